This design comes from an exercise in tuning for small area on the open sky130 flow, not from production work.
Where RTL was checked, it was by simulation tests only, not by an equivalence proof against the original.
Order is by start time. A run may have started before the one above it ended, and the first run may already hold edits.
Some runs may be left out. An edit can pass the tests and still lose a function that they never use.
No functional check of the RTL was part of runs 2 to 4.
Power and IR drop assume default switching activity.

## config.mk

```make
export PLATFORM = sky130hd
export DESIGN_NAME = cnn_pool_top
export DESIGN_NICKNAME = cnn_pool_top
export VERILOG_FILES = /design/flow/design.v
export SDC_FILE = /design/flow/constraint.sdc
export NUM_CORES = 4
export LEC_CHECK = 0
export CAP_MARGIN = 20
export CORE_MARGIN = 2
export CORE_UTILIZATION = 40
export SLEW_MARGIN = 20
```

## constraint.sdc

```tcl
create_clock -name core_clock -period 10.0 [get_ports {clk}]
set_input_delay 2.0000 -clock core_clock [delete_from_list [all_inputs] [get_ports {clk}]]
set_output_delay 2.0000 -clock core_clock [all_outputs]
set_load 0.01 [all_outputs]
```

## design.v

```verilog
package cnn_geom_pkg;
    localparam int CI     = 3;
    localparam int PIX_BW = 16;
    localparam int IMG_W  = 8;
    localparam int IMG_H  = 8;
    localparam int POOL_W = IMG_W / 2;
    localparam int COL_BW = 3;
    localparam int ROW_BW = 3;
endpackage
package cnn_ctrl_pkg;
    typedef enum logic {
        POOL_MAX = 1'b0,
        POOL_AVG = 1'b1
    } pool_op_e;
    typedef enum logic [1:0] {
        S_IDLE = 2'd0,
        S_RUN  = 2'd1,
        S_HOLD = 2'd2
    } pool_state_e;
endpackage
import cnn_geom_pkg::*;
module relu_stage (
    input  logic [CI*PIX_BW-1:0] i_pixel,
    output logic [CI*PIX_BW-1:0] o_pixel
);
    for (genvar c = 0; c < CI; c++) begin : g_ch
        logic [PIX_BW-1:0] ch_pix;
        logic              ch_neg;
        assign ch_pix = i_pixel[c*PIX_BW +: PIX_BW];
        assign ch_neg = ch_pix[PIX_BW-1];
        assign o_pixel[c*PIX_BW +: PIX_BW] = ch_neg ? '0 : ch_pix;
    end
endmodule
import cnn_geom_pkg::*;
module line_buffer (
    input  logic              clk,
    input  logic              reset_n,
    input  logic              i_shift,
    input  logic [PIX_BW-1:0] i_pixel,
    input  logic [COL_BW-1:0] i_col,
    output logic [PIX_BW-1:0] o_win00,
    output logic [PIX_BW-1:0] o_win01,
    output logic [PIX_BW-1:0] o_win10,
    output logic [PIX_BW-1:0] o_win11
);
    logic [PIX_BW-1:0] row_mem [IMG_W];
    logic [PIX_BW-1:0] prev_pix;
    logic [COL_BW-1:0] col_prev;
    assign col_prev = i_col - 1'b1;
    always_ff @(posedge clk or negedge reset_n) begin
        if (!reset_n) begin
            for (int i = 0; i < IMG_W; i++) begin
                row_mem[i] <= '0;
            end
            prev_pix <= '0;
        end else if (i_shift) begin
            row_mem[col_prev] <= prev_pix;
            prev_pix          <= i_pixel;
        end
    end
    assign o_win00 = row_mem[col_prev];
    assign o_win01 = row_mem[i_col];
    assign o_win10 = prev_pix;
    assign o_win11 = i_pixel;
endmodule
import cnn_geom_pkg::*;
import cnn_ctrl_pkg::*;
module pool_unit (
    input  cnn_ctrl_pkg::pool_op_e          i_op,
    input  logic [PIX_BW-1:0] i_win00,
    input  logic [PIX_BW-1:0] i_win01,
    input  logic [PIX_BW-1:0] i_win10,
    input  logic [PIX_BW-1:0] i_win11,
    output logic [PIX_BW-1:0] o_result
);
    logic        [PIX_BW-1:0] max_top;
    logic        [PIX_BW-1:0] max_bot;
    logic        [PIX_BW-1:0] max_all;
    logic signed [PIX_BW+1:0] sum;
    logic signed [PIX_BW+1:0] avg;
    assign max_top = ($signed(i_win00) > $signed(i_win01)) ? i_win00 : i_win01;
    assign max_bot = ($signed(i_win10) > $signed(i_win11)) ? i_win10 : i_win11;
    assign max_all = ($signed(max_top) > $signed(max_bot)) ? max_top : max_bot;
    assign sum = $signed({{2{i_win00[PIX_BW-1]}}, i_win00})
               + $signed({{2{i_win01[PIX_BW-1]}}, i_win01})
               + $signed({{2{i_win10[PIX_BW-1]}}, i_win10})
               + $signed({{2{i_win11[PIX_BW-1]}}, i_win11});
    assign avg = sum >>> 2;
    always_comb begin
        case (i_op)
            POOL_AVG: o_result = avg[PIX_BW-1:0];
            default:  o_result = max_all;
        endcase
    end
endmodule
import cnn_geom_pkg::*;
import cnn_ctrl_pkg::*;
module pool_ctrl (
    input  logic                 clk,
    input  logic                 reset_n,
    input  logic                 i_valid,
    output logic                 o_ready,
    input  cnn_ctrl_pkg::pool_op_e             i_pool_op,
    output cnn_ctrl_pkg::pool_op_e             o_op,
    output logic                 o_shift,
    output logic [COL_BW-1:0]    o_col,
    input  logic [CI*PIX_BW-1:0] i_result,
    output logic                 o_valid,
    output logic [CI*PIX_BW-1:0] o_pool,
    output logic                 o_last,
    input  logic                 i_ready
);
    cnn_ctrl_pkg::pool_state_e       state;
    cnn_ctrl_pkg::pool_state_e       state_next;
    cnn_ctrl_pkg::pool_op_e          op_q;
    logic [COL_BW-1:0] col;
    logic [ROW_BW-1:0] row;
    logic              accept;
    logic              hold;
    logic              frame_start;
    logic              win_done;
    logic              last_win;
    logic              taken_last;
    assign hold    = o_valid & ~i_ready;
    assign o_ready = ~hold;
    assign accept  = i_valid & o_ready;
    assign o_shift = accept;
    assign o_col   = col;
    assign o_op    = op_q;
    assign frame_start = accept & (row == '0) & (col == '0);
    assign win_done    = accept & row[0] & col[0];
    assign last_win    = win_done & (row == ROW_BW'(IMG_H - 1))
                       & (col[COL_BW-1:1] == (COL_BW-1)'(POOL_W - 1));
    assign taken_last  = o_valid & i_ready & o_last;
    always_comb begin
        state_next = state;
        case (state)
            S_IDLE: if (accept) state_next = S_RUN;
            S_RUN: begin
                if (hold) begin
                    state_next = S_HOLD;
                end else if (taken_last && !accept) begin
                    state_next = S_IDLE;
                end
            end
            S_HOLD: begin
                if (!hold) state_next = (taken_last && !accept) ? S_IDLE : S_RUN;
            end
            default: state_next = S_IDLE;
        endcase
    end
    always_ff @(posedge clk or negedge reset_n) begin
        if (!reset_n) begin
            state   <= S_IDLE;
            op_q    <= POOL_MAX;
            col     <= '0;
            row     <= '0;
            o_valid <= 1'b0;
            o_last  <= 1'b0;
        end else begin
            state <= state_next;
            if (frame_start) op_q <= i_pool_op;
            if (accept) begin
                if (col == COL_BW'(IMG_W - 1)) begin
                    col <= '0;
                    row <= (row == ROW_BW'(IMG_H - 1)) ? '0 : row + 1'b1;
                end else begin
                    col <= col + 1'b1;
                end
            end
            if (win_done) begin
                o_valid <= 1'b1;
                o_last  <= last_win;
            end else if (o_valid && i_ready) begin
                o_valid <= 1'b0;
                o_last  <= 1'b0;
            end
        end
    end
    always_ff @(posedge clk) begin
        if (win_done) o_pool <= i_result;
    end
endmodule
import cnn_geom_pkg::*;
import cnn_ctrl_pkg::*;
module cnn_pool_top (
    input  logic                 clk,
    input  logic                 reset_n,
    input  logic                 i_valid,
    output logic                 o_ready,
    input  logic [CI*PIX_BW-1:0] i_pixel,
    input  cnn_ctrl_pkg::pool_op_e             i_pool_op,
    output logic                 o_valid,
    output logic [CI*PIX_BW-1:0] o_pool,
    output logic                 o_last,
    input  logic                 i_ready
);
    logic [CI*PIX_BW-1:0] relu_pix;
    logic [CI*PIX_BW-1:0] pool_res;
    logic                 shift;
    logic [COL_BW-1:0]    col;
    cnn_ctrl_pkg::pool_op_e             op;
    relu_stage u_relu (
        .i_pixel (i_pixel),
        .o_pixel (relu_pix)
    );
    for (genvar c = 0; c < CI; c++) begin : g_ch
        logic [PIX_BW-1:0] win00;
        logic [PIX_BW-1:0] win01;
        logic [PIX_BW-1:0] win10;
        logic [PIX_BW-1:0] win11;
        line_buffer u_line_buffer (
            .clk     (clk),
            .reset_n (reset_n),
            .i_shift (shift),
            .i_pixel (relu_pix[c*PIX_BW +: PIX_BW]),
            .i_col   (col),
            .o_win00 (win00),
            .o_win01 (win01),
            .o_win10 (win10),
            .o_win11 (win11)
        );
        pool_unit u_pool_unit (
            .i_op     (op),
            .i_win00  (win00),
            .i_win01  (win01),
            .i_win10  (win10),
            .i_win11  (win11),
            .o_result (pool_res[c*PIX_BW +: PIX_BW])
        );
    end
    pool_ctrl u_pool_ctrl (
        .clk       (clk),
        .reset_n   (reset_n),
        .i_valid   (i_valid),
        .o_ready   (o_ready),
        .i_pool_op (i_pool_op),
        .o_op      (op),
        .o_shift   (shift),
        .o_col     (col),
        .i_result  (pool_res),
        .o_valid   (o_valid),
        .o_pool    (o_pool),
        .o_last    (o_last),
        .i_ready   (i_ready)
    );
endmodule
```

## run.sh

```bash
#!/bin/bash
# synth_recipe.tcl (not shown) runs the flow's synth.tcl, then flattens the netlist and writes it again
# the make line also repeats each setting of config.mk as NAME=value (left out here)
make -C /OpenROAD-flow-scripts/flow DESIGN_CONFIG=/design/flow/config.mk WORK_HOME=/design/flow/orfs CLKGATE_MAP_FILE= SYNTH_SCRIPT=/design/flow/synth_recipe.tcl finish
```

==> flow_summary_export.csv, run 1 <==
group,metric,value,unit
sta,maxSlewViolCount,0,
clock_network,clk_latency,0.62,ns
placement,placed_cells,4423,
clock_network,root_buffer,"clkbuf_16",
worst_setup_path,required,10.36,ns
yosys,synth_area_leaders,"dfrtp_1 34%, nand2_1 8.7%, o21ai_0 7.9%",
yosys,synthArstFlopShare,90.2,%
layout,antenna_cells,0,
layout,drive_gt1_share,8.86,%
floorplanning,floorplan.die.height,281,um
yosys,ys_ff_latch,459,
floorplanning,io_pins,104,
flow_run,drv_cap,0,
floorplanning,coreArea,75900,um2
placement,gp_congestion,0.977,
clock_network,post_cts_buffers,0,
floorplanning,die_x,281,um
placement,hpwl,67100,um
floorplanning,start_util,40.4,%
clock_network,numCtsBuffers,53,
route,vias,25900,
route,drt-initial-drc-count,2126,
status,status,"no timing/DRC/antenna violations",
grt,antenna_found_initial,0,
sta,setup_viol,0,
yosys,yosysWarnings,4,
grt,grt_use_total,25.5,%
sta,tightestPinTransition,1.03,ns
worst_setup_path,critPathKind,"flip-flop to flip-flop",
yosys,synth_top_area_share,33.8,%
worst_setup_path,crit_path_max_fanout,67,
grt,grt_pass1_wl,156000,um
sta,period_needed,8.15,ns
worst_setup_path,crit_path_end_kind,"flip-flop",
sta,hold_violations,0,
sta,rsz0062_at_grt,"false",
route,avgRoutedWirePerCell,22.0,um
yosys,syn_inst,3473,
clock_network,cts_buffer_depth,3,
yosys,synth_edf_count,45,
clock_network,clk_pin_slew_worst_paths,0.07,ns
sta,fmax,123,MHz
layout,fin_cells,4519,
route,drtAntennaViolNets,0,
clock_network,htreeDepth,2,
placement,port_buffers,100,
grt,gr-total-overflow,0,
worst_setup_path,startpoint_type,"flip-flop",
route,wl,99200,um
clock_network,cts_tree,"done",
yosys,synth_area,30700,um2
yosys,yosysTopAreaCell,"dfrtp_1",
route,firstDrtPassIters,7,
clock_network,cts_num_sinks,459,
grt,grt_max_degree,167,
sta,maxSlewHeadroom,31.2,%
sta,layout_setup_ws,1.85,ns
grt,grt_pass1_vias,26200,
floorplanning,dieArea,78900,um2
layout,fin_nets,3773,
worst_setup_path,arrival,8.51,ns
route,viasPerCell,5.74,
yosys,ys_types,79,
sta,fin_setup_tns,0,ns
yosys,syn_avg_cell_area,8.83,um2
clock_network,postCtsResizedCells,0,
yosys,ys.flop_type,"dfrtp_1",
layout,syn_to_final_growth,12.3,%
layout,nFillCells,7500,
sta,fin_skew,0.0140,ns
sta,period_share,81.5,%
min_path,min_path_type,"flip-flop to flip-flop",
floorplanning,num_rows,101,
placement,place_ws,2.00,ns
yosys,ys_seq_area_share,38.2,%
route,route.detailed.drc,0,
clock_network,post_cts_hold_buffer_count,0,
[logic make-up after synthesis]
kind of cell,after synthesis,synth area share [%]
fa+ha+maj,276,13.4
xor+xnor,34,0.971
buf+inv,438,5.55
compound gates,988,20.3
other cells,1,0.0122
mux,166,5.96
flops,459,38.2
simple gates,1111,15.6
[critical path, cell delays in order, from the launching register on]
cell	delay (ns)
dfrtp_4	0.98
inv_1	0.25
ha_2	0.26
or4_4	0.55
or2_4	0.55
buf_4	0.38
o21ai_0	0.59
ha_1	0.36
a21oi_1	0.12
o21ai_0	0.15
a221oi_1	0.46
nand2_1	0.15
a22oi_1	0.19
buf_4	0.29
mux2i_1	0.33
ha_1	0.31
a21o_1	0.16
a21o_1	0.17
a21oi_1	0.20
o21ai_0	0.10
a31oi_1	0.38
o22ai_1	0.36
o311ai_0	0.54
[flip-flops by register name (all words and copies together) (netlist names)]
register	count
u_pool_ctrl.o_valid	1
g_ch.u_line_buffer.prev_pix	45
u_pool_ctrl.row	3
u_pool_ctrl.op_q	1
u_pool_ctrl.o_last	1
g_ch.u_line_buffer.row_mem	360
u_pool_ctrl.o_pool	45
u_pool_ctrl.col	3
[cell usage in the layout, fill, tap and decap left out, types with 36 or more instances in the layout]
master / n
inv_1: 196
dfrtp_1: 412
clkbuf_16: 54
edfxtp_1: 45
nand2b_1: 46
a22oi_1: 36
clkdlybuf4s50_1: 99
fa_1: 90
nand2_1: 712
a222oi_1: 69
nand4_1: 52
a21oi_1: 139
buf_4: 37
nand3_1: 48
o21ai_0: 486
a221oi_1: 52
mux2_2: 134
ha_1: 175
nor2_1: 123
[layer usage]
layer | share of wire [%] | global-route usage (%) | vias up
met3 | 5.1 | 2.96 | 210
met5 | 0 | 0 | -
li1 | - | - | 12300
met2 | 49 | 44.6 | 838
met1 | 42 | 32.2 | 12600
met4 | 3.8 | 9.65 | 0
[layout make-up]
| type | count | area, um2 | area share [%] |
|---|---|---|---|
| clock inverter | 22 | 244 | 0.708 |
| clock buffer | 73 | 1530 | 4.45 |
| tap | 1030 | 1290 | 3.74 |
| timing repair buffer | 142 | 1390 | 4.04 |
| sequential | 459 | 11700 | 34.0 |
| inverter | 215 | 807 | 2.34 |
| multi-input combinational | 2578 | 17500 | 50.7 |
[final timing paths]
| check | startpoint | end | slack, ns | depth (start not counted) |
|---|---|---|---|---|
| setup / recovery | u_pool_ctrl.col[2] | u_pool_ctrl.o_pool[34] | 1.85 | 22 |
| min in group asynchronous | reset_n | g_ch[0].u_line_buffer.row_mem[4][12] | 1.31 | 1 |
| setup reg to reg | u_pool_ctrl.col[2] | u_pool_ctrl.o_pool[34] | 1.85 | 22 |
| max in group asynchronous | reset_n | g_ch[2].u_line_buffer.prev_pix[0] | 6.69 | 3 |
| hold reg to reg | g_ch[2].u_line_buffer.row_mem[0][5] | g_ch[2].u_line_buffer.row_mem[0][5] | 0.50 | 2 |
| hold / removal | g_ch[2].u_line_buffer.row_mem[0][5] | g_ch[2].u_line_buffer.row_mem[0][5] | 0.50 | 2 |
[Yosys cell counts, types with 18 or more instances]
cell      number
inv_1        197
a21oi_1      141
ha_1         181
buf_1         28
o21ai_0      486
fa_1          90
mux2_2       134
clkbuf_1     177
o21a_1        18
a222oi_1      69
nand2_1      714
nor3_1        35
a211oi_1      24
nor2b_1       22
nand2b_1      46
nand3_1       55
xnor2_1       20
edfxtp_1      45
a21o_1        26
nand4_1       52
a221oi_1      52
nor2_1       123
a22oi_1       36
dfrtp_1      414
clkinv_1      18
mux2i_1       32
[stage by stage]
step                hold WS [ns]  instance area [um2]  util (%)
floorplan                  0.461                30700         -
global placement           0.473                32600      43.0
detailed placement         0.482                32600      43.0
CTS                        0.495                34400      45.3
global route               0.528                34400      45.4
finish                     0.497                34400      45.4
Power of run 1 is left out: the tool's default activity adds up to more than one toggle a clock period on the data nets, which glitch-free logic cannot reach.
==> run 2: changes to the inputs <==
==> design.v (replaced) <==
package cnn_geom_pkg;
    localparam int CI     = 3;
    localparam int PIX_BW = 16;
    localparam int IMG_W  = 8;
    localparam int IMG_H  = 8;
    localparam int POOL_W = IMG_W / 2;
    localparam int COL_BW = 3;
    localparam int ROW_BW = 3;
endpackage
package cnn_ctrl_pkg;
    typedef enum logic {
        POOL_MAX = 1'b0,
        POOL_AVG = 1'b1
    } pool_op_e;
    typedef enum logic [1:0] {
        S_IDLE = 2'd0,
        S_RUN  = 2'd1,
        S_HOLD = 2'd2
    } pool_state_e;
endpackage
import cnn_geom_pkg::*;
module relu_stage (
    input  logic [CI*PIX_BW-1:0]     i_pixel,
    output logic [CI*(PIX_BW-1)-1:0] o_pixel
);
    for (genvar c = 0; c < CI; c++) begin : g_ch
        logic [PIX_BW-1:0] ch_pix;
        assign ch_pix = i_pixel[c*PIX_BW +: PIX_BW];
        assign o_pixel[c*(PIX_BW-1) +: PIX_BW-1] =
            ch_pix[PIX_BW-1] ? '0 : ch_pix[PIX_BW-2:0];
    end
endmodule
import cnn_geom_pkg::*;
module line_buffer (
    input  logic              clk,
    input  logic              i_shift,
    input  logic              i_odd_col,
    input  logic              i_odd_row,
    input  cnn_ctrl_pkg::pool_op_e i_op,
    input  logic [PIX_BW-2:0] i_word,
    output logic [PIX_BW-2:0] o_result
);
    logic [PIX_BW:0] ring [POOL_W];
    logic [PIX_BW:0] acc_in;
    logic [PIX_BW:0] acc_out;
    assign acc_in = i_odd_col ? ring[POOL_W-1]
                  : (i_odd_row ? ring[0] : '0);
    pool_unit u_pool_unit (
        .i_op   (i_op),
        .i_acc  (acc_in),
        .i_word (i_word),
        .o_acc  (acc_out)
    );
    always_ff @(posedge clk) begin
        if (i_shift) begin
            ring[POOL_W-1] <= acc_out;
            if (!i_odd_col) begin
                for (int i = 0; i < POOL_W-1; i++) begin
                    ring[i] <= ring[i+1];
                end
            end
        end
    end
    assign o_result = ring[POOL_W-1][PIX_BW:2];
endmodule
import cnn_geom_pkg::*;
import cnn_ctrl_pkg::*;
module pool_unit (
    input  cnn_ctrl_pkg::pool_op_e  i_op,
    input  logic [PIX_BW:0]         i_acc,
    input  logic [PIX_BW-2:0]       i_word,
    output logic [PIX_BW:0]         o_acc
);
    logic [PIX_BW:0]   sum;
    logic [PIX_BW+1:0] carry;
    logic [PIX_BW-1:0] borrow;
    logic [PIX_BW-2:0] top;
    logic              keep;
    assign carry[0] = 1'b0;
    for (genvar i = 0; i <= PIX_BW; i++) begin : g_add
        if (i < PIX_BW-1) begin : g_fa
            assign sum[i]     = i_acc[i] ^ i_word[i] ^ carry[i];
            assign carry[i+1] = (i_acc[i] & i_word[i]) | (carry[i] & (i_acc[i] ^ i_word[i]));
        end else begin : g_ha
            assign sum[i]     = i_acc[i] ^ carry[i];
            assign carry[i+1] = i_acc[i] & carry[i];
        end
    end
    assign top       = i_acc[PIX_BW:2];
    assign borrow[0] = 1'b0;
    for (genvar i = 0; i < PIX_BW-1; i++) begin : g_cmp
        assign borrow[i+1] = (~top[i] & i_word[i]) | (~(top[i] ^ i_word[i]) & borrow[i]);
    end
    assign keep = ~borrow[PIX_BW-1];
    always_comb begin
        case (i_op)
            POOL_AVG: o_acc = sum;
            default:  o_acc = keep ? {top, 2'b00} : {i_word, 2'b00};
        endcase
    end
endmodule
import cnn_geom_pkg::*;
import cnn_ctrl_pkg::*;
module pool_ctrl (
    input  logic                 clk,
    input  logic                 reset_n,
    input  logic                 i_valid,
    output logic                 o_ready,
    input  cnn_ctrl_pkg::pool_op_e i_pool_op,
    output cnn_ctrl_pkg::pool_op_e o_op,
    output logic                 o_shift,
    output logic                 o_odd_col,
    output logic                 o_odd_row,
    output logic                 o_valid,
    output logic                 o_last,
    input  logic                 i_ready
);
    cnn_ctrl_pkg::pool_op_e op_q;
    logic [COL_BW-1:0] col;
    logic [ROW_BW-1:0] row;
    logic              accept;
    logic              frame_start;
    logic              win_done;
    assign o_ready = ~(o_valid & ~i_ready);
    assign accept  = i_valid & o_ready;
    assign frame_start = (row == '0) & (col == '0);
    assign win_done    = accept & row[0] & col[0];
    assign o_op      = cnn_ctrl_pkg::pool_op_e'(frame_start ? i_pool_op : op_q);
    assign o_shift   = accept;
    assign o_odd_col = col[0];
    assign o_odd_row = row[0];
    always_ff @(posedge clk or negedge reset_n) begin
        if (!reset_n) begin
            op_q    <= POOL_MAX;
            col     <= '0;
            row     <= '0;
            o_valid <= 1'b0;
            o_last  <= 1'b0;
        end else begin
            if (accept) begin
                if (frame_start) op_q <= i_pool_op;
                {row, col} <= {row, col} + 1'b1;
            end
            if (win_done) begin
                o_valid <= 1'b1;
                o_last  <= (row == ROW_BW'(IMG_H - 1)) & (col == COL_BW'(IMG_W - 1));
            end else if (i_ready) begin
                o_valid <= 1'b0;
                o_last  <= 1'b0;
            end
        end
    end
endmodule
import cnn_geom_pkg::*;
import cnn_ctrl_pkg::*;
module cnn_pool_top (
    input  logic                 clk,
    input  logic                 reset_n,
    input  logic                 i_valid,
    output logic                 o_ready,
    input  logic [CI*PIX_BW-1:0] i_pixel,
    input  cnn_ctrl_pkg::pool_op_e             i_pool_op,
    output logic                 o_valid,
    output logic [CI*PIX_BW-1:0] o_pool,
    output logic                 o_last,
    input  logic                 i_ready
);
    logic [CI*(PIX_BW-1)-1:0] relu_pix;
    logic                     shift;
    logic                     odd_col;
    logic                     odd_row;
    cnn_ctrl_pkg::pool_op_e   op;
    relu_stage u_relu (
        .i_pixel (i_pixel),
        .o_pixel (relu_pix)
    );
    for (genvar c = 0; c < CI; c++) begin : g_ch
        logic [PIX_BW-2:0] result;
        line_buffer u_line_buffer (
            .clk       (clk),
            .i_shift   (shift),
            .i_odd_col (odd_col),
            .i_odd_row (odd_row),
            .i_op      (op),
            .i_word    (relu_pix[c*(PIX_BW-1) +: PIX_BW-1]),
            .o_result  (result)
        );
        assign o_pool[c*PIX_BW +: PIX_BW] = {1'b0, result};
    end
    pool_ctrl u_pool_ctrl (
        .clk       (clk),
        .reset_n   (reset_n),
        .i_valid   (i_valid),
        .o_ready   (o_ready),
        .i_pool_op (i_pool_op),
        .o_op      (op),
        .o_shift   (shift),
        .o_odd_col (odd_col),
        .o_odd_row (odd_row),
        .o_valid   (o_valid),
        .o_last    (o_last),
        .i_ready   (i_ready)
    );
endmodule
==> run 2 against run 1 <==
Sequential share of layout area is 15 points higher. Final area fell by 63%. Worst setup slack got worse by 0.43 ns. First-iteration DRC count down 80%. Die area fell by 63%. Clock skew shrank 0.0038 ns. Final cell count decreased by 73%. Largest cell class is now flip-flops and latches. Critical path type is now input port to flip-flop. Synthesized area decreased by 64%. Still clean on timing, DRC and antenna. Critical endpoint is now g_ch[0].u_line_buffer.ring[3][15]. Wire length decreased by 77%. Register-to-register slack improved by 0.83 ns. Via count is 75% lower.
==> flow_summary_export.csv, run 2 <==
group,metric,value,unit
pwr,power_density,318,nW/um2
sta,rsz0062_at_grt,"false",
clock_network,clk_latency,0.51,ns
layout,syn_to_final_growth,16.1,%
layout,reg.largest.list,"g_ch.u_line_buffer.ring (204), u_pool_ctrl.col (3), u_pool_ctrl.row (3)",
yosys,synth_edf_count,204,
grt,antenna_found_initial,0,
sta,tightestPinTransition,1.07,ns
floorplanning,die_x,170,um
layout,fin_nets,1013,
yosys,synth_most_common_cell,"edfxtp_1",
min_path,min_path_cells,0,
clock_network,postCtsResizedCells,0,
layout,final_common_cell,"edfxtp_1",
yosys,ys_seq_area_share,57.4,%
flow_run,drv_cap,0,
sta,fmax,117,MHz
sta,fin_skew,0.0102,ns
route,avgRoutedWirePerCell,18.5,um
worst_setup_path,r2r_slack,2.68,ns
layout,largest_reg_flops,204,
clock_network,htreeDepth,1,
worst_setup_path,crit_path_end_kind,"flip-flop",
worst_setup_path,arrival,8.82,ns
floorplanning,io_pins,104,
route,drt-initial-drc-count,418,
sta,period_share,85.8,%
yosys,ys_types,55,
yosys,synth_comb_area_leader,"adder cells",
worst_setup_path,cp_top_family,"adder cells",
layout,final_cell_mix,"204 x edfxtp_1, 100 x clkdlybuf4s50_1, 78 x inv_1",
floorplanning,num_rows,60,
yosys,syn_avg_cell_area,13.8,um2
sta,period_needed,8.58,ns
route,viasPerCell,5.27,
route,vias,6436,
floorplanning,floorplan.die.height,170,um
layout,regMostFlops,"g_ch.u_line_buffer.ring",
worst_setup_path,reg2reg_depth,27,
route,route.detailed.drc,0,
yosys,synth_area_leaders,"edfxtp_1 55%, fa_1 7.6%, ha_1 6.1%",
sta,hold_violations,0,
worst_setup_path,critPathBufInv,7,
yosys,synth_simple_gate_area_share,7.82,%
worst_setup_path,required,10.24,ns
grt,grt_pass1_wl,36300,um
layout,fin_cells,1221,
floorplanning,coreArea,27000,um2
clock_network,post_cts_buffers,0,
placement,hpwl,15000,um
floorplanning,start_util,40.9,%
worst_setup_path,startpoint_type,"input port",
pwr,peakVddDrop,0.158,mV
grt,grt_pass1_vias,6626,
yosys,yosysWarnings,4,
worst_setup_path,r2r_start,"u_pool_ctrl.col[0]",
worst_setup_path,cpPeakStageDelay,0.82,ns
route,firstDrtPassIters,5,
sta,fin_setup_tns,0,ns
min_path,hold_end,"g_ch[1].u_line_buffer.ring[1][14]",
sta,maxSlewViolCount,0,
yosys,synth_area,11100,um2
yosys,yosysTopAreaCell,"edfxtp_1",
layout,drive_gt1_share,7.27,%
route,wl,22600,um
floorplanning,dieArea,29000,um2
route,drtAntennaViolNets,0,
placement,port_buffers,100,
grt,grt_max_degree,82,
clock_network,cts_num_sinks,213,
placement,gp_congestion,0.823,
worst_setup_path,crit_path_max_fanout,15,
clock_network,root_buffer,"clkbuf_16",
clock_network,cts_buffer_depth,3,
pwr,power.total,0.00408,W
grt,grt_use_total,15.9,%
clock_network,clk_pin_slew_worst_paths,0.06,ns
layout,nFillCells,2428,
min_path,hp-start,"g_ch[1].u_line_buffer.ring[2][14]",
yosys,syn_inst,799,
clock_network,cts_tree,"done",
worst_setup_path,crit_slowest_cell,"clkdlybuf4s50_1",
yosys,synthMuxAreaShare,2.38,%
placement,placed_cells,1179,
worst_setup_path,critPathKind,"input port to flip-flop",
yosys,synthArstFlopShare,4.23,%
pwr,leakage,5.04,nW
grt,gr-total-overflow,0,
worst_setup_path,rr_endpoint,"g_ch[2].u_line_buffer.ring[3][16]",
yosys,ys.flop_type,"edfxtp_1",
yosys,synth_top_cells_by_count,"204 x edfxtp_1, 78 x inv_1, 54 x ha_1",
yosys,synth_top_area_share,55.4,%
layout,antenna_cells,0,
yosys,ys_ff_latch,213,
clock_network,numCtsBuffers,24,
sta,maxSlewHeadroom,28.8,%
yosys,synth_compound_area_share,10.9,%
worst_setup_path,critPathMostFrequentCell,"fa_1",
min_path,min_path_type,"flip-flop to flip-flop",
clock_network,post_cts_hold_buffer_count,0,
status,status,"no timing/DRC/antenna violations",
yosys,synthAdderAreaFrac,13.7,%
sta,setup_viol,0,
yosys,synthXorXnorAreaFrac,0.554,%
run 2: cell families (layout without fill, tap and decap cells):
group / count (synthesis) / after routing
AO/OA/AOI/OAI: 148 / 148
XOR/XNOR: 7 / 7
adder cells (fa/ha/maj): 96 / 96
buffers and inverters: 154 / 233
flip-flops: 213 / 213
multiplexers: 26 / 26
other: 1 / 3
AND/OR/NAND/NOR: 154 / 154
run 2: report_power, final:
group	total (W)	switching [W]	internal (W)
Clock	0.000821	0.000341	0.000480
Sequential	0.00159	0.000169	0.00142
Combinational	0.00166	0.000948	0.000716
Total	0.00408	0.00146	0.00262
run 2: layout make-up:
cell class              instances  area (um2)  area share [%]
repair buffers                112        1090            8.50
flip-flops and latches        213        6350            49.5
clock buffers                  31         648            5.05
inverters                      79         297            2.31
multi-input cells             434        3940            30.7
clock inverters                11        78.8           0.614
well taps                     341         427            3.32
run 2: how the worst max path moves through the flow:
stage | start | to | slack, ns | depth (start not counted)
final | i_pixel[15] | g_ch[0].u_line_buffer.ring[3][15] | 1.42 | 26
after global routing | i_pixel[15] | g_ch[0].u_line_buffer.ring[3][16] | 1.12 | 27
after CTS | i_pixel[15] | g_ch[0].u_line_buffer.ring[3][15] | 1.42 | 26
after detailed placement | i_pixel[15] | g_ch[0].u_line_buffer.ring[3][15] | 0.89 | 26
after global placement | i_pixel[31] | g_ch[1].u_line_buffer.ring[3][15] | 1.07 | 26
after floorplan | i_ready | g_ch[0].u_line_buffer.ring[0][0] | 0.66 | 3
run 2: worst reg2reg max path, stage by stage, from the launching register on:
cell     delay, ns
dfrtp_2       0.57
buf_4         0.38
a22o_1        0.32
ha_1          0.17
inv_1         0.07
fa_1          0.18
inv_1         0.06
fa_1          0.36
inv_1         0.10
fa_1          0.16
inv_1         0.05
fa_1          0.38
fa_1          0.39
fa_1          0.39
fa_1          0.39
fa_1          0.39
fa_1          0.40
fa_1          0.40
fa_1          0.40
fa_1          0.37
inv_1         0.08
fa_1          0.16
inv_1         0.05
fa_1          0.36
ha_1          0.21
xnor2_1       0.12
nor2_1        0.09
a21oi_1       0.05
run 2: layer usage:
layer | global-route usage [%] | wire length, um | share of wire, %
met1 | 22.9 | 10600 | 47
met2 | 24.8 | 10300 | 46
met3 | 2.98 | 1160 | 5.1
met4 | 4.09 | 513 | 2.3
met5 | 0 | 0 | 0
run 2: through the flow:
step / setup WS, ns / area, um2 / util [%] / hold WS [ns]
floorplan: 0.660 / 11100 / - / 0.400
global route: 1.12 / 12800 / 47.5 / 0.414
finish: 1.42 / 12800 / 47.5 / 0.411
global placement: 1.07 / 12100 / 44.8 / 0.400
detailed placement: 0.890 / 12100 / 44.8 / 0.405
CTS: 1.42 / 12800 / 47.5 / 0.410
==> run 3: changes to the inputs <==
--- a/design.v
+++ b/design.v
@@ -22,11 +22,8 @@
 module relu_stage (
-    input  logic [CI*PIX_BW-1:0]     i_pixel,
-    output logic [CI*(PIX_BW-1)-1:0] o_pixel
-);
-    for (genvar c = 0; c < CI; c++) begin : g_ch
-        logic [PIX_BW-1:0] ch_pix;
-        assign ch_pix = i_pixel[c*PIX_BW +: PIX_BW];
-        assign o_pixel[c*(PIX_BW-1) +: PIX_BW-1] =
-            ch_pix[PIX_BW-1] ? '0 : ch_pix[PIX_BW-2:0];
-    end
+    input  logic [PIX_BW-1:0] i_pixel,
+    output logic [PIX_BW-2:0] o_mag,
+    output logic              o_neg
+);
+    assign o_mag = i_pixel[PIX_BW-2:0];
+    assign o_neg = i_pixel[PIX_BW-1];
 endmodule
@@ -39,3 +36,4 @@
     input  cnn_ctrl_pkg::pool_op_e i_op,
-    input  logic [PIX_BW-2:0] i_word,
+    input  logic [PIX_BW-2:0] i_mag,
+    input  logic              i_neg,
     output logic [PIX_BW-2:0] o_result
@@ -50,3 +48,4 @@
         .i_acc  (acc_in),
-        .i_word (i_word),
+        .i_mag  (i_mag),
+        .i_neg  (i_neg),
         .o_acc  (acc_out)
@@ -70,5 +69,7 @@
     input  logic [PIX_BW:0]         i_acc,
-    input  logic [PIX_BW-2:0]       i_word,
+    input  logic [PIX_BW-2:0]       i_mag,
+    input  logic                    i_neg,
     output logic [PIX_BW:0]         o_acc
 );
+    logic [PIX_BW-2:0] addend;
     logic [PIX_BW:0]   sum;
@@ -78,2 +79,3 @@
     logic              keep;
+    assign addend = (i_op == POOL_AVG && !i_neg) ? i_mag : '0;
     assign carry[0] = 1'b0;
@@ -81,4 +83,4 @@
         if (i < PIX_BW-1) begin : g_fa
-            assign sum[i]     = i_acc[i] ^ i_word[i] ^ carry[i];
-            assign carry[i+1] = (i_acc[i] & i_word[i]) | (carry[i] & (i_acc[i] ^ i_word[i]));
+            assign sum[i]     = i_acc[i] ^ addend[i] ^ carry[i];
+            assign carry[i+1] = (i_acc[i] & addend[i]) | (carry[i] & (i_acc[i] ^ addend[i]));
         end else begin : g_ha
@@ -91,11 +93,6 @@
     for (genvar i = 0; i < PIX_BW-1; i++) begin : g_cmp
-        assign borrow[i+1] = (~top[i] & i_word[i]) | (~(top[i] ^ i_word[i]) & borrow[i]);
-    end
-    assign keep = ~borrow[PIX_BW-1];
-    always_comb begin
-        case (i_op)
-            POOL_AVG: o_acc = sum;
-            default:  o_acc = keep ? {top, 2'b00} : {i_word, 2'b00};
-        endcase
-    end
+        assign borrow[i+1] = (~top[i] & i_mag[i]) | (~top[i] & borrow[i]) | (i_mag[i] & borrow[i]);
+    end
+    assign keep = i_neg | ~borrow[PIX_BW-1];
+    assign o_acc = (i_op == POOL_AVG || keep) ? sum : {i_mag, 2'b00};
 endmodule
@@ -167,3 +164,2 @@
 );
-    logic [CI*(PIX_BW-1)-1:0] relu_pix;
     logic                     shift;
@@ -172,8 +168,11 @@
     cnn_ctrl_pkg::pool_op_e   op;
-    relu_stage u_relu (
-        .i_pixel (i_pixel),
-        .o_pixel (relu_pix)
-    );
     for (genvar c = 0; c < CI; c++) begin : g_ch
         logic [PIX_BW-2:0] result;
+        logic [PIX_BW-2:0] mag;
+        logic              neg;
+        relu_stage u_relu (
+            .i_pixel (i_pixel[c*PIX_BW +: PIX_BW]),
+            .o_mag   (mag),
+            .o_neg   (neg)
+        );
         line_buffer u_line_buffer (
@@ -184,3 +183,4 @@
             .i_op      (op),
-            .i_word    (relu_pix[c*(PIX_BW-1) +: PIX_BW-1]),
+            .i_mag     (mag),
+            .i_neg     (neg),
             .o_result  (result)
--- a/config.mk
+++ b/config.mk
@@ -7,5 +7,7 @@
 export LEC_CHECK = 0
+export ABC_AREA = 1
 export CAP_MARGIN = 20
 export CORE_MARGIN = 2
-export CORE_UTILIZATION = 40
+export CORE_UTILIZATION = 60
+export CTS_BUF_LIST = sky130_fd_sc_hd__clkbuf_4
 export SLEW_MARGIN = 20
==> run 3 against run 2 <==
Sequential cell count stayed put. Hold slack worse by 0.017 ns. Final area is 7.2% lower. Largest power group is now sequential cells. Final cell count is 3.4% higher.
==> flow_summary_export.csv, run 3 <==
group,metric,value,unit
status,status,"no timing/DRC/antenna violations",
placement,hpwl,13600,um
yosys,yosysWarnings,3,
worst_setup_path,reg2reg_depth,27,
grt,grt_use_total,23.4,%
yosys,ys.flop_type,"edfxtp_1",
yosys,yosysTopAreaCell,"edfxtp_1",
clock_network,clk_pin_slew_worst_paths,0.07,ns
yosys,synth_edf_count,204,
yosys,ys_types,29,
clock_network,post_cts_buffers,0,
placement,gp_congestion,0.915,
clock_network,htreeDepth,2,
clock_network,post_cts_hold_buffer_count,0,
floorplanning,num_rows,48,
layout,reg.largest.list,"g_ch.u_line_buffer.ring (204), u_pool_ctrl.col (3), u_pool_ctrl.row (3)",
route,vias,6744,
min_path,hp-start,"g_ch[0].u_line_buffer.ring[2][7]",
yosys,synth_top_cells_by_count,"220 x nand2_1, 204 x edfxtp_1, 132 x inv_1",
yosys,synth_most_common_cell,"nand2_1",
sta,tightestPinTransition,0.986,ns
clock_network,cts_buffer_depth,3,
floorplanning,coreArea,17100,um2
min_path,min_path_type,"flip-flop to flip-flop",
layout,regMostFlops,"g_ch.u_line_buffer.ring",
worst_setup_path,r2r_slack,1.91,ns
pwr,seqPwrFrac,42.1,%
yosys,synth_compound_area_share,4.82,%
route,viasPerCell,5.34,
floorplanning,die_x,136,um
yosys,syn_avg_cell_area,11.5,um2
pwr,power_density,316,nW/um2
layout,fin_cells,1262,
layout,syn_to_final_growth,14.7,%
route,drtAntennaViolNets,0,
worst_setup_path,startpoint_type,"input port",
yosys,synth_area,10400,um2
floorplanning,start_util,60.7,%
grt,gr-total-overflow,0,
clock_network,cts_tree,"done",
yosys,synthXorXnorAreaFrac,0.591,%
pwr,pwr-share-comb,37.9,%
clock_network,cts_num_sinks,213,
flow_run,drv_cap,0,
placement,place_ws,0.444,ns
clock_network,numCtsBuffers,55,
route,route.detailed.drc,0,
route,drt-initial-drc-count,519,
clock_network,root_buffer,"clkbuf_4",
sta,fin_setup_tns,0,ns
worst_setup_path,required,10.41,ns
layout,nFillCells,1268,
yosys,synth_area_leaders,"edfxtp_1 59%, fa_1 8.1%, nand2_1 8.0%",
sta,maxSlewHeadroom,34.1,%
yosys,synthAdderAreaFrac,9.18,%
sta,period_needed,8.93,ns
sta,rsz0062_at_grt,"false",
pwr,switching_share,37.1,%
layout,largest_reg_flops,204,
layout,final_cell_mix,"220 x nand2_1, 204 x edfxtp_1, 131 x inv_1",
grt,grt_max_degree,66,
worst_setup_path,cpPeakStageDelay,0.42,ns
worst_setup_path,crit_path_end,"g_ch[2].u_line_buffer.ring[3][16]",
worst_setup_path,arrival,9.34,ns
floorplanning,dieArea,18400,um2
grt,grt_pass1_vias,6679,
sta,period_share,89.3,%
sta,hold_violations,0,
yosys,ys_seq_area_share,61.2,%
pwr,switchingPower,0.00140,W
clock_network,postCtsResizedCells,0,
sta,maxSlewViolCount,0,
yosys,synthArstFlopShare,4.23,%
route,firstDrtPassIters,6,
sta,fin_skew,0.0367,ns
route,avgRoutedWirePerCell,16.6,um
layout,final_common_cell,"nand2_1",
worst_setup_path,r2r_start,"u_pool_ctrl.col[0]",
worst_setup_path,rr_endpoint,"g_ch[2].u_line_buffer.ring[3][16]",
route,wl,20900,um
floorplanning,io_pins,104,
grt,antenna_found_initial,2,
yosys,synthMuxAreaShare,0,%
layout,drive_gt1_share,10.1,%
worst_setup_path,critPathMostFrequentCell,"fa_1",
yosys,syn_inst,903,
yosys,synth_comb_area_leader,"simple AND/OR/NAND/NOR gates",
pwr,p_clk_share,20.0,%
sta,setup_viol,0,
pwr,peakVddDrop,0.175,mV
pwr,intPower,0.00237,W
sta,layout_setup_ws,1.07,ns
yosys,synth_top_area_share,59.0,%
clock_network,clk_latency,0.66,ns
sta,fmax,112,MHz
placement,placed_cells,1165,
yosys,synth_simple_gate_area_share,14.2,%
grt,grt_pass1_wl,33300,um
worst_setup_path,crit_path_end_kind,"flip-flop",
worst_setup_path,crit_path_max_fanout,13,
placement,port_buffers,100,
yosys,ys_ff_latch,213,
floorplanning,floorplan.die.height,136,um
layout,fin_nets,1101,
worst_setup_path,crit_slowest_cell,"clkdlybuf4s50_1",
worst_setup_path,critPathKind,"input port to flip-flop",
worst_setup_path,startpoint,"i_pool_op",
pwr,leakage,5.22,nW
run 3: changes by cell type after synthesis, sizes merged, moves of 21 or more:
cell / previous run / this run
nand2: 18 / 227
nand3: 8 / 75
inv: 78 / 134
ha: 54 / 9
nor2b: 34 / 0
mux2i: 24 / 0
o22ai: 0 / 21
run 3: critical path: cells and delay by family:
kind	cells	cell delay, ns
compound gates	1	0.25
fa+ha+maj	16	5.49
buf+inv	7	1.11
simple gates	4	0.31
xor+xnor	1	0.18
run 3: logic make-up after synthesis:
family,count (synthesis)
buf+inv,206
other cells,1
xor+xnor,7
simple gates,352
fa+ha+maj,51
compound gates,73
flops,213
run 3: worst min-delay path by stage:
stage / slack (ns) / end / depth (start not counted)
final: 0.39 / g_ch[0].u_line_buffer.ring[1][7] / 0
after global routing: 0.41 / g_ch[1].u_line_buffer.ring[0][8] / 0
after CTS: 0.40 / g_ch[0].u_line_buffer.ring[1][7] / 0
after detailed placement: 0.40 / g_ch[1].u_line_buffer.ring[0][1] / 0
after global placement: 0.40 / g_ch[0].u_line_buffer.ring[1][11] / 0
after floorplan: 0.40 / g_ch[0].u_line_buffer.ring[0][0] / 0
run 3: final cells by class:
type / count / area [um2] / share of cell area, %
Timing Repair Buffer: 107 / 1050 / 8.85
Tap cell: 225 / 282 / 2.36
Antenna cell: 1 / 2.50 / 0.0210
Inverter: 134 / 503 / 4.22
Sequential cell: 213 / 6350 / 53.3
Clock inverter: 19 / 129 / 1.08
Clock buffer: 77 / 578 / 4.85
Multi-Input combinational cell: 486 / 3010 / 25.3
run 3: power groups by stage:
stage / Sequential, W / Clock, W / Combinational (W)
after global routing: 0.00162 / 0.000822 / 0.00161
after detailed placement: 0.00160 / 0 / 0.00142
after global placement: 0.00159 / 0 / 0.00137
after floorplan: 0.00157 / 0 / 0.00110
final: 0.00158 / 0.000752 / 0.00143
after CTS: 0.00159 / 0.000780 / 0.00143
run 3: per-layer routing:
layer	global-route usage (%)	share of wire (%)
met5	0	0
met4	8.45	1.4
met3	5.27	7.9
met2	34.2	45
met1	34.9	46
run 3: metrics by stage:
step                util (%)  total power (W)  hold slack [ns]  instance area, um2
detailed placement      65.4          0.00302            0.405               11200
global route            69.6          0.00405            0.407               11900
global placement        65.4          0.00296            0.400               11200
CTS                     69.6          0.00380            0.400               11900
finish                  69.6          0.00376            0.394               11900
floorplan                  -          0.00267            0.400               10400
==> run 4: changes to the inputs <==
--- a/config.mk
+++ b/config.mk
@@ -10,4 +10,3 @@
 export CORE_MARGIN = 2
-export CORE_UTILIZATION = 60
-export CTS_BUF_LIST = sky130_fd_sc_hd__clkbuf_4
+export CORE_UTILIZATION = 40
 export SLEW_MARGIN = 20
==> run 4 against run 3 <==
Register-to-register slack better by 0.22 ns. Sequential cell count did not move. Global-route usage decreased by 8.1 points. Critical path depth stayed put. Sequential share of layout area shrank 0.85 points. Clock skew decreased by 0.029 ns. Combinational power about the same. Fmax increased by 0.28%. Final cell count up 4.4%. Largest cell class unchanged. Largest power group unchanged.
==> flow_summary_export.csv, run 4 <==
group,metric,value,unit
placement,port_buffers,100,
route,viasPerCell,4.78,
yosys,ys_seq_area_share,61.2,%
worst_setup_path,startpoint_type,"input port",
sta,tightestPinTransition,1.01,ns
yosys,synth_top_cells_by_count,"220 x nand2_1, 204 x edfxtp_1, 132 x inv_1",
worst_setup_path,critPathMostFrequentCell,"fa_1",
route,wl,20500,um
status,status,"no timing/DRC/antenna violations",
route,avgRoutedWirePerCell,15.6,um
worst_setup_path,crit_path_max_fanout,13,
worst_setup_path,critPathBufInv,7,
worst_setup_path,crit_slowest_cell,"fa_1",
sta,fmax,112,MHz
worst_setup_path,critPathKind,"input port to flip-flop",
placement,gp_congestion,0.852,
grt,gr-total-overflow,0,
yosys,synth_area,10400,um2
layout,largest_reg_flops,204,
yosys,ys_types,29,
clock_network,root_buffer,"clkbuf_16",
yosys,syn_avg_cell_area,11.5,um2
layout,final_common_cell,"nand2_1",
yosys,synth_area_leaders,"edfxtp_1 59%, fa_1 8.1%, nand2_1 8.0%",
placement,hpwl,13600,um
clock_network,clk_latency,0.50,ns
floorplanning,die_x,165,um
min_path,min_path_type,"flip-flop to flip-flop",
pwr,leakage,5.18,nW
yosys,synth_top_area_share,59.0,%
yosys,synthArstFlopShare,4.23,%
clock_network,post_cts_buffers,0,
route,route.detailed.drc,0,
floorplanning,floorplan.die.height,165,um
clock_network,clk_pin_slew_worst_paths,0.06,ns
placement,dpl_cell_area,11300,um2
worst_setup_path,cp_top_family,"adder cells",
worst_setup_path,cpPeakStageDelay,0.41,ns
route,drt-initial-drc-count,571,
layout,fin_nets,1071,
worst_setup_path,required,10.25,ns
floorplanning,io_pins,104,
yosys,synth_edf_count,204,
sta,period_share,89.0,%
grt,antenna_found_initial,2,
yosys,yosysTopAreaCell,"edfxtp_1",
clock_network,cts_num_sinks,213,
pwr,power_density,317,nW/um2
floorplanning,coreArea,25300,um2
layout,drive_gt1_share,5.89,%
layout,regMostFlops,"g_ch.u_line_buffer.ring",
layout,final_area,12100,um2
yosys,ys.flop_type,"edfxtp_1",
layout,final_cell_mix,"220 x nand2_1, 204 x edfxtp_1, 131 x inv_1",
floorplanning,start_util,41.0,%
sta,period_needed,8.90,ns
clock_network,post_cts_hold_buffer_count,0,
floorplanning,dieArea,27300,um2
worst_setup_path,crit_path_end_kind,"flip-flop",
route,drtAntennaViolNets,0,
sta,rsz0062_at_grt,"false",
clock_network,cts_tree,"done",
pwr,peakVddDrop,0.121,mV
clock_network,cts_buffer_depth,3,
grt,grt_pass1_vias,6011,
clock_network,numCtsBuffers,25,
clock_network,postCtsResizedCells,0,
grt,grt_use_total,15.3,%
yosys,syn_inst,903,
sta,maxSlewHeadroom,32.6,%
sta,hold_violations,0,
floorplanning,num_rows,58,
clock_network,htreeDepth,1,
layout,reg.largest.list,"g_ch.u_line_buffer.ring (204), u_pool_ctrl.col (3), u_pool_ctrl.row (3)",
worst_setup_path,arrival,9.16,ns
yosys,ys_ff_latch,213,
route,vias,6292,
sta,fin_skew,0.00807,ns
yosys,yosysWarnings,3,
grt,grt_max_degree,82,
yosys,synth_most_common_cell,"nand2_1",
layout,syn_to_final_growth,16.6,%
sta,maxSlewViolCount,0,
grt,grt_pass1_wl,32700,um
sta,setup_viol,0,
sta,fin_setup_tns,0,ns
flow_run,drv_cap,0,
route,firstDrtPassIters,5,
[run 4: logic make-up (layout without fill, tap and decap cells)]
logic type      count (synthesis)  count (layout)  share of synthesized area (%)
simple gates                  352             352                           14.2
flops                         213             213                           61.2
buf+inv                       206             286                           10.0
other cells                     1               5                         0.0361
compound gates                 73              73                           4.82
xor+xnor                        7               7                          0.591
fa+ha+maj                      51              51                           9.18
[run 4: area by class of cell]
type | instances | area [um2]
timing repair buffer | 107 | 1050
antenna | 2 | 5.00
inverter | 134 | 503
fill | 2254 | 13200
clock buffer | 29 | 641
tap | 330 | 413
clock inverter | 16 | 126
sequential | 213 | 6350
multi-input combinational | 486 | 3010
[run 4: through the flow]
stage / util (%) / hold slack, ns / power (W) / instances / worst slack, ns
global route: 47.8 / 0.422 / 0.00414 / 1317 / 0.769
finish: 47.8 / 0.415 / 0.00383 / 1317 / 1.10
global placement: 44.7 / 0.400 / 0.00300 / 1270 / 0.767
detailed placement: 44.7 / 0.405 / 0.00301 / 1270 / 0.562
CTS: 47.8 / 0.415 / 0.00388 / 1315 / 1.10
floorplan: - / 0.400 / 0.00267 / 905 / 0.647
[run 4: routing by layer]
layer | vias up | routed length, um | part of all wire (%) | global-route usage, %
li1 | 3078 | - | - | -
met5 | - | 0 | 0 | 0
met4 | 0 | 294 | 1.4 | 4.35
met2 | 171 | 8530 | 42 | 21.2
met3 | 23 | 1170 | 5.7 | 2.45
met1 | 3020 | 10500 | 51 | 24.5
[run 4: path summary, 6_finish.rpt]
kind / start / endpoint / slack (ns) / depth (start not counted)
max: i_pool_op / g_ch[0].u_line_buffer.ring[3][16] / 1.10 / 29
min: g_ch[0].u_line_buffer.ring[2][9] / g_ch[0].u_line_buffer.ring[1][9] / 0.42 / 0
max reg2reg: u_pool_ctrl.col[0] / g_ch[0].u_line_buffer.ring[3][16] / 2.13 / 31
min reg2reg: g_ch[0].u_line_buffer.ring[2][9] / g_ch[0].u_line_buffer.ring[1][9] / 0.42 / 0
max in group asynchronous: reset_n / u_pool_ctrl.col[0] / 7.87 / 1
min in group asynchronous: reset_n / u_pool_ctrl.row[2] / 1.81 / 1
[run 4: worst register-to-register path, delay by kind of cell (launching register included)]
kind | cells | cell delay [ns]
AOI/OAI and AO/OA | 1 | 0.26
buffers and inverters | 7 | 0.89
DFF | 1 | 0.41
and+or+nand+nor | 5 | 0.37
xor gates and xnor gates | 1 | 0.15
adders and majority gates | 17 | 5.54
[run 4: report_power, final]
part | leakage, nW | internal (W) | switching (W)
sequential | 2.05 | 0.00143 | 0.000155
clock | 0.380 | 0.000507 | 0.000338
combinational | 2.75 | 0.000529 | 0.000873
==> run 5: changes to the inputs <==
--- a/design.v
+++ b/design.v
@@ -40,7 +40,14 @@
 );
-    logic [PIX_BW:0] ring [POOL_W];
-    logic [PIX_BW:0] acc_in;
-    logic [PIX_BW:0] acc_out;
-    assign acc_in = i_odd_col ? ring[POOL_W-1]
-                  : (i_odd_row ? ring[0] : '0);
+    logic [PIX_BW:0]   tail;
+    logic [PIX_BW-1:0] ring [POOL_W-1];
+    logic [PIX_BW-1:0] folded;
+    logic [PIX_BW:0]   head;
+    logic [PIX_BW:0]   acc_in;
+    logic [PIX_BW:0]   acc_out;
+    logic              avg;
+    assign avg = (i_op == cnn_ctrl_pkg::POOL_AVG);
+    assign folded = {tail[PIX_BW-1:1], avg ? tail[0] : tail[PIX_BW]};
+    assign head   = {~avg & ring[0][0], ring[0][PIX_BW-1:1], avg & ring[0][0]};
+    assign acc_in = i_odd_col ? tail
+                  : (i_odd_row ? head : '0);
     pool_unit u_pool_unit (
@@ -54,5 +61,6 @@
         if (i_shift) begin
-            ring[POOL_W-1] <= acc_out;
+            tail <= acc_out;
             if (!i_odd_col) begin
-                for (int i = 0; i < POOL_W-1; i++) begin
+                ring[POOL_W-2] <= folded;
+                for (int i = 0; i < POOL_W-2; i++) begin
                     ring[i] <= ring[i+1];
@@ -62,3 +70,3 @@
     end
-    assign o_result = ring[POOL_W-1][PIX_BW:2];
+    assign o_result = tail[PIX_BW:2];
 endmodule
@@ -124,2 +132,3 @@
     assign win_done    = accept & row[0] & col[0];
+    assign o_last = o_valid & frame_start;
     assign o_op      = cnn_ctrl_pkg::pool_op_e'(frame_start ? i_pool_op : op_q);
@@ -134,3 +143,2 @@
             o_valid <= 1'b0;
-            o_last  <= 1'b0;
         end else begin
@@ -142,6 +150,4 @@
                 o_valid <= 1'b1;
-                o_last  <= (row == ROW_BW'(IMG_H - 1)) & (col == COL_BW'(IMG_W - 1));
             end else if (i_ready) begin
                 o_valid <= 1'b0;
-                o_last  <= 1'b0;
             end
==> run 5 against run 4 <==
Still clean on timing, DRC and antenna. First-iteration DRC count decreased by 42%. Clock skew increased by 0.0073 ns. Die area decreased by 2.5%. Via count decreased by 0.92%. Sequential cell count decreased by 10. Global-route usage increased by 0.21 points. Core utilization decreased by 0.64 points. Register-to-register slack got worse by 0.37 ns. Synthesized area decreased by 2.5%. Clock power decreased by 3.9%. Sequential power decreased by 8%. Hold slack got worse by 0.00056 ns. Critical path type unchanged. Critical endpoint is now g_ch[0].u_line_buffer.tail[16].
==> flow_summary_export.csv, run 5 <==
group,metric,value,unit
status,status,"no timing/DRC/antenna violations",
grt,grt_use_total,15.5,%
yosys,ys_types,36,
sta,rsz0062_at_grt,"false",
layout,final_common_cell,"nand2_1",
yosys,synth_top_cells_by_count,"202 x nand2_1, 195 x edfxtp_1, 127 x inv_1",
placement,gp_congestion,0.804,
yosys,ys_seq_area_share,59.8,%
flow_run,drv_cap,0,
placement,placed_cells,1252,
pwr,seqPwrFrac,41.2,%
pwr,peakVddDrop,0.120,mV
grt,gr-total-overflow,0,
route,viasPerCell,4.83,
route,wl,20000,um
layout,drive_gt1_share,6.44,%
yosys,syn_inst,885,
yosys,synth_most_common_cell,"nand2_1",
sta,setup_viol,0,
yosys,synth_area,10100,um2
pwr,intPower,0.00230,W
clock_network,post_cts_buffers,0,
yosys,ys.flop_type,"edfxtp_1",
layout,final_cell_mix,"202 x nand2_1, 195 x edfxtp_1, 126 x inv_1",
worst_setup_path,startpoint,"i_pool_op",
layout,fin_nets,1050,
sta,tightestPinTransition,1.01,ns
grt,grt_max_degree,82,
sta,timing.hold.ws,0.415,ns
route,vias,6234,
clock_network,postCtsResizedCells,0,
clock_network,cts_num_sinks,203,
route,firstDrtPassIters,5,
worst_setup_path,crit_path_end_kind,"flip-flop",
sta,hold_violations,0,
clock_network,numCtsBuffers,23,
placement,hpwl,13000,um
sta,fmax,111,MHz
clock_network,htreeDepth,1,
layout,nFillCells,2300,
worst_setup_path,cpPeakStageDelay,0.42,ns
sta,fin_skew,0.0153,ns
floorplanning,io_pins,104,
route,route.detailed.drc,0,
worst_setup_path,crit_slowest_cell,"clkdlybuf4s50_1",
worst_setup_path,rr_endpoint,"g_ch[0].u_line_buffer.tail[16]",
worst_setup_path,critPathKind,"input port to flip-flop",
layout,antenna_cells,0,
route,avgRoutedWirePerCell,15.5,um
placement,port_buffers,100,
worst_setup_path,crit_path_end,"g_ch[0].u_line_buffer.tail[16]",
pwr,switchingPower,0.00125,W
yosys,synth_top_area_share,57.9,%
pwr,leakage,5.03,nW
placement,dpl_cell_area,11100,um2
layout,syn_to_final_growth,16.6,%
worst_setup_path,reg2reg_depth,31,
pwr,pwr-share-comb,35.9,%
sta,period_share,90.4,%
floorplanning,floorplan.die.height,163,um
sta,maxSlewHeadroom,32.8,%
yosys,ys_ff_latch,203,
clock_network,cts_tree,"done",
worst_setup_path,r2r_start,"u_pool_ctrl.col[0]",
floorplanning,dieArea,26600,um2
clock_network,root_buffer,"clkbuf_16",
yosys,synth_edf_count,195,
pwr,power_density,301,nW/um2
floorplanning,coreArea,25000,um2
floorplanning,start_util,40.4,%
yosys,yosysTopAreaCell,"edfxtp_1",
worst_setup_path,crit_path_max_fanout,6,
sta,fin_setup_tns,0,ns
layout,regMostFlops,"g_ch.u_line_buffer.ring",
clock_network,clk_latency,0.50,ns
yosys,synthArstFlopShare,3.94,%
layout,fin_cells,1292,
grt,grt_pass1_wl,32500,um
clock_network,cts_buffer_depth,3,
route,drtAntennaViolNets,0,
yosys,yosysWarnings,3,
worst_setup_path,startpoint_type,"input port",
route,drt-initial-drc-count,330,
yosys,synth_area_leaders,"edfxtp_1 58%, fa_1 8.3%, nand2_1 7.5%",
layout,reg.largest.list,"g_ch.u_line_buffer.ring (144), g_ch.u_line_buffer.tail (51)",
pwr,switching_share,35.2,%
layout,final_area,11800,um2
layout,largest_reg_flops,144,
sta,maxSlewViolCount,0,
floorplanning,die_x,163,um
min_path,min_path_type,"flip-flop to flip-flop",
grt,grt_pass1_vias,6264,
pwr,p_clk_share,22.8,%
floorplanning,num_rows,58,
worst_setup_path,required,10.25,ns
grt,antenna_found_initial,0,
pwr,power.total,0.00355,W
yosys,syn_avg_cell_area,11.4,um2
worst_setup_path,r2r_slack,1.76,ns
clock_network,clk_pin_slew_worst_paths,0.06,ns
worst_setup_path,critPathMostFrequentCell,"fa_1",
worst_setup_path,arrival,9.30,ns
sta,period_needed,9.04,ns
clock_network,post_cts_hold_buffer_count,0,
-- run 5: cell count changes after synthesis, moves of 4 or more --
cell / before / now
nand2_1: 220 / 202
buf_2: 5 / 9
or2_2: 0 / 5
edfxtp_1: 204 / 195
nand3_1: 75 / 71
inv_1: 132 / 127
buf_6: 8 / 4
-- run 5: worst min-delay path by stage --
| stage | cells after the start | startpoint | to | slack (ns) |
|---|---|---|---|---|
| floorplan | 0 | g_ch[0].u_line_buffer.ring[1][0] | g_ch[0].u_line_buffer.ring[0][0] | 0.40 |
| global placement | 0 | g_ch[2].u_line_buffer.ring[2][10] | g_ch[2].u_line_buffer.ring[1][10] | 0.40 |
| detailed placement | 0 | g_ch[0].u_line_buffer.ring[2][11] | g_ch[0].u_line_buffer.ring[1][11] | 0.40 |
| CTS | 0 | g_ch[1].u_line_buffer.ring[2][10] | g_ch[1].u_line_buffer.ring[1][10] | 0.42 |
| global route | 0 | g_ch[1].u_line_buffer.ring[1][3] | g_ch[1].u_line_buffer.ring[0][3] | 0.42 |
| finish | 0 | g_ch[2].u_line_buffer.ring[1][10] | g_ch[2].u_line_buffer.ring[0][10] | 0.41 |
-- run 5: worst max-delay path, delay by kind of cell --
kind	cells	cell delay, ns
AOI/OAI and AO/OA	2	0.19
xor gates and xnor gates	1	0.16
adders and majority gates	16	5.36
buffers and inverters	6	0.99
and+or+nand+nor	4	0.58
-- run 5: cells by family (layout without fill, tap and decap cells) --
kind of cell / Yosys count / in the layout / synth area share [%]
simple gates: 341 / 341 / 14.8
flops: 203 / 203 / 59.8
buf+inv: 203 / 278 / 10.0
compound gates: 79 / 79 / 5.35
fa+ha+maj: 50 / 50 / 9.30
xor+xnor: 8 / 8 / 0.692
other cells: 1 / 3 / 0.0371
-- run 5: routing by layer --
metal	track usage, %	vias to the layer above	wire length (um)
li1	-	3023	-
met4	3.70	0	350
met5	0	-	0
met2	24.1	131	8920
met1	22.3	3056	9690
met3	3.30	24	1010
-- run 5: power by group through the flow --
| stage | registers [W] | logic [W] | clock network (W) |
|---|---|---|---|
| floorplan | 0.00145 | 0.00101 | 0 |
| global placement | 0.00148 | 0.00128 | 0 |
| detailed placement | 0.00148 | 0.00129 | 0 |
| CTS | 0.00147 | 0.00130 | 0.000837 |
| global route | 0.00150 | 0.00146 | 0.000870 |
| finish | 0.00146 | 0.00128 | 0.000812 |
-- run 5: layout make-up --
type	count	area [um2]	area share, %
Clock inverter	8	110	0.933
Inverter	130	488	4.13
Tap cell	330	413	3.50
Multi-Input combinational cell	481	3070	26.0
Sequential cell	203	6060	51.3
Clock buffer	32	609	5.16
Timing Repair Buffer	108	1060	8.99
-- run 5: through the flow --
stage | worst slack [ns] | utilization (%)
2_1_floorplan | 0.960 | -
3_3_place_gp | 0.537 | 44.3
6_report | 0.957 | 47.1
4_1_cts | 0.952 | 47.1
3_5_place_dp | 0.418 | 44.3
5_1_grt | 0.659 | 47.1
==> run 6: changes to the inputs <==
--- a/config.mk
+++ b/config.mk
@@ -11,2 +11,5 @@
 export CORE_UTILIZATION = 40
+export CTS_BUF_LIST = sky130_fd_sc_hd__clkbuf_2 sky130_fd_sc_hd__clkbuf_4 sky130_fd_sc_hd__clkbuf_8
+export CTS_CLUSTER_DIAMETER = 60
+export CTS_CLUSTER_SIZE = 20
 export SLEW_MARGIN = 20
==> run 6 against run 5 <==
Still clean on timing, DRC and antenna. Final cell count decreased by 0.62%. Synthesized area unchanged. Die area unchanged. Clock power decreased by 36%. Largest cell class unchanged. Largest power group unchanged.
==> flow_summary_export.csv, run 6 <==
group,metric,value,unit
status,status,"no timing/DRC/antenna violations",
placement,hpwl,13000,um
worst_setup_path,crit_slowest_cell,"clkdlybuf4s50_1",
yosys,synth_area_leaders,"edfxtp_1 58%, fa_1 8.3%, nand2_1 7.5%",
clock_network,root_buffer,"clkbuf_8",
pwr,power_density,284,nW/um2
yosys,syn_avg_cell_area,11.4,um2
min_path,min_path_type,"flip-flop to flip-flop",
yosys,ys.flop_type,"edfxtp_1",
sta,period_needed,9.01,ns
layout,antenna_cells,0,
placement,place_ws,0.418,ns
yosys,yosysWarnings,3,
worst_setup_path,cpPeakStageDelay,0.42,ns
clock_network,clk_pin_slew_worst_paths,0.10,ns
floorplanning,floorplan.die.height,163,um
yosys,synth_area,10100,um2
pwr,peakVddDrop,0.128,mV
yosys,yosysTopAreaCell,"edfxtp_1",
clock_network,postCtsResizedCells,0,
grt,grt_pass1_wl,32500,um
layout,syn_to_final_growth,13.4,%
clock_network,clk_latency,0.53,ns
sta,rsz0062_at_grt,"false",
route,route.detailed.drc,0,
clock_network,cts_tree,"done",
clock_network,post_cts_buffers,0,
layout,largest_reg_flops,144,
clock_network,htreeDepth,1,
floorplanning,io_pins,104,
yosys,syn_inst,885,
yosys,ys_types,36,
yosys,ys_seq_area_share,59.8,%
worst_setup_path,critPathBufInv,6,
sta,fmax,111,MHz
floorplanning,coreArea,25000,um2
sta,maxSlewHeadroom,32.1,%
route,drtAntennaViolNets,0,
layout,nFillCells,2345,
sta,layout_setup_ws,0.994,ns
route,vias,6178,
sta,period_share,90.1,%
route,drt-initial-drc-count,369,
layout,final_common_cell,"nand2_1",
grt,grt_pass1_vias,6164,
clock_network,cts_buffer_depth,3,
yosys,ys_ff_latch,203,
worst_setup_path,critPathMostFrequentCell,"fa_1",
sta,setup_viol,0,
layout,post-route-util,45.8,%
route,viasPerCell,4.81,
flow_run,drv_cap,0,
worst_setup_path,arrival,9.30,ns
floorplanning,start_util,40.4,%
sta,maxSlewViolCount,0,
grt,gr-total-overflow,0,
clock_network,numCtsBuffers,18,
placement,gp_congestion,0.804,
layout,final_cell_mix,"202 x nand2_1, 195 x edfxtp_1, 126 x inv_1",
route,firstDrtPassIters,5,
layout,regMostFlops,"g_ch.u_line_buffer.ring",
pwr,power.total,0.00326,W
worst_setup_path,required,10.29,ns
floorplanning,die_x,163,um
sta,hold_violations,0,
floorplanning,dieArea,26600,um2
route,avgRoutedWirePerCell,15.6,um
clock_network,post_cts_hold_buffer_count,0,
sta,tightestPinTransition,1.02,ns
sta,fin_skew,0.0186,ns
sta,fin_setup_tns,0,ns
placement,port_buffers,100,
yosys,synth_top_cells_by_count,"202 x nand2_1, 195 x edfxtp_1, 127 x inv_1",
worst_setup_path,critPathKind,"input port to flip-flop",
worst_setup_path,crit_path_max_fanout,6,
route,wl,20000,um
yosys,synth_edf_count,195,
yosys,synthArstFlopShare,3.94,%
yosys,synth_top_area_share,57.9,%
grt,grt_max_degree,82,
pwr,leakage,4.88,nW
layout,fin_nets,1045,
grt,grt_use_total,15.4,%
worst_setup_path,cp_top_family,"adder cells",
yosys,synth_most_common_cell,"nand2_1",
worst_setup_path,startpoint_type,"input port",
clock_network,cts_num_sinks,203,
worst_setup_path,crit_path_end_kind,"flip-flop",
layout,drive_gt1_share,6.81,%
grt,antenna_found_initial,0,
layout,reg.largest.list,"g_ch.u_line_buffer.ring (144), g_ch.u_line_buffer.tail (51)",
floorplanning,num_rows,58,
## run 6: cell count changes in the layout (fill, tap and decap cells not counted), sizes merged
cell      before  now
bufinv         3    1
clkbuf        32   19
clkinvlp       0    2
inv          129  134
## run 6: area by class of cell
type / count / area (um2) / share of cell area [%]
flip-flops and latches: 203 / 6060 / 52.8
multi-input cells: 481 / 3070 / 26.7
repair buffers: 108 / 1060 / 9.24
inverters: 130 / 488 / 4.25
well taps: 330 / 413 / 3.60
clock buffers: 19 / 262 / 2.28
clock inverters: 13 / 133 / 1.16
## run 6: worst paths after layout
check	slack, ns	from	endpoint	depth (start not counted)
worst max-delay path	0.99	i_pool_op	g_ch[0].u_line_buffer.tail[16]	29
worst min register to register	0.42	g_ch[1].u_line_buffer.ring[1][3]	g_ch[1].u_line_buffer.ring[0][3]	0
worst min-delay path	0.42	g_ch[1].u_line_buffer.ring[1][3]	g_ch[1].u_line_buffer.ring[0][3]	0
worst max register to register	1.75	u_pool_ctrl.col[0]	g_ch[0].u_line_buffer.tail[16]	31
max in group asynchronous	7.92	reset_n	u_pool_ctrl.col[0]	1
min in group asynchronous	1.75	reset_n	u_pool_ctrl.op_q	1
## run 6: cell families (layout without fill, tap and decap cells)
| kind of cell | after synthesis | count (layout) | share of synthesized area, % |
|---|---|---|---|
| and+or+nand+nor | 341 | 341 | 14.8 |
| DFF | 203 | 203 | 59.8 |
| buffers and inverters | 203 | 270 | 10.0 |
| AOI/OAI and AO/OA | 79 | 79 | 5.35 |
| adders and majority gates | 50 | 50 | 9.30 |
| xor gates and xnor gates | 8 | 8 | 0.692 |
| other | 1 | 3 | 0.0371 |
## run 6: power by group
part           internal [W]  switching [W]  total (W)
clock              0.000220       0.000303   0.000523
sequential          0.00133       0.000136    0.00146
combinational      0.000473       0.000802    0.00128
## run 6: through the flow
step           area [um2]  hold slack (ns)  cells
2_1_floorplan       10100            0.400    887
5_1_grt             11500            0.424   1284
3_3_place_gp        11100            0.400   1252
6_report            11500            0.419   1284
4_1_cts             11500            0.421   1284
3_5_place_dp        11100            0.405   1252
## run 6: per-layer routing
layer	GRT usage (%)	routed length (um)
met5	0	0
met4	3.58	374
met3	3.17	1050
met2	24.1	8980
met1	22.3	9570
==> run 7: changes to the inputs <==
==> flow/run.sh (new file) <==
#!/bin/bash
# The standard layout (standard.sh, unchanged ORFS steps) with
# three settings that only reduce cell area:
#  - ABC maps the logic for area alone (flow/abc_area.script: no buffering
#    or upsizing in ABC; OpenROAD repairs slew, load and timing later);
#  - the port buffers are the smallest buffer, buf_1, not clkdlybuf4s50_1;
#  - CTS uses small clock buffers and no dummy loads.
# Each tool's output goes to a log file of its own in this folder.
set -euo pipefail
W=$PWD

rm -rf "$W/scripts_area"
cp -r "$FLOW_HOME/scripts" "$W/scripts_area"
cp "$W/flow/abc_area.script" "$W/scripts_area/abc_area.script"
export SCRIPTS_DIR="$W/scripts_area"

export BUFFER_PORTS_ARGS="-buffer_cell sky130_fd_sc_hd__buf_1"
export CTS_ARGS="-sink_clustering_enable -repair_clock_nets -sink_clustering_size 20 -sink_clustering_max_diameter 60 -buf_list {sky130_fd_sc_hd__clkbuf_2 sky130_fd_sc_hd__clkbuf_4 sky130_fd_sc_hd__clkbuf_8} -dont_use_dummy_load"

bash standard.sh synth > "$W/synth.log" 2>&1
bash standard.sh > "$W/layout.log" 2>&1
==> flow/abc_area.script (new file) <==
strash
dc2
dch -f
map -a
topo
==> standard.sh (new file) <==
#!/bin/bash
# synth_recipe.tcl (not shown) runs the flow's synth.tcl, then flattens the netlist and writes it again
# the make line also repeats each setting of config.mk as NAME=value (left out here)
make -C /OpenROAD-flow-scripts/flow DESIGN_CONFIG=/design/flow/config.mk WORK_HOME=/design/flow/orfs CLKGATE_MAP_FILE= SYNTH_SCRIPT=/design/flow/synth_recipe.tcl "${@:-finish}"
--- a/config.mk
+++ b/config.mk
@@ -11,5 +11,2 @@
 export CORE_UTILIZATION = 40
-export CTS_BUF_LIST = sky130_fd_sc_hd__clkbuf_2 sky130_fd_sc_hd__clkbuf_4 sky130_fd_sc_hd__clkbuf_8
-export CTS_CLUSTER_DIAMETER = 60
-export CTS_CLUSTER_SIZE = 20
 export SLEW_MARGIN = 20
removed: run.sh
==> run 7 against run 6 <==
Non-clock buffer count increased by 2. Sequential share of layout area up 7.0 points. First-iteration DRC count increased by 22%. Final cell count fell by 16%. Final area down 12%. Global-route usage shrank 0.42 points. Highest routed layer unchanged.
==> flow_summary_export.csv, run 7 <==
group,metric,value,unit
worst_setup_path,rr_endpoint,"g_ch[0].u_line_buffer.tail[16]",
sta,hold_violations,0,
grt,grt-busiest-layer,"met2",
floorplanning,io_pins,104,
layout,largest_reg_flops,144,
route,vias,5402,
yosys,syn_avg_cell_area,13.7,um2
yosys,ys_types,25,
pwr,switchingPower,0.00107,W
status,status,"no timing/DRC/antenna violations",
floorplanning,floorplan.die.height,157,um
placement,placed_cells,1059,
yosys,synth_most_common_cell,"edfxtp_1",
sta,setup_viol,0,
worst_setup_path,r2r_start,"u_pool_ctrl.col[0]",
route,wl,18000,um
yosys,synth_edf_count,195,
sta,fin_skew,0.0585,ns
layout,drive_gt1_share,9.54,%
floorplanning,num_rows,55,
clock_network,numCtsBuffers,19,
yosys,synth_compound_area_share,11.6,%
layout,fin_cells,1079,
worst_setup_path,r2r_slack,1.58,ns
layout,final_cell_mix,"195 x edfxtp_1, 100 x buf_1, 99 x nor2_1",
sta,rsz0062_at_grt,"false",
grt,antenna_found_initial,2,
worst_setup_path,crit_path_end_kind,"flip-flop",
yosys,syn_inst,682,
sta,tightestPinTransition,1.02,ns
placement,gp_congestion,0.829,
yosys,synth_simple_gate_area_share,5.69,%
grt,grt_pass1_wl,29000,um
layout,final_area,10100,um2
grt,grtUsageMet3,2.69,%
yosys,synthArstFlopShare,3.94,%
worst_setup_path,required,10.25,ns
grt,use_met2,22.8,%
route,route.detailed.drc,0,
sta,period_needed,9.06,ns
clock_network,cts_buffer_depth,3,
grt,use_met1,21.8,%
route,avgRoutedWirePerCell,16.7,um
grt,grt_pass1_vias,5404,
min_path,hp-start,"g_ch[2].u_line_buffer.ring[2][2]",
pwr,p_clk_share,14.4,%
yosys,ys.flop_type,"edfxtp_1",
clock_network,clk_pin_slew_worst_paths,0.09,ns
yosys,yosysWarnings,3,
min_path,min_path_type,"flip-flop to flip-flop",
worst_setup_path,arrival,9.31,ns
layout,regMostFlops,"g_ch.u_line_buffer.ring",
grt,grt_max_degree,77,
layout,reg.largest.list,"g_ch.u_line_buffer.ring (144), g_ch.u_line_buffer.tail (51)",
min_path,hold_end,"g_ch[2].u_line_buffer.ring[1][2]",
yosys,synthXorXnorAreaFrac,0.750,%
yosys,yosysTopAreaCell,"edfxtp_1",
clock_network,post_cts_buffers,0,
yosys,synthMuxAreaShare,0,%
route,firstDrtPassIters,4,
clock_network,postCtsResizedCells,0,
placement,dpl_cell_area,9870,um2
sta,fin_setup_tns,0,ns
pwr,pwr-share-comb,35.6,%
yosys,synth_area_leaders,"edfxtp_1 63%, fa_1 9.0%, nor2_1 4.1%",
sta,timing.hold.ws,0.400,ns
yosys,ys_seq_area_share,64.8,%
sta,period_share,90.6,%
pwr,seqPwrFrac,50.1,%
worst_setup_path,critPathKind,"input port to flip-flop",
clock_network,clk_latency,0.52,ns
grt,grt_use_total,15.0,%
clock_network,post_cts_hold_buffer_count,0,
pwr,switching_share,36.2,%
pwr,peakVddDrop,0.141,mV
floorplanning,start_util,41.0,%
layout,syn_to_final_growth,8.39,%
sta,fmax,110,MHz
clock_network,root_buffer,"clkbuf_8",
clock_network,cts_tree,"done",
flow_run,drv_cap,0,
yosys,synth_comb_area_leader,"compound AO/OA/AOI/OAI gates",
clock_network,cts_num_sinks,203,
placement,hpwl,12000,um
yosys,synth_area,9350,um2
clock_network,htreeDepth,1,
floorplanning,dieArea,24600,um2
route,drtAntennaViolNets,0,
route,viasPerCell,5.01,
worst_setup_path,crit_path_max_fanout,7,
yosys,ys_ff_latch,203,
worst_setup_path,startpoint_type,"input port",
floorplanning,coreArea,22800,um2
floorplanning,die_x,157,um
yosys,synthAdderAreaFrac,10.1,%
layout,fin_nets,870,
pwr,intPower,0.00188,W
route,drt-initial-drc-count,449,
sta,maxSlewHeadroom,31.9,%
yosys,synth_top_cells_by_count,"195 x edfxtp_1, 101 x nor2_1, 79 x clkinv_1",
sta,maxSlewViolCount,0,
grt,gr-total-overflow,0,
worst_setup_path,reg2reg_depth,30,
pwr,power_density,292,nW/um2
yosys,synth_top_area_share,62.7,%
layout,final_common_cell,"edfxtp_1",
placement,port_buffers,100,
min_path,min_path_cells,0,
pwr,leakage,3.49,nW
[run 7: cell count changes after synthesis, sizes merged, moves of 5 or more]
cell and delta:
o221ai +6, inv -129, a21oi +48, nand3 -69, nor2 +51, buf -21
o22ai -5, a221oi +6, nand2 -188, a22o +25, clkinv +78
[run 7: cell type report]
| cell class | count | area (um2) |
|---|---|---|
| clock buffers | 19 | 262 |
| flip-flops and latches | 203 | 6060 |
| inverters | 79 | 297 |
| diodes | 1 | 2.50 |
| multi-input cells | 354 | 2670 |
| repair buffers | 110 | 450 |
| fillers | 2060 | 12600 |
| well taps | 313 | 392 |
[run 7: power by group through the flow]
stage                     clock network (W)  logic [W]  registers [W]
after floorplan                           0   0.000848        0.00149
after global placement                    0    0.00105        0.00149
after detailed placement                  0    0.00106        0.00150
after CTS                          0.000445    0.00107        0.00149
after global routing               0.000479    0.00120        0.00151
final                              0.000424    0.00105        0.00148
[run 7: worst max-delay path by stage]
stage                    from                             end  slack [ns]  cells past startpoint
global placement    i_pool_op  g_ch[0].u_line_buffer.tail[16]        0.55                     28
detailed placement  i_pool_op  g_ch[0].u_line_buffer.tail[16]        0.43                     28
global route        i_pool_op  g_ch[0].u_line_buffer.tail[16]        0.52                     28
finish              i_pool_op  g_ch[0].u_line_buffer.tail[16]        0.94                     28
CTS                 i_pool_op  g_ch[0].u_line_buffer.tail[16]        0.96                     28
floorplan           i_pool_op  g_ch[1].u_line_buffer.tail[15]        0.83                     27
[run 7: cells by family after synthesis]
family                   count (synthesis)
buffers and inverters                  127
adder cells (fa/ha/maj)                 50
AND/OR/NAND/NOR                        136
other                                    1
AO/OA/AOI/OAI                          157
XOR/XNOR                                 8
flip-flops                             203
[run 7: worst max-delay path: stages]
cell and delay [ns]:
buf_1 0.06, or2_2 0.28, o21ai_1 0.31, clkinv_1 0.38
nand3_1 0.14, o21ai_0 0.14, ha_1 0.23, clkinv_1 0.05
fa_1 0.15, clkinv_1 0.07, fa_1 0.36, clkinv_1 0.07
fa_1 0.16, clkinv_1 0.08, fa_1 0.39, fa_1 0.39
fa_1 0.39, fa_1 0.40, fa_1 0.40, fa_1 0.40
fa_1 0.40, fa_1 0.41, fa_1 0.41, fa_1 0.42
fa_1 0.39, ha_1 0.20, xor2_1 0.14, o21ai_0 0.08
[run 7: per-layer routing]
| layer | vias up | wire length [um] |
|---|---|---|
| met5 | - | 0 |
| met4 | 0 | 527 |
| met3 | 39 | 796 |
| met2 | 111 | 8120 |
| met1 | 2681 | 8570 |
| li1 | 2571 | - |
[run 7: through the flow]
stage	worst slack, ns	utilization [%]	total power (W)
after floorplan	0.830	-	0.00234
after global placement	0.547	43.3	0.00254
after detailed placement	0.429	43.3	0.00256
after CTS	0.963	44.5	0.00300
after global routing	0.522	44.5	0.00319
final	0.940	44.5	0.00295
==> run 8: changes to the inputs <==
--- a/flow/run.sh
+++ b/flow/run.sh
@@ -15,7 +15,8 @@
 export SCRIPTS_DIR="$W/scripts_area"
+DU_SYNTH="sky130_fd_sc_hd__a22o_2"
 
 export BUFFER_PORTS_ARGS="-buffer_cell sky130_fd_sc_hd__buf_1"
-export CTS_ARGS="-sink_clustering_enable -repair_clock_nets -sink_clustering_size 20 -sink_clustering_max_diameter 60 -buf_list {sky130_fd_sc_hd__clkbuf_2 sky130_fd_sc_hd__clkbuf_4 sky130_fd_sc_hd__clkbuf_8} -dont_use_dummy_load"
+export CTS_ARGS="-sink_clustering_enable -repair_clock_nets -sink_clustering_size 30 -sink_clustering_max_diameter 80 -buf_list {sky130_fd_sc_hd__clkbuf_4 sky130_fd_sc_hd__clkbuf_8 sky130_fd_sc_hd__clkbuf_16} -dont_use_dummy_load"
 
-bash standard.sh synth > "$W/synth.log" 2>&1
+DONT_USE_CELLS="$DU_SYNTH" bash standard.sh synth > "$W/synth.log" 2>&1
 bash standard.sh > "$W/layout.log" 2>&1
==> run 8 against run 7 <==
Power increased by 2.9%. Sequential power about the same. Die area unchanged. Hold slack got worse by 0.025 ns. Critical endpoint unchanged. Largest cell class unchanged. Largest power group unchanged. Highest routed layer unchanged.
==> flow_summary_export.csv, run 8 <==
group,metric,value,unit
clock_network,postCtsResizedCells,0,
worst_setup_path,crit_path_end,"g_ch[0].u_line_buffer.tail[16]",
layout,fin_cells,1074,
grt,grt_use_total,15.0,%
floorplanning,num_rows,55,
placement,placed_cells,1059,
clock_network,clk_pin_slew_worst_paths,0.10,ns
grt,grt_pass1_wl,28900,um
sta,fin_skew,0.0408,ns
layout,final_area,10200,um2
yosys,ys_types,25,
worst_setup_path,startpoint_type,"input port",
pwr,p_clk_share,16.7,%
yosys,synth_simple_gate_area_share,5.69,%
route,vias,5423,
clock_network,cts_buffer_depth,3,
worst_setup_path,r2r_slack,1.55,ns
yosys,ys.flop_type,"edfxtp_1",
pwr,intPower,0.00196,W
yosys,yosysWarnings,3,
clock_network,post_cts_hold_buffer_count,0,
sta,period_needed,9.14,ns
yosys,synthArstFlopShare,3.94,%
layout,final_cell_mix,"195 x edfxtp_1, 100 x buf_1, 99 x nor2_1",
placement,hpwl,12000,um
layout,regMostFlops,"g_ch.u_line_buffer.ring",
worst_setup_path,rr_endpoint,"g_ch[0].u_line_buffer.tail[16]",
placement,gp_congestion,0.829,
floorplanning,die_x,157,um
placement,place_ws,0.429,ns
yosys,synth_edf_count,195,
floorplanning,floorplan.die.height,157,um
yosys,synthAdderAreaFrac,10.1,%
yosys,synth_top_cells_by_count,"195 x edfxtp_1, 101 x nor2_1, 79 x clkinv_1",
pwr,power_density,298,nW/um2
pwr,leakage,3.53,nW
clock_network,post_cts_buffers,0,
route,firstDrtPassIters,4,
route,avgRoutedWirePerCell,16.8,um
sta,fmax,109,MHz
yosys,ys_seq_area_share,64.8,%
floorplanning,dieArea,24600,um2
route,drtAntennaViolNets,0,
pwr,switchingPower,0.00108,W
layout,reg.largest.list,"g_ch.u_line_buffer.ring (144), g_ch.u_line_buffer.tail (51)",
layout,largest_reg_flops,144,
sta,fin_setup_tns,0,ns
clock_network,htreeDepth,1,
pwr,pwr-share-comb,34.5,%
grt,grt_pass1_vias,5384,
layout,syn_to_final_growth,9.34,%
worst_setup_path,arrival,9.30,ns
grt,gr-total-overflow,0,
yosys,yosysTopAreaCell,"edfxtp_1",
route,wl,18000,um
status,status,"no timing/DRC/antenna violations",
pwr,peakVddDrop,0.160,mV
sta,layout_setup_ws,0.863,ns
worst_setup_path,r2r_start,"u_pool_ctrl.col[0]",
placement,port_buffers,100,
yosys,synthXorXnorAreaFrac,0.750,%
yosys,synth_compound_area_share,11.6,%
worst_setup_path,required,10.16,ns
worst_setup_path,startpoint,"i_pool_op",
layout,fin_nets,865,
worst_setup_path,critPathKind,"input port to flip-flop",
layout,final_common_cell,"edfxtp_1",
clock_network,numCtsBuffers,14,
worst_setup_path,reg2reg_depth,30,
yosys,synth_area_leaders,"edfxtp_1 63%, fa_1 9.0%, nor2_1 4.1%",
floorplanning,start_util,41.0,%
sta,setup_viol,0,
layout,drive_gt1_share,8.95,%
yosys,syn_inst,682,
sta,period_share,91.4,%
clock_network,cts_num_sinks,203,
pwr,switching_share,35.4,%
clock_network,root_buffer,"clkbuf_16",
grt,grt_max_degree,77,
flow_run,drv_cap,0,
yosys,synth_comb_area_leader,"compound AO/OA/AOI/OAI gates",
floorplanning,coreArea,22800,um2
route,viasPerCell,5.05,
clock_network,clk_latency,0.47,ns
sta,maxSlewHeadroom,31.8,%
yosys,synthMuxAreaShare,0,%
sta,rsz0062_at_grt,"false",
pwr,seqPwrFrac,48.8,%
grt,antenna_found_initial,2,
sta,maxSlewViolCount,0,
clock_network,cts_tree,"done",
route,drt-initial-drc-count,384,
worst_setup_path,crit_path_end_kind,"flip-flop",
min_path,min_path_type,"flip-flop to flip-flop",
route,route.detailed.drc,0,
sta,tightestPinTransition,1.02,ns
yosys,synth_top_area_share,62.7,%
placement,dpl_cell_area,9870,um2
sta,hold_violations,0,
yosys,synth_area,9350,um2
yosys,synth_most_common_cell,"edfxtp_1",
yosys,ys_ff_latch,203,
worst_setup_path,crit_path_max_fanout,7,
yosys,syn_avg_cell_area,13.7,um2
layout,nFillCells,2047,
floorplanning,io_pins,104,
==> run 8: changes by cell type in the layout (fill, tap and decap cells not counted) <==
cell / delta
clkbuf_8: -19
clkbuf_16: +14
==> run 8: through the flow <==
stage | total power [W] | util [%] | hold WS [ns]
floorplan | 0.00234 | - | 0.400
global placement | 0.00254 | 43.3 | 0.401
detailed placement | 0.00256 | 43.3 | 0.405
CTS | 0.00309 | 44.9 | 0.370
global route | 0.00328 | 44.9 | 0.362
finish | 0.00304 | 44.9 | 0.375
==> run 8: how the worst min path moves through the flow <==
stage                                       from                                 to  slack, ns  depth (start not counted)
6_report        g_ch[0].u_line_buffer.ring[1][1]   g_ch[0].u_line_buffer.ring[0][1]       0.38                          0
5_1_grt         g_ch[0].u_line_buffer.ring[1][1]   g_ch[0].u_line_buffer.ring[0][1]       0.36                          0
4_1_cts         g_ch[0].u_line_buffer.ring[1][1]   g_ch[0].u_line_buffer.ring[0][1]       0.37                          0
3_5_place_dp   g_ch[0].u_line_buffer.ring[1][11]  g_ch[0].u_line_buffer.ring[0][11]       0.40                          0
3_3_place_gp   g_ch[0].u_line_buffer.ring[1][10]  g_ch[0].u_line_buffer.ring[0][10]       0.40                          0
2_1_floorplan   g_ch[0].u_line_buffer.ring[1][0]   g_ch[0].u_line_buffer.ring[0][0]       0.40                          0
==> run 8: cell families (layout without fill, tap and decap cells) <==
kind of cell,after synthesis,after routing
compound gates,157,157
xor+xnor,8,8
fa+ha+maj,50,50
buf+inv,127,203
flops,203,203
other cells,1,4
simple gates,136,136
==> run 8: final cells by class <==
| class | instances | area [um2] | share of cell area (%) |
|---|---|---|---|
| inverter | 79 | 297 | 2.90 |
| multi-input combinational | 354 | 2670 | 26.1 |
| tap | 313 | 392 | 3.83 |
| sequential | 203 | 6060 | 59.3 |
| timing repair buffer | 110 | 450 | 4.41 |
| antenna | 1 | 2.50 | 0.0245 |
| clock buffer | 14 | 350 | 3.43 |
==> run 8: power groups by stage <==
stage / Clock [W] / Sequential (W) / Combinational [W]
after floorplan: 0 / 0.00149 / 0.000848
after CTS: 0.000534 / 0.00149 / 0.00107
after detailed placement: 0 / 0.00150 / 0.00106
after global routing: 0.000561 / 0.00151 / 0.00120
final: 0.000508 / 0.00148 / 0.00105
after global placement: 0 / 0.00149 / 0.00105
==> run 8: worst max-delay path, cell delays in order <==
cell and delay, ns:
buf_1 0.06, or2_2 0.28, o21ai_1 0.31, clkinv_1 0.38
nand3_1 0.14, o21ai_0 0.14, ha_1 0.23, clkinv_1 0.05
fa_1 0.15, clkinv_1 0.07, fa_1 0.36, clkinv_1 0.07
fa_1 0.16, clkinv_1 0.08, fa_1 0.39, fa_1 0.39
fa_1 0.39, fa_1 0.40, fa_1 0.40, fa_1 0.40
fa_1 0.40, fa_1 0.41, fa_1 0.41, fa_1 0.42
fa_1 0.39, ha_1 0.20, xor2_1 0.14, o21ai_0 0.08
==> run 8: layer usage <==
layer | global-route usage [%] | up-vias | part of all wire, %
met2 | 23.1 | 121 | 46
met4 | 4.50 | 0 | 2.7
li1 | - | 2566 | -
met3 | 2.69 | 29 | 4.5
met1 | 21.8 | 2707 | 47
met5 | 0 | - | 0
==> run 9: changes to the inputs <==
--- a/design.v
+++ b/design.v
@@ -50,3 +50,3 @@
     assign head   = {~avg & ring[0][0], ring[0][PIX_BW-1:1], avg & ring[0][0]};
-    assign acc_in = i_odd_col ? tail
+    assign acc_in = (i_odd_col || !i_shift) ? tail
                   : (i_odd_row ? head : '0);
@@ -54,2 +54,3 @@
         .i_op   (i_op),
+        .i_hold (~i_shift),
         .i_acc  (acc_in),
@@ -60,9 +61,7 @@
     always_ff @(posedge clk) begin
-        if (i_shift) begin
-            tail <= acc_out;
-            if (!i_odd_col) begin
-                ring[POOL_W-2] <= folded;
-                for (int i = 0; i < POOL_W-2; i++) begin
-                    ring[i] <= ring[i+1];
-                end
+        tail <= acc_out;
+        if (i_shift && !i_odd_col) begin
+            ring[POOL_W-2] <= folded;
+            for (int i = 0; i < POOL_W-2; i++) begin
+                ring[i] <= ring[i+1];
             end
@@ -76,2 +75,3 @@
     input  cnn_ctrl_pkg::pool_op_e  i_op,
+    input  logic                    i_hold,
     input  logic [PIX_BW:0]         i_acc,
@@ -87,3 +87,3 @@
     logic              keep;
-    assign addend = (i_op == POOL_AVG && !i_neg) ? i_mag : '0;
+    assign addend = (i_op == POOL_AVG && !i_neg && !i_hold) ? i_mag : '0;
     assign carry[0] = 1'b0;
@@ -104,3 +104,3 @@
     assign keep = i_neg | ~borrow[PIX_BW-1];
-    assign o_acc = (i_op == POOL_AVG || keep) ? sum : {i_mag, 2'b00};
+    assign o_acc = (i_op == POOL_AVG || keep || i_hold) ? sum : {i_mag, 2'b00};
 endmodule
@@ -144,6 +144,4 @@
         end else begin
-            if (accept) begin
-                if (frame_start) op_q <= i_pool_op;
-                {row, col} <= {row, col} + 1'b1;
-            end
+            if (accept && frame_start) op_q <= i_pool_op;
+            {row, col} <= {row, col} + (COL_BW+ROW_BW)'(accept);
             if (win_done) begin
--- a/flow/run.sh
+++ b/flow/run.sh
@@ -14,9 +14,11 @@
 cp "$W/flow/abc_area.script" "$W/scripts_area/abc_area.script"
+# ABC keeps a22o_2 over the smaller a22o_1 of the same function; synthesis
+# leaves it out (OpenROAD may still use it later)
+sed -i '1i set ::env(DONT_USE_CELLS) "$::env(DONT_USE_CELLS) sky130_fd_sc_hd__a22o_2"' "$W/scripts_area/synth_preamble.tcl"
 export SCRIPTS_DIR="$W/scripts_area"
-DU_SYNTH="sky130_fd_sc_hd__a22o_2"
 
 export BUFFER_PORTS_ARGS="-buffer_cell sky130_fd_sc_hd__buf_1"
-export CTS_ARGS="-sink_clustering_enable -repair_clock_nets -sink_clustering_size 30 -sink_clustering_max_diameter 80 -buf_list {sky130_fd_sc_hd__clkbuf_4 sky130_fd_sc_hd__clkbuf_8 sky130_fd_sc_hd__clkbuf_16} -dont_use_dummy_load"
+export CTS_ARGS="-sink_clustering_enable -repair_clock_nets -sink_clustering_size 12 -sink_clustering_max_diameter 40 -buf_list {sky130_fd_sc_hd__clkbuf_4} -dont_use_dummy_load"
 
-DONT_USE_CELLS="$DU_SYNTH" bash standard.sh synth > "$W/synth.log" 2>&1
+bash standard.sh synth > "$W/synth.log" 2>&1
 bash standard.sh > "$W/layout.log" 2>&1
==> run 9 against run 8 <==
Sequential share of layout area down 1.6 points. Combinational power shrank 16%. Critical endpoint is now g_ch[0].u_line_buffer.tail[15]. Clock power fell by 17%. Final cell count did not move. Clock skew increased by 0.048 ns. Wire length fell by 6.7%. First-iteration DRC count shrank 8.6%. Via count down 1.4%. Register-to-register slack better by 0.57 ns. Sequential cell count unchanged. Clock-buffer cell count up 21. Critical path depth is 3 higher.
==> flow_summary_export.csv, run 9 <==
group,metric,value,unit
status,status,"no timing/DRC/antenna violations",
floorplanning,io_pins,104,
clock_network,root_buffer,"clkbuf_4",
clock_network,cts_buffer_depth,3,
layout,nFillCells,2094,
sta,fmax,113,MHz
yosys,synth_most_common_cell,"edfxtp_1",
sta,period_share,88.9,%
sta,setup_viol,0,
yosys,ys_types,29,
route,route.detailed.drc,0,
placement,gp_congestion,0.811,
sta,layout_setup_ws,1.11,ns
yosys,synth_top_cells_by_count,"144 x edfxtp_1, 87 x clkinv_1, 78 x nor2_1",
yosys,syn_avg_cell_area,12.8,um2
worst_setup_path,r2r_start,"u_pool_ctrl.row[0]",
layout,syn_to_final_growth,8.71,%
floorplanning,floorplan.die.height,153,um
route,drtAntennaViolNets,0,
yosys,yosysWarnings,3,
sta,tightestPinTransition,1.03,ns
floorplanning,start_util,40.6,%
layout,fin_nets,899,
min_path,min_path_type,"flip-flop to flip-flop",
route,vias,5349,
worst_setup_path,crit_path_max_fanout,24,
yosys,synth_area,8840,um2
pwr,peakVddDrop,0.134,mV
clock_network,clk_pin_slew_worst_paths,0.09,ns
clock_network,cts_num_sinks,203,
clock_network,post_cts_hold_buffer_count,0,
yosys,ys.flop_type,"edfxtp_1",
placement,place_ws,0.484,ns
grt,antenna_found_initial,1,
worst_setup_path,critPathBufInv,7,
worst_setup_path,rr_endpoint,"g_ch[0].u_line_buffer.tail[15]",
worst_setup_path,reg2reg_depth,29,
clock_network,htreeDepth,2,
pwr,leakage,3.46,nW
worst_setup_path,arrival,9.29,ns
grt,grt_max_degree,73,
floorplanning,die_x,153,um
layout,final_common_cell,"edfxtp_1",
route,firstDrtPassIters,4,
min_path,min_path_cells,0,
worst_setup_path,crit_path_end_kind,"flip-flop",
clock_network,clk_latency,0.63,ns
layout,regMostFlops,"g_ch.u_line_buffer.ring",
clock_network,postCtsResizedCells,0,
clock_network,numCtsBuffers,35,
sta,period_needed,8.89,ns
placement,hpwl,11200,um
grt,grt_pass1_vias,5493,
sta,rsz0062_at_grt,"false",
layout,seqCellArea,5550,um2
route,wl,16800,um
grt,gr-total-overflow,0,
placement,port_buffers,100,
worst_setup_path,r2r_slack,2.12,ns
worst_setup_path,cp_top_family,"adder cells",
worst_setup_path,critPathMostFrequentCell,"fa_1",
worst_setup_path,critPathKind,"input port to flip-flop",
worst_setup_path,required,10.41,ns
sta,fin_skew,0.0887,ns
yosys,synthArstFlopShare,3.94,%
yosys,synth_edf_count,144,
floorplanning,coreArea,21800,um2
layout,multiInputGateArea,2650,um2
layout,largest_reg_flops,144,
yosys,ys_seq_area_share,62.7,%
sta,fin_setup_tns,0,ns
yosys,synth_area_leaders,"edfxtp_1 49%, dfxtp_1 12%, fa_1 9.5%",
route,avgRoutedWirePerCell,15.6,um
floorplanning,dieArea,23300,um2
pwr,power_density,281,nW/um2
min_path,hp-start,"g_ch[0].u_line_buffer.ring[1][0]",
sta,maxSlewViolCount,0,
layout,drive_gt1_share,6.94,%
clock_network,post_cts_buffers,0,
layout,reg.largest.list,"g_ch.u_line_buffer.ring (144), g_ch.u_line_buffer.tail (51)",
flow_run,drv_cap,0,
floorplanning,num_rows,54,
layout,final_cell_mix,"144 x edfxtp_1, 100 x buf_1, 86 x clkinv_1",
sta,maxSlewHeadroom,30.8,%
sta,hold_violations,0,
worst_setup_path,startpoint_type,"input port",
yosys,synth_top_area_share,48.9,%
yosys,syn_inst,693,
worst_setup_path,cpPeakStageDelay,0.41,ns
grt,grt_pass1_wl,27900,um
min_path,hold_end,"g_ch[0].u_line_buffer.ring[0][0]",
clock_network,cts_tree,"done",
yosys,yosysTopAreaCell,"edfxtp_1",
route,viasPerCell,4.98,
worst_setup_path,crit_slowest_cell,"fa_1",
yosys,ys_ff_latch,203,
route,drt-initial-drc-count,351,
grt,grt_use_total,14.8,%
-- run 9: power breakdown --
group / internal (W) / switching, W
combinational: 0.000330 / 0.000556
sequential: 0.00125 / 0.000134
clock: 0.000161 / 0.000263
total: 0.00175 / 0.000952
-- run 9: worst max path at each step --
stage | slack [ns] | cells after the start | from | to
after CTS | 1.13 | 31 | i_ready | g_ch[0].u_line_buffer.tail[15]
after global placement | 0.62 | 32 | i_ready | g_ch[1].u_line_buffer.tail[16]
after global routing | 0.74 | 29 | i_ready | g_ch[0].u_line_buffer.tail[15]
after floorplan | 0.02 | 30 | i_ready | g_ch[0].u_line_buffer.tail[15]
after detailed placement | 0.48 | 31 | i_ready | g_ch[0].u_line_buffer.tail[16]
final | 1.11 | 31 | i_ready | g_ch[0].u_line_buffer.tail[15]
-- run 9: layout make-up --
type	count	area share (%)
multi-input combinational	357	27.5
clock buffer	35	2.73
timing repair buffer	111	4.81
tap	280	3.65
sequential	203	57.7
inverter	87	3.53
antenna	1	0.0260
-- run 9: cell families after synthesis --
group / Yosys count / share of synthesized area (%)
flops: 203 / 62.7
compound gates: 155 / 11.8
fa+ha+maj: 51 / 10.8
xor+xnor: 7 / 0.694
simple gates: 141 / 6.19
other cells: 1 / 0.0424
buf+inv: 135 / 7.77
-- run 9: metrics by stage --
step,instances,power [W],hold slack [ns],utilization (%),area [um2]
6_report,1074,0.00270,0.337,44.2,9610
5_1_grt,1074,0.00292,0.354,44.2,9610
4_1_cts,1072,0.00275,0.330,44.1,9590
3_5_place_dp,1037,0.00230,0.405,42.9,9330
3_3_place_gp,1037,0.00229,0.400,42.9,9330
2_1_floorplan,695,0.00211,0.400,-,8870
-- run 9: routing by layer --
layer	vias to the layer above	share of wire [%]	global-route usage, %
li1	2592	-	-
met1	2567	48	21.3
met2	150	43	21.7
met3	40	6.5	3.87
met4	0	2.5	5.34
met5	-	0	0
==> run 10: changes to the inputs <==
--- a/flow/run.sh
+++ b/flow/run.sh
@@ -20,3 +20,3 @@
 export BUFFER_PORTS_ARGS="-buffer_cell sky130_fd_sc_hd__buf_1"
-export CTS_ARGS="-sink_clustering_enable -repair_clock_nets -sink_clustering_size 12 -sink_clustering_max_diameter 40 -buf_list {sky130_fd_sc_hd__clkbuf_4} -dont_use_dummy_load"
+export CTS_ARGS="-sink_clustering_enable -repair_clock_nets -sink_clustering_size 20 -sink_clustering_max_diameter 60 -buf_list {sky130_fd_sc_hd__clkbuf_2 sky130_fd_sc_hd__clkbuf_4 sky130_fd_sc_hd__clkbuf_8} -dont_use_dummy_load"
 
==> run 10 against run 9 <==
Synthesized cell count did not move. Wire length decreased by 0.76%. Hold slack improved by 0.056 ns. Register-to-register slack got worse by 0.05 ns. Clock power down 3%. Critical path type unchanged. Final cell count down 1.7%. Power decreased by 0.40%. Combinational power about the same. Final area decreased by 0.18%. Sequential power is essentially flat.
==> flow_summary_export.csv, run 10 <==
group,metric,value,unit
placement,gp_congestion,0.811,
layout,drive_gt1_share,4.90,%
sta,maxSlewHeadroom,31.4,%
yosys,synth_simple_gate_area_share,6.19,%
sta,rsz0062_at_grt,"false",
status,status,"no timing/DRC/antenna violations",
route,vias,5270,
clock_network,root_buffer,"clkbuf_8",
worst_setup_path,crit_slowest_cell,"fa_1",
layout,final_common_cell,"edfxtp_1",
sta,maxSlewViolCount,0,
yosys,synth_top_cells_by_count,"144 x edfxtp_1, 87 x clkinv_1, 78 x nor2_1",
grt,grt_pass1_vias,5293,
clock_network,clk_latency,0.53,ns
layout,seqCellArea,5550,um2
floorplanning,num_rows,54,
worst_setup_path,startpoint_type,"input port",
floorplanning,dieArea,23300,um2
yosys,synth_compound_area_share,11.8,%
worst_setup_path,startpoint,"i_ready",
clock_network,post_cts_hold_buffer_count,0,
sta,setup_viol,0,
sta,tightestPinTransition,1.03,ns
layout,final_cell_mix,"144 x edfxtp_1, 100 x buf_1, 86 x clkinv_1",
yosys,yosysTopAreaCell,"edfxtp_1",
min_path,hp-start,"g_ch[1].u_line_buffer.ring[2][15]",
route,drt-initial-drc-count,276,
yosys,synthArstFlopShare,3.94,%
yosys,syn_avg_cell_area,12.8,um2
route,wl,16700,um
sta,hold_violations,0,
pwr,leakage,3.43,nW
placement,port_buffers,100,
yosys,ys_seq_area_share,62.7,%
yosys,yosysWarnings,3,
sta,fmax,111,MHz
layout,reg.largest.list,"g_ch.u_line_buffer.ring (144), g_ch.u_line_buffer.tail (51)",
min_path,min_path_cells,0,
yosys,ys.flop_type,"edfxtp_1",
worst_setup_path,cpPeakStageDelay,0.41,ns
layout,fin_nets,882,
yosys,synthMuxAreaShare,0,%
min_path,min_path_type,"flip-flop to flip-flop",
sta,fin_setup_tns,0,ns
worst_setup_path,arrival,9.33,ns
clock_network,cts_buffer_depth,3,
layout,syn_to_final_growth,8.51,%
worst_setup_path,crit_path_end_kind,"flip-flop",
grt,gr-total-overflow,0,
sta,fin_skew,0.0521,ns
yosys,synth_edf_count,144,
sta,timing.hold.ws,0.393,ns
floorplanning,start_util,40.6,%
yosys,ys_ff_latch,203,
flow_run,drv_cap,0,
route,firstDrtPassIters,4,
yosys,synth_most_common_cell,"edfxtp_1",
yosys,syn_inst,693,
route,avgRoutedWirePerCell,15.8,um
layout,regMostFlops,"g_ch.u_line_buffer.ring",
worst_setup_path,critPathMostFrequentCell,"fa_1",
layout,nFillCells,2082,
worst_setup_path,r2r_slack,2.07,ns
layout,largest_reg_flops,144,
clock_network,cts_tree,"done",
floorplanning,io_pins,104,
yosys,synth_area,8840,um2
sta,period_needed,8.97,ns
worst_setup_path,r2r_start,"u_pool_ctrl.row[0]",
min_path,hold_end,"g_ch[1].u_line_buffer.ring[1][15]",
pwr,power_density,280,nW/um2
worst_setup_path,crit_path_max_fanout,24,
floorplanning,coreArea,21800,um2
yosys,synth_top_area_share,48.9,%
grt,grt_pass1_wl,27400,um
layout,multiInputGateArea,2650,um2
route,viasPerCell,4.99,
clock_network,htreeDepth,1,
clock_network,postCtsResizedCells,0,
layout,antenna_cells,0,
floorplanning,floorplan.die.height,153,um
clock_network,cts_num_sinks,203,
clock_network,numCtsBuffers,18,
pwr,peakVddDrop,0.130,mV
placement,hpwl,11200,um
floorplanning,die_x,153,um
route,route.detailed.drc,0,
yosys,synth_area_leaders,"edfxtp_1 49%, dfxtp_1 12%, fa_1 9.5%",
worst_setup_path,critPathKind,"input port to flip-flop",
worst_setup_path,required,10.36,ns
yosys,ys_types,29,
sta,period_share,89.7,%
yosys,synthXorXnorAreaFrac,0.694,%
worst_setup_path,reg2reg_depth,29,
route,drtAntennaViolNets,0,
yosys,synth_comb_area_leader,"compound AO/OA/AOI/OAI gates",
yosys,synthAdderAreaFrac,10.8,%
worst_setup_path,rr_endpoint,"g_ch[0].u_line_buffer.tail[16]",
grt,grt_use_total,14.4,%
grt,antenna_found_initial,0,
grt,grt_max_degree,73,
clock_network,post_cts_buffers,0,
clock_network,clk_pin_slew_worst_paths,0.10,ns
-- run 10: cells by family (layout without fill, tap and decap cells) --
family	count (synthesis)	count (layout)
flip-flops	203	203
adder cells (fa/ha/maj)	51	51
AND/OR/NAND/NOR	141	141
other	1	3
buffers and inverters	135	216
AO/OA/AOI/OAI	155	155
XOR/XNOR	7	7
-- run 10: layout make-up --
| class | instances | area share (%) |
|---|---|---|
| clock buffer | 18 | 2.58 |
| inverter | 87 | 3.54 |
| multi-input combinational | 357 | 27.6 |
| sequential | 203 | 57.8 |
| tap | 280 | 3.65 |
| timing repair buffer | 111 | 4.81 |
-- run 10: metal layers --
metal / global-route usage [%] / vias to the layer above / wire length [um]
li1: - / 2544 / -
met1: 21.3 / 2560 / 8120
met2: 21.7 / 138 / 7220
met3: 2.87 / 28 / 984
met4: 3.70 / 0 / 342
met5: 0 / - / 0
-- run 10: metrics by stage --
step	power, W	instance area, um2	setup slack (ns)	util (%)	std cells
2_1_floorplan	0.00211	8870	0.0202	-	695
3_3_place_gp	0.00229	9330	0.615	42.9	1037
3_5_place_dp	0.00230	9330	0.484	42.9	1037
4_1_cts	0.00273	9580	1.04	44.0	1055
5_1_grt	0.00290	9590	0.675	44.1	1056
6_report	0.00269	9590	1.03	44.1	1056
-- run 10: power by group --
group / switching, W / internal, W
sequential: 0.000135 / 0.00125
combinational: 0.000558 / 0.000330
clock: 0.000249 / 0.000162
-- run 10: critical path, delay by kind of cell --
family / cells / cell delay, ns
AO/OA/AOI/OAI: 2 / 0.27
XOR/XNOR: 1 / 0.14
adder cells (fa/ha/maj): 17 / 5.69
buffers and inverters: 7 / 0.57
AND/OR/NAND/NOR: 4 / 0.64
-- run 10: worst max path at each step --
stage,cells past startpoint,end,slack (ns)
2_1_floorplan,30,g_ch[0].u_line_buffer.tail[15],0.02
3_3_place_gp,32,g_ch[1].u_line_buffer.tail[16],0.62
3_5_place_dp,31,g_ch[0].u_line_buffer.tail[16],0.48
4_1_cts,31,g_ch[0].u_line_buffer.tail[16],1.04
5_1_grt,29,g_ch[0].u_line_buffer.tail[16],0.67
6_report,31,g_ch[0].u_line_buffer.tail[16],1.03
==> run 11: changes to the inputs <==
--- a/flow/run.sh
+++ b/flow/run.sh
@@ -20,3 +20,3 @@
 export BUFFER_PORTS_ARGS="-buffer_cell sky130_fd_sc_hd__buf_1"
-export CTS_ARGS="-sink_clustering_enable -repair_clock_nets -sink_clustering_size 20 -sink_clustering_max_diameter 60 -buf_list {sky130_fd_sc_hd__clkbuf_2 sky130_fd_sc_hd__clkbuf_4 sky130_fd_sc_hd__clkbuf_8} -dont_use_dummy_load"
+export CTS_ARGS="-sink_clustering_enable -repair_clock_nets -sink_clustering_size 35 -sink_clustering_max_diameter 100 -buf_list {sky130_fd_sc_hd__clkbuf_16} -dont_use_dummy_load"
 
==> run 11 against run 10 <==
Still clean. Largest cell class unchanged. Largest power group unchanged. Highest routed layer unchanged. Final area is essentially flat. Critical endpoint unchanged. Core utilization is essentially flat. First-iteration DRC count grew 13%. Power grew 0.17%. Register-to-register slack gained 0.02 ns. Critical path depth is the same. Sequential share of layout area is essentially flat.
==> flow_summary_export.csv, run 11 <==
group,metric,value,unit
status,status,"no timing/DRC/antenna violations",
yosys,synth_area,8840,um2
grt,antenna_found_initial,0,
yosys,syn_inst,693,
layout,multiInputGateArea,2650,um2
route,drtAntennaViolNets,0,
layout,final_common_cell,"edfxtp_1",
clock_network,numCtsBuffers,10,
layout,final_area,9590,um2
layout,fin_nets,874,
sta,tightestPinTransition,1.01,ns
route,viasPerCell,4.98,
yosys,ys_seq_area_share,62.7,%
yosys,yosysTopAreaCell,"edfxtp_1",
clock_network,postCtsResizedCells,0,
yosys,syn_avg_cell_area,12.8,um2
floorplanning,floorplan.die.height,153,um
clock_network,root_buffer,"clkbuf_16",
worst_setup_path,rr_endpoint,"g_ch[0].u_line_buffer.tail[16]",
clock_network,clk_latency,0.46,ns
clock_network,cts_tree,"done",
sta,setup_viol,0,
worst_setup_path,arrival,9.33,ns
flow_run,drv_cap,0,
layout,drive_gt1_share,3.91,%
clock_network,clk_pin_slew_worst_paths,0.10,ns
placement,hpwl,11200,um
pwr,peakVddDrop,0.145,mV
sta,timing.hold.ws,0.401,ns
yosys,synth_simple_gate_area_share,6.19,%
yosys,synth_area_leaders,"edfxtp_1 49%, dfxtp_1 12%, fa_1 9.5%",
clock_network,htreeDepth,1,
min_path,min_path_type,"flip-flop to flip-flop",
clock_network,cts_buffer_depth,3,
sta,period_needed,9.01,ns
layout,nFillCells,2074,
yosys,synth_compound_area_share,11.8,%
floorplanning,io_pins,104,
yosys,synth_top_area_share,48.9,%
worst_setup_path,cpPeakStageDelay,0.41,ns
worst_setup_path,startpoint_type,"input port",
layout,final_cell_mix,"144 x edfxtp_1, 100 x buf_1, 86 x clkinv_1",
floorplanning,num_rows,54,
floorplanning,dieArea,23300,um2
yosys,synthAdderAreaFrac,10.8,%
sta,fin_skew,0.0259,ns
route,firstDrtPassIters,4,
worst_setup_path,r2r_slack,2.09,ns
min_path,hp-start,"g_ch[0].u_line_buffer.ring[2][15]",
worst_setup_path,reg2reg_depth,29,
yosys,synth_most_common_cell,"edfxtp_1",
clock_network,post_cts_buffers,0,
yosys,ys_types,29,
worst_setup_path,crit_path_end_kind,"flip-flop",
sta,maxSlewViolCount,0,
grt,gr-total-overflow,0,
sta,fin_setup_tns,0,ns
yosys,yosysWarnings,3,
route,wl,16400,um
floorplanning,coreArea,21800,um2
yosys,synthMuxAreaShare,0,%
grt,grt_pass1_wl,27100,um
sta,hold_violations,0,
placement,dpl_cell_area,9330,um2
worst_setup_path,startpoint,"i_ready",
sta,maxSlewHeadroom,32.7,%
yosys,ys.flop_type,"edfxtp_1",
yosys,synth_edf_count,144,
worst_setup_path,crit_path_max_fanout,24,
layout,seqCellArea,5550,um2
yosys,synthArstFlopShare,3.94,%
yosys,synth_top_cells_by_count,"144 x edfxtp_1, 87 x clkinv_1, 78 x nor2_1",
pwr,leakage,3.42,nW
sta,fmax,111,MHz
grt,grt_pass1_vias,5249,
placement,gp_congestion,0.811,
layout,largest_reg_flops,144,
floorplanning,die_x,153,um
pwr,power_density,281,nW/um2
worst_setup_path,critPathKind,"input port to flip-flop",
worst_setup_path,crit_path_end,"g_ch[0].u_line_buffer.tail[16]",
clock_network,post_cts_hold_buffer_count,0,
layout,antenna_cells,0,
grt,grt_use_total,14.2,%
sta,period_share,90.1,%
worst_setup_path,r2r_start,"u_pool_ctrl.row[0]",
yosys,synth_comb_area_leader,"compound AO/OA/AOI/OAI gates",
grt,grt_max_degree,73,
clock_network,cts_num_sinks,203,
yosys,ys_ff_latch,203,
layout,syn_to_final_growth,8.54,%
sta,rsz0062_at_grt,"false",
route,vias,5220,
worst_setup_path,required,10.32,ns
layout,reg.largest.list,"g_ch.u_line_buffer.ring (144), g_ch.u_line_buffer.tail (51)",
worst_setup_path,crit_slowest_cell,"fa_1",
placement,port_buffers,100,
floorplanning,start_util,40.6,%
route,drt-initial-drc-count,311,
yosys,synthXorXnorAreaFrac,0.694,%
worst_setup_path,critPathMostFrequentCell,"fa_1",
route,route.detailed.drc,0,
layout,regMostFlops,"g_ch.u_line_buffer.ring",
route,avgRoutedWirePerCell,15.7,um
run 11: how the worst min path moves through the flow:
| stage | endpoint | slack, ns | cells after the start |
|---|---|---|---|
| floorplan | g_ch[0].u_line_buffer.ring[0][0] | 0.40 | 0 |
| global placement | g_ch[1].u_line_buffer.ring[0][10] | 0.40 | 0 |
| detailed placement | g_ch[2].u_line_buffer.ring[1][11] | 0.40 | 0 |
| CTS | g_ch[0].u_line_buffer.ring[1][15] | 0.40 | 0 |
| global route | g_ch[0].u_line_buffer.ring[1][0] | 0.41 | 0 |
| finish | g_ch[0].u_line_buffer.ring[1][15] | 0.40 | 0 |
run 11: layer usage:
metal / track usage (%) / share of wire (%) / up-vias / wire length, um
met5: 0 / 0 / - / 0
met4: 2.87 / 1.2 / 0 / 204
met3: 2.36 / 6.0 / 14 / 980
met2: 21.7 / 44 / 151 / 7230
met1: 21.4 / 49 / 2525 / 8010
li1: - / - / 2530 / -
run 11: cell families (layout without fill, tap and decap cells):
kind of cell / count (synthesis) / after routing
DFF: 203 / 203
AOI/OAI and AO/OA: 155 / 155
and+or+nand+nor: 141 / 141
buffers and inverters: 135 / 208
adders and majority gates: 51 / 51
xor gates and xnor gates: 7 / 7
other: 1 / 3
run 11: final cells by class:
class / instances / area share (%)
clock buffers: 10 / 2.61
inverters: 87 / 3.53
multi-input cells: 357 / 27.6
flip-flops and latches: 203 / 57.8
well taps: 280 / 3.65
repair buffers: 111 / 4.81
run 11: worst max-delay path, delay by kind of cell:
kind / cells / cell delay (ns)
fa+ha+maj: 17 / 5.69
simple gates: 4 / 0.64
buf+inv: 7 / 0.57
compound gates: 2 / 0.27
xor+xnor: 1 / 0.14
run 11: power breakdown:
part	leakage, nW	switching, W	internal, W
combinational	1.41	0.000557	0.000330
clock	0.123	0.000236	0.000181
sequential	1.88	0.000135	0.00125
run 11: per-stage QoR:
| stage | cells | setup slack [ns] | total power (W) | utilization [%] |
|---|---|---|---|---|
| floorplan | 695 | 0.0202 | 0.00211 | - |
| finish | 1048 | 0.993 | 0.00269 | 44.1 |
| CTS | 1047 | 0.987 | 0.00273 | 44.0 |
| global route | 1048 | 0.620 | 0.00290 | 44.1 |
| detailed placement | 1037 | 0.484 | 0.00230 | 42.9 |
| global placement | 1037 | 0.615 | 0.00229 | 42.9 |
==> run 12: changes to the inputs <==
--- a/flow/run.sh
+++ b/flow/run.sh
@@ -20,3 +20,3 @@
 export BUFFER_PORTS_ARGS="-buffer_cell sky130_fd_sc_hd__buf_1"
-export CTS_ARGS="-sink_clustering_enable -repair_clock_nets -sink_clustering_size 35 -sink_clustering_max_diameter 100 -buf_list {sky130_fd_sc_hd__clkbuf_16} -dont_use_dummy_load"
+export CTS_ARGS="-sink_clustering_enable -repair_clock_nets -sink_clustering_size 20 -sink_clustering_max_diameter 60 -buf_list {sky130_fd_sc_hd__clkbuf_2 sky130_fd_sc_hd__clkbuf_4 sky130_fd_sc_hd__clkbuf_8} -dont_use_dummy_load"
 
--- a/config.mk
+++ b/config.mk
@@ -10,3 +10,3 @@
 export CORE_MARGIN = 2
-export CORE_UTILIZATION = 40
+export CORE_UTILIZATION = 65
 export SLEW_MARGIN = 20
==> run 12 against run 11 <==
Core utilization up 27 points. Critical endpoint is now g_ch[2].u_line_buffer.tail[16]. Wire length down 1.5%. Sequential cell count unchanged. Critical path depth up 1. Non-clock buffer count down 4. Worst setup slack worse by 0.15 ns. Sequential share of layout area up 1.2 points.
==> flow_summary_export.csv, run 12 <==
group,metric,value,unit
yosys,synth_top_cells_by_count,"144 x edfxtp_1, 87 x clkinv_1, 78 x nor2_1",
pwr,power_density,283,nW/um2
pwr,seqPwrFrac,52.6,%
placement,placed_cells,929,
pwr,intPower,0.00172,W
yosys,syn_avg_cell_area,12.8,um2
worst_setup_path,crit_slowest_cell,"fa_1",
worst_setup_path,cpPeakStageDelay,0.40,ns
pwr,peakVddDrop,0.175,mV
floorplanning,start_util,66.7,%
sta,tightestPinTransition,1.00,ns
clock_network,cts_num_sinks,203,
clock_network,post_cts_hold_buffer_count,0,
yosys,ys_types,29,
yosys,synth_area,8840,um2
sta,maxSlewHeadroom,32.8,%
route,firstDrtPassIters,5,
route,wl,16200,um
clock_network,cts_buffer_depth,3,
worst_setup_path,critPathBufInv,7,
clock_network,numCtsBuffers,15,
grt,grt_pass1_wl,26400,um
worst_setup_path,startpoint_type,"input port",
layout,final_area,9400,um2
pwr,switchingPower,0.000937,W
floorplanning,io_pins,104,
sta,period_needed,9.16,ns
pwr,pwr-share-comb,33.4,%
floorplanning,dieArea,14500,um2
yosys,synth_edf_count,144,
sta,setup_viol,0,
worst_setup_path,critPathMostFrequentCell,"fa_1",
status,status,"no timing/DRC/antenna violations",
clock_network,post_cts_buffers,0,
grt,grt_use_total,23.0,%
layout,nFillCells,968,
worst_setup_path,critPathKind,"input port to flip-flop",
layout,antenna_cells,0,
worst_setup_path,rr_endpoint,"g_ch[0].u_line_buffer.tail[15]",
layout,final_common_cell,"edfxtp_1",
yosys,ys.flop_type,"edfxtp_1",
grt,grt_pass1_vias,5375,
placement,hpwl,10800,um
yosys,ys_seq_area_share,62.7,%
yosys,syn_inst,693,
sta,fmax,109,MHz
yosys,synth_most_common_cell,"edfxtp_1",
clock_network,clk_latency,0.50,ns
worst_setup_path,r2r_slack,1.83,ns
layout,fin_cells,945,
min_path,min_path_type,"flip-flop to flip-flop",
worst_setup_path,crit_path_end,"g_ch[2].u_line_buffer.tail[16]",
worst_setup_path,crit_path_end_kind,"flip-flop",
worst_setup_path,required,10.33,ns
worst_setup_path,cp_num_cells,32,
clock_network,root_buffer,"clkbuf_8",
flow_run,drv_cap,0,
yosys,ys_ff_latch,203,
sta,fin_skew,0.0300,ns
route,route.detailed.drc,0,
sta,period_share,91.6,%
layout,drive_gt1_share,4.03,%
layout,fin_nets,875,
layout,syn_to_final_growth,6.37,%
worst_setup_path,r2r_start,"u_pool_ctrl.col[0]",
grt,grt_max_degree,150,
worst_setup_path,arrival,9.48,ns
route,drt-initial-drc-count,499,
floorplanning,coreArea,13200,um2
clock_network,postCtsResizedCells,0,
layout,reg.largest.list,"g_ch.u_line_buffer.ring (144), g_ch.u_line_buffer.tail (51)",
route,viasPerCell,5.75,
sta,maxSlewViolCount,0,
worst_setup_path,crit_path_max_fanout,36,
layout,final_cell_mix,"144 x edfxtp_1, 100 x buf_1, 86 x clkinv_1",
clock_network,clk_pin_slew_worst_paths,0.11,ns
worst_setup_path,reg2reg_depth,29,
pwr,p_clk_share,14.0,%
worst_setup_path,cp_top_family,"adder cells",
sta,rsz0062_at_grt,"false",
route,avgRoutedWirePerCell,17.1,um
min_path,min_path_cells,0,
route,vias,5436,
yosys,yosysTopAreaCell,"edfxtp_1",
sta,hold_violations,0,
yosys,yosysWarnings,3,
layout,largest_reg_flops,144,
grt,antenna_found_initial,0,
sta,fin_setup_tns,0,ns
floorplanning,num_rows,42,
placement,gp_congestion,0.899,
placement,dpl_cell_area,9180,um2
layout,regMostFlops,"g_ch.u_line_buffer.ring",
pwr,switching_share,35.3,%
pwr,leakage,3.39,nW
grt,gr-total-overflow,0,
placement,port_buffers,100,
yosys,synth_top_area_share,48.9,%
yosys,synthArstFlopShare,3.94,%
clock_network,htreeDepth,1,
floorplanning,die_x,121,um
route,drtAntennaViolNets,0,
floorplanning,floorplan.die.height,121,um
yosys,synth_area_leaders,"edfxtp_1 49%, dfxtp_1 12%, fa_1 9.5%",
clock_network,cts_tree,"done",
worst_setup_path,startpoint,"i_ready",
-- run 12: cell types whose count changed in the layout (fill, tap and decap cells not counted), sizes merged --
cell    previous run  this run
clkbuf            10        15
buf              111       107
-- run 12: worst min path at each step --
stage / start / end / slack (ns)
2_1_floorplan: g_ch[0].u_line_buffer.ring[1][0] / g_ch[0].u_line_buffer.ring[0][0] / 0.40
3_3_place_gp: g_ch[2].u_line_buffer.ring[2][5] / g_ch[2].u_line_buffer.ring[1][5] / 0.40
3_5_place_dp: g_ch[1].u_line_buffer.ring[2][12] / g_ch[1].u_line_buffer.ring[1][12] / 0.40
4_1_cts: g_ch[1].u_line_buffer.ring[1][0] / g_ch[1].u_line_buffer.ring[0][0] / 0.41
5_1_grt: g_ch[1].u_line_buffer.ring[1][0] / g_ch[1].u_line_buffer.ring[0][0] / 0.41
6_report: g_ch[1].u_line_buffer.ring[2][2] / g_ch[1].u_line_buffer.ring[1][2] / 0.41
-- run 12: layer usage --
layer  routed length (um)  vias up  global-route usage, %  share of wire, %
met4                  315        0                   5.60               1.9
met5                    0        -                      0                 0
met3                  996       27                   3.44               6.2
met1                 7150     2676                   33.3                44
met2                 7710      199                   37.4                48
li1                     -     2534                      -                 -
-- run 12: area by class of cell --
| cell class | count | area [um2] | share of cell area [%] |
|---|---|---|---|
| Sequential cell | 203 | 5550 | 59.0 |
| Multi-Input combinational cell | 357 | 2650 | 28.1 |
| Timing Repair Buffer | 107 | 444 | 4.72 |
| Inverter | 87 | 339 | 3.61 |
| Tap cell | 176 | 220 | 2.34 |
| Clock buffer | 15 | 206 | 2.20 |
-- run 12: power by group through the flow --
| stage | sequential, W | clock, W | combinational, W |
|---|---|---|---|
| 3_3_place_gp | 0.00140 | 0 | 0.000852 |
| 5_1_grt | 0.00143 | 0.000408 | 0.00101 |
| 6_report | 0.00140 | 0.000371 | 0.000888 |
| 4_1_cts | 0.00140 | 0.000382 | 0.000890 |
| 2_1_floorplan | 0.00136 | 0 | 0.000750 |
| 3_5_place_dp | 0.00141 | 0 | 0.000881 |
-- run 12: through the flow --
step                      setup slack [ns]  util, %  hold WS (ns)  total power (W)
after floorplan                     0.0202        -         0.400          0.00211
after global placement               0.573     69.4         0.401          0.00225
after detailed placement             0.318     69.4         0.405          0.00229
after CTS                            0.830     70.9         0.410          0.00267
after global routing                 0.439     71.0         0.411          0.00284
final                                0.843     71.0         0.407          0.00266
-- run 12: logic make-up after synthesis --
| family | count (synthesis) | share of synthesized area (%) |
|---|---|---|
| other | 1 | 0.0424 |
| xor gates and xnor gates | 7 | 0.694 |
| AOI/OAI and AO/OA | 155 | 11.8 |
| DFF | 203 | 62.7 |
| buffers and inverters | 135 | 7.77 |
| and+or+nand+nor | 141 | 6.19 |
| adders and majority gates | 51 | 10.8 |
==> run 13: changes to the inputs <==
--- a/design.v
+++ b/design.v
@@ -81,26 +81,28 @@
 );
-    logic [PIX_BW-2:0] addend;
-    logic [PIX_BW:0]   sum;
-    logic [PIX_BW+1:0] carry;
+    logic [PIX_BW:0]   nacc;
+    logic [PIX_BW-2:0] naddend;
+    logic [PIX_BW:0]   nsum;
+    logic [PIX_BW+1:0] ncarry;
     logic [PIX_BW-1:0] borrow;
-    logic [PIX_BW-2:0] top;
     logic              keep;
-    assign addend = (i_op == POOL_AVG && !i_neg && !i_hold) ? i_mag : '0;
-    assign carry[0] = 1'b0;
+    assign nacc    = ~i_acc;
+    assign naddend = (i_op == POOL_AVG && !i_neg && !i_hold) ? ~i_mag : '1;
+    assign ncarry[0] = 1'b1;
     for (genvar i = 0; i <= PIX_BW; i++) begin : g_add
         if (i < PIX_BW-1) begin : g_fa
-            assign sum[i]     = i_acc[i] ^ addend[i] ^ carry[i];
-            assign carry[i+1] = (i_acc[i] & addend[i]) | (carry[i] & (i_acc[i] ^ addend[i]));
+            assign nsum[i]     = nacc[i] ^ naddend[i] ^ ncarry[i];
+            assign ncarry[i+1] = (nacc[i] & naddend[i]) | (nacc[i] & ncarry[i])
+                               | (naddend[i] & ncarry[i]);
         end else begin : g_ha
-            assign sum[i]     = i_acc[i] ^ carry[i];
-            assign carry[i+1] = i_acc[i] & carry[i];
+            assign nsum[i]     = ~(nacc[i] ^ ncarry[i]);
+            assign ncarry[i+1] = nacc[i] | ncarry[i];
         end
     end
-    assign top       = i_acc[PIX_BW:2];
     assign borrow[0] = 1'b0;
     for (genvar i = 0; i < PIX_BW-1; i++) begin : g_cmp
-        assign borrow[i+1] = (~top[i] & i_mag[i]) | (~top[i] & borrow[i]) | (i_mag[i] & borrow[i]);
+        assign borrow[i+1] = (nacc[i+2] & i_mag[i]) | (nacc[i+2] & borrow[i])
+                           | (i_mag[i] & borrow[i]);
     end
     assign keep = i_neg | ~borrow[PIX_BW-1];
-    assign o_acc = (i_op == POOL_AVG || keep || i_hold) ? sum : {i_mag, 2'b00};
+    assign o_acc = (i_op == POOL_AVG || keep || i_hold) ? ~nsum : {i_mag, 2'b00};
 endmodule
--- a/flow/run.sh
+++ b/flow/run.sh
@@ -2,5 +2,8 @@
 # The standard layout (standard.sh, unchanged ORFS steps) with
-# three settings that only reduce cell area:
-#  - ABC maps the logic for area alone (flow/abc_area.script: no buffering
-#    or upsizing in ABC; OpenROAD repairs slew, load and timing later);
+# settings that only reduce cell area:
+#  - Yosys's synth skips its quick ABC pass (-noabc), so the adders reach
+#    extract_fa as written and map to full adders without inverters between
+#    them; the final ABC run maps the logic for area alone
+#    (flow/abc_area.script: no buffering or upsizing in ABC; OpenROAD
+#    repairs slew, load and timing later);
 #  - the port buffers are the smallest buffer, buf_1, not clkdlybuf4s50_1;
@@ -19,2 +22,3 @@
 
+export SYNTH_ARGS="-noabc"
 export BUFFER_PORTS_ARGS="-buffer_cell sky130_fd_sc_hd__buf_1"
==> run 13 against run 12 <==
Clock-buffer cell count stayed put. Non-clock buffer count is 7 higher. Wire length is 2.3% lower. Sequential cell count stayed put. Critical endpoint is now g_ch[1].u_line_buffer.tail[16]. Fmax is 3.2% lower.
==> flow_summary_export.csv, run 13 <==
group,metric,value,unit
grt,grt_pass1_wl,26000,um
flow_run,drv_cap,0,
yosys,synthArstFlopShare,3.94,%
layout,final_cell_mix,"144 x edfxtp_1, 100 x buf_1, 74 x nor2_1",
clock_network,post_cts_hold_buffer_count,0,
layout,nFillCells,931,
pwr,peakVddDrop,0.174,mV
clock_network,numCtsBuffers,15,
route,avgRoutedWirePerCell,17.1,um
sta,rsz0062_at_grt,"false",
worst_setup_path,required,10.36,ns
layout,fin_nets,857,
yosys,synth_area,8770,um2
clock_network,cts_tree,"done",
sta,maxSlewHeadroom,35.7,%
worst_setup_path,crit_path_end_kind,"flip-flop",
sta,fin_setup_tns,0,ns
worst_setup_path,r2r_slack,1.32,ns
placement,placed_cells,910,
grt,grt_use_total,22.8,%
pwr,switchingPower,0.000912,W
sta,hold_violations,0,
layout,reg.largest.list,"g_ch.u_line_buffer.ring (144), g_ch.u_line_buffer.tail (51)",
floorplanning,die_x,120,um
yosys,yosysWarnings,3,
yosys,ys_types,27,
grt,grt_max_degree,79,
sta,fin_skew,0.0541,ns
placement,place_ws,-0.0622,ns
pwr,power.total,0.00263,W
sta,maxSlewViolCount,0,
floorplanning,dieArea,14400,um2
grt,grt_pass1_vias,5283,
grt,gr-total-overflow,0,
worst_setup_path,arrival,9.82,ns
placement,hpwl,10800,um
yosys,syn_inst,667,
layout,antenna_cells,0,
pwr,leakage,3.45,nW
pwr,switching_share,34.6,%
floorplanning,start_util,66.5,%
worst_setup_path,critPathMostFrequentCell,"fa_1",
worst_setup_path,crit_slowest_cell,"fa_1",
layout,multiInputGateArea,2660,um2
worst_setup_path,reg2reg_depth,27,
clock_network,cts_num_sinks,203,
pwr,intPower,0.00172,W
pwr,power_density,281,nW/um2
layout,final_common_cell,"edfxtp_1",
yosys,ys.flop_type,"edfxtp_1",
pwr,pwr-share-comb,33.2,%
yosys,ys_ff_latch,203,
layout,fin_cells,926,
yosys,synth_top_area_share,49.3,%
sta,layout_setup_ws,0.539,ns
worst_setup_path,critPathKind,"input port to flip-flop",
layout,regMostFlops,"g_ch.u_line_buffer.ring",
placement,port_buffers,100,
yosys,yosysTopAreaCell,"edfxtp_1",
placement,dpl_cell_area,9170,um2
sta,setup_viol,0,
yosys,syn_avg_cell_area,13.2,um2
grt,antenna_found_initial,0,
floorplanning,coreArea,13200,um2
min_path,min_path_type,"flip-flop to flip-flop",
route,route.detailed.drc,0,
clock_network,postCtsResizedCells,0,
route,firstDrtPassIters,4,
clock_network,root_buffer,"clkbuf_8",
sta,tightestPinTransition,0.965,ns
sta,period_share,94.6,%
worst_setup_path,crit_path_end,"g_ch[1].u_line_buffer.tail[16]",
route,wl,15800,um
layout,final_area,9380,um2
yosys,ys_seq_area_share,63.2,%
yosys,synth_most_common_cell,"edfxtp_1",
worst_setup_path,critPathBufInv,3,
yosys,synth_top_cells_by_count,"144 x edfxtp_1, 75 x nor2_1, 68 x clkinv_1",
pwr,p_clk_share,14.2,%
floorplanning,io_pins,104,
worst_setup_path,crit_path_max_fanout,14,
route,vias,5236,
clock_network,htreeDepth,1,
floorplanning,num_rows,42,
pwr,seqPwrFrac,52.6,%
clock_network,cts_buffer_depth,3,
route,drt-initial-drc-count,420,
status,status,"no timing/DRC/antenna violations",
sta,fmax,106,MHz
layout,largest_reg_flops,144,
clock_network,clk_latency,0.51,ns
yosys,synth_area_leaders,"edfxtp_1 49%, dfxtp_1 12%, fa_1 9.6%",
worst_setup_path,cp_top_family,"adder cells",
route,viasPerCell,5.65,
worst_setup_path,r2r_start,"u_pool_ctrl.row[0]",
route,drtAntennaViolNets,0,
yosys,synth_edf_count,144,
layout,seqCellArea,5550,um2
clock_network,clk_pin_slew_worst_paths,0.11,ns
layout,syn_to_final_growth,6.93,%
worst_setup_path,cpPeakStageDelay,0.44,ns
sta,period_needed,9.46,ns
clock_network,post_cts_buffers,0,
layout,drive_gt1_share,5.47,%
worst_setup_path,rr_endpoint,"g_ch[1].u_line_buffer.tail[16]",
floorplanning,floorplan.die.height,120,um
worst_setup_path,cp_num_cells,28,
worst_setup_path,startpoint,"i_ready",
placement,gp_congestion,0.845,
worst_setup_path,startpoint_type,"input port",
[run 13: cell types whose count changed after synthesis, moves of 4 or more]
cell / delta
nand3_1: -4
a22o_1: +11
o22ai_1: +7
a22oi_1: -8
clkinv_1: -19
o21ai_0: -5
[run 13: through the flow]
step | hold slack, ns | util (%)
final | 0.410 | 71.1
after global routing | 0.411 | 71.1
after CTS | 0.405 | 71.0
after detailed placement | 0.405 | 69.5
after global placement | 0.400 | 69.5
after floorplan | 0.400 | -
[run 13: worst min-delay path by stage]
stage	from	endpoint	slack [ns]	depth (start not counted)
after floorplan	g_ch[0].u_line_buffer.ring[1][0]	g_ch[0].u_line_buffer.ring[0][0]	0.40	0
after global placement	g_ch[0].u_line_buffer.ring[2][6]	g_ch[0].u_line_buffer.ring[1][6]	0.40	0
after detailed placement	g_ch[0].u_line_buffer.ring[1][15]	g_ch[0].u_line_buffer.ring[0][15]	0.40	0
after CTS	g_ch[2].u_line_buffer.tail[5]	g_ch[2].u_line_buffer.ring[2][5]	0.40	0
after global routing	g_ch[1].u_line_buffer.ring[1][1]	g_ch[1].u_line_buffer.ring[0][1]	0.41	0
final	g_ch[1].u_line_buffer.ring[2][10]	g_ch[1].u_line_buffer.ring[1][10]	0.41	0
[run 13: cell type report]
cell class	count	area share, %
well taps	176	2.35
repair buffers	114	5.16
multi-input cells	350	28.3
inverters	68	2.85
flip-flops and latches	203	59.1
clock buffers	15	2.20
[run 13: worst reg2reg max path, cell delays in order, from the launching register on]
cell	delay, ns
dfrtp_1	0.45
nor2_1	0.12
nand2_1	0.05
nor4_1	0.19
clkinv_1	0.18
o21ai_1	0.25
clkinv_1	0.27
nand2_1	0.16
buf_4	0.21
nor2_1	0.08
fa_1	0.44
fa_1	0.42
fa_1	0.43
fa_1	0.42
fa_1	0.43
fa_1	0.43
fa_1	0.42
fa_1	0.43
fa_1	0.43
fa_1	0.42
fa_1	0.43
fa_1	0.43
fa_1	0.44
fa_1	0.41
ha_1	0.22
xor2_1	0.16
nand2_1	0.08
o21ai_0	0.12
[run 13: power by group through the flow]
stage / Combinational, W / Clock [W] / Sequential (W)
3_5_place_dp: 0.000869 / 0 / 0.00140
2_1_floorplan: 0.000727 / 0 / 0.00137
5_1_grt: 0.000985 / 0.000419 / 0.00141
3_3_place_gp: 0.000844 / 0 / 0.00139
4_1_cts: 0.000879 / 0.000389 / 0.00139
6_report: 0.000874 / 0.000374 / 0.00139
[run 13: logic make-up (layout without fill, tap and decap cells)]
kind of cell,Yosys count,in the layout,share of synthesized area [%]
DFF,203,203,63.2
AOI/OAI and AO/OA,157,157,12.3
and+or+nand+nor,131,131,5.73
buffers and inverters,116,197,7.02
adders and majority gates,52,52,11.0
xor gates and xnor gates,7,7,0.699
other,1,3,0.0427
[run 13: metal layers]
metal / wire (um) / GRT usage (%) / vias up
li1: - / - / 2488
met1: 7140 / 32.9 / 2569
met2: 7470 / 36.4 / 153
met3: 925 / 3.92 / 26
met4: 266 / 6.47 / 0
met5: 0 / 0 / -
==> run 14: changes to the inputs <==
--- a/config.mk
+++ b/config.mk
@@ -10,3 +10,3 @@
 export CORE_MARGIN = 2
-export CORE_UTILIZATION = 65
+export CORE_UTILIZATION = 80
 export SLEW_MARGIN = 20
==> run 14 against run 13 <==
Still clean. Core utilization is 15 points higher. Clock power shrank 3%. Sequential cell count unchanged. Wire length is 8.3% higher. Final area down 0.63%. First-iteration DRC count rose by 40%. Worst setup slack lost 0.079 ns. Synthesized area unchanged. Largest power group unchanged.
==> flow_summary_export.csv, run 14 <==
group,metric,value,unit
status,status,"no timing/DRC/antenna violations",
worst_setup_path,startpoint_type,"input port",
worst_setup_path,r2r_start,"u_pool_ctrl.row[0]",
route,viasPerCell,6.29,
layout,regMostFlops,"g_ch.u_line_buffer.ring",
placement,placed_cells,874,
worst_setup_path,cpPeakStageDelay,0.44,ns
sta,fin_skew,0.0215,ns
pwr,switching_share,35.7,%
clock_network,root_buffer,"clkbuf_8",
route,firstDrtPassIters,7,
clock_network,cts_num_sinks,203,
floorplanning,start_util,81.3,%
floorplanning,coreArea,10800,um2
clock_network,numCtsBuffers,14,
pwr,power_density,286,nW/um2
pwr,pwr-share-comb,34.0,%
layout,syn_to_final_growth,6.26,%
clock_network,clk_latency,0.49,ns
layout,antenna_cells,0,
yosys,synthArstFlopShare,3.94,%
yosys,synth_most_common_cell,"edfxtp_1",
clock_network,clk_pin_slew_worst_paths,0.12,ns
placement,gp_congestion,0.931,
yosys,yosysWarnings,3,
yosys,synth_edf_count,144,
yosys,syn_inst,667,
layout,reg.largest.list,"g_ch.u_line_buffer.ring (144), g_ch.u_line_buffer.tail (51)",
route,avgRoutedWirePerCell,19.2,um
pwr,p_clk_share,13.6,%
sta,rsz0062_at_grt,"false",
sta,tightestPinTransition,0.983,ns
route,wl,17100,um
yosys,ys_ff_latch,203,
floorplanning,die_x,109,um
layout,fin_nets,856,
sta,maxSlewHeadroom,34.3,%
min_path,hp-start,"g_ch[2].u_line_buffer.ring[2][14]",
worst_setup_path,required,10.33,ns
route,drtAntennaViolNets,0,
worst_setup_path,r2r_slack,1.24,ns
grt,grt_pass1_wl,26300,um
grt,gr-total-overflow,0,
yosys,synth_top_area_share,49.3,%
pwr,leakage,3.45,nW
pwr,power.total,0.00267,W
yosys,yosysTopAreaCell,"edfxtp_1",
layout,largest_reg_flops,144,
pwr,intPower,0.00172,W
yosys,synth_area,8770,um2
worst_setup_path,arrival,9.87,ns
layout,final_cell_mix,"144 x edfxtp_1, 100 x buf_1, 74 x nor2_1",
min_path,hold_end,"g_ch[2].u_line_buffer.ring[1][14]",
placement,port_buffers,100,
clock_network,cts_buffer_depth,3,
grt,antenna_found_initial,0,
floorplanning,num_rows,38,
placement,hpwl,11500,um
grt,grt_max_degree,79,
yosys,synth_top_cells_by_count,"144 x edfxtp_1, 75 x nor2_1, 68 x clkinv_1",
worst_setup_path,rr_endpoint,"g_ch[2].u_line_buffer.tail[16]",
layout,fin_cells,889,
min_path,min_path_type,"flip-flop to flip-flop",
clock_network,cts_tree,"done",
sta,setup_viol,0,
layout,final_common_cell,"edfxtp_1",
route,route.detailed.drc,0,
min_path,min_path_cells,0,
yosys,synth_area_leaders,"edfxtp_1 49%, dfxtp_1 12%, fa_1 9.6%",
worst_setup_path,crit_path_end_kind,"flip-flop",
clock_network,post_cts_buffers,0,
worst_setup_path,reg2reg_depth,27,
layout,drive_gt1_share,5.34,%
worst_setup_path,critPathMostFrequentCell,"fa_1",
flow_run,drv_cap,0,
sta,fin_setup_tns,0,ns
worst_setup_path,critPathKind,"input port to flip-flop",
worst_setup_path,crit_slowest_cell,"fa_1",
clock_network,postCtsResizedCells,0,
pwr,switchingPower,0.000952,W
sta,hold_violations,0,
pwr,peakVddDrop,0.219,mV
clock_network,post_cts_hold_buffer_count,0,
sta,period_share,95.4,%
floorplanning,floorplan.die.height,109,um
yosys,ys_types,27,
worst_setup_path,crit_path_max_fanout,7,
sta,period_needed,9.54,ns
pwr,seqPwrFrac,52.4,%
sta,fmax,105,MHz
yosys,syn_avg_cell_area,13.2,um2
clock_network,htreeDepth,1,
floorplanning,dieArea,11800,um2
grt,grt_pass1_vias,5468,
yosys,ys_seq_area_share,63.2,%
grt,grt_use_total,29.1,%
sta,maxSlewViolCount,0,
route,drt-initial-drc-count,590,
route,vias,5589,
floorplanning,io_pins,104,
yosys,ys.flop_type,"edfxtp_1",
[run 14: cell counts after synthesis]
No cell type changed its count.
[run 14: area by class of cell]
type | instances | area [um2]
Inverter | 68 | 268
Multi-Input combinational cell | 350 | 2660
Sequential cell | 203 | 5550
Fill cell | 511 | 1470
Tap cell | 140 | 175
Clock buffer | 14 | 193
Timing Repair Buffer | 114 | 484
[run 14: power by group through the flow]
stage / Sequential, W / Clock [W] / Combinational (W)
3_3_place_gp: 0.00139 / 0 / 0.000831
5_1_grt: 0.00142 / 0.000390 / 0.000994
2_1_floorplan: 0.00137 / 0 / 0.000727
3_5_place_dp: 0.00141 / 0 / 0.000881
4_1_cts: 0.00139 / 0.000367 / 0.000897
6_report: 0.00140 / 0.000363 / 0.000907
[run 14: through the flow]
stage               worst slack (ns)  instance area, um2  utilization [%]  hold slack [ns]
floorplan                     0.0184                8810                -            0.400
global placement               0.118                9120             84.5            0.400
detailed placement           -0.0739                9120             84.5            0.405
CTS                            0.419                9310             86.3            0.424
global route                   0.125                9320             86.4            0.429
finish                         0.460                9320             86.4            0.427
[run 14: worst max path at each step]
stage / start / end / slack, ns / cells past startpoint
6_report: i_ready / g_ch[2].u_line_buffer.tail[16] / 0.46 / 28
5_1_grt: i_ready / g_ch[1].u_line_buffer.tail[16] / 0.13 / 28
4_1_cts: i_ready / g_ch[2].u_line_buffer.tail[16] / 0.42 / 28
3_5_place_dp: i_ready / g_ch[1].u_line_buffer.tail[16] / -0.07 / 28
3_3_place_gp: i_ready / g_ch[2].u_line_buffer.tail[16] / 0.12 / 28
2_1_floorplan: i_ready / g_ch[2].u_line_buffer.tail[16] / 0.02 / 27
[run 14: cells by family after synthesis]
family,after synthesis,share of synthesized area (%)
AO/OA/AOI/OAI,157,12.3
flip-flops,203,63.2
XOR/XNOR,7,0.699
AND/OR/NAND/NOR,131,5.73
buffers and inverters,116,7.02
adder cells (fa/ha/maj),52,11.0
other,1,0.0427
[run 14: worst max-delay path, delay by kind of cell]
kind | cells | cell delay [ns]
adder cells (fa/ha/maj) | 17 | 6.64
AND/OR/NAND/NOR | 5 | 0.62
buffers and inverters | 3 | 0.23
AO/OA/AOI/OAI | 2 | 0.19
XOR/XNOR | 1 | 0.17
[run 14: layer usage]
metal | track usage (%) | vias up | share of wire [%]
met5 | 0 | - | 0
li1 | - | 2489 | -
met1 | 39.4 | 2727 | 40
met2 | 48.7 | 314 | 49
met4 | 10.2 | 0 | 3.4
met3 | 5.14 | 59 | 7.7
==> run 15: changes to the inputs <==
--- a/flow/run.sh
+++ b/flow/run.sh
@@ -24,3 +24,3 @@
 export BUFFER_PORTS_ARGS="-buffer_cell sky130_fd_sc_hd__buf_1"
-export CTS_ARGS="-sink_clustering_enable -repair_clock_nets -sink_clustering_size 20 -sink_clustering_max_diameter 60 -buf_list {sky130_fd_sc_hd__clkbuf_2 sky130_fd_sc_hd__clkbuf_4 sky130_fd_sc_hd__clkbuf_8} -dont_use_dummy_load"
+export CTS_ARGS="-sink_clustering_enable -repair_clock_nets -sink_clustering_size 24 -sink_clustering_max_diameter 50 -buf_list {sky130_fd_sc_hd__clkbuf_4 sky130_fd_sc_hd__clkbuf_8} -dont_use_dummy_load"
 
--- a/config.mk
+++ b/config.mk
@@ -10,3 +10,3 @@
 export CORE_MARGIN = 2
-export CORE_UTILIZATION = 80
+export CORE_UTILIZATION = 65
 export SLEW_MARGIN = 20
==> run 15 against run 14 <==
Die area grew 22%. Fmax increased by 0.55%. Combinational power down 3.9%. Synthesized area is the same. Clock power increased by 9.6%. Critical path depth did not move. Hold slack worse by 0.041 ns. Sequential share of layout area shrank 0.63 points. Via count down 5.7%. Global-route usage shrank 6.5 points. Clock-buffer cell count rose by 4. Register-to-register slack better by 0.09 ns. Critical path type unchanged. Largest cell class unchanged.
==> flow_summary_export.csv, run 15 <==
group,metric,value,unit
status,status,"no timing/DRC/antenna violations",
placement,hpwl,10800,um
layout,syn_to_final_growth,7.40,%
sta,tightestPinTransition,0.971,ns
yosys,synth_top_area_share,49.3,%
yosys,synth_edf_count,144,
sta,hold_violations,0,
grt,grt_pass1_vias,5282,
layout,reg.largest.list,"g_ch.u_line_buffer.ring (144), g_ch.u_line_buffer.tail (51)",
pwr,peakVddDrop,0.200,mV
layout,largest_reg_flops,144,
sta,rsz0062_at_grt,"false",
route,drtAntennaViolNets,0,
clock_network,root_buffer,"clkbuf_8",
yosys,ys_types,27,
yosys,syn_inst,667,
clock_network,post_cts_buffers,0,
route,drt-initial-drc-count,502,
grt,antenna_found_initial,0,
floorplanning,dieArea,14400,um2
pwr,power_density,282,nW/um2
pwr,seqPwrFrac,52.2,%
pwr,intPower,0.00175,W
layout,fin_nets,860,
sta,maxSlewHeadroom,35.3,%
placement,gp_congestion,0.845,
sta,setup_viol,0,
worst_setup_path,critPathKind,"input port to flip-flop",
floorplanning,coreArea,13200,um2
placement,dpl_cell_area,9170,um2
yosys,synth_area_leaders,"edfxtp_1 49%, dfxtp_1 12%, fa_1 9.6%",
clock_network,cts_buffer_depth,3,
clock_network,clk_latency,0.50,ns
grt,gr-total-overflow,0,
clock_network,clk_pin_slew_worst_paths,0.09,ns
worst_setup_path,arrival,9.82,ns
worst_setup_path,crit_path_end_kind,"flip-flop",
route,firstDrtPassIters,6,
clock_network,numCtsBuffers,18,
route,wl,15700,um
yosys,yosysWarnings,3,
route,avgRoutedWirePerCell,16.8,um
yosys,syn_avg_cell_area,13.2,um2
clock_network,cts_tree,"done",
worst_setup_path,crit_path_max_fanout,14,
yosys,synth_most_common_cell,"edfxtp_1",
layout,final_common_cell,"edfxtp_1",
clock_network,cts_num_sinks,203,
sta,period_needed,9.49,ns
yosys,ys.flop_type,"edfxtp_1",
grt,grt_max_degree,79,
floorplanning,floorplan.die.height,120,um
layout,nFillCells,934,
placement,port_buffers,100,
yosys,synth_top_cells_by_count,"144 x edfxtp_1, 75 x nor2_1, 68 x clkinv_1",
layout,multiInputGateArea,2660,um2
yosys,yosysTopAreaCell,"edfxtp_1",
worst_setup_path,startpoint_type,"input port",
sta,timing.hold.ws,0.386,ns
min_path,hp-start,"g_ch[1].u_line_buffer.tail[1]",
pwr,pwr-share-comb,32.8,%
worst_setup_path,required,10.33,ns
floorplanning,start_util,66.5,%
clock_network,postCtsResizedCells,0,
floorplanning,io_pins,104,
yosys,ys_seq_area_share,63.2,%
clock_network,htreeDepth,1,
pwr,switchingPower,0.000909,W
layout,final_area,9420,um2
min_path,min_path_type,"flip-flop to flip-flop",
yosys,synth_area,8770,um2
flow_run,drv_cap,0,
pwr,p_clk_share,15.0,%
pwr,switching_share,34.2,%
route,viasPerCell,5.68,
pwr,leakage,3.48,nW
floorplanning,num_rows,42,
worst_setup_path,r2r_start,"u_pool_ctrl.row[0]",
layout,seqCellArea,5550,um2
grt,grt_use_total,22.6,%
grt,grt_pass1_wl,25900,um
floorplanning,die_x,120,um
layout,drive_gt1_share,5.84,%
sta,period_share,94.9,%
sta,fin_skew,0.0759,ns
layout,antenna_cells,0,
route,route.detailed.drc,0,
layout,regMostFlops,"g_ch.u_line_buffer.ring",
worst_setup_path,startpoint,"i_ready",
clock_network,post_cts_hold_buffer_count,0,
yosys,ys_ff_latch,203,
layout,final_cell_mix,"144 x edfxtp_1, 100 x buf_1, 74 x nor2_1",
route,vias,5273,
yosys,synthArstFlopShare,3.94,%
sta,maxSlewViolCount,0,
sta,fmax,105,MHz
## run 15: cell counts after synthesis
Identical to the previous run, type by type.
## run 15: layer usage
metal | track usage [%] | vias to the layer above | wire length (um)
met4 | 6.54 | 0 | 237
met1 | 32.2 | 2586 | 6860
met2 | 36.4 | 168 | 7480
met3 | 4.20 | 23 | 1070
met5 | 0 | - | 0
li1 | - | 2496 | -
## run 15: cells by family after synthesis
kind of cell,count (synthesis),share of synthesized area [%]
AO/OA/AOI/OAI,157,12.3
XOR/XNOR,7,0.699
adder cells (fa/ha/maj),52,11.0
buffers and inverters,116,7.02
flip-flops,203,63.2
other,1,0.0427
AND/OR/NAND/NOR,131,5.73
## run 15: power groups by stage
stage               clock (W)  sequential [W]  combinational [W]
floorplan                   0         0.00137           0.000727
global placement            0         0.00139           0.000844
detailed placement          0         0.00140           0.000869
CTS                  0.000416         0.00139           0.000878
global route         0.000447         0.00142           0.000985
finish               0.000398         0.00139           0.000872
## run 15: cell type report
| class | instances | share of cell area (%) |
|---|---|---|
| clock buffers | 18 | 2.63 |
| flip-flops and latches | 203 | 58.8 |
| repair buffers | 114 | 5.14 |
| inverters | 68 | 2.84 |
| multi-input cells | 350 | 28.2 |
| well taps | 176 | 2.34 |
## run 15: critical path, cell delays in order
cell and delay, ns:
buf_1 0.07, or2_2 0.32, nand2_2 0.08, clkinv_1 0.08
ha_2 0.22, clkinv_8 0.10, nor2_4 0.06, nand2_1 0.08
o22ai_1 0.09, ha_1 0.20, fa_1 0.41, fa_1 0.42
fa_1 0.43, fa_1 0.42, fa_1 0.43, fa_1 0.43
fa_1 0.42, fa_1 0.43, fa_1 0.43, fa_1 0.42
fa_1 0.43, fa_1 0.43, fa_1 0.44, fa_1 0.41
ha_1 0.22, xor2_1 0.16, nand2_1 0.08, o21ai_0 0.12
## run 15: stage by stage
step                      cells  utilization, %  setup slack, ns  power, W  setup TNS (ns)
after floorplan             669               -           0.0184   0.00209               0
after global placement      910            69.5           0.0772   0.00224               0
after detailed placement    910            69.5          -0.0622   0.00227          -0.121
after CTS                   928            71.4            0.474   0.00268               0
after global routing        929            71.4            0.152   0.00285               0
final                       929            71.4            0.512   0.00266               0
## run 15: final timing paths
path / to / slack [ns] / depth (start not counted)
max reg2reg: g_ch[1].u_line_buffer.tail[16] / 1.33 / 27
min reg2reg: g_ch[1].u_line_buffer.ring[2][1] / 0.39 / 0
max in group asynchronous: u_pool_ctrl.o_valid / 8.26 / 1
max: g_ch[1].u_line_buffer.tail[16] / 0.51 / 28
min: g_ch[1].u_line_buffer.ring[2][1] / 0.39 / 0
min in group asynchronous: u_pool_ctrl.col[0] / 1.41 / 1
==> run 16: changes to the inputs <==
--- a/flow/run.sh
+++ b/flow/run.sh
@@ -24,3 +24,3 @@
 export BUFFER_PORTS_ARGS="-buffer_cell sky130_fd_sc_hd__buf_1"
-export CTS_ARGS="-sink_clustering_enable -repair_clock_nets -sink_clustering_size 24 -sink_clustering_max_diameter 50 -buf_list {sky130_fd_sc_hd__clkbuf_4 sky130_fd_sc_hd__clkbuf_8} -dont_use_dummy_load"
+export CTS_ARGS="-sink_clustering_enable -repair_clock_nets -sink_clustering_size 35 -sink_clustering_max_diameter 60 -buf_list {sky130_fd_sc_hd__clkbuf_16} -dont_use_dummy_load"
 
--- a/config.mk
+++ b/config.mk
@@ -10,3 +10,3 @@
 export CORE_MARGIN = 2
-export CORE_UTILIZATION = 65
+export CORE_UTILIZATION = 80
 export SLEW_MARGIN = 20
==> run 16 against run 15 <==
Synthesized cell count stayed put. Register-to-register slack worse by 0.30 ns. Sequential share of layout area is 0.23 points lower. Global-route usage rose by 8.4 points. Wire length increased by 16%. Via count is 6.6% higher. Power increased by 5.8%. Synthesized area unchanged. Die area decreased by 18%. First-iteration DRC count is 29% higher. Critical endpoint is now g_ch[2].u_line_buffer.tail[16]. Largest cell class unchanged.
==> flow_summary_export.csv, run 16 <==
group,metric,value,unit
clock_network,clk_pin_slew_worst_paths,0.11,ns
layout,final_common_cell,"edfxtp_1",
layout,nFillCells,475,
floorplanning,coreArea,10800,um2
route,wl,18100,um
yosys,synth_edf_count,144,
layout,reg.largest.list,"g_ch.u_line_buffer.ring (144), g_ch.u_line_buffer.tail (51)",
placement,gp_congestion,0.931,
yosys,synth_top_area_share,49.3,%
floorplanning,dieArea,11800,um2
route,route.detailed.drc,0,
sta,hold_violations,0,
grt,use_met1,41.4,%
floorplanning,start_util,81.3,%
clock_network,numCtsBuffers,13,
sta,maxSlewHeadroom,34.2,%
min_path,min_path_type,"flip-flop to flip-flop",
grt,grtUsageMet3,5.50,%
clock_network,cts_num_sinks,203,
floorplanning,io_pins,104,
grt,grt_pass1_wl,27900,um
yosys,syn_avg_cell_area,13.2,um2
status,status,"no timing/DRC/antenna violations",
grt,grt-busiest-layer,"met2",
pwr,leakage,3.51,nW
layout,drive_gt1_share,5.21,%
grt,grt_pass1_vias,5627,
sta,setup_viol,0,
clock_network,post_cts_hold_buffer_count,0,
yosys,ys.flop_type,"edfxtp_1",
floorplanning,die_x,109,um
route,vias,5622,
sta,rsz0062_at_grt,"false",
clock_network,htreeDepth,1,
sta,timing.hold.ws,0.404,ns
worst_setup_path,crit_path_end_kind,"flip-flop",
yosys,ys_types,27,
layout,syn_to_final_growth,7.81,%
yosys,ys_ff_latch,203,
clock_network,cts_buffer_depth,3,
route,viasPerCell,6.33,
placement,hpwl,11500,um
worst_setup_path,reg2reg_depth,27,
layout,antenna_cells,0,
route,firstDrtPassIters,6,
placement,place_ws,-0.0739,ns
route,avgRoutedWirePerCell,20.4,um
route,drtAntennaViolNets,0,
sta,fin_skew,0.0323,ns
yosys,syn_inst,667,
yosys,synth_area,8770,um2
floorplanning,floorplan.die.height,109,um
yosys,synth_area_leaders,"edfxtp_1 49%, dfxtp_1 12%, fa_1 9.6%",
yosys,synth_top_cells_by_count,"144 x edfxtp_1, 75 x nor2_1, 68 x clkinv_1",
yosys,synth_most_common_cell,"edfxtp_1",
pwr,power_density,297,nW/um2
flow_run,drv_cap,0,
layout,fin_nets,855,
yosys,synthArstFlopShare,3.94,%
worst_setup_path,startpoint_type,"input port",
grt,grt_use_total,31.1,%
clock_network,root_buffer,"clkbuf_16",
worst_setup_path,arrival,9.97,ns
grt,gr-total-overflow,0,
grt,use_met2,52.4,%
worst_setup_path,crit_path_max_fanout,7,
sta,maxSlewViolCount,0,
grt,antenna_found_initial,0,
clock_network,clk_latency,0.48,ns
layout,largest_reg_flops,144,
route,drt-initial-drc-count,646,
layout,final_cell_mix,"144 x edfxtp_1, 100 x buf_1, 74 x nor2_1",
sta,layout_setup_ws,0.341,ns
yosys,yosysTopAreaCell,"edfxtp_1",
yosys,yosysWarnings,3,
clock_network,post_cts_buffers,0,
clock_network,postCtsResizedCells,0,
sta,period_share,96.6,%
floorplanning,num_rows,38,
worst_setup_path,critPathKind,"input port to flip-flop",
grt,grt_max_degree,79,
worst_setup_path,required,10.31,ns
sta,tightestPinTransition,0.984,ns
layout,post-route-util,87.7,%
layout,regMostFlops,"g_ch.u_line_buffer.ring",
sta,period_needed,9.66,ns
min_path,min_path_cells,0,
pwr,peakVddDrop,0.199,mV
sta,fmax,104,MHz
placement,port_buffers,100,
clock_network,cts_tree,"done",
yosys,ys_seq_area_share,63.2,%
-- run 16: cell counts after synthesis --
Identical to the previous run, type by type.
-- run 16: power by group --
part,switching [W],internal [W],leakage (nW)
Clock,0.000250,0.000232,0.160
Sequential,0.000147,0.00125,1.89
Combinational,0.000589,0.000339,1.46
-- run 16: layout make-up --
| type | count | area, um2 | share of cell area, % |
|---|---|---|---|
| tap | 140 | 175 | 1.85 |
| sequential | 203 | 5550 | 58.6 |
| inverter | 68 | 268 | 2.83 |
| timing repair buffer | 114 | 488 | 5.16 |
| clock buffer | 13 | 325 | 3.44 |
| multi-input combinational | 350 | 2660 | 28.1 |
-- run 16: logic make-up after synthesis --
logic type	count (synthesis)	synth area share, %
simple gates	131	5.73
fa+ha+maj	52	11.0
other cells	1	0.0427
compound gates	157	12.3
xor+xnor	7	0.699
flops	203	63.2
buf+inv	116	7.02
-- run 16: final timing paths --
path | end | start | slack [ns]
min in group asynchronous | u_pool_ctrl.col[1] | reset_n | 1.46
setup reg to reg | g_ch[2].u_line_buffer.tail[16] | u_pool_ctrl.row[0] | 1.03
setup / recovery | g_ch[2].u_line_buffer.tail[16] | i_ready | 0.34
hold / removal | g_ch[0].u_line_buffer.ring[0][14] | g_ch[0].u_line_buffer.ring[1][14] | 0.40
max in group asynchronous | u_pool_ctrl.col[0] | reset_n | 8.23
hold reg to reg | g_ch[0].u_line_buffer.ring[0][14] | g_ch[0].u_line_buffer.ring[1][14] | 0.40
-- run 16: stage by stage --
| stage | TNS (ns) | power [W] | instances | area (um2) |
|---|---|---|---|---|
| detailed placement | -0.106 | 0.00229 | 874 | 9120 |
| floorplan | 0 | 0.00209 | 669 | 8810 |
| CTS | 0 | 0.00279 | 887 | 9450 |
| global route | 0 | 0.00294 | 888 | 9460 |
| global placement | 0 | 0.00222 | 874 | 9120 |
| finish | 0 | 0.00281 | 888 | 9460 |
-- run 16: routing by layer --
| layer | vias to the layer above | share of wire (%) |
|---|---|---|
| met5 | - | 0 |
| met1 | 2761 | 39 |
| li1 | 2489 | - |
| met2 | 317 | 50 |
| met4 | 0 | 3.0 |
| met3 | 55 | 7.5 |
-- run 16: critical path, stage by stage --
cell and delay (ns):
buf_1 0.07, or2_2 0.33, nand2_2 0.09, clkinv_1 0.11, ha_2 0.24, clkinv_8 0.07, nor2_4 0.05, nand2_1 0.08
o21ai_0 0.11, ha_1 0.21, fa_1 0.42, fa_1 0.43, fa_1 0.44, fa_1 0.46, fa_1 0.44, fa_1 0.42
fa_1 0.43, fa_1 0.42, fa_1 0.44, fa_1 0.43, fa_1 0.43, fa_1 0.42, fa_1 0.42, fa_1 0.41
ha_1 0.22, xor2_1 0.17, nand2_1 0.08, o21ai_0 0.10
==> run 17: changes to the inputs <==
--- a/flow/run.sh
+++ b/flow/run.sh
@@ -24,3 +24,3 @@
 export BUFFER_PORTS_ARGS="-buffer_cell sky130_fd_sc_hd__buf_1"
-export CTS_ARGS="-sink_clustering_enable -repair_clock_nets -sink_clustering_size 35 -sink_clustering_max_diameter 60 -buf_list {sky130_fd_sc_hd__clkbuf_16} -dont_use_dummy_load"
+export CTS_ARGS="-sink_clustering_enable -repair_clock_nets -sink_clustering_size 25 -sink_clustering_max_diameter 45 -buf_list {sky130_fd_sc_hd__clkbuf_8} -dont_use_dummy_load"
 
--- a/config.mk
+++ b/config.mk
@@ -8,5 +8,5 @@
 export ABC_AREA = 1
-export CAP_MARGIN = 20
+export CAP_MARGIN = 0
 export CORE_MARGIN = 2
 export CORE_UTILIZATION = 80
-export SLEW_MARGIN = 20
+export SLEW_MARGIN = 0
==> run 17 against run 16 <==
First-iteration DRC count decreased by 7.6%. Synthesized cell count unchanged. Synthesized area is the same. Combinational power is 3.8% lower. Hold slack improved by 0.0017 ns. Global-route usage is 2.2 points lower. Critical path depth is 1 lower. Wire length is 7.4% lower. Worst setup slack gained 0.091 ns. Sequential cell count stayed put. Non-clock buffer count is 1 lower. Critical path type unchanged. Largest cell class unchanged.
==> flow_summary_export.csv, run 17 <==
group,metric,value,unit
sta,maxSlewHeadroom,21.5,%
clock_network,post_cts_hold_buffer_count,0,
sta,layout_setup_ws,0.432,ns
worst_setup_path,crit_path_max_fanout,8,
yosys,synth_area_leaders,"edfxtp_1 49%, dfxtp_1 12%, fa_1 9.6%",
yosys,synthArstFlopShare,3.94,%
layout,final_common_cell,"edfxtp_1",
yosys,yosysTopAreaCell,"edfxtp_1",
status,status,"no timing/DRC/antenna violations",
layout,largest_reg_flops,144,
grt,gr-total-overflow,0,
layout,regMostFlops,"g_ch.u_line_buffer.ring",
worst_setup_path,r2r_start,"u_pool_ctrl.row[0]",
clock_network,postCtsResizedCells,0,
yosys,synth_top_cells_by_count,"144 x edfxtp_1, 75 x nor2_1, 68 x clkinv_1",
sta,rsz0062_at_grt,"false",
layout,reg.largest.list,"g_ch.u_line_buffer.ring (144), g_ch.u_line_buffer.tail (51)",
layout,drive_gt1_share,5.59,%
layout,final_area,9350,um2
route,vias,5561,
clock_network,cts_tree,"done",
floorplanning,io_pins,104,
placement,gp_congestion,0.931,
clock_network,post_cts_buffers,0,
layout,nFillCells,498,
pwr,power_density,287,nW/um2
clock_network,numCtsBuffers,17,
grt,grt_max_degree,79,
placement,place_ws,-0.0739,ns
yosys,yosysWarnings,3,
layout,fin_nets,858,
worst_setup_path,r2r_slack,1.23,ns
pwr,peakVddDrop,0.205,mV
route,drtAntennaViolNets,0,
worst_setup_path,startpoint_type,"input port",
worst_setup_path,rr_endpoint,"g_ch[2].u_line_buffer.tail[16]",
floorplanning,floorplan.die.height,109,um
yosys,ys_ff_latch,203,
layout,syn_to_final_growth,6.60,%
grt,grt_use_total,28.8,%
worst_setup_path,critPathKind,"input port to flip-flop",
floorplanning,coreArea,10800,um2
route,firstDrtPassIters,5,
route,route.detailed.drc,0,
clock_network,cts_num_sinks,203,
route,drt-initial-drc-count,597,
sta,maxSlewViolCount,0,
min_path,min_path_cells,0,
min_path,min_path_type,"flip-flop to flip-flop",
layout,antenna_cells,0,
layout,final_cell_mix,"144 x edfxtp_1, 100 x buf_1, 74 x nor2_1",
flow_run,drv_cap,0,
pwr,leakage,3.46,nW
floorplanning,die_x,109,um
placement,dpl_cell_area,9120,um2
grt,grt_pass1_wl,26000,um
sta,tightestPinTransition,1.17,ns
yosys,synth_area,8770,um2
yosys,synth_edf_count,144,
sta,fin_skew,0.0457,ns
floorplanning,num_rows,38,
yosys,ys.flop_type,"edfxtp_1",
worst_setup_path,required,10.31,ns
yosys,ys_types,27,
route,viasPerCell,6.24,
sta,period_needed,9.57,ns
clock_network,clk_latency,0.50,ns
placement,hpwl,11500,um
yosys,syn_inst,667,
placement,port_buffers,100,
route,wl,16700,um
sta,hold_violations,0,
sta,setup_viol,0,
min_path,hold_end,"g_ch[1].u_line_buffer.ring[1][6]",
yosys,syn_avg_cell_area,13.2,um2
clock_network,root_buffer,"clkbuf_8",
worst_setup_path,arrival,9.87,ns
worst_setup_path,crit_path_end_kind,"flip-flop",
grt,grt_pass1_vias,5422,
grt,antenna_found_initial,0,
pwr,power.total,0.00268,W
min_path,hp-start,"g_ch[1].u_line_buffer.ring[2][6]",
worst_setup_path,reg2reg_depth,27,
floorplanning,dieArea,11800,um2
yosys,synth_most_common_cell,"edfxtp_1",
yosys,synth_top_area_share,49.3,%
layout,multiInputGateArea,2660,um2
clock_network,clk_pin_slew_worst_paths,0.10,ns
sta,period_share,95.7,%
route,avgRoutedWirePerCell,18.8,um
layout,seqCellArea,5550,um2
yosys,ys_seq_area_share,63.2,%
clock_network,cts_buffer_depth,3,
clock_network,htreeDepth,1,
floorplanning,start_util,81.3,%
sta,fmax,105,MHz
sta,timing.hold.ws,0.405,ns
[run 17: where the power goes]
group / internal (W) / switching [W]
combinational: 0.000333 / 0.000560
clock: 0.000153 / 0.000239
sequential: 0.00125 / 0.000146
total: 0.00174 / 0.000944
[run 17: cell families (layout without fill, tap and decap cells)]
logic type / count (synthesis) / in the layout / synth area share [%]
AOI/OAI and AO/OA: 157 / 157 / 12.3
xor gates and xnor gates: 7 / 7 / 0.699
adders and majority gates: 52 / 52 / 11.0
buffers and inverters: 116 / 198 / 7.02
DFF: 203 / 203 / 63.2
other: 1 / 3 / 0.0427
and+or+nand+nor: 131 / 131 / 5.73
[run 17: per-stage QoR]
step | setup TNS, ns | util, % | cells
3_3_place_gp | 0 | 84.5 | 874
3_5_place_dp | -0.106 | 84.5 | 874
5_1_grt | 0 | 86.7 | 891
2_1_floorplan | 0 | - | 669
4_1_cts | 0 | 86.7 | 891
6_report | 0 | 86.7 | 891
[run 17: worst max path at each step]
stage               slack, ns    start  depth (start not counted)                              to
CTS                      0.40  i_ready                         28  g_ch[2].u_line_buffer.tail[16]
global route             0.10  i_ready                         28  g_ch[1].u_line_buffer.tail[16]
floorplan                0.02  i_ready                         27  g_ch[2].u_line_buffer.tail[16]
finish                   0.43  i_ready                         27  g_ch[2].u_line_buffer.tail[16]
detailed placement      -0.07  i_ready                         28  g_ch[1].u_line_buffer.tail[16]
global placement         0.12  i_ready                         28  g_ch[2].u_line_buffer.tail[16]
[run 17: area by class of cell]
cell class | count | area share, %
well taps | 140 | 1.87
inverters | 68 | 2.86
flip-flops and latches | 203 | 59.3
repair buffers | 113 | 5.06
clock buffers | 17 | 2.50
multi-input cells | 350 | 28.4
[run 17: critical path: stages]
cell and delay, ns:
buf_1 0.07, or2_2 0.33, nand2_2 0.08, clkinv_1 0.09
ha_2 0.23, clkinv_8 0.07, nor2_4 0.05, buf_4 0.17
a22o_1 0.22, fa_1 0.41, fa_1 0.43, fa_1 0.44
fa_1 0.44, fa_1 0.43, fa_1 0.42, fa_1 0.43
fa_1 0.42, fa_1 0.44, fa_1 0.43, fa_1 0.43
fa_1 0.42, fa_1 0.42, fa_1 0.41, ha_1 0.22
xor2_1 0.17, nand2_1 0.08, o21ai_0 0.10
[run 17: layer usage]
metal  track usage, %  vias to the layer above  wire (um)
li1                 -                     2493          -
met1             38.6                     2689       6590
met2             49.4                      328       8280
met3             4.84                       51       1390
met4             8.61                        0        485
met5                0                        -          0
==> run 18: changes to the inputs <==
--- a/flow/run.sh
+++ b/flow/run.sh
@@ -24,3 +24,3 @@
 export BUFFER_PORTS_ARGS="-buffer_cell sky130_fd_sc_hd__buf_1"
-export CTS_ARGS="-sink_clustering_enable -repair_clock_nets -sink_clustering_size 25 -sink_clustering_max_diameter 45 -buf_list {sky130_fd_sc_hd__clkbuf_8} -dont_use_dummy_load"
+export CTS_ARGS="-sink_clustering_enable -repair_clock_nets -sink_clustering_size 30 -sink_clustering_max_diameter 40 -buf_list {sky130_fd_sc_hd__clkbuf_8} -dont_use_dummy_load"
 
==> run 18 against run 17 <==
Still clean. Core utilization is 0.77 points higher. Global-route usage is 1.6 points higher. Via count is 0.65% higher. Sequential share of layout area is 0.52 points lower. Critical path type unchanged. Critical endpoint unchanged. Largest power group unchanged.
==> flow_summary_export.csv, run 18 <==
group,metric,value,unit
worst_setup_path,cp_top_family,"adder cells",
worst_setup_path,startpoint_type,"input port",
worst_setup_path,crit_path_end,"g_ch[2].u_line_buffer.tail[16]",
layout,drive_gt1_share,6.34,%
placement,port_buffers,100,
floorplanning,dieArea,11800,um2
yosys,yosysTopAreaCell,"edfxtp_1",
yosys,syn_inst,667,
layout,multiInputGateArea,2660,um2
pwr,p_clk_share,16.8,%
worst_setup_path,startpoint,"i_ready",
sta,fmax,104,MHz
layout,nFillCells,490,
sta,period_needed,9.61,ns
worst_setup_path,cp_num_cells,28,
layout,syn_to_final_growth,7.54,%
route,firstDrtPassIters,5,
worst_setup_path,crit_slowest_cell,"fa_1",
route,vias,5597,
sta,maxSlewHeadroom,16.7,%
sta,fin_setup_tns,0,ns
pwr,intPower,0.00179,W
layout,seqCellArea,5550,um2
pwr,switching_share,35.3,%
grt,grt_pass1_vias,5681,
grt,grt_max_degree,79,
worst_setup_path,rr_endpoint,"g_ch[2].u_line_buffer.tail[16]",
route,viasPerCell,6.24,
grt,antenna_found_initial,0,
route,route.detailed.drc,0,
clock_network,cts_num_sinks,203,
pwr,leakage,3.51,nW
worst_setup_path,cpPeakStageDelay,0.44,ns
pwr,power_density,294,nW/um2
floorplanning,io_pins,104,
layout,antenna_cells,0,
worst_setup_path,crit_path_max_fanout,7,
yosys,synth_top_cells_by_count,"144 x edfxtp_1, 75 x nor2_1, 68 x clkinv_1",
sta,fin_skew,0.0506,ns
clock_network,clk_pin_slew_worst_paths,0.11,ns
sta,period_share,96.1,%
sta,setup_viol,0,
floorplanning,floorplan.die.height,109,um
clock_network,post_cts_hold_buffer_count,0,
layout,final_cell_mix,"144 x edfxtp_1, 100 x buf_1, 74 x nor2_1",
yosys,yosysWarnings,3,
clock_network,cts_buffer_depth,3,
pwr,peakVddDrop,0.246,mV
min_path,min_path_type,"flip-flop to flip-flop",
yosys,syn_avg_cell_area,13.2,um2
yosys,ys_ff_latch,203,
yosys,ys_seq_area_share,63.2,%
layout,regMostFlops,"g_ch.u_line_buffer.ring",
yosys,synth_most_common_cell,"edfxtp_1",
placement,hpwl,11500,um
floorplanning,coreArea,10800,um2
route,drtAntennaViolNets,0,
pwr,pwr-share-comb,32.7,%
grt,grt_use_total,30.4,%
worst_setup_path,critPathBufInv,3,
placement,gp_congestion,0.931,
flow_run,drv_cap,0,
worst_setup_path,critPathMostFrequentCell,"fa_1",
route,wl,17500,um
sta,rsz0062_at_grt,"false",
sta,timing.hold.ws,0.370,ns
clock_network,clk_latency,0.53,ns
worst_setup_path,required,10.33,ns
clock_network,htreeDepth,1,
worst_setup_path,r2r_slack,1.22,ns
route,drt-initial-drc-count,557,
floorplanning,start_util,81.3,%
clock_network,root_buffer,"clkbuf_8",
pwr,switchingPower,0.000977,W
layout,fin_cells,897,
sta,tightestPinTransition,1.25,ns
placement,placed_cells,874,
yosys,synthArstFlopShare,3.94,%
worst_setup_path,r2r_start,"u_pool_ctrl.col[0]",
layout,final_common_cell,"edfxtp_1",
yosys,synth_area_leaders,"edfxtp_1 49%, dfxtp_1 12%, fa_1 9.6%",
worst_setup_path,reg2reg_depth,27,
floorplanning,num_rows,38,
yosys,synth_top_area_share,49.3,%
floorplanning,die_x,109,um
yosys,synth_area,8770,um2
sta,hold_violations,0,
clock_network,numCtsBuffers,23,
layout,largest_reg_flops,144,
sta,maxSlewViolCount,0,
route,avgRoutedWirePerCell,19.5,um
worst_setup_path,arrival,9.95,ns
grt,gr-total-overflow,0,
clock_network,postCtsResizedCells,0,
yosys,ys.flop_type,"edfxtp_1",
clock_network,cts_tree,"done",
clock_network,post_cts_buffers,0,
status,status,"no timing/DRC/antenna violations",
yosys,synth_edf_count,144,
layout,fin_nets,864,
layout,reg.largest.list,"g_ch.u_line_buffer.ring (144), g_ch.u_line_buffer.tail (51)",
grt,grt_pass1_wl,27500,um
worst_setup_path,critPathKind,"input port to flip-flop",
worst_setup_path,crit_path_end_kind,"flip-flop",
yosys,ys_types,27,
pwr,seqPwrFrac,50.6,%
==> run 18: final cells by class <==
class                   count  area share [%]
flip-flops and latches    203            58.8
clock buffers              23            3.35
repair buffers            113            5.01
inverters                  68            2.84
well taps                 140            1.86
multi-input cells         350            28.2
==> run 18: cells by family after synthesis <==
| logic type | count (synthesis) | share of synthesized area [%] |
|---|---|---|
| and+or+nand+nor | 131 | 5.73 |
| adders and majority gates | 52 | 11.0 |
| AOI/OAI and AO/OA | 157 | 12.3 |
| DFF | 203 | 63.2 |
| xor gates and xnor gates | 7 | 0.699 |
| buffers and inverters | 116 | 7.02 |
| other | 1 | 0.0427 |
==> run 18: power groups by stage <==
stage | Clock (W) | Combinational, W | Sequential (W)
CTS | 0.000465 | 0.000902 | 0.00140
global route | 0.000492 | 0.000998 | 0.00142
global placement | 0 | 0.000831 | 0.00139
finish | 0.000464 | 0.000906 | 0.00140
floorplan | 0 | 0.000727 | 0.00137
detailed placement | 0 | 0.000881 | 0.00141
==> run 18: worst min-delay path by stage <==
| stage | cells past startpoint | start | end |
|---|---|---|---|
| after floorplan | 0 | g_ch[0].u_line_buffer.ring[1][0] | g_ch[0].u_line_buffer.ring[0][0] |
| after CTS | 0 | g_ch[1].u_line_buffer.ring[1][7] | g_ch[1].u_line_buffer.ring[0][7] |
| after detailed placement | 0 | g_ch[0].u_line_buffer.ring[1][15] | g_ch[0].u_line_buffer.ring[0][15] |
| after global routing | 0 | g_ch[1].u_line_buffer.ring[1][7] | g_ch[1].u_line_buffer.ring[0][7] |
| final | 0 | g_ch[1].u_line_buffer.ring[1][7] | g_ch[1].u_line_buffer.ring[0][7] |
| after global placement | 0 | g_ch[1].u_line_buffer.ring[2][6] | g_ch[1].u_line_buffer.ring[1][6] |
==> run 18: metrics by stage <==
stage	util [%]	power [W]	area (um2)	worst slack, ns
after floorplan	-	0.00209	8810	0.0184
after detailed placement	84.5	0.00229	9120	-0.0739
after global placement	84.5	0.00222	9120	0.118
final	87.4	0.00277	9440	0.386
after global routing	87.4	0.00291	9440	0.117
after CTS	87.4	0.00276	9440	0.361
==> run 18: routing by layer <==
layer | vias up | track usage [%] | wire length, um
met4 | 0 | 11.8 | 580
met2 | 303 | 51.5 | 8690
met3 | 57 | 5.68 | 1330
met1 | 2728 | 39.6 | 6920
li1 | 2509 | - | -
met5 | - | 0 | 0
==> run 19: changes to the inputs <==
--- a/flow/run.sh
+++ b/flow/run.sh
@@ -24,3 +24,3 @@
 export BUFFER_PORTS_ARGS="-buffer_cell sky130_fd_sc_hd__buf_1"
-export CTS_ARGS="-sink_clustering_enable -repair_clock_nets -sink_clustering_size 30 -sink_clustering_max_diameter 40 -buf_list {sky130_fd_sc_hd__clkbuf_8} -dont_use_dummy_load"
+export CTS_ARGS="-sink_clustering_enable -repair_clock_nets -sink_clustering_size 20 -sink_clustering_max_diameter 60 -buf_list {sky130_fd_sc_hd__clkbuf_2 sky130_fd_sc_hd__clkbuf_4 sky130_fd_sc_hd__clkbuf_8} -dont_use_dummy_load"
 
==> run 19 against run 18 <==
Clock power down 22%. Global-route usage down 1.3 points. Largest cell class unchanged. Worst setup slack better by 0.070 ns. Sequential cell count is the same. Still clean.
==> flow_summary_export.csv, run 19 <==
group,metric,value,unit
yosys,synth_edf_count,144,
sta,fin_skew,0.0195,ns
floorplanning,start_util,81.3,%
placement,gp_congestion,0.931,
sta,hold_violations,0,
min_path,hp-start,"g_ch[1].u_line_buffer.ring[1][7]",
clock_network,post_cts_buffers,0,
clock_network,postCtsResizedCells,0,
yosys,synth_top_cells_by_count,"144 x edfxtp_1, 75 x nor2_1, 68 x clkinv_1",
layout,largest_reg_flops,144,
min_path,min_path_type,"flip-flop to flip-flop",
yosys,ys_types,27,
min_path,hold_end,"g_ch[1].u_line_buffer.ring[0][7]",
route,vias,5571,
yosys,ys_ff_latch,203,
layout,final_common_cell,"edfxtp_1",
route,wl,17000,um
floorplanning,die_x,109,um
yosys,synth_compound_area_share,12.3,%
clock_network,htreeDepth,1,
sta,period_share,95.4,%
yosys,synth_most_common_cell,"edfxtp_1",
route,avgRoutedWirePerCell,19.1,um
pwr,pwr-share-comb,33.9,%
yosys,synth_area_leaders,"edfxtp_1 49%, dfxtp_1 12%, fa_1 9.6%",
worst_setup_path,startpoint_type,"input port",
pwr,p_clk_share,13.6,%
yosys,syn_avg_cell_area,13.2,um2
layout,multiInputGateArea,2660,um2
yosys,syn_inst,667,
yosys,synthAdderAreaFrac,11.0,%
sta,setup_viol,0,
clock_network,cts_buffer_depth,3,
pwr,peakVddDrop,0.219,mV
yosys,yosysWarnings,3,
yosys,synthXorXnorAreaFrac,0.699,%
clock_network,cts_tree,"done",
yosys,synth_simple_gate_area_share,5.73,%
grt,antenna_found_initial,0,
sta,tightestPinTransition,1.21,ns
layout,nFillCells,512,
clock_network,clk_pin_slew_worst_paths,0.10,ns
pwr,switchingPower,0.000950,W
yosys,synth_area,8770,um2
worst_setup_path,critPathMostFrequentCell,"fa_1",
yosys,synthMuxAreaShare,0,%
worst_setup_path,crit_path_end_kind,"flip-flop",
yosys,synthArstFlopShare,3.94,%
layout,drive_gt1_share,5.21,%
worst_setup_path,crit_path_max_fanout,7,
clock_network,numCtsBuffers,14,
pwr,power.total,0.00266,W
layout,final_area,9310,um2
sta,fmax,105,MHz
worst_setup_path,critPathBufInv,3,
clock_network,cts_num_sinks,203,
worst_setup_path,crit_slowest_cell,"fa_1",
worst_setup_path,arrival,9.88,ns
yosys,ys_seq_area_share,63.2,%
grt,grt_pass1_vias,5468,
min_path,min_path_cells,0,
sta,maxSlewViolCount,0,
placement,port_buffers,100,
layout,syn_to_final_growth,6.13,%
clock_network,root_buffer,"clkbuf_8",
pwr,intPower,0.00171,W
grt,grt_use_total,29.1,%
layout,final_cell_mix,"144 x edfxtp_1, 100 x buf_1, 74 x nor2_1",
layout,antenna_cells,0,
floorplanning,io_pins,104,
yosys,yosysTopAreaCell,"edfxtp_1",
layout,reg.largest.list,"g_ch.u_line_buffer.ring (144), g_ch.u_line_buffer.tail (51)",
sta,maxSlewHeadroom,19.2,%
worst_setup_path,r2r_start,"u_pool_ctrl.row[0]",
floorplanning,num_rows,38,
route,drtAntennaViolNets,0,
worst_setup_path,r2r_slack,1.23,ns
placement,hpwl,11500,um
sta,rsz0062_at_grt,"false",
yosys,synth_top_area_share,49.3,%
clock_network,post_cts_hold_buffer_count,0,
layout,regMostFlops,"g_ch.u_line_buffer.ring",
worst_setup_path,reg2reg_depth,27,
pwr,power_density,286,nW/um2
worst_setup_path,rr_endpoint,"g_ch[2].u_line_buffer.tail[16]",
grt,grt_max_degree,79,
grt,grt_pass1_wl,26300,um
floorplanning,floorplan.die.height,109,um
yosys,ys.flop_type,"edfxtp_1",
route,drt-initial-drc-count,642,
grt,gr-total-overflow,0,
floorplanning,dieArea,11800,um2
pwr,leakage,3.44,nW
route,route.detailed.drc,0,
yosys,synth_comb_area_leader,"compound AO/OA/AOI/OAI gates",
worst_setup_path,cpPeakStageDelay,0.45,ns
flow_run,drv_cap,0,
layout,seqCellArea,5550,um2
route,firstDrtPassIters,5,
pwr,seqPwrFrac,52.4,%
worst_setup_path,critPathKind,"input port to flip-flop",
placement,dpl_cell_area,9120,um2
status,status,"no timing/DRC/antenna violations",
route,viasPerCell,6.27,
floorplanning,coreArea,10800,um2
pwr,switching_share,35.7,%
worst_setup_path,cp_top_family,"adder cells",
clock_network,clk_latency,0.49,ns
layout,fin_nets,855,
sta,period_needed,9.54,ns
worst_setup_path,required,10.34,ns
[run 19: logic make-up after synthesis]
group                    after synthesis
buffers and inverters                116
other                                  1
AO/OA/AOI/OAI                        157
adder cells (fa/ha/maj)               52
flip-flops                           203
XOR/XNOR                               7
AND/OR/NAND/NOR                      131
[run 19: area by class of cell]
cell class / count / share of cell area (%)
Multi-Input combinational cell: 350 / 28.6
Clock buffer: 14 / 2.07
Sequential cell: 203 / 59.5
Timing Repair Buffer: 113 / 5.08
Tap cell: 140 / 1.88
Inverter: 68 / 2.88
[run 19: power groups by stage]
stage,clock network (W),logic (W),registers [W]
after floorplan,0,0.000727,0.00137
after global placement,0,0.000831,0.00139
after detailed placement,0,0.000881,0.00141
after CTS,0.000367,0.000897,0.00139
after global routing,0.000390,0.000991,0.00142
final,0.000363,0.000904,0.00140
[run 19: metal layers]
layer	up-vias	routed length, um	GRT usage, %
li1	2493	-	-
met1	2718	6780	39.4
met2	309	8350	48.7
met3	51	1350	5.14
met4	0	495	10.2
met5	-	0	0
[run 19: how the worst max path moves through the flow]
stage,start,to,cells past startpoint
final,i_ready,g_ch[2].u_line_buffer.tail[16],28
after global routing,i_ready,g_ch[1].u_line_buffer.tail[16],28
after CTS,i_ready,g_ch[2].u_line_buffer.tail[16],28
after detailed placement,i_ready,g_ch[1].u_line_buffer.tail[16],28
after global placement,i_ready,g_ch[2].u_line_buffer.tail[16],28
after floorplan,i_ready,g_ch[2].u_line_buffer.tail[16],27
[run 19: worst reg2reg max path, cell delays in order (launching register included)]
cell and delay (ns):
dfrtp_1 0.45, nor2_1 0.12, nand2_1 0.06, nor4_1 0.19
clkinv_1 0.19, o21ai_1 0.27, clkinv_1 0.29, nand2_1 0.15
buf_4 0.21, nor2_1 0.08, fa_1 0.45, fa_1 0.43
fa_1 0.44, fa_1 0.45, fa_1 0.43, fa_1 0.42
fa_1 0.43, fa_1 0.42, fa_1 0.44, fa_1 0.43
fa_1 0.43, fa_1 0.42, fa_1 0.42, fa_1 0.41
ha_1 0.22, xor2_1 0.17, nand2_1 0.08, o21ai_0 0.10
[run 19: per-stage QoR]
step	hold WS, ns	instances	setup WS (ns)	utilization (%)	setup TNS [ns]
floorplan	0.400	669	0.0184	-	0
global placement	0.400	874	0.118	84.5	0
detailed placement	0.405	874	-0.0739	84.5	-0.106
CTS	0.424	888	0.419	86.3	0
global route	0.429	888	0.125	86.3	0
finish	0.423	888	0.457	86.3	0
==> run 20: changes to the inputs <==
--- a/design.v
+++ b/design.v
@@ -33,2 +33,4 @@
     input  logic              i_shift,
+    input  logic              i_rot,
+    input  logic              i_rot_n,
     input  logic              i_odd_col,
@@ -60,9 +62,22 @@
     );
+    logic [PIX_BW-1:0] ring_next [POOL_W-1];
+    for (genvar i = 0; i < POOL_W-1; i++) begin : g_ring
+        logic [PIX_BW-1:0] load;
+        if (i == POOL_W-2) begin : g_last
+            assign load = folded;
+        end else begin : g_mid
+            assign load = ring[i+1];
+        end
+        ring_sel u_ring_sel (
+            .i_load    (load),
+            .i_load_en (i_rot),
+            .i_keep    (ring[i]),
+            .i_keep_en (i_rot_n),
+            .o_next    (ring_next[i])
+        );
+    end
     always_ff @(posedge clk) begin
         tail <= acc_out;
-        if (i_shift && !i_odd_col) begin
-            ring[POOL_W-2] <= folded;
-            for (int i = 0; i < POOL_W-2; i++) begin
-                ring[i] <= ring[i+1];
-            end
+        for (int i = 0; i < POOL_W-1; i++) begin
+            ring[i] <= ring_next[i];
         end
@@ -70,2 +85,11 @@
     assign o_result = tail[PIX_BW:2];
+endmodule
+module ring_sel (
+    input  logic [PIX_BW-1:0] i_load,
+    input  logic              i_load_en,
+    input  logic [PIX_BW-1:0] i_keep,
+    input  logic              i_keep_en,
+    output logic [PIX_BW-1:0] o_next
+);
+    assign o_next = (i_load & {PIX_BW{i_load_en}}) | (i_keep & {PIX_BW{i_keep_en}});
 endmodule
@@ -106,3 +130,3 @@
     assign keep = i_neg | ~borrow[PIX_BW-1];
-    assign o_acc = (i_op == POOL_AVG || keep || i_hold) ? ~nsum : {i_mag, 2'b00};
+    assign o_acc = (i_op == POOL_AVG || keep || i_hold) ? ~nsum : {i_mag, i_mag[1:0]};
 endmodule
@@ -118,2 +142,4 @@
     output logic                 o_shift,
+    output logic                 o_rot,
+    output logic                 o_rot_n,
     output logic                 o_odd_col,
@@ -137,2 +163,4 @@
     assign o_shift   = accept;
+    assign o_rot     = accept & ~col[0];
+    assign o_rot_n   = ~o_rot;
     assign o_odd_col = col[0];
@@ -171,2 +199,4 @@
     logic                     shift;
+    logic                     rot;
+    logic                     rot_n;
     logic                     odd_col;
@@ -186,2 +216,4 @@
             .i_shift   (shift),
+            .i_rot     (rot),
+            .i_rot_n   (rot_n),
             .i_odd_col (odd_col),
@@ -203,2 +235,4 @@
         .o_shift   (shift),
+        .o_rot     (rot),
+        .o_rot_n   (rot_n),
         .o_odd_col (odd_col),
--- a/flow/run.sh
+++ b/flow/run.sh
@@ -20,2 +20,4 @@
 sed -i '1i set ::env(DONT_USE_CELLS) "$::env(DONT_USE_CELLS) sky130_fd_sc_hd__a22o_2"' "$W/scripts_area/synth_preamble.tcl"
+sed -i 's/^if { !\$::env(SYNTH_HIERARCHICAL) } {$/if { 1 } {/' "$W/scripts_area/synth.tcl"
+grep -q '^if { 1 } {$' "$W/scripts_area/synth.tcl"
 export SCRIPTS_DIR="$W/scripts_area"
@@ -23,2 +25,3 @@
 export SYNTH_ARGS="-noabc"
+export SYNTH_KEEP_MODULES="ring_sel"
 export BUFFER_PORTS_ARGS="-buffer_cell sky130_fd_sc_hd__buf_1"
--- a/config.mk
+++ b/config.mk
@@ -12 +12,2 @@
 export SLEW_MARGIN = 0
+export SYNTH_HIERARCHICAL = 1
==> run 20 against run 19 <==
Final area down 1.8%. Clock power barely moved. Sequential share of layout area down 15 points. Via count rose by 20%. Synthesized area fell by 1.8%. Fmax shrank 0.82%. Critical path depth is the same. Core utilization is 1.9 points higher. Hold slack gained 0.045 ns. First-iteration DRC count shrank 29%. Critical path type unchanged. Highest routed layer unchanged.
==> flow_summary_export.csv, run 20 <==
group,metric,value,unit
sta,tightestPinTransition,1.00,ns
yosys,ys_seq_area_share,47.6,%
layout,regMostFlops,"g_ch.u_line_buffer.ring",
clock_network,numCtsBuffers,14,
placement,dpl_cell_area,8950,um2
layout,final_common_cell,"dfxtp_1",
route,wl,19100,um
layout,largest_reg_flops,144,
yosys,yosysTopAreaCell,"dfxtp_1",
grt,gr-total-overflow,0,
route,route.detailed.drc,0,
layout,reg.largest.list,"g_ch.u_line_buffer.ring (144), g_ch.u_line_buffer.tail (51)",
floorplanning,num_rows,37,
layout,final_cell_mix,"195 x dfxtp_1, 184 x a22o_1, 100 x buf_1",
worst_setup_path,critPathKind,"input port to flip-flop",
clock_network,clk_pin_slew_worst_paths,0.11,ns
worst_setup_path,arrival,9.95,ns
flow_run,drv_cap,0,
layout,fin_nets,1010,
sta,period_needed,9.62,ns
sta,setup_viol,0,
worst_setup_path,crit_slowest_cell,"fa_1",
sta,fin_skew,0.0304,ns
route,viasPerCell,6.46,
worst_setup_path,cp_top_family,"adder cells",
layout,final_area,9150,um2
pwr,leakage,3.84,nW
clock_network,htreeDepth,1,
yosys,synth_edf_count,0,
yosys,syn_avg_cell_area,10.5,um2
floorplanning,start_util,83.1,%
worst_setup_path,cpPeakStageDelay,0.45,ns
worst_setup_path,critPathMostFrequentCell,"fa_1",
status,status,"no timing/DRC/antenna violations",
yosys,ys.flop_type,"dfxtp_1",
min_path,min_path_type,"flip-flop to flip-flop",
worst_setup_path,crit_path_max_fanout,10,
placement,port_buffers,100,
yosys,synth_area,8610,um2
yosys,syn_inst,821,
grt,grt_max_degree,88,
floorplanning,coreArea,10400,um2
route,vias,6713,
clock_network,clk_latency,0.49,ns
clock_network,cts_num_sinks,203,
floorplanning,io_pins,104,
sta,maxSlewHeadroom,33.1,%
yosys,synth_area_leaders,"dfxtp_1 45%, a22o_1 19%, fa_1 9.8%",
clock_network,root_buffer,"clkbuf_8",
worst_setup_path,critPathBufInv,3,
yosys,synthArstFlopShare,3.94,%
clock_network,cts_buffer_depth,3,
layout,syn_to_final_growth,6.19,%
grt,antenna_found_initial,0,
grt,grt_pass1_wl,31900,um
yosys,ys_types,25,
sta,fin_setup_tns,0,ns
placement,gp_congestion,0.916,
grt,grt_use_total,33.6,%
yosys,synth_top_area_share,45.3,%
yosys,ys_ff_latch,203,
floorplanning,floorplan.die.height,108,um
clock_network,cts_tree,"done",
route,drtAntennaViolNets,0,
route,avgRoutedWirePerCell,18.4,um
layout,antenna_cells,0,
route,drt-initial-drc-count,453,
placement,placed_cells,1025,
yosys,synth_top_cells_by_count,"195 x dfxtp_1, 184 x a22o_1, 85 x nand2_1",
yosys,yosysWarnings,5,
grt,grt_pass1_vias,6821,
worst_setup_path,crit_path_end_kind,"flip-flop",
pwr,peakVddDrop,0.198,mV
sta,rsz0062_at_grt,"false",
floorplanning,dieArea,11600,um2
placement,hpwl,13000,um
sta,fmax,104,MHz
clock_network,post_cts_buffers,0,
sta,hold_violations,0,
sta,period_share,96.2,%
worst_setup_path,required,10.32,ns
layout,drive_gt1_share,4.43,%
pwr,power_density,312,nW/um2
worst_setup_path,startpoint_type,"input port",
layout,fin_cells,1039,
sta,maxSlewViolCount,0,
floorplanning,die_x,108,um
yosys,synth_most_common_cell,"dfxtp_1",
route,firstDrtPassIters,6,
run 20: cell count changes after synthesis, sizes merged, moves of 3 or more:
cell    previous run  this run
a21oi             22        10
a22o              43       184
a22oi             13        16
dfxtp             51       195
edfxtp           144         0
nand2             49        85
nor2              75        54
o21ai             41        50
run 20: modules after synthesis (local to each module, per instance):
module | cells | flip-flops and latches
cnn_pool_top | 677 | 203
ring_sel | 16 | 0
run 20: stage by stage:
| step | utilization, % | total power (W) | setup WS (ns) | hold slack, ns |
|---|---|---|---|---|
| after global placement | 86.3 | 0.00238 | 0.0685 | 0.450 |
| after floorplan | - | 0.00223 | 0.0171 | 0.440 |
| after detailed placement | 86.3 | 0.00247 | -0.136 | 0.457 |
| after CTS | 88.2 | 0.00284 | 0.330 | 0.472 |
| final | 88.2 | 0.00286 | 0.377 | 0.468 |
| after global routing | 88.2 | 0.00303 | 0.0788 | 0.490 |
run 20: logic make-up after synthesis:
family                   after synthesis  synth area share (%)
AO/OA/AOI/OAI                        295                  26.7
buffers and inverters                114                  7.06
adder cells (fa/ha/maj)               52                  11.2
AND/OR/NAND/NOR                      149                  6.67
flip-flops                           203                  47.6
XOR/XNOR                               7                 0.712
other                                  1                0.0435
run 20: worst paths after layout:
path,slack (ns),depth (start not counted),start,endpoint
max in group asynchronous,8.31,1,reset_n,u_pool_ctrl.o_valid
min reg2reg,0.47,1,g_ch[1].u_line_buffer.ring[2][2],g_ch[1].u_line_buffer.ring[1][2]
min,0.47,1,g_ch[1].u_line_buffer.ring[2][2],g_ch[1].u_line_buffer.ring[1][2]
min in group asynchronous,1.40,1,reset_n,u_pool_ctrl.row[2]
max,0.38,28,i_ready,g_ch[1].u_line_buffer.tail[16]
max reg2reg,1.07,25,u_pool_ctrl.row[0],g_ch[1].u_line_buffer.tail[16]
run 20: timing repair:
item / CTS / global route
setup endpoints to repair: 0 / 1
gates resized for setup: 0 / 1
hold buffers: 0 / 0
run 20: cell type report:
cell class,instances,area (um2)
Clock buffer,14,193
Fill cell,518,1220
Inverter,66,263
Multi-Input combinational cell,506,3940
Sequential cell,203,4100
Tap cell,136,170
Timing Repair Buffer,114,480
run 20: per-layer routing:
layer	wire (um)	global-route usage, %
met1	7810	43.5
met2	9410	57.5
met3	1350	5.33
met4	569	11.8
met5	0	0
run 20: power by group:
part	internal, W	switching, W	total [W]
clock	0.000128	0.000236	0.000364
combinational	0.000502	0.000616	0.00112
sequential	0.00115	0.000223	0.00138
run 20: worst register-to-register path, delay by kind of cell, from the launching register on:
kind            cells  cell delay [ns]
fa+ha+maj          15             6.26
compound gates      2             0.42
xor+xnor            1             0.16
buf+inv             2             0.51
simple gates        5             0.94
flops               1             0.46
==> run 21: changes to the inputs <==
--- a/flow/run.sh
+++ b/flow/run.sh
@@ -27,3 +27,3 @@
 export BUFFER_PORTS_ARGS="-buffer_cell sky130_fd_sc_hd__buf_1"
-export CTS_ARGS="-sink_clustering_enable -repair_clock_nets -sink_clustering_size 20 -sink_clustering_max_diameter 60 -buf_list {sky130_fd_sc_hd__clkbuf_2 sky130_fd_sc_hd__clkbuf_4 sky130_fd_sc_hd__clkbuf_8} -dont_use_dummy_load"
+export CTS_ARGS="-sink_clustering_enable -repair_clock_nets -sink_clustering_size 18 -sink_clustering_max_diameter 70 -buf_list {sky130_fd_sc_hd__clkbuf_2 sky130_fd_sc_hd__clkbuf_4 sky130_fd_sc_hd__clkbuf_8} -dont_use_dummy_load"
 
==> run 21 against run 20 <==
Critical path type unchanged. Final area increased by 0.12%. Sequential power about the same. Power increased by 0.17%. First-iteration DRC count increased by 16%. Core utilization increased by 0.11 points.
==> flow_summary_export.csv, run 21 <==
group,metric,value,unit
status,status,"no timing/DRC/antenna violations",
layout,final_common_cell,"dfxtp_1",
sta,fmax,104,MHz
flow_run,drv_cap,0,
layout,fin_nets,1011,
yosys,synth_edf_count,0,
placement,hpwl,13000,um
pwr,leakage,3.84,nW
layout,reg.largest.list,"g_ch.u_line_buffer.ring (144), g_ch.u_line_buffer.tail (51)",
clock_network,numCtsBuffers,15,
yosys,ys_types,25,
clock_network,htreeDepth,1,
min_path,min_path_type,"flip-flop to flip-flop",
yosys,syn_avg_cell_area,10.5,um2
yosys,syn_inst,821,
yosys,yosysWarnings,5,
worst_setup_path,crit_path_end_kind,"flip-flop",
layout,final_cell_mix,"195 x dfxtp_1, 184 x a22o_1, 100 x buf_1",
yosys,synth_area,8610,um2
worst_setup_path,crit_slowest_cell,"fa_1",
worst_setup_path,startpoint_type,"input port",
route,vias,6719,
route,viasPerCell,6.46,
worst_setup_path,r2r_slack,1.09,ns
clock_network,postCtsResizedCells,0,
yosys,ys_ff_latch,203,
yosys,synth_top_cells_by_count,"195 x dfxtp_1, 184 x a22o_1, 85 x nand2_1",
clock_network,clk_latency,0.48,ns
worst_setup_path,cp_num_cells,28,
layout,drive_gt1_share,4.42,%
placement,gp_congestion,0.916,
worst_setup_path,cpPeakStageDelay,0.45,ns
sta,setup_viol,0,
pwr,power_density,313,nW/um2
yosys,synthArstFlopShare,3.94,%
worst_setup_path,arrival,9.96,ns
sta,hold_violations,0,
floorplanning,die_x,108,um
clock_network,cts_num_sinks,203,
min_path,min_path_cells,1,
floorplanning,coreArea,10400,um2
grt,grt_use_total,33.6,%
grt,gr-total-overflow,0,
grt,grt_pass1_vias,6731,
floorplanning,start_util,83.1,%
clock_network,post_cts_buffers,0,
pwr,peakVddDrop,0.225,mV
sta,layout_setup_ws,0.375,ns
floorplanning,dieArea,11600,um2
layout,largest_reg_flops,144,
worst_setup_path,critPathMostFrequentCell,"fa_1",
floorplanning,num_rows,37,
worst_setup_path,critPathKind,"input port to flip-flop",
sta,rsz0062_at_grt,"false",
sta,tightestPinTransition,1.04,ns
layout,post-route-util,88.3,%
layout,regMostFlops,"g_ch.u_line_buffer.ring",
route,drt-initial-drc-count,525,
yosys,synth_most_common_cell,"dfxtp_1",
sta,period_needed,9.63,ns
sta,maxSlewViolCount,0,
sta,period_share,96.3,%
route,firstDrtPassIters,5,
worst_setup_path,cp_top_family,"adder cells",
sta,maxSlewHeadroom,30.3,%
yosys,yosysTopAreaCell,"dfxtp_1",
worst_setup_path,required,10.33,ns
clock_network,cts_buffer_depth,3,
worst_setup_path,critPathBufInv,3,
route,route.detailed.drc,0,
floorplanning,floorplan.die.height,108,um
yosys,synth_top_area_share,45.3,%
route,drtAntennaViolNets,0,
floorplanning,io_pins,104,
clock_network,clk_pin_slew_worst_paths,0.10,ns
layout,syn_to_final_growth,6.32,%
yosys,ys.flop_type,"dfxtp_1",
grt,grt_max_degree,88,
clock_network,root_buffer,"clkbuf_8",
worst_setup_path,reg2reg_depth,25,
placement,port_buffers,100,
grt,grt_pass1_wl,31600,um
yosys,ys_seq_area_share,47.6,%
layout,antenna_cells,0,
clock_network,post_cts_hold_buffer_count,0,
sta,fin_skew,0.0592,ns
route,avgRoutedWirePerCell,18.3,um
worst_setup_path,crit_path_max_fanout,10,
placement,place_ws,-0.136,ns
yosys,synth_area_leaders,"dfxtp_1 45%, a22o_1 19%, fa_1 9.8%",
route,wl,19000,um
grt,antenna_found_initial,0,
clock_network,cts_tree,"done",
## run 21: kinds of logic after synthesis
logic type	synth area share, %
flip-flops	47.6
AND/OR/NAND/NOR	6.67
buffers and inverters	7.06
other	0.0435
AO/OA/AOI/OAI	26.7
XOR/XNOR	0.712
adder cells (fa/ha/maj)	11.2
## run 21: per-module statistics from Yosys, one instance, submodules excluded
module | cells | flops+latches | area [um2] | times used
ring_sel | 16 | 0 | 140 | 9
cnn_pool_top | 677 | 203 | 7350 | 1
## run 21: final timing paths
path                                                      to                         startpoint
setup / recovery              g_ch[2].u_line_buffer.tail[16]                            i_ready
hold / removal             g_ch[1].u_line_buffer.ring[0][13]  g_ch[1].u_line_buffer.ring[1][13]
setup reg to reg              g_ch[1].u_line_buffer.tail[16]                 u_pool_ctrl.row[0]
hold reg to reg            g_ch[1].u_line_buffer.ring[0][13]  g_ch[1].u_line_buffer.ring[1][13]
max in group asynchronous                 u_pool_ctrl.row[2]                            reset_n
min in group asynchronous                 u_pool_ctrl.col[2]                            reset_n
## run 21: where the power goes
group,switching (W),leakage [nW],internal (W)
sequential,0.000221,1.71,0.00115
clock,0.000237,0.108,0.000136
combinational,0.000613,2.02,0.000502
## run 21: through the flow
stage	TNS [ns]	hold slack [ns]	total power [W]	area, um2	cells
finish	0	0.421	0.00286	9160	1040
detailed placement	-0.314	0.457	0.00247	8950	1025
CTS	0	0.423	0.00285	9160	1040
floorplan	0	0.440	0.00223	8650	823
global placement	0	0.450	0.00238	8950	1025
global route	0	0.437	0.00304	9160	1040
## run 21: area by class of cell
cell class | count | area [um2]
flip-flops and latches | 203 | 4100
multi-input cells | 506 | 3930
fillers | 494 | 1210
repair buffers | 114 | 480
inverters | 66 | 263
clock buffers | 15 | 206
well taps | 136 | 170
## run 21: metal layers
metal / part of all wire (%) / GRT usage, % / vias to the layer above
met5: 0 / 0 / -
met4: 2.9 / 10.9 / 0
met2: 49 / 58.0 / 281
li1: - / - / 3106
met1: 42 / 43.6 / 3277
met3: 6.0 / 4.96 / 55
==> run 22: changes to the inputs <==
--- a/flow/run.sh
+++ b/flow/run.sh
@@ -27,3 +27,3 @@
 export BUFFER_PORTS_ARGS="-buffer_cell sky130_fd_sc_hd__buf_1"
-export CTS_ARGS="-sink_clustering_enable -repair_clock_nets -sink_clustering_size 18 -sink_clustering_max_diameter 70 -buf_list {sky130_fd_sc_hd__clkbuf_2 sky130_fd_sc_hd__clkbuf_4 sky130_fd_sc_hd__clkbuf_8} -dont_use_dummy_load"
+export CTS_ARGS="-sink_clustering_enable -repair_clock_nets -sink_clustering_size 35 -sink_clustering_max_diameter 60 -buf_list {sky130_fd_sc_hd__clkbuf_16} -dont_use_dummy_load"
 
==> run 22 against run 21 <==
Still clean on timing, DRC and antenna. Synthesized area did not move. Wire length rose by 5.6%. Clock power rose by 24%. Final cell count fell by 0.29%. Clock skew fell by 0.021 ns. Final area rose by 1.1%. Clock-buffer cell count fell by 3. Sequential cell count did not move. Sequential share of layout area fell by 0.47 points. Hold slack improved by 0.043 ns. Combinational power barely moved. Largest cell class unchanged.
==> flow_summary_export.csv, run 22 <==
group,metric,value,unit
status,status,"no timing/DRC/antenna violations",
clock_network,cts_buffer_depth,3,
floorplanning,io_pins,104,
placement,placed_cells,1025,
yosys,yosysWarnings,5,
clock_network,post_cts_buffers,0,
worst_setup_path,critPathBufInv,3,
worst_setup_path,reg2reg_depth,25,
yosys,ys.flop_type,"dfxtp_1",
layout,reg.largest.list,"g_ch.u_line_buffer.ring (144), g_ch.u_line_buffer.tail (51)",
worst_setup_path,startpoint,"i_ready",
worst_setup_path,arrival,9.95,ns
floorplanning,dieArea,11600,um2
pwr,switching_share,37.2,%
yosys,synth_area,8610,um2
sta,fin_skew,0.0380,ns
grt,antenna_found_initial,0,
yosys,ys_seq_area_share,47.6,%
placement,gp_congestion,0.916,
min_path,min_path_type,"flip-flop to flip-flop",
sta,setup_viol,0,
sta,tightestPinTransition,1.04,ns
route,drt-initial-drc-count,569,
layout,largest_reg_flops,144,
layout,syn_to_final_growth,7.44,%
sta,maxSlewHeadroom,30.6,%
route,wl,20100,um
worst_setup_path,r2r_start,"u_pool_ctrl.row[0]",
worst_setup_path,crit_slowest_cell,"fa_1",
sta,layout_setup_ws,0.371,ns
route,vias,6901,
route,route.detailed.drc,0,
grt,grt_pass1_vias,6903,
layout,antenna_cells,0,
yosys,ys_ff_latch,203,
clock_network,clk_latency,0.46,ns
yosys,syn_avg_cell_area,10.5,um2
layout,fin_nets,1008,
yosys,ys_types,25,
sta,period_share,96.3,%
sta,hold_violations,0,
worst_setup_path,required,10.32,ns
floorplanning,coreArea,10400,um2
yosys,synthArstFlopShare,3.94,%
placement,dpl_cell_area,8950,um2
yosys,synth_top_cells_by_count,"195 x dfxtp_1, 184 x a22o_1, 85 x nand2_1",
clock_network,numCtsBuffers,12,
pwr,intPower,0.00187,W
floorplanning,num_rows,37,
pwr,peakVddDrop,0.221,mV
worst_setup_path,cp_num_cells,28,
min_path,hp-start,"g_ch[1].u_line_buffer.ring[2][0]",
floorplanning,die_x,108,um
layout,regMostFlops,"g_ch.u_line_buffer.ring",
yosys,yosysTopAreaCell,"dfxtp_1",
worst_setup_path,startpoint_type,"input port",
yosys,synth_top_area_share,45.3,%
sta,rsz0062_at_grt,"false",
flow_run,drv_cap,0,
layout,post-route-util,89.2,%
sta,maxSlewViolCount,0,
worst_setup_path,critPathKind,"input port to flip-flop",
pwr,power.total,0.00298,W
pwr,leakage,3.88,nW
sta,fmax,104,MHz
layout,final_area,9250,um2
worst_setup_path,cpPeakStageDelay,0.46,ns
worst_setup_path,r2r_slack,0.87,ns
placement,place_ws,-0.136,ns
worst_setup_path,crit_path_end_kind,"flip-flop",
grt,grt_use_total,34.9,%
layout,drive_gt1_share,4.22,%
clock_network,cts_tree,"done",
layout,final_common_cell,"dfxtp_1",
yosys,synth_area_leaders,"dfxtp_1 45%, a22o_1 19%, fa_1 9.8%",
yosys,syn_inst,821,
sta,period_needed,9.63,ns
floorplanning,floorplan.die.height,108,um
worst_setup_path,critPathMostFrequentCell,"fa_1",
route,firstDrtPassIters,5,
route,drtAntennaViolNets,0,
clock_network,cts_num_sinks,203,
worst_setup_path,rr_endpoint,"g_ch[1].u_line_buffer.tail[16]",
layout,fin_cells,1037,
layout,final_cell_mix,"195 x dfxtp_1, 184 x a22o_1, 100 x buf_1",
clock_network,clk_pin_slew_worst_paths,0.10,ns
placement,port_buffers,100,
pwr,power_density,322,nW/um2
placement,hpwl,13000,um
grt,grt_max_degree,88,
clock_network,post_cts_hold_buffer_count,0,
clock_network,postCtsResizedCells,0,
pwr,switchingPower,0.00111,W
yosys,synth_most_common_cell,"dfxtp_1",
worst_setup_path,crit_path_max_fanout,10,
route,avgRoutedWirePerCell,19.3,um
route,viasPerCell,6.65,
floorplanning,start_util,83.1,%
pwr,seqPwrFrac,46.4,%
clock_network,htreeDepth,1,
pwr,pwr-share-comb,38.2,%
grt,grt_pass1_wl,32600,um
yosys,synth_edf_count,0,
pwr,p_clk_share,15.5,%
worst_setup_path,crit_path_end,"g_ch[1].u_line_buffer.tail[16]",
worst_setup_path,cp_top_family,"adder cells",
grt,gr-total-overflow,0,
clock_network,root_buffer,"clkbuf_16",
run 22: cell counts after synthesis:
No cell type changed its count.
run 22: cell families (layout without fill, tap and decap cells):
| logic type | Yosys count | in the layout | synth area share [%] |
|---|---|---|---|
| xor gates and xnor gates | 7 | 7 | 0.712 |
| DFF | 203 | 203 | 47.6 |
| AOI/OAI and AO/OA | 295 | 295 | 26.7 |
| buffers and inverters | 114 | 192 | 7.06 |
| and+or+nand+nor | 149 | 149 | 6.67 |
| adders and majority gates | 52 | 52 | 11.2 |
| other | 1 | 3 | 0.0435 |
run 22: cell type report:
class	count	area (um2)
Clock buffer	12	300
Fill cell	481	1120
Inverter	66	263
Multi-Input combinational cell	506	3940
Sequential cell	203	4100
Tap cell	136	170
Timing Repair Buffer	114	480
run 22: per-module statistics from Yosys (local to each module, per instance):
module,cell area [um2],times used,cells inside
cnn_pool_top,7350,1,677
ring_sel,140,9,16
run 22: power by group through the flow:
stage | registers (W) | clock network (W) | logic, W
after detailed placement | 0.00138 | 0 | 0.00109
after global placement | 0.00136 | 0 | 0.00102
after global routing | 0.00141 | 0.000492 | 0.00124
final | 0.00138 | 0.000461 | 0.00114
after CTS | 0.00137 | 0.000462 | 0.00112
after floorplan | 0.00131 | 0 | 0.000915
run 22: metrics by stage:
step	hold WS, ns	setup TNS (ns)
2_1_floorplan	0.440	0
3_3_place_gp	0.450	0
3_5_place_dp	0.457	-0.314
4_1_cts	0.469	0
5_1_grt	0.480	0
6_report	0.463	0
run 22: per-layer routing:
layer / wire length (um) / track usage (%) / up-vias
li1: - / - / 3104
met1: 8010 / 44.6 / 3361
met2: 9870 / 59.0 / 355
met3: 1460 / 5.63 / 81
met4: 712 / 14.6 / 0
met5: 0 / 0 / -
run 22: worst min-delay path by stage:
stage,end,cells after the start
final,g_ch[1].u_line_buffer.ring[1][0],1
after global routing,g_ch[1].u_line_buffer.ring[0][9],1
after CTS,g_ch[1].u_line_buffer.ring[1][0],1
after detailed placement,g_ch[0].u_line_buffer.ring[1][7],1
after global placement,g_ch[0].u_line_buffer.ring[0][14],1
after floorplan,g_ch[0].u_line_buffer.ring[0][14],1
==> run 23: changes to the inputs <==
--- a/flow/run.sh
+++ b/flow/run.sh
@@ -27,3 +27,3 @@
 export BUFFER_PORTS_ARGS="-buffer_cell sky130_fd_sc_hd__buf_1"
-export CTS_ARGS="-sink_clustering_enable -repair_clock_nets -sink_clustering_size 35 -sink_clustering_max_diameter 60 -buf_list {sky130_fd_sc_hd__clkbuf_16} -dont_use_dummy_load"
+export CTS_ARGS="-sink_clustering_enable -repair_clock_nets -sink_clustering_size 20 -sink_clustering_max_diameter 60 -buf_list {sky130_fd_sc_hd__clkbuf_2 sky130_fd_sc_hd__clkbuf_4 sky130_fd_sc_hd__clkbuf_8} -dont_use_dummy_load"
 
--- a/config.mk
+++ b/config.mk
@@ -10,3 +10,3 @@
 export CORE_MARGIN = 2
-export CORE_UTILIZATION = 80
+export CORE_UTILIZATION = 75
 export SLEW_MARGIN = 0
==> run 23 against run 22 <==
Still clean on timing, DRC and antenna. Die area up 6.4%. Final area decreased by 1.0%. Final cell count up 0.77%. Wire length fell by 8.9%. Worst setup slack gained 0.098 ns. Fmax increased by 1.0%. Largest cell class unchanged. Highest routed layer unchanged.
==> flow_summary_export.csv, run 23 <==
group,metric,value,unit
layout,final_common_cell,"dfxtp_1",
status,status,"no timing/DRC/antenna violations",
sta,period_needed,9.53,ns
placement,dpl_cell_area,8960,um2
layout,final_cell_mix,"195 x dfxtp_1, 184 x a22o_1, 100 x buf_1",
layout,syn_to_final_growth,6.32,%
sta,fin_setup_tns,0,ns
sta,fin_skew,0.0255,ns
yosys,ys_seq_area_share,47.6,%
yosys,synth_area,8610,um2
sta,setup_viol,0,
floorplanning,start_util,76.1,%
sta,period_share,95.3,%
route,drtAntennaViolNets,0,
route,viasPerCell,6.30,
layout,multiInputGateArea,3930,um2
layout,largest_reg_flops,144,
clock_network,htreeDepth,1,
sta,maxSlewViolCount,0,
floorplanning,io_pins,104,
clock_network,cts_num_sinks,203,
layout,seqCellArea,4100,um2
min_path,min_path_type,"flip-flop to flip-flop",
worst_setup_path,critPathKind,"input port to flip-flop",
yosys,synth_top_cells_by_count,"195 x dfxtp_1, 184 x a22o_1, 85 x nand2_1",
layout,final_area,9160,um2
pwr,leakage,3.84,nW
route,avgRoutedWirePerCell,17.5,um
route,wl,18300,um
floorplanning,die_x,111,um
worst_setup_path,crit_path_end_kind,"flip-flop",
sta,maxSlewHeadroom,27.4,%
clock_network,root_buffer,"clkbuf_8",
clock_network,numCtsBuffers,14,
flow_run,drv_cap,0,
floorplanning,num_rows,39,
clock_network,cts_buffer_depth,3,
yosys,synth_most_common_cell,"dfxtp_1",
sta,hold_violations,0,
yosys,yosysTopAreaCell,"dfxtp_1",
grt,grt_pass1_wl,30700,um
route,vias,6584,
worst_setup_path,required,10.33,ns
layout,nFillCells,759,
pwr,power.total,0.00284,W
yosys,synthArstFlopShare,3.94,%
layout,antenna_cells,0,
yosys,ys.flop_type,"dfxtp_1",
grt,grt_max_degree,112,
layout,reg.largest.list,"g_ch.u_line_buffer.ring (144), g_ch.u_line_buffer.tail (51)",
clock_network,postCtsResizedCells,0,
pwr,power_density,310,nW/um2
grt,antenna_found_initial,0,
yosys,syn_avg_cell_area,10.5,um2
yosys,synth_edf_count,0,
sta,rsz0062_at_grt,"false",
floorplanning,coreArea,11300,um2
route,route.detailed.drc,0,
yosys,ys_types,25,
route,drt-initial-drc-count,464,
grt,gr-total-overflow,0,
sta,tightestPinTransition,1.09,ns
layout,post-route-util,80.9,%
layout,drive_gt1_share,4.21,%
placement,hpwl,12500,um
floorplanning,floorplan.die.height,111,um
yosys,ys_ff_latch,203,
grt,grt_use_total,29.7,%
yosys,yosysWarnings,5,
clock_network,clk_latency,0.49,ns
worst_setup_path,crit_path_max_fanout,15,
placement,port_buffers,100,
sta,fmax,105,MHz
clock_network,post_cts_hold_buffer_count,0,
placement,gp_congestion,0.883,
worst_setup_path,startpoint_type,"input port",
worst_setup_path,arrival,9.86,ns
layout,fin_nets,1009,
floorplanning,dieArea,12400,um2
clock_network,clk_pin_slew_worst_paths,0.11,ns
layout,regMostFlops,"g_ch.u_line_buffer.ring",
yosys,synth_top_area_share,45.3,%
clock_network,post_cts_buffers,0,
yosys,syn_inst,821,
grt,grt_pass1_vias,6422,
pwr,peakVddDrop,0.224,mV
yosys,synth_area_leaders,"dfxtp_1 45%, a22o_1 19%, fa_1 9.8%",
clock_network,cts_tree,"done",
route,firstDrtPassIters,5,
==> run 23: cell families after synthesis <==
group | after synthesis | share of synthesized area (%)
AND/OR/NAND/NOR | 149 | 6.67
AO/OA/AOI/OAI | 295 | 26.7
buffers and inverters | 114 | 7.06
XOR/XNOR | 7 | 0.712
flip-flops | 203 | 47.6
other | 1 | 0.0435
adder cells (fa/ha/maj) | 52 | 11.2
==> run 23: where the power goes <==
part,internal [W],total (W),switching (W),leakage (nW)
combinational,0.000503,0.00110,0.000600,2.02
sequential,0.00115,0.00137,0.000216,1.71
clock,0.000128,0.000367,0.000240,0.101
total,0.00178,0.00284,0.00106,3.84
==> run 23: cell type report <==
cell class | instances | share of cell area, %
timing repair buffer | 113 | 5.30
inverter | 66 | 2.87
tap | 143 | 1.95
multi-input combinational | 506 | 43.0
clock buffer | 14 | 2.10
sequential | 203 | 44.8
==> run 23: path summary, 6_finish.rpt <==
kind	to	start	slack [ns]	depth (start not counted)
setup / recovery	g_ch[1].u_line_buffer.tail[16]	i_ready	0.47	27
hold / removal	g_ch[1].u_line_buffer.ring[0][4]	g_ch[1].u_line_buffer.ring[1][4]	0.47	1
setup reg to reg	g_ch[2].u_line_buffer.tail[16]	u_pool_ctrl.row[0]	1.33	25
hold reg to reg	g_ch[1].u_line_buffer.ring[0][4]	g_ch[1].u_line_buffer.ring[1][4]	0.47	1
max in group asynchronous	u_pool_ctrl.col[2]	reset_n	8.29	1
min in group asynchronous	u_pool_ctrl.o_valid	reset_n	1.41	1
==> run 23: per-layer routing <==
| layer | up-vias | part of all wire, % | track usage (%) |
|---|---|---|---|
| li1 | 3091 | - | - |
| met1 | 3185 | 43 | 39.5 |
| met2 | 254 | 49 | 51.1 |
| met3 | 54 | 5.5 | 3.34 |
| met4 | 0 | 3.2 | 9.88 |
| met5 | - | 0 | 0 |
==> run 23: modules after synthesis (local to each module, per instance) <==
module	cells inside	flops+latches	cell area [um2]	times used
ring_sel	16	0	140	9
cnn_pool_top	677	203	7350	1
==> run 23: worst max-delay path: stages <==
cell and delay [ns]:
buf_1 0.06, or2_2 0.32, nand2_2 0.08, clkinv_1 0.09, ha_2 0.23, clkinv_8 0.06
nor2_4 0.06, buf_4 0.20, a22o_1 0.21, fa_1 0.39, fa_1 0.43, fa_1 0.42
fa_1 0.42, fa_1 0.42, fa_1 0.43, fa_1 0.43, fa_1 0.42, fa_1 0.43
fa_1 0.42, fa_1 0.44, fa_1 0.45, fa_1 0.44, fa_1 0.41, ha_1 0.23
xor2_1 0.16, nand2_1 0.08, o21ai_0 0.11
==> run 23: through the flow <==
step | worst slack (ns) | instances | hold slack (ns)
after detailed placement | -0.0376 | 1031 | 0.455
after CTS | 0.448 | 1045 | 0.471
after global placement | 0.112 | 1031 | 0.447
final | 0.469 | 1045 | 0.469
after floorplan | 0.0171 | 823 | 0.440
after global routing | 0.0944 | 1045 | 0.486
==> run 24: changes to the inputs <==
--- a/design.v
+++ b/design.v
@@ -46,3 +46,3 @@
     logic [PIX_BW:0]   head;
-    logic [PIX_BW:0]   acc_in;
+    logic [PIX_BW:0]   acc_in;    
     logic [PIX_BW:0]   acc_out;
@@ -52,4 +52,13 @@
     assign head   = {~avg & ring[0][0], ring[0][PIX_BW-1:1], avg & ring[0][0]};
-    assign acc_in = (i_odd_col || !i_shift) ? tail
-                  : (i_odd_row ? head : '0);
+    logic sel_tail;
+    logic sel_head;
+    assign sel_tail = i_odd_col | ~i_shift;
+    assign sel_head = ~sel_tail & i_odd_row;
+    acc_nsel u_acc_nsel (
+        .i_a    (tail),
+        .i_a_en (sel_tail),
+        .i_b    (head),
+        .i_b_en (sel_head),
+        .o_ny   (acc_in)
+    );
     pool_unit u_pool_unit (
@@ -57,3 +66,3 @@
         .i_hold (~i_shift),
-        .i_acc  (acc_in),
+        .i_nacc (acc_in),
         .i_mag  (i_mag),
@@ -95,2 +104,11 @@
 endmodule
+module acc_nsel (
+    input  logic [PIX_BW:0] i_a,
+    input  logic            i_a_en,
+    input  logic [PIX_BW:0] i_b,
+    input  logic            i_b_en,
+    output logic [PIX_BW:0] o_ny
+);
+    assign o_ny = ~((i_a & {(PIX_BW+1){i_a_en}}) | (i_b & {(PIX_BW+1){i_b_en}}));
+endmodule
 import cnn_geom_pkg::*;
@@ -100,3 +118,3 @@
     input  logic                    i_hold,
-    input  logic [PIX_BW:0]         i_acc,
+    input  logic [PIX_BW:0]         i_nacc,
     input  logic [PIX_BW-2:0]       i_mag,
@@ -111,3 +129,3 @@
     logic              keep;
-    assign nacc    = ~i_acc;
+    assign nacc    = i_nacc;
     assign naddend = (i_op == POOL_AVG && !i_neg && !i_hold) ? ~i_mag : '1;
--- a/flow/run.sh
+++ b/flow/run.sh
@@ -25,3 +25,3 @@
 export SYNTH_ARGS="-noabc"
-export SYNTH_KEEP_MODULES="ring_sel"
+export SYNTH_KEEP_MODULES="ring_sel acc_nsel"
 export BUFFER_PORTS_ARGS="-buffer_cell sky130_fd_sc_hd__buf_1"
--- a/config.mk
+++ b/config.mk
@@ -10,3 +10,3 @@
 export CORE_MARGIN = 2
-export CORE_UTILIZATION = 75
+export CORE_UTILIZATION = 80
 export SLEW_MARGIN = 0
==> run 24 against run 23 <==
Hold slack better by 0.0046 ns. Clock-buffer cell count unchanged. Non-clock buffer count up 2.
==> flow_summary_export.csv, run 24 <==
group,metric,value,unit
yosys,ys.flop_type,"dfxtp_1",
layout,final_cell_mix,"195 x dfxtp_1, 144 x a22o_1, 106 x nand2_1",
yosys,ys_seq_area_share,48.4,%
layout,largest_reg_flops,144,
layout,seqCellArea,4100,um2
clock_network,post_cts_buffers,0,
sta,maxSlewHeadroom,22.1,%
worst_setup_path,crit_path_max_fanout,22,
floorplanning,die_x,107,um
route,dr.max_layer_used,"met4",
clock_network,numCtsBuffers,14,
worst_setup_path,crit_path_end_kind,"flip-flop",
sta,tightestPinTransition,1.17,ns
worst_setup_path,critPathKind,"input port to flip-flop",
grt,gr-total-overflow,0,
sta,fmax,108,MHz
clock_network,clk_latency,0.50,ns
yosys,syn_avg_cell_area,10.7,um2
pwr,seqPwrFrac,49.6,%
floorplanning,io_pins,104,
flow_run,drv_cap,0,
placement,gp_congestion,0.924,
clock_network,post_cts_hold_buffer_count,0,
yosys,synth_most_common_cell,"dfxtp_1",
yosys,synth_top_cells_by_count,"195 x dfxtp_1, 144 x a22o_1, 107 x nand2_1",
worst_setup_path,critPathMostFrequentCell,"fa_1",
pwr,switchingPower,0.00106,W
route,firstDrtPassIters,5,
min_path,hold_end,"g_ch[0].u_line_buffer.ring[0][14]",
min_path,min_path_cells,1,
sta,period_share,92.3,%
pwr,p_clk_share,13.2,%
route,wl,18800,um
grt,antenna_found_initial,0,
pwr,switching_share,37.7,%
pwr,intPower,0.00174,W
pwr,leakage,3.32,nW
grt,grt_pass1_wl,30700,um
yosys,synth_edf_count,0,
yosys,yosysTopAreaCell,"dfxtp_1",
floorplanning,floorplan.die.height,107,um
layout,multiInputGateArea,3970,um2
clock_network,root_buffer,"clkbuf_8",
yosys,synthArstFlopShare,3.94,%
worst_setup_path,reg2reg_depth,27,
layout,final_area,9070,um2
worst_setup_path,startpoint_type,"input port",
route,wl_met3,1330,um
worst_setup_path,crit_slowest_cell,"fa_1",
layout,reg.largest.list,"g_ch.u_line_buffer.ring (144), g_ch.u_line_buffer.tail (51)",
layout,syn_to_final_growth,7.04,%
worst_setup_path,rr_endpoint,"g_ch[0].u_line_buffer.tail[15]",
worst_setup_path,arrival,9.59,ns
placement,port_buffers,100,
sta,setup_viol,0,
grt,grt_use_total,32.8,%
clock_network,cts_tree,"done",
yosys,synth_area_leaders,"dfxtp_1 46%, a22o_1 15%, fa_1 9.9%",
pwr,pwr-share-comb,37.3,%
placement,dpl_cell_area,8880,um2
floorplanning,num_rows,37,
yosys,ys_ff_latch,203,
grt,grt_max_degree,118,
layout,final_common_cell,"dfxtp_1",
yosys,synth_area,8470,um2
worst_setup_path,cpPeakStageDelay,0.45,ns
route,viasPerCell,6.50,
yosys,syn_inst,791,
route,route.detailed.drc,0,
sta,hold_violations,0,
floorplanning,dieArea,11400,um2
clock_network,cts_buffer_depth,3,
route,vias,6564,
min_path,min_path_type,"flip-flop to flip-flop",
yosys,yosysWarnings,5,
floorplanning,coreArea,10300,um2
worst_setup_path,critPathBufInv,6,
route,drt-met1-wl,7800,um
grt,grt_pass1_vias,6495,
layout,fin_nets,981,
clock_network,cts_num_sinks,203,
pwr,peakVddDrop,0.215,mV
route,drt-initial-drc-count,722,
worst_setup_path,r2r_slack,1.64,ns
floorplanning,start_util,82.1,%
min_path,hp-start,"g_ch[0].u_line_buffer.ring[1][14]",
worst_setup_path,r2r_start,"u_pool_ctrl.col[0]",
route,avgRoutedWirePerCell,18.6,um
layout,antenna_cells,0,
clock_network,clk_pin_slew_worst_paths,0.10,ns
yosys,synth_top_area_share,46.1,%
sta,fin_skew,0.0494,ns
sta,maxSlewViolCount,0,
pwr,power_density,309,nW/um2
layout,nFillCells,531,
yosys,ys_types,26,
clock_network,htreeDepth,1,
route,dr_wl_met2,9390,um
worst_setup_path,cp_top_family,"adder cells",
sta,period_needed,9.23,ns
sta,rsz0062_at_grt,"false",
status,status,"no timing/DRC/antenna violations",
worst_setup_path,required,10.35,ns
route,drtAntennaViolNets,0,
sta,fin_setup_tns,0,ns
clock_network,postCtsResizedCells,0,
layout,drive_gt1_share,6.41,%
layout,regMostFlops,"g_ch.u_line_buffer.ring",
placement,hpwl,12800,um
[run 24: cell count changes in the layout (fill, tap and decap cells not counted), moves of 8 or more]
cell	delta
a22oi_1	+45
a22o_1	-40
clkinv_1	-33
nor2_1	-25
nand2_1	+22
fa_1	-12
fa_2	+12
o21ai_0	+8
o22ai_1	-8
[run 24: layout make-up]
type	count	share of cell area [%]
clock buffers	14	2.12
inverters	34	1.59
multi-input cells	508	43.8
flip-flops and latches	203	45.3
well taps	136	1.88
repair buffers	115	5.38
[run 24: Yosys stat by module, one instance, submodules excluded]
module        flops+latches  times used  area (um2)
cnn_pool_top            203           1        6830
ring_sel                  0           9         140
acc_nsel                  0           3         128
[run 24: worst max-delay path by stage]
stage / startpoint / endpoint / slack, ns / cells past startpoint
after floorplan: i_ready / g_ch[1].u_line_buffer.tail[15] / 0.03 / 27
after global placement: i_ready / g_ch[1].u_line_buffer.tail[15] / 0.42 / 27
after detailed placement: i_ready / g_ch[2].u_line_buffer.tail[15] / 0.28 / 28
after CTS: i_ready / g_ch[1].u_line_buffer.tail[15] / 0.75 / 28
after global routing: i_ready / g_ch[1].u_line_buffer.tail[15] / 0.47 / 28
final: i_ready / g_ch[1].u_line_buffer.tail[15] / 0.77 / 27
[run 24: worst reg2reg max path: stages (launching register included)]
cell and delay, ns:
dfrtp_1 0.39, clkinv_1 0.19, nand4_1 0.20, clkinv_1 0.10, o21ai_1 0.18, clkinv_1 0.27, nor2_1 0.19, a22oi_1 0.11
clkinv_1 0.06, ha_1 0.15, clkinv_1 0.09, fa_1 0.43, fa_1 0.43, fa_1 0.43, fa_1 0.43, fa_1 0.42
fa_1 0.42, fa_1 0.43, fa_1 0.43, fa_1 0.43, fa_2 0.38, fa_2 0.38, fa_2 0.38, fa_2 0.37
fa_1 0.40, clkinv_1 0.07, ha_1 0.22, mux2_2 0.26
[run 24: power groups by stage]
stage	logic, W	clock network (W)	registers [W]
CTS	0.00103	0.000368	0.00138
detailed placement	0.00102	0	0.00139
global route	0.00115	0.000399	0.00142
finish	0.00104	0.000369	0.00139
global placement	0.000954	0	0.00137
floorplan	0.000848	0	0.00132
[run 24: metrics by stage]
stage | setup WS [ns] | hold WS, ns | total power [W] | cells | utilization, %
CTS | 0.747 | 0.473 | 0.00278 | 1010 | 87.8
global route | 0.466 | 0.485 | 0.00297 | 1010 | 87.8
global placement | 0.418 | 0.449 | 0.00232 | 996 | 86.0
finish | 0.767 | 0.474 | 0.00280 | 1010 | 87.8
detailed placement | 0.277 | 0.451 | 0.00241 | 996 | 86.0
floorplan | 0.0250 | 0.440 | 0.00217 | 793 | -
[run 24: kinds of logic after synthesis]
group	synth area share [%]
adder cells (fa/ha/maj)	11.4
XOR/XNOR	0.724
flip-flops	48.4
AND/OR/NAND/NOR	6.82
AO/OA/AOI/OAI	26.4
other	0.0443
multiplexers	0.399
buffers and inverters	5.76
[run 24: layer usage]
metal	GRT usage [%]	vias up
met1	43.7	3185
met4	7.51	0
met3	5.05	38
met2	56.9	294
met5	0	-
li1	-	3047
==> run 25: changes to the inputs <==
--- a/design.v
+++ b/design.v
@@ -127,3 +127,3 @@
     logic [PIX_BW+1:0] ncarry;
-    logic [PIX_BW-1:0] borrow;
+    logic              larger;
     logic              keep;
@@ -142,9 +142,22 @@
     end
+    word_gt u_word_gt (
+        .i_ntop (nacc[PIX_BW:2]),
+        .i_word (i_mag),
+        .o_gt   (larger)
+    );
+    assign keep = i_neg | ~larger;
+    assign o_acc = (i_op == POOL_AVG || keep || i_hold) ? ~nsum : {i_mag, i_mag[1:0]};
+endmodule
+module word_gt (
+    input  logic [PIX_BW-2:0] i_ntop,
+    input  logic [PIX_BW-2:0] i_word,
+    output logic              o_gt
+);
+    logic [PIX_BW-1:0] borrow;
     assign borrow[0] = 1'b0;
     for (genvar i = 0; i < PIX_BW-1; i++) begin : g_cmp
-        assign borrow[i+1] = (nacc[i+2] & i_mag[i]) | (nacc[i+2] & borrow[i])
-                           | (i_mag[i] & borrow[i]);
-    end
-    assign keep = i_neg | ~borrow[PIX_BW-1];
-    assign o_acc = (i_op == POOL_AVG || keep || i_hold) ? ~nsum : {i_mag, i_mag[1:0]};
+        assign borrow[i+1] = (i_ntop[i] & i_word[i]) | (i_ntop[i] & borrow[i])
+                           | (i_word[i] & borrow[i]);
+    end
+    assign o_gt = borrow[PIX_BW-1];
 endmodule
--- a/flow/run.sh
+++ b/flow/run.sh
@@ -25,3 +25,3 @@
 export SYNTH_ARGS="-noabc"
-export SYNTH_KEEP_MODULES="ring_sel acc_nsel"
+export SYNTH_KEEP_MODULES="ring_sel acc_nsel word_gt"
 export BUFFER_PORTS_ARGS="-buffer_cell sky130_fd_sc_hd__buf_1"
==> run 25 against run 24 <==
Wire length grew 0.15%. Combinational power grew 14%. Synthesized area down 0.21%. Power grew 6.9%. Core utilization shrank 0.24 points. Worst setup slack worse by 0.17 ns. Critical path type unchanged.
==> flow_summary_export.csv, run 25 <==
group,metric,value,unit
route,drt-initial-drc-count,704,
sta,hold_violations,0,
route,vias,6607,
clock_network,htreeDepth,1,
yosys,synth_compound_area_share,26.6,%
layout,final_cell_mix,"195 x dfxtp_1, 144 x a22o_1, 100 x buf_1",
pwr,leakage,3.41,nW
placement,gp_congestion,0.952,
yosys,ys_ff_latch,203,
layout,syn_to_final_growth,6.50,%
worst_setup_path,reg2reg_depth,27,
yosys,ys.flop_type,"dfxtp_1",
flow_run,drv_cap,0,
clock_network,root_buffer,"clkbuf_8",
min_path,min_path_type,"flip-flop to flip-flop",
floorplanning,floorplan.die.height,107,um
yosys,yosysTopAreaCell,"dfxtp_1",
yosys,syn_avg_cell_area,10.8,um2
clock_network,post_cts_hold_buffer_count,0,
clock_network,clk_latency,0.49,ns
floorplanning,start_util,82.3,%
pwr,peakVddDrop,0.243,mV
grt,grt_max_degree,97,
yosys,ys_types,24,
layout,antenna_cells,0,
worst_setup_path,startpoint_type,"input port",
yosys,synth_area,8450,um2
yosys,synthAdderAreaFrac,11.4,%
layout,final_common_cell,"dfxtp_1",
yosys,synth_simple_gate_area_share,7.04,%
route,wl,18900,um
layout,fin_nets,972,
clock_network,cts_buffer_depth,3,
worst_setup_path,cpPeakStageDelay,0.46,ns
yosys,synth_area_leaders,"dfxtp_1 46%, a22o_1 15%, fa_1 9.9%",
clock_network,post_cts_buffers,0,
yosys,synth_top_area_share,46.2,%
grt,antenna_found_initial,0,
sta,fmax,106,MHz
sta,maxSlewViolCount,0,
yosys,synthMuxAreaShare,0,%
grt,gr-total-overflow,0,
clock_network,postCtsResizedCells,0,
route,firstDrtPassIters,6,
yosys,synth_top_cells_by_count,"195 x dfxtp_1, 144 x a22o_1, 79 x nand2_1",
route,drtAntennaViolNets,0,
placement,hpwl,12900,um
sta,rsz0062_at_grt,"false",
layout,drive_gt1_share,5.32,%
yosys,synth_edf_count,0,
yosys,synthXorXnorAreaFrac,0.725,%
worst_setup_path,cp_num_cells,27,
layout,regMostFlops,"g_ch.u_line_buffer.ring",
sta,setup_viol,0,
floorplanning,num_rows,37,
yosys,synth_comb_area_leader,"compound AO/OA/AOI/OAI gates",
sta,tightestPinTransition,1.04,ns
pwr,power_density,332,nW/um2
sta,period_share,94.1,%
worst_setup_path,crit_path_max_fanout,27,
placement,dpl_cell_area,8810,um2
sta,fin_skew,0.0342,ns
yosys,yosysWarnings,5,
floorplanning,dieArea,11400,um2
layout,nFillCells,518,
floorplanning,die_x,107,um
placement,port_buffers,100,
sta,period_needed,9.41,ns
min_path,min_path_cells,1,
sta,maxSlewHeadroom,30.4,%
yosys,syn_inst,786,
worst_setup_path,crit_path_end_kind,"flip-flop",
yosys,synth_most_common_cell,"dfxtp_1",
worst_setup_path,crit_slowest_cell,"fa_1",
worst_setup_path,arrival,9.74,ns
grt,grt_pass1_vias,6630,
floorplanning,coreArea,10300,um2
sta,fin_setup_tns,0,ns
grt,grt_pass1_wl,31500,um
worst_setup_path,required,10.33,ns
layout,reg.largest.list,"g_ch.u_line_buffer.ring (144), g_ch.u_line_buffer.tail (51)",
route,route.detailed.drc,0,
worst_setup_path,critPathMostFrequentCell,"fa_1",
yosys,ys_seq_area_share,48.5,%
clock_network,cts_num_sinks,203,
layout,final_area,9000,um2
worst_setup_path,cp_top_family,"adder cells",
floorplanning,io_pins,104,
clock_network,cts_tree,"done",
yosys,synthArstFlopShare,3.94,%
route,viasPerCell,6.60,
status,status,"no timing/DRC/antenna violations",
grt,grt_use_total,33.6,%
worst_setup_path,critPathBufInv,5,
worst_setup_path,critPathKind,"input port to flip-flop",
layout,largest_reg_flops,144,
route,avgRoutedWirePerCell,18.8,um
clock_network,clk_pin_slew_worst_paths,0.12,ns
clock_network,numCtsBuffers,14,
run 25: cell count changes after synthesis, moves of 2 or more:
cell,before,now
o221a_2,0,3
o21a_1,0,3
o211a_1,2,0
nand3_1,3,7
o221ai_1,4,0
nor2_1,29,59
nand2_1,107,79
clkinv_1,34,30
a21oi_1,6,37
a221oi_1,7,12
mux2_2,3,0
o21ai_0,58,16
o22ai_1,13,18
run 25: cell type report:
type | count | area (um2) | area share, %
sequential | 203 | 4100 | 45.6
timing repair buffer | 111 | 458 | 5.09
tap | 136 | 170 | 1.89
multi-input combinational | 507 | 3950 | 43.9
clock buffer | 14 | 193 | 2.14
inverter | 30 | 129 | 1.43
run 25: metrics by stage:
stage / utilization [%] / instances / power (W) / hold WS (ns) / setup WS [ns]
4_1_cts: 87.6 / 1001 / 0.00298 / 0.460 / 0.577
5_1_grt: 87.6 / 1001 / 0.00319 / 0.490 / 0.254
2_1_floorplan: - / 788 / 0.00234 / 0.440 / 0.0110
3_5_place_dp: 85.7 / 987 / 0.00261 / 0.454 / 0.0877
3_3_place_gp: 85.7 / 987 / 0.00251 / 0.447 / 0.289
6_report: 87.6 / 1001 / 0.00299 / 0.467 / 0.592
run 25: worst reg2reg max path, stage by stage (launching register included):
cell	delay (ns)
dfrtp_1	0.44
nor4_1	0.34
nand3_1	0.21
o21ai_1	0.26
clkinv_1	0.34
nor2_1	0.22
a22oi_1	0.12
clkinv_1	0.06
ha_1	0.14
clkinv_1	0.08
fa_1	0.42
fa_1	0.44
fa_1	0.43
fa_1	0.43
fa_1	0.43
fa_1	0.42
fa_1	0.42
fa_1	0.42
fa_1	0.44
fa_1	0.43
fa_1	0.43
fa_2	0.38
fa_2	0.37
fa_1	0.40
clkinv_1	0.06
ha_1	0.15
xor2_1	0.16
a21oi_1	0.09
run 25: path summary, 6_finish.rpt:
kind | startpoint | to | slack (ns)
max | i_ready | g_ch[0].u_line_buffer.tail[16] | 0.59
min | g_ch[2].u_line_buffer.ring[2][8] | g_ch[2].u_line_buffer.ring[1][8] | 0.47
max reg2reg | u_pool_ctrl.col[2] | g_ch[1].u_line_buffer.tail[16] | 1.32
min reg2reg | g_ch[2].u_line_buffer.ring[2][8] | g_ch[2].u_line_buffer.ring[1][8] | 0.47
max in group asynchronous | reset_n | u_pool_ctrl.col[0] | 8.26
min in group asynchronous | reset_n | u_pool_ctrl.op_q | 1.43
run 25: report_power, final:
group / internal (W) / switching, W
clock network: 0.000128 / 0.000237
registers: 0.00119 / 0.000247
logic: 0.000534 / 0.000659
total: 0.00185 / 0.00114
run 25: logic make-up after synthesis:
kind of cell / Yosys count
AO/OA/AOI/OAI: 293
AND/OR/NAND/NOR: 152
flip-flops: 203
buffers and inverters: 78
other: 1
XOR/XNOR: 7
adder cells (fa/ha/maj): 52
run 25: per-layer routing:
layer	vias to the layer above	GRT usage, %	routed length [um]
li1	3028	-	-
met1	3243	44.6	7830
met4	0	8.81	374
met5	-	0	0
met2	285	57.6	9420
met3	51	5.65	1230
run 25: modules after synthesis, one instance, submodules excluded:
module	copies in the design	flops+latches
acc_nsel	3	0
cnn_pool_top	1	203
ring_sel	9	0
word_gt	3	0
==> run 26: changes to the inputs <==
--- a/flow/run.sh
+++ b/flow/run.sh
@@ -25,3 +25,3 @@
 export SYNTH_ARGS="-noabc"
-export SYNTH_KEEP_MODULES="ring_sel acc_nsel word_gt"
+export SYNTH_KEEP_MODULES="ring_sel acc_nsel pool_ctrl"
 export BUFFER_PORTS_ARGS="-buffer_cell sky130_fd_sc_hd__buf_1"
==> run 26 against run 25 <==
Final cell count decreased by 0.30%. Largest power group unchanged. First-iteration DRC count decreased by 29%. Worst setup slack got worse by 0.043 ns. Still clean.
==> flow_summary_export.csv, run 26 <==
group,metric,value,unit
worst_setup_path,cpPeakStageDelay,0.44,ns
layout,antenna_cells,0,
grt,gr-total-overflow,0,
worst_setup_path,r2r_slack,1.73,ns
worst_setup_path,crit_path_end_kind,"flip-flop",
yosys,synthArstFlopShare,3.94,%
clock_network,clk_latency,0.50,ns
floorplanning,num_rows,37,
sta,hold_violations,0,
grt,grt_max_degree,109,
placement,gp_congestion,0.910,
floorplanning,io_pins,104,
worst_setup_path,critPathBufInv,6,
yosys,yosysWarnings,5,
placement,port_buffers,100,
min_path,min_path_type,"flip-flop to flip-flop",
sta,tightestPinTransition,1.07,ns
grt,grt_pass1_wl,31100,um
route,vias,6673,
sta,fin_skew,0.0505,ns
clock_network,numCtsBuffers,14,
yosys,syn_avg_cell_area,10.8,um2
yosys,ys.flop_type,"dfxtp_1",
layout,largest_reg_flops,144,
worst_setup_path,arrival,9.82,ns
pwr,peakVddDrop,0.244,mV
worst_setup_path,cp_top_family,"adder cells",
yosys,ys_types,26,
yosys,synth_edf_count,0,
route,viasPerCell,6.69,
yosys,synth_top_cells_by_count,"195 x dfxtp_1, 144 x a22o_1, 98 x nand2_1",
yosys,syn_inst,780,
yosys,synth_area_leaders,"dfxtp_1 46%, a22o_1 15%, fa_1 10%",
sta,maxSlewViolCount,0,
layout,syn_to_final_growth,7.19,%
layout,drive_gt1_share,7.54,%
clock_network,cts_buffer_depth,3,
clock_network,htreeDepth,1,
floorplanning,floorplan.die.height,107,um
layout,nFillCells,492,
layout,final_cell_mix,"195 x dfxtp_1, 144 x a22o_1, 100 x buf_1",
pwr,leakage,3.27,nW
grt,grt_pass1_vias,6605,
yosys,synth_area,8440,um2
sta,rsz0062_at_grt,"false",
placement,dpl_cell_area,8850,um2
sta,maxSlewHeadroom,28.9,%
layout,final_area,9040,um2
flow_run,drv_cap,0,
clock_network,clk_pin_slew_worst_paths,0.11,ns
yosys,synth_most_common_cell,"dfxtp_1",
clock_network,cts_tree,"done",
clock_network,cts_num_sinks,203,
yosys,synth_top_area_share,46.3,%
clock_network,post_cts_hold_buffer_count,0,
pwr,power_density,328,nW/um2
route,avgRoutedWirePerCell,19.6,um
worst_setup_path,startpoint_type,"input port",
placement,hpwl,13100,um
floorplanning,start_util,82.1,%
yosys,yosysTopAreaCell,"dfxtp_1",
worst_setup_path,crit_slowest_cell,"fa_1",
worst_setup_path,critPathMostFrequentCell,"fa_2",
yosys,ys_seq_area_share,48.7,%
route,drtAntennaViolNets,0,
grt,grt_use_total,33.8,%
worst_setup_path,critPathKind,"input port to flip-flop",
clock_network,root_buffer,"clkbuf_8",
sta,fmax,106,MHz
clock_network,post_cts_buffers,0,
sta,layout_setup_ws,0.549,ns
worst_setup_path,crit_path_max_fanout,6,
layout,reg.largest.list,"g_ch.u_line_buffer.ring (144), g_ch.u_line_buffer.tail (51)",
sta,period_share,94.5,%
sta,fin_setup_tns,0,ns
layout,seqCellArea,4100,um2
placement,place_ws,0.121,ns
placement,placed_cells,984,
layout,fin_cells,998,
clock_network,postCtsResizedCells,0,
layout,final_common_cell,"dfxtp_1",
route,wl,19600,um
layout,regMostFlops,"g_ch.u_line_buffer.ring",
grt,antenna_found_initial,0,
sta,setup_viol,0,
floorplanning,dieArea,11400,um2
floorplanning,die_x,107,um
pwr,power.total,0.00296,W
yosys,ys_ff_latch,203,
layout,multiInputGateArea,3980,um2
sta,period_needed,9.45,ns
floorplanning,coreArea,10300,um2
status,status,"no timing/DRC/antenna violations",
route,drt-initial-drc-count,501,
route,route.detailed.drc,0,
layout,fin_nets,968,
route,firstDrtPassIters,6,
worst_setup_path,required,10.37,ns
==> run 26: cell count changes in the layout (fill, tap and decap cells not counted), sizes merged, moves of 5 or more <==
cell,delta
nand3,-5
nand2,+19
o21ai,+35
a21oi,-28
nor2,-26
==> run 26: cells by family (layout without fill, tap and decap cells) <==
kind of cell,after synthesis,after routing,synth area share (%)
xor gates and xnor gates,7,7,0.727
AOI/OAI and AO/OA,295,295,26.6
muxes,3,3,0.400
DFF,203,203,48.7
other,1,3,0.0445
and+or+nand+nor,143,143,6.72
adders and majority gates,51,51,11.3
buffers and inverters,77,157,5.56
==> run 26: worst reg2reg max path: cells and delay by family (launching register included) <==
| family | cells | cell delay (ns) |
|---|---|---|
| DFF | 1 | 0.41 |
| buffers and inverters | 5 | 0.59 |
| AOI/OAI and AO/OA | 1 | 0.12 |
| adders and majority gates | 16 | 6.00 |
| and+or+nand+nor | 5 | 0.77 |
| muxes | 1 | 0.25 |
==> run 26: final timing paths <==
path,start,end,depth (start not counted)
setup / recovery,i_ready,g_ch[2].u_line_buffer.tail[15],27
setup reg to reg,u_pool_ctrl.col[0],g_ch[2].u_line_buffer.tail[15],28
hold reg to reg,g_ch[0].u_line_buffer.ring[1][7],g_ch[0].u_line_buffer.ring[0][7],1
min in group asynchronous,reset_n,u_pool_ctrl.col[0],1
hold / removal,g_ch[0].u_line_buffer.ring[1][7],g_ch[0].u_line_buffer.ring[0][7],1
max in group asynchronous,reset_n,u_pool_ctrl.col[1],1
==> run 26: final cells by class <==
class | count | area share (%)
Sequential cell | 203 | 45.4
Multi-Input combinational cell | 502 | 44.0
Timing Repair Buffer | 114 | 5.31
Clock buffer | 14 | 2.13
Tap cell | 136 | 1.88
Inverter | 29 | 1.25
==> run 26: per-module statistics from Yosys (local to each module, per instance) <==
module	times used	area [um2]	cells
pool_ctrl	1	380	40
ring_sel	9	140	16
acc_nsel	3	128	17
cnn_pool_top	1	6410	545
==> run 26: routing by layer <==
layer / track usage, % / wire length [um] / vias up
li1: - / - / 3012
met1: 42.3 / 7640 / 3236
met2: 57.6 / 9770 / 329
met3: 5.35 / 1330 / 96
met4: 16.0 / 818 / 0
met5: 0 / 0 / -
==> run 26: report_power, final <==
part | internal, W | total [W] | switching, W | leakage, nW
registers | 0.00121 | 0.00147 | 0.000260 | 1.71
clock network | 0.000127 | 0.000362 | 0.000235 | 0.101
logic | 0.000507 | 0.00114 | 0.000629 | 1.46
==> run 26: per-stage QoR <==
step / hold WS, ns / utilization (%)
4_1_cts: 0.463 / 88.0
5_1_grt: 0.481 / 88.0
2_1_floorplan: 0.440 / -
3_5_place_dp: 0.456 / 86.1
6_report: 0.452 / 88.0
3_3_place_gp: 0.449 / 86.1
==> run 27: changes to the inputs <==
--- a/flow/run.sh
+++ b/flow/run.sh
@@ -25,3 +25,3 @@
 export SYNTH_ARGS="-noabc"
-export SYNTH_KEEP_MODULES="ring_sel acc_nsel pool_ctrl"
+export SYNTH_KEEP_MODULES="ring_sel acc_nsel word_gt pool_ctrl"
 export BUFFER_PORTS_ARGS="-buffer_cell sky130_fd_sc_hd__buf_1"
==> run 27 against run 26 <==
Power fell by 1.1%. Final area fell by 0.15%. Sequential power barely moved. Synthesized area rose by 0.16%. First-iteration DRC count rose by 14%. Global-route usage rose by 0.46 points. Non-clock buffer count fell by 1. Sequential share of layout area rose by 0.069 points. Core utilization fell by 0.13 points. Clock skew fell by 0.016 ns. Largest cell class unchanged.
==> flow_summary_export.csv, run 27 <==
group,metric,value,unit
worst_setup_path,rr_endpoint,"g_ch[2].u_line_buffer.tail[15]",
clock_network,root_buffer,"clkbuf_8",
yosys,synthAdderAreaFrac,11.3,%
yosys,synth_area_leaders,"dfxtp_1 46%, a22o_1 15%, fa_1 10%",
route,viasPerCell,6.59,
sta,maxSlewViolCount,0,
grt,use_met1,46.3,%
layout,seqCellArea,4100,um2
yosys,ys_types,25,
layout,largest_reg_flops,144,
status,status,"no timing/DRC/antenna violations",
worst_setup_path,crit_path_max_fanout,8,
yosys,synth_area,8450,um2
yosys,synthArstFlopShare,3.94,%
layout,drive_gt1_share,7.32,%
floorplanning,dieArea,11400,um2
clock_network,clk_pin_slew_worst_paths,0.11,ns
grt,antenna_found_initial,0,
yosys,syn_avg_cell_area,10.8,um2
grt,use_met2,55.9,%
placement,place_ws,0.179,ns
route,drt-initial-drc-count,570,
floorplanning,coreArea,10300,um2
sta,period_share,93.2,%
layout,multiInputGateArea,3990,um2
sta,setup_viol,0,
placement,gp_congestion,0.894,
clock_network,cts_tree,"done",
yosys,synth_comb_area_leader,"compound AO/OA/AOI/OAI gates",
yosys,synth_most_common_cell,"dfxtp_1",
grt,grt_max_degree,109,
grt,grt-busiest-layer,"met2",
placement,dpl_cell_area,8840,um2
worst_setup_path,arrival,9.69,ns
route,wl,19200,um
worst_setup_path,crit_path_end,"g_ch[2].u_line_buffer.tail[15]",
grt,grt_pass1_wl,31700,um
yosys,yosysWarnings,5,
layout,final_cell_mix,"195 x dfxtp_1, 144 x a22o_1, 105 x nand2_1",
yosys,synth_simple_gate_area_share,6.59,%
layout,fin_nets,967,
floorplanning,die_x,107,um
yosys,ys.flop_type,"dfxtp_1",
pwr,leakage,3.29,nW
pwr,power_density,325,nW/um2
yosys,synthMuxAreaShare,0.400,%
sta,period_needed,9.32,ns
yosys,synth_top_cells_by_count,"195 x dfxtp_1, 144 x a22o_1, 105 x nand2_1",
layout,regMostFlops,"g_ch.u_line_buffer.ring",
worst_setup_path,required,10.37,ns
grt,grtUsageMet3,5.53,%
route,drtAntennaViolNets,0,
floorplanning,floorplan.die.height,107,um
sta,tightestPinTransition,1.09,ns
sta,layout_setup_ws,0.679,ns
clock_network,post_cts_buffers,0,
worst_setup_path,r2r_slack,1.55,ns
clock_network,htreeDepth,1,
worst_setup_path,r2r_start,"u_pool_ctrl.row[0]",
layout,fin_cells,997,
layout,nFillCells,505,
yosys,syn_inst,780,
placement,port_buffers,100,
floorplanning,num_rows,37,
route,route.detailed.drc,0,
floorplanning,start_util,82.2,%
grt,gr-total-overflow,0,
yosys,ys_ff_latch,203,
sta,maxSlewHeadroom,27.5,%
worst_setup_path,crit_path_end_kind,"flip-flop",
sta,fmax,107,MHz
sta,fin_skew,0.0344,ns
layout,final_common_cell,"dfxtp_1",
yosys,synth_compound_area_share,27.0,%
sta,hold_violations,0,
clock_network,cts_buffer_depth,3,
layout,syn_to_final_growth,6.86,%
placement,hpwl,13200,um
yosys,ys_seq_area_share,48.6,%
yosys,synth_top_area_share,46.2,%
floorplanning,io_pins,104,
clock_network,cts_num_sinks,203,
sta,rsz0062_at_grt,"false",
sta,fin_setup_tns,0,ns
flow_run,drv_cap,0,
clock_network,numCtsBuffers,14,
yosys,synth_edf_count,0,
sta,timing.hold.ws,0.461,ns
layout,final_area,9030,um2
layout,antenna_cells,0,
yosys,synthXorXnorAreaFrac,0.726,%
clock_network,clk_latency,0.49,ns
worst_setup_path,reg2reg_depth,28,
clock_network,postCtsResizedCells,0,
grt,grt_use_total,34.2,%
route,firstDrtPassIters,5,
placement,placed_cells,983,
yosys,yosysTopAreaCell,"dfxtp_1",
worst_setup_path,critPathKind,"input port to flip-flop",
grt,grt_pass1_vias,6658,
route,avgRoutedWirePerCell,19.2,um
min_path,min_path_type,"flip-flop to flip-flop",
worst_setup_path,startpoint_type,"input port",
route,vias,6568,
worst_setup_path,startpoint,"i_ready",
pwr,peakVddDrop,0.231,mV
layout,reg.largest.list,"g_ch.u_line_buffer.ring (144), g_ch.u_line_buffer.tail (51)",
clock_network,post_cts_hold_buffer_count,0,
-- run 27: worst max-delay path, cell delays in order --
cell,delay [ns]
buf_1,0.09
clkinv_1,0.12
a21oi_4,0.30
clkinv_1,0.13
or2_4,0.28
nor2_4,0.25
a22oi_1,0.13
clkinv_1,0.06
ha_1,0.14
clkinv_1,0.08
fa_1,0.42
fa_1,0.44
fa_1,0.43
fa_1,0.43
fa_1,0.44
fa_2,0.38
fa_2,0.37
fa_2,0.37
fa_2,0.37
fa_2,0.38
fa_2,0.38
fa_2,0.37
fa_2,0.37
fa_1,0.40
clkinv_1,0.06
ha_1,0.22
mux2_2,0.26
-- run 27: worst min-delay path by stage --
stage | from | to | slack (ns) | cells past startpoint
global placement | g_ch[2].u_line_buffer.ring[1][14] | g_ch[2].u_line_buffer.ring[0][14] | 0.45 | 1
global route | g_ch[1].u_line_buffer.ring[2][15] | g_ch[1].u_line_buffer.ring[1][15] | 0.48 | 1
detailed placement | g_ch[1].u_line_buffer.ring[2][13] | g_ch[1].u_line_buffer.ring[1][13] | 0.46 | 1
CTS | g_ch[2].u_line_buffer.ring[1][11] | g_ch[2].u_line_buffer.ring[0][11] | 0.46 | 1
finish | g_ch[1].u_line_buffer.ring[2][15] | g_ch[1].u_line_buffer.ring[1][15] | 0.46 | 1
floorplan | g_ch[0].u_line_buffer.ring[1][14] | g_ch[0].u_line_buffer.ring[0][14] | 0.44 | 1
-- run 27: Yosys stat by module (local to each module, per instance) --
module / cell area, um2 / flops+latches / times used / cells inside
pool_ctrl: 380 / 8 / 1 / 40
acc_nsel: 128 / 0 / 3 / 17
ring_sel: 140 / 0 / 9 / 16
word_gt: 139 / 0 / 3 / 21
cnn_pool_top: 6010 / 195 / 1 / 482
-- run 27: cells by family (layout without fill, tap and decap cells) --
kind of cell             Yosys count  count (layout)
XOR/XNOR                           7               7
adder cells (fa/ha/maj)           51              51
AND/OR/NAND/NOR                  143             143
flip-flops                       203             203
multiplexers                       3               3
buffers and inverters             74             153
AO/OA/AOI/OAI                    298             298
other                              1               3
-- run 27: layout make-up --
cell class | count | share of cell area, %
Sequential cell | 203 | 45.5
Multi-Input combinational cell | 505 | 44.2
Timing Repair Buffer | 113 | 5.24
Clock buffer | 14 | 2.13
Tap cell | 136 | 1.88
Inverter | 26 | 1.11
-- run 27: power by group --
group,switching [W],leakage (nW),internal [W]
registers,0.000259,1.71,0.00120
logic,0.000612,1.48,0.000500
clock network,0.000236,0.101,0.000128
total,0.00111,3.29,0.00183
-- run 27: through the flow --
step                util, %  total power, W
floorplan                 -         0.00228
global placement       86.0         0.00245
detailed placement     86.0         0.00255
CTS                    87.9         0.00292
global route           87.9         0.00312
finish                 87.9         0.00293
-- run 27: per-layer routing --
layer / wire length, um / up-vias
met4: 534 / 0
met3: 1390 / 54
met1: 7950 / 3168
li1: - / 3024
met2: 9310 / 322
met5: 0 / -
==> run 28: changes to the inputs <==
--- a/flow/run.sh
+++ b/flow/run.sh
@@ -25,5 +25,5 @@
 export SYNTH_ARGS="-noabc"
-export SYNTH_KEEP_MODULES="ring_sel acc_nsel word_gt pool_ctrl"
+export SYNTH_KEEP_MODULES="ring_sel acc_nsel word_gt"
 export BUFFER_PORTS_ARGS="-buffer_cell sky130_fd_sc_hd__buf_1"
-export CTS_ARGS="-sink_clustering_enable -repair_clock_nets -sink_clustering_size 20 -sink_clustering_max_diameter 60 -buf_list {sky130_fd_sc_hd__clkbuf_2 sky130_fd_sc_hd__clkbuf_4 sky130_fd_sc_hd__clkbuf_8} -dont_use_dummy_load"
+export CTS_ARGS="-sink_clustering_enable -repair_clock_nets -sink_clustering_size 20 -sink_clustering_max_diameter 60 -buf_list {sky130_fd_sc_hd__clkbuf_4 sky130_fd_sc_hd__clkbuf_8} -root_buf sky130_fd_sc_hd__clkbuf_8 -sink_clustering_buffer sky130_fd_sc_hd__clkbuf_8 -dont_use_dummy_load"
 
==> run 28 against run 27 <==
Wire length is 1.7% lower. Critical path depth stayed put. Core utilization decreased by 0.24 points. Synthesized cell count increased by 0.77%. Non-clock buffer count shrank 2. Combinational power increased by 7%. Critical endpoint is now g_ch[0].u_line_buffer.tail[16]. Largest cell class unchanged.
==> flow_summary_export.csv, run 28 <==
group,metric,value,unit
route,wl,18900,um
route,vias,6607,
worst_setup_path,crit_path_max_fanout,27,
worst_setup_path,arrival,9.74,ns
route,viasPerCell,6.60,
flow_run,drv_cap,0,
placement,hpwl,12900,um
clock_network,numCtsBuffers,14,
layout,regMostFlops,"g_ch.u_line_buffer.ring",
grt,gr-total-overflow,0,
status,status,"no timing/DRC/antenna violations",
worst_setup_path,crit_path_end_kind,"flip-flop",
worst_setup_path,critPathKind,"input port to flip-flop",
clock_network,post_cts_buffers,0,
pwr,power_density,332,nW/um2
route,drt-initial-drc-count,704,
yosys,ys_ff_latch,203,
sta,setup_viol,0,
sta,tightestPinTransition,1.04,ns
sta,period_needed,9.41,ns
sta,fin_skew,0.0342,ns
sta,maxSlewViolCount,0,
worst_setup_path,startpoint_type,"input port",
layout,largest_reg_flops,144,
grt,grt_pass1_wl,31500,um
sta,timing.hold.ws,0.467,ns
sta,fin_setup_tns,0,ns
floorplanning,start_util,82.3,%
worst_setup_path,r2r_slack,1.32,ns
layout,final_common_cell,"dfxtp_1",
floorplanning,dieArea,11400,um2
yosys,ys.flop_type,"dfxtp_1",
yosys,ys_types,24,
clock_network,cts_num_sinks,203,
route,drtAntennaViolNets,0,
sta,rsz0062_at_grt,"false",
layout,final_cell_mix,"195 x dfxtp_1, 144 x a22o_1, 100 x buf_1",
floorplanning,io_pins,104,
layout,fin_nets,972,
yosys,synth_area_leaders,"dfxtp_1 46%, a22o_1 15%, fa_1 9.9%",
placement,gp_congestion,0.952,
yosys,syn_avg_cell_area,10.8,um2
layout,seqCellArea,4100,um2
yosys,syn_inst,786,
worst_setup_path,required,10.33,ns
clock_network,cts_tree,"done",
layout,syn_to_final_growth,6.50,%
layout,nFillCells,518,
clock_network,htreeDepth,1,
sta,hold_violations,0,
yosys,synth_top_area_share,46.2,%
min_path,min_path_type,"flip-flop to flip-flop",
sta,fmax,106,MHz
floorplanning,floorplan.die.height,107,um
layout,multiInputGateArea,3950,um2
route,firstDrtPassIters,6,
clock_network,clk_latency,0.49,ns
floorplanning,num_rows,37,
grt,antenna_found_initial,0,
clock_network,post_cts_hold_buffer_count,0,
clock_network,clk_pin_slew_worst_paths,0.12,ns
layout,reg.largest.list,"g_ch.u_line_buffer.ring (144), g_ch.u_line_buffer.tail (51)",
placement,port_buffers,100,
layout,antenna_cells,0,
grt,grt_use_total,33.6,%
yosys,ys_seq_area_share,48.5,%
yosys,synth_area,8450,um2
yosys,synth_most_common_cell,"dfxtp_1",
yosys,yosysTopAreaCell,"dfxtp_1",
grt,grt_pass1_vias,6630,
route,avgRoutedWirePerCell,18.8,um
sta,period_share,94.1,%
yosys,synth_top_cells_by_count,"195 x dfxtp_1, 144 x a22o_1, 79 x nand2_1",
yosys,synth_edf_count,0,
route,route.detailed.drc,0,
pwr,leakage,3.41,nW
sta,maxSlewHeadroom,30.4,%
clock_network,postCtsResizedCells,0,
pwr,peakVddDrop,0.243,mV
yosys,synthArstFlopShare,3.94,%
floorplanning,coreArea,10300,um2
layout,drive_gt1_share,5.32,%
floorplanning,die_x,107,um
clock_network,cts_buffer_depth,3,
clock_network,root_buffer,"clkbuf_8",
yosys,yosysWarnings,5,
grt,grt_max_degree,97,
[run 28: changes by cell type in the layout (fill, tap and decap cells not counted), moves of 5 or more]
cell and delta:
o21ai_0 -39, nand2_1 -27, nor2_1 +28, fa_1 +18, fa_2 -18, nand3_1 +5, a21oi_1 +35
[run 28: critical path, stage by stage]
cell and delay, ns:
buf_1 0.06, or2_2 0.14, nand2_4 0.10, clkinv_2 0.12
ha_4 0.18, clkinv_8 0.13, nor2_4 0.21, buf_4 0.30
a22oi_1 0.15, fa_1 0.41, fa_1 0.43, fa_1 0.42
fa_1 0.42, fa_1 0.43, fa_1 0.42, fa_1 0.43
fa_1 0.42, fa_1 0.44, fa_1 0.43, fa_1 0.46
fa_2 0.39, fa_2 0.37, fa_1 0.39, clkinv_1 0.06
ha_1 0.15, xor2_1 0.17, a21oi_1 0.09
[run 28: path summary, 6_finish.rpt]
| check | startpoint | to | cells past startpoint |
|---|---|---|---|
| setup / recovery | i_ready | g_ch[0].u_line_buffer.tail[16] | 27 |
| setup reg to reg | u_pool_ctrl.col[2] | g_ch[1].u_line_buffer.tail[16] | 27 |
| min in group asynchronous | reset_n | u_pool_ctrl.op_q | 1 |
| hold / removal | g_ch[2].u_line_buffer.ring[2][8] | g_ch[2].u_line_buffer.ring[1][8] | 1 |
| hold reg to reg | g_ch[2].u_line_buffer.ring[2][8] | g_ch[2].u_line_buffer.ring[1][8] | 1 |
| max in group asynchronous | reset_n | u_pool_ctrl.col[0] | 1 |
[run 28: cells by family after synthesis]
kind of cell,after synthesis,share of synthesized area [%]
xor+xnor,7,0.725
compound gates,293,26.6
flops,203,48.5
buf+inv,78,5.59
fa+ha+maj,52,11.4
simple gates,152,7.04
other cells,1,0.0444
[run 28: layout make-up]
| cell class | count | share of cell area, % |
|---|---|---|
| multi-input combinational | 507 | 43.9 |
| sequential | 203 | 45.6 |
| timing repair buffer | 111 | 5.09 |
| tap | 136 | 1.89 |
| inverter | 30 | 1.43 |
| clock buffer | 14 | 2.14 |
[run 28: Yosys stat by module (local to each module, per instance)]
module / copies in the design / flops+latches / cells inside
acc_nsel: 3 / 0 / 17
word_gt: 3 / 0 / 21
cnn_pool_top: 1 / 203 / 528
ring_sel: 9 / 0 / 16
[run 28: routing by layer]
layer / GRT usage, % / wire, um / vias to the layer above
met2: 57.6 / 9420 / 285
li1: - / - / 3028
met4: 8.81 / 374 / 0
met5: 0 / 0 / -
met3: 5.65 / 1230 / 51
met1: 44.6 / 7830 / 3243
[run 28: through the flow]
stage          utilization [%]  instance area, um2  setup slack, ns  total power, W  std cells
6_report                  87.6                9000            0.592         0.00299       1001
5_1_grt                   87.6                9000            0.254         0.00319       1001
4_1_cts                   87.6                9000            0.577         0.00298       1001
3_5_place_dp              85.7                8810           0.0877         0.00261        987
3_3_place_gp              85.7                8810            0.289         0.00251        987
2_1_floorplan                -                8530           0.0110         0.00234        788
[run 28: report_power, final]
group	internal, W	switching, W
logic	0.000534	0.000659
clock network	0.000128	0.000237
registers	0.00119	0.000247
total	0.00185	0.00114
==> run 29: changes to the inputs <==
--- a/flow/run.sh
+++ b/flow/run.sh
@@ -27,3 +27,3 @@
 export BUFFER_PORTS_ARGS="-buffer_cell sky130_fd_sc_hd__buf_1"
-export CTS_ARGS="-sink_clustering_enable -repair_clock_nets -sink_clustering_size 20 -sink_clustering_max_diameter 60 -buf_list {sky130_fd_sc_hd__clkbuf_4 sky130_fd_sc_hd__clkbuf_8} -root_buf sky130_fd_sc_hd__clkbuf_8 -sink_clustering_buffer sky130_fd_sc_hd__clkbuf_8 -dont_use_dummy_load"
+export CTS_ARGS="-sink_clustering_enable -repair_clock_nets -sink_clustering_size 10 -sink_clustering_max_diameter 40 -buf_list {sky130_fd_sc_hd__clkbuf_4} -dont_use_dummy_load"
 
==> run 29 against run 28 <==
Still clean. Combinational power is essentially flat. Register-to-register slack is essentially flat. Clock skew grew 0.0064 ns. Critical path depth is the same. Core utilization is essentially flat. Synthesized area is the same. Via count grew 1.2%. Sequential cell count is the same. Sequential share of layout area is essentially flat. Die area is the same. Critical path type unchanged. Largest power group unchanged.
==> flow_summary_export.csv, run 29 <==
group,metric,value,unit
yosys,yosysTopAreaCell,"dfxtp_1",
yosys,synthXorXnorAreaFrac,0.725,%
grt,grt_pass1_wl,31500,um
yosys,synth_edf_count,0,
pwr,peakVddDrop,0.232,mV
clock_network,clk_latency,0.60,ns
route,drt-initial-drc-count,660,
route,route.detailed.drc,0,
floorplanning,num_rows,37,
yosys,yosysWarnings,5,
worst_setup_path,crit_path_end_kind,"flip-flop",
pwr,switching_share,38.3,%
layout,seqCellArea,4100,um2
worst_setup_path,required,10.43,ns
sta,tightestPinTransition,0.980,ns
yosys,synth_top_cells_by_count,"195 x dfxtp_1, 144 x a22o_1, 79 x nand2_1",
layout,syn_to_final_growth,6.53,%
yosys,ys_ff_latch,203,
pwr,switchingPower,0.00114,W
yosys,syn_avg_cell_area,10.8,um2
floorplanning,coreArea,10300,um2
yosys,synth_area,8450,um2
route,drtAntennaViolNets,0,
placement,port_buffers,100,
yosys,synth_top_area_share,46.2,%
route,firstDrtPassIters,5,
layout,drive_gt1_share,6.61,%
floorplanning,dieArea,11400,um2
yosys,synth_most_common_cell,"dfxtp_1",
placement,place_ws,0.0877,ns
worst_setup_path,startpoint_type,"input port",
layout,antenna_cells,0,
yosys,synthMuxAreaShare,0,%
layout,largest_reg_flops,144,
layout,reg.largest.list,"g_ch.u_line_buffer.ring (144), g_ch.u_line_buffer.tail (51)",
grt,grt_use_total,33.3,%
grt,gr-total-overflow,0,
clock_network,postCtsResizedCells,0,
sta,fmax,108,MHz
pwr,intPower,0.00184,W
sta,period_needed,9.30,ns
yosys,synth_simple_gate_area_share,7.04,%
worst_setup_path,critPathMostFrequentCell,"fa_1",
worst_setup_path,critPathKind,"input port to flip-flop",
floorplanning,start_util,82.3,%
yosys,ys_types,24,
grt,grt_pass1_vias,6696,
floorplanning,io_pins,104,
yosys,ys.flop_type,"dfxtp_1",
grt,antenna_found_initial,0,
flow_run,drv_cap,0,
clock_network,cts_num_sinks,203,
yosys,synthAdderAreaFrac,11.4,%
route,avgRoutedWirePerCell,18.5,um
clock_network,cts_tree,"done",
route,vias,6686,
min_path,min_path_type,"flip-flop to flip-flop",
placement,gp_congestion,0.952,
floorplanning,die_x,107,um
floorplanning,floorplan.die.height,107,um
clock_network,post_cts_hold_buffer_count,0,
sta,fin_skew,0.0406,ns
sta,maxSlewHeadroom,34.5,%
sta,timing.hold.ws,0.452,ns
sta,hold_violations,0,
route,wl,18700,um
worst_setup_path,crit_path_max_fanout,27,
worst_setup_path,cpPeakStageDelay,0.46,ns
layout,regMostFlops,"g_ch.u_line_buffer.ring",
clock_network,clk_pin_slew_worst_paths,0.09,ns
clock_network,root_buffer,"clkbuf_4",
pwr,p_clk_share,12.2,%
pwr,power_density,331,nW/um2
status,status,"no timing/DRC/antenna violations",
layout,nFillCells,510,
yosys,synth_comb_area_leader,"compound AO/OA/AOI/OAI gates",
worst_setup_path,startpoint,"i_ready",
layout,multiInputGateArea,3950,um2
layout,final_common_cell,"dfxtp_1",
clock_network,numCtsBuffers,26,
worst_setup_path,crit_slowest_cell,"fa_1",
yosys,synthArstFlopShare,3.94,%
clock_network,htreeDepth,1,
pwr,leakage,3.43,nW
yosys,synth_area_leaders,"dfxtp_1 46%, a22o_1 15%, fa_1 9.9%",
route,viasPerCell,6.60,
min_path,hp-start,"g_ch[2].u_line_buffer.ring[1][11]",
sta,rsz0062_at_grt,"false",
clock_network,cts_buffer_depth,3,
layout,final_cell_mix,"195 x dfxtp_1, 144 x a22o_1, 100 x buf_1",
layout,fin_nets,984,
pwr,seqPwrFrac,48.1,%
sta,fin_setup_tns,0,ns
yosys,synth_compound_area_share,26.6,%
sta,maxSlewViolCount,0,
sta,setup_viol,0,
grt,grt_max_degree,97,
yosys,syn_inst,786,
clock_network,post_cts_buffers,0,
sta,layout_setup_ws,0.701,ns
worst_setup_path,r2r_start,"u_pool_ctrl.row[0]",
yosys,ys_seq_area_share,48.5,%
worst_setup_path,arrival,9.73,ns
placement,hpwl,12900,um
pwr,pwr-share-comb,39.8,%
sta,period_share,93.0,%
## run 29: cell counts after synthesis
Identical to the previous run, type by type.
## run 29: modules after synthesis, one instance, submodules excluded
| module | flops+latches | cell area, um2 | times used |
|---|---|---|---|
| acc_nsel | 0 | 128 | 3 |
| cnn_pool_top | 203 | 6390 | 1 |
| word_gt | 0 | 139 | 3 |
| ring_sel | 0 | 140 | 9 |
## run 29: layout make-up
type | instances | area share [%]
flip-flops and latches | 203 | 45.6
repair buffers | 111 | 5.08
clock buffers | 26 | 2.17
inverters | 30 | 1.43
multi-input cells | 507 | 43.9
well taps | 136 | 1.89
## run 29: critical path: cells and delay by family
kind,cells,cell delay [ns]
compound gates,2,0.24
xor+xnor,1,0.17
buf+inv,5,0.65
fa+ha+maj,16,6.18
simple gates,3,0.46
## run 29: final timing paths
kind / slack (ns) / cells past startpoint / end
worst max-delay path: 0.70 / 27 / g_ch[0].u_line_buffer.tail[16]
worst min-delay path: 0.45 / 1 / g_ch[2].u_line_buffer.ring[0][11]
worst max register to register: 1.33 / 27 / g_ch[0].u_line_buffer.tail[16]
worst min register to register: 0.45 / 1 / g_ch[2].u_line_buffer.ring[0][11]
max in group asynchronous: 8.38 / 1 / u_pool_ctrl.col[0]
min in group asynchronous: 1.31 / 1 / u_pool_ctrl.col[2]
## run 29: cell families (layout without fill, tap and decap cells)
logic type	after synthesis	after routing
xor gates and xnor gates	7	7
and+or+nand+nor	152	152
DFF	203	203
other	1	3
adders and majority gates	52	52
buffers and inverters	78	167
AOI/OAI and AO/OA	293	293
## run 29: power groups by stage
stage | Clock, W | Combinational (W) | Sequential [W]
5_1_grt | 0.000402 | 0.00131 | 0.00147
4_1_cts | 0.000370 | 0.00118 | 0.00143
2_1_floorplan | 0 | 0.000978 | 0.00136
6_report | 0.000363 | 0.00119 | 0.00143
3_5_place_dp | 0 | 0.00117 | 0.00144
3_3_place_gp | 0 | 0.00109 | 0.00141
## run 29: metrics by stage
step,util (%),instance area (um2),std cells,power (W)
global route,87.6,9010,1013,0.00318
CTS,87.6,9010,1013,0.00298
detailed placement,85.7,8810,987,0.00261
global placement,85.7,8810,987,0.00251
floorplan,-,8530,788,0.00234
finish,87.6,9010,1013,0.00298
## run 29: per-layer routing
metal,share of wire (%),global-route usage [%],vias to the layer above
li1,-,-,3053
met4,1.8,9.46,0
met2,50,56.9,314
met1,41,43.5,3268
met3,7.4,6.50,51
met5,0,0,-
==> run 30: changes to the inputs <==
--- a/flow/run.sh
+++ b/flow/run.sh
@@ -27,3 +27,3 @@
 export BUFFER_PORTS_ARGS="-buffer_cell sky130_fd_sc_hd__buf_1"
-export CTS_ARGS="-sink_clustering_enable -repair_clock_nets -sink_clustering_size 10 -sink_clustering_max_diameter 40 -buf_list {sky130_fd_sc_hd__clkbuf_4} -dont_use_dummy_load"
+export CTS_ARGS="-sink_clustering_enable -repair_clock_nets -sink_clustering_size 12 -sink_clustering_max_diameter 30 -buf_list {sky130_fd_sc_hd__clkbuf_4} -dont_use_dummy_load"
 
==> run 30 against run 29 <==
Still clean on timing, DRC and antenna. Final cell count increased by 0.99%. Clock power increased by 19%. Clock skew increased by 0.027 ns. Die area unchanged. Wire length increased by 2.2%. Hold slack got worse by 0.027 ns. Clock-buffer cell count increased by 10. Largest cell class unchanged.
==> flow_summary_export.csv, run 30 <==
group,metric,value,unit
sta,fin_skew,0.0681,ns
min_path,min_path_type,"flip-flop to flip-flop",
worst_setup_path,critPathMostFrequentCell,"fa_1",
route,drtAntennaViolNets,0,
worst_setup_path,required,10.41,ns
clock_network,cts_buffer_depth,3,
pwr,peakVddDrop,0.226,mV
floorplanning,io_pins,104,
grt,antenna_found_initial,0,
pwr,leakage,3.48,nW
floorplanning,start_util,82.3,%
yosys,synth_most_common_cell,"dfxtp_1",
grt,grt_pass1_wl,32100,um
yosys,synth_top_cells_by_count,"195 x dfxtp_1, 144 x a22o_1, 79 x nand2_1",
sta,fmax,108,MHz
layout,final_common_cell,"dfxtp_1",
sta,setup_viol,0,
clock_network,cts_num_sinks,203,
sta,timing.hold.ws,0.426,ns
pwr,p_clk_share,14.1,%
worst_setup_path,cpPeakStageDelay,0.44,ns
pwr,pwr-share-comb,38.9,%
yosys,yosysTopAreaCell,"dfxtp_1",
clock_network,postCtsResizedCells,0,
sta,rsz0062_at_grt,"false",
layout,syn_to_final_growth,7.41,%
yosys,synth_edf_count,0,
grt,gr-total-overflow,0,
clock_network,clk_pin_slew_worst_paths,0.10,ns
sta,fin_setup_tns,0,ns
yosys,ys.flop_type,"dfxtp_1",
route,route.detailed.drc,0,
clock_network,htreeDepth,2,
pwr,switching_share,38.3,%
route,wl,19100,um
layout,drive_gt1_share,7.67,%
worst_setup_path,arrival,9.68,ns
route,viasPerCell,6.57,
clock_network,cts_tree,"done",
status,status,"no timing/DRC/antenna violations",
layout,post-route-util,88.4,%
clock_network,numCtsBuffers,36,
placement,gp_congestion,0.952,
worst_setup_path,startpoint_type,"input port",
yosys,synth_top_area_share,46.2,%
clock_network,root_buffer,"clkbuf_4",
sta,maxSlewViolCount,0,
worst_setup_path,crit_path_max_fanout,27,
yosys,ys_types,24,
worst_setup_path,critPathKind,"input port to flip-flop",
layout,fin_nets,994,
yosys,ys_seq_area_share,48.5,%
sta,tightestPinTransition,0.978,ns
worst_setup_path,crit_slowest_cell,"fa_1",
grt,grt_use_total,34.3,%
floorplanning,coreArea,10300,um2
yosys,synth_area,8450,um2
clock_network,clk_latency,0.61,ns
placement,hpwl,12900,um
route,vias,6726,
layout,regMostFlops,"g_ch.u_line_buffer.ring",
yosys,ys_ff_latch,203,
worst_setup_path,reg2reg_depth,27,
yosys,syn_avg_cell_area,10.8,um2
yosys,synth_area_leaders,"dfxtp_1 46%, a22o_1 15%, fa_1 9.9%",
yosys,synthArstFlopShare,3.94,%
floorplanning,dieArea,11400,um2
layout,antenna_cells,0,
floorplanning,num_rows,37,
layout,reg.largest.list,"g_ch.u_line_buffer.ring (144), g_ch.u_line_buffer.tail (51)",
worst_setup_path,crit_path_end_kind,"flip-flop",
floorplanning,die_x,107,um
pwr,power_density,337,nW/um2
sta,maxSlewHeadroom,34.6,%
route,drt-initial-drc-count,649,
sta,period_needed,9.27,ns
yosys,yosysWarnings,5,
flow_run,drv_cap,0,
pwr,switchingPower,0.00117,W
sta,period_share,92.7,%
layout,largest_reg_flops,144,
yosys,syn_inst,786,
route,avgRoutedWirePerCell,18.7,um
clock_network,post_cts_buffers,0,
pwr,seqPwrFrac,47.0,%
sta,hold_violations,0,
min_path,min_path_cells,1,
grt,grt_max_degree,97,
pwr,intPower,0.00189,W
clock_network,post_cts_hold_buffer_count,0,
layout,final_cell_mix,"195 x dfxtp_1, 144 x a22o_1, 100 x buf_1",
floorplanning,floorplan.die.height,107,um
grt,grt_pass1_vias,6769,
placement,port_buffers,100,
route,firstDrtPassIters,7,
## run 30: power by group through the flow
stage	Sequential, W	Combinational, W	Clock (W)
finish	0.00144	0.00119	0.000432
global route	0.00147	0.00132	0.000473
CTS	0.00143	0.00118	0.000438
detailed placement	0.00144	0.00117	0
global placement	0.00141	0.00109	0
floorplan	0.00136	0.000978	0
## run 30: cell families (layout without fill, tap and decap cells)
group / after synthesis / in the layout / share of synthesized area [%]
AO/OA/AOI/OAI: 293 / 293 / 26.6
adder cells (fa/ha/maj): 52 / 52 / 11.4
XOR/XNOR: 7 / 7 / 0.725
AND/OR/NAND/NOR: 152 / 152 / 7.04
buffers and inverters: 78 / 177 / 5.59
flip-flops: 203 / 203 / 48.5
other: 1 / 3 / 0.0444
## run 30: final timing paths
| kind | from | to | slack (ns) |
|---|---|---|---|
| max | i_ready | g_ch[1].u_line_buffer.tail[16] | 0.73 |
| min | g_ch[1].u_line_buffer.ring[2][9] | g_ch[1].u_line_buffer.ring[1][9] | 0.43 |
| max reg2reg | u_pool_ctrl.row[0] | g_ch[1].u_line_buffer.tail[16] | 1.24 |
| min reg2reg | g_ch[1].u_line_buffer.ring[2][9] | g_ch[1].u_line_buffer.ring[1][9] | 0.43 |
| max in group asynchronous | reset_n | u_pool_ctrl.row[2] | 8.34 |
| min in group asynchronous | reset_n | u_pool_ctrl.op_q | 1.34 |
## run 30: modules after synthesis (local to each module, per instance)
module	times used	flip-flops and latches
word_gt	3	0
cnn_pool_top	1	203
acc_nsel	3	0
ring_sel	9	0
## run 30: cell type report
| class | count | area, um2 |
|---|---|---|
| Inverter | 30 | 129 |
| Fill cell | 506 | 1200 |
| Tap cell | 136 | 170 |
| Timing Repair Buffer | 111 | 458 |
| Multi-Input combinational cell | 507 | 3950 |
| Clock buffer | 36 | 270 |
| Sequential cell | 203 | 4100 |
## run 30: per-layer routing
metal | up-vias | wire (um) | track usage [%]
li1 | 3081 | - | -
met1 | 3292 | 7860 | 44.5
met2 | 303 | 9420 | 56.9
met3 | 50 | 1440 | 7.90
met4 | 0 | 418 | 12.2
met5 | - | 0 | 0
## run 30: stage by stage
stage	std cells	worst slack, ns	total power, W	cell area [um2]
3_3_place_gp	987	0.289	0.00251	8810
2_1_floorplan	788	0.0110	0.00234	8530
4_1_cts	1023	0.741	0.00305	9080
5_1_grt	1023	0.361	0.00326	9080
3_5_place_dp	987	0.0877	0.00261	8810
6_report	1023	0.731	0.00306	9080
## run 30: worst max-delay path: cells and delay by family
kind            cells  cell delay (ns)
simple gates        3             0.46
compound gates      2             0.24
fa+ha+maj          16             6.19
buf+inv             5             0.65
xor+xnor            1             0.15

==> separate check: timing with driven ports <==
In the flow no input, the clock included, has a driving cell. The finished layouts below were timed again as built, in two steps. Step 1 assumes that a clkbuf_16 drives the clock port and a buf_2 every other input. Step 2, shift: input delay + t, output delay - t, t = (earliest + latest rising clock arrival at the registers) / 2. This alone moves slack from input paths to output paths. Three values: ideal, step 1, step 2; two values: the first two.
run	t, ns	setup WS [ns]	worst setup path after step 2	worst register clock-pin slew, ns	pins driven straight from the clock port
run 1	0.677	1.855 / 1.855 / 1.855	register to register	0.07 / 0.07	1
run 2	0.556	1.424 / 1.448 / 0.891	input to register	0.06 / 0.06	1
run 3	0.683	1.071 / 1.090 / 0.406	input to register	0.07 / 0.07	1
run 4	0.542	1.096 / 1.112 / 0.570	input to register	0.06 / 0.06	1
run 5	0.536	0.957 / 0.981 / 0.445	input to register	0.06 / 0.06	1
run 6	0.561	0.994 / 1.014 / 0.452	input to register	0.12 / 0.12	1
run 7	0.533	0.940 / 0.956 / 0.423	input to register	0.11 / 0.11	1
run 8	0.492	0.863 / 0.884 / 0.391	input to register	0.10 / 0.10	1
run 9	0.615	1.114 / 1.135 / 0.520	input to register	0.11 / 0.11	1
run 10	0.539	1.028 / 1.045 / 0.505	input to register	0.11 / 0.11	1
run 11	0.487	0.993 / 1.013 / 0.526	input to register	0.12 / 0.12	1
run 12	0.524	0.843 / 0.860 / 0.337	input to register	0.12 / 0.12	1
run 13	0.522	0.539 / 0.551 / 0.029	input to register	0.12 / 0.12	1
run 14	0.516	0.460 / 0.472 / -0.044	input to register	0.12 / 0.12	1
run 15	0.503	0.512 / 0.529 / 0.026	input to register	0.12 / 0.12	1
run 16	0.498	0.341 / 0.357 / -0.141	input to register	0.11 / 0.11	1
run 17	0.513	0.432 / 0.446 / -0.067	input to register	0.10 / 0.10	1
run 18	0.542	0.386 / 0.399 / -0.143	input to register	0.11 / 0.11	1
run 19	0.519	0.457 / 0.469 / -0.050	input to register	0.12 / 0.12	1
run 20	0.510	0.377 / 0.392 / -0.119	input to register	0.11 / 0.11	1
run 21	0.489	0.375 / 0.391 / -0.097	input to register	0.11 / 0.11	1
run 22	0.484	0.371 / 0.390 / -0.094	input to register	0.10 / 0.10	1
run 23	0.514	0.469 / 0.484 / -0.031	input to register	0.12 / 0.12	1
run 24	0.513	0.767 / 0.782 / 0.269	input to register	0.12 / 0.12	1
run 25	0.509	0.592 / 0.609 / 0.100	input to register	0.12 / 0.12	1
run 26	0.510	0.549 / 0.559 / 0.049	input to register	0.12 / 0.12	1
run 27	0.510	0.679 / 0.680 / 0.170	input to register	0.12 / 0.12	1
run 28	0.509	0.592 / 0.609 / 0.100	input to register	0.12 / 0.12	1
run 29	0.619	0.701 / 0.712 / 0.093	input to register	0.11 / 0.11	1
run 30	0.610	0.731 / 0.742 / 0.132	input to register	0.12 / 0.12	1
With both steps, setup timing fails in 9 of these runs, where it was met with ideal ports. The setup slack of run 3, which loses most, moves by +0.019 ns with the drivers and by -0.665 ns with both steps.
